Context: an optimization exercise on an open-source flow, tuned for small area, a short achievable clock period and few clock cycles per item. The choices shown serve that exercise and are no tape-out recipe. At most, simulation tests tie the RTL to the original design; equivalence was not proved. The runs stand in the order in which they began. Some may have run side by side, so a run need not build on the results above it, and the first need not be the original design. The series may have gaps, and a smaller design here may also do less where the tests do not look. Only the layout flow was run in run 1; the RTL was not checked for function there. The flow treats the clock pin as an ideal source, which a real chip does not have. Power figures rest on the tool's default switching activity, not on a simulated workload.

<file path="run.sh">
#!/bin/bash
# synth_recipe.tcl (not shown) runs the flow's synth.tcl, then flattens the netlist and writes it again
# the make line also repeats each setting of config.mk as NAME=value (left out here)
make -C /OpenROAD-flow-scripts/flow DESIGN_CONFIG=/design/flow/config.mk WORK_HOME=/design/flow/orfs CLKGATE_MAP_FILE= SYNTH_SCRIPT=/design/flow/synth_recipe.tcl finish
</file>
<file path="config.mk">
export PLATFORM = sky130hd
export DESIGN_NAME = taylor_sine_cosine_top
export DESIGN_NICKNAME = taylor_sine_cosine_top
export VERILOG_FILES = /design/flow/design.v
export SDC_FILE = /design/flow/constraint.sdc
export NUM_CORES = 4
export LEC_CHECK = 0
export CAP_MARGIN = 20
export CORE_MARGIN = 2
export CORE_UTILIZATION = 40
export SLEW_MARGIN = 20
</file>
<file path="constraint.sdc">
create_clock -name core_clock -period 9.0 [get_ports {clk}]
set_input_delay 1.8000 -clock core_clock [delete_from_list [all_inputs] [get_ports {clk}]]
set_output_delay 1.8000 -clock core_clock [all_outputs]
set_load 0.01 [all_outputs]
</file>
<file path="design.v">
`default_nettype none
package tsc_pkg;
	localparam int MAX_TERMS   = 16;
	localparam int FRAC_BITS   = 24;
	localparam int ANGLE_W     = 5;
	localparam int CNT_W       = 4;
	localparam int XMAG_W      = 5;
	localparam int X2_W        = 9;
	localparam int RES_W       = 37;
	localparam int MAG_W       = 45;
	localparam int SUM_W       = 50;
	localparam int K_W         = 5;
	localparam int D_W         = 10;
	localparam int DIGIT_W     = 8;
	localparam int NUM_DIGITS  = 7;
	localparam int DIG_IDX_W   = 3;
	localparam int DIV_W       = NUM_DIGITS * DIGIT_W;
	localparam int RP_W        = D_W + DIGIT_W;
	localparam int MUL_W       = 28;
	localparam int PROD_W      = 2 * MUL_W;
	localparam int RECIP_SHIFT = 28;
	localparam int RECIP_W     = 28;
	localparam int IN_DATA_W   = 16;
	localparam int OUT_DATA_W  = 40;
	typedef logic [MUL_W-1:0]   mul_op_t;
	typedef logic [PROD_W-1:0]  mul_prod_t;
	typedef logic [RECIP_W-1:0] recip_t;
endpackage
`default_nettype wire
`default_nettype none
import tsc_pkg::*;
module tsc_mul (
	input  wire logic              clk,
	input  wire logic              arst_n,
	input  wire logic [MUL_W-1:0]  a,
	input  wire logic [MUL_W-1:0]  b,
	output logic [PROD_W-1:0]     p
);
	always_ff @(posedge clk or negedge arst_n) begin
		if (!arst_n) begin
			p <= '0;
		end else begin
			p <= PROD_W'(a) * PROD_W'(b);
		end
	end
endmodule
`default_nettype wire
`default_nettype none
import tsc_pkg::*;
module taylor_sine_cosine_top (
	input  wire logic                            clk,
	input  wire logic                            arst_n,
	input  wire logic                            s_tvalid,
	output logic                                 s_tready,
	input  wire logic [tsc_pkg::IN_DATA_W-1:0]   s_tdata,
	input  wire logic                            s_tuser,
	output logic                                 m_tvalid,
	input  wire logic                            m_tready,
	output logic [tsc_pkg::OUT_DATA_W-1:0]       m_tdata,
	output logic                                 m_tuser
);
	typedef enum logic [2:0] {
		IDLE,
		SETUP,
		MHI,
		MSUM,
		DQ,
		DR,
		ACC,
		DONE
	} state_t;
	function automatic logic [RECIP_W-1:0] tsc_recip(input logic [K_W-1:0] k);
		case (k)
			5'd0: tsc_recip = 28'd0;
			5'd1: tsc_recip = 28'd134217728;
			5'd2: tsc_recip = 28'd44739243;
			5'd3: tsc_recip = 28'd22369622;
			5'd4: tsc_recip = 28'd13421773;
			5'd5: tsc_recip = 28'd8947849;
			5'd6: tsc_recip = 28'd6391321;
			5'd7: tsc_recip = 28'd4793491;
			5'd8: tsc_recip = 28'd3728271;
			5'd9: tsc_recip = 28'd2982617;
			5'd10: tsc_recip = 28'd2440323;
			5'd11: tsc_recip = 28'd2033602;
			5'd12: tsc_recip = 28'd1720741;
			5'd13: tsc_recip = 28'd1474921;
			5'd14: tsc_recip = 28'd1278265;
			5'd15: tsc_recip = 28'd1118482;
			5'd16: tsc_recip = 28'd986896;
			5'd17: tsc_recip = 28'd877241;
			5'd18: tsc_recip = 28'd784899;
			5'd19: tsc_recip = 28'd706410;
			5'd20: tsc_recip = 28'd639133;
			5'd21: tsc_recip = 28'd581030;
			5'd22: tsc_recip = 28'd530505;
			5'd23: tsc_recip = 28'd486297;
			5'd24: tsc_recip = 28'd447393;
			5'd25: tsc_recip = 28'd412978;
			5'd26: tsc_recip = 28'd382387;
			5'd27: tsc_recip = 28'd355074;
			5'd28: tsc_recip = 28'd330586;
			5'd29: tsc_recip = 28'd308547;
			5'd30: tsc_recip = 28'd288641;
			5'd31: tsc_recip = 28'd0;
			default: tsc_recip = 28'd0;
		endcase
	endfunction
	function automatic logic [D_W-1:0] tsc_den(input logic [K_W-1:0] k);
		logic [K_W:0] k1;
		k1 = {1'b0, k} + 1'b1;
		tsc_den = k * k1;
	endfunction
	localparam logic signed [SUM_W-1:0] RES_MAX_S = (SUM_W'(1) <<< (RES_W - 1)) - 1;
	localparam logic signed [SUM_W-1:0] RES_MIN_S = -(SUM_W'(1) <<< (RES_W - 1));
	state_t                     state_q;
	logic                       cosine_q;
	logic [X2_W-1:0]            x2_q;
	logic [MAG_W-1:0]           mag_q;
	logic                       neg_q;
	logic signed [SUM_W-1:0]    sum_q;
	logic [CNT_W-1:0]           i_q;
	logic [CNT_W-1:0]           n_q;
	logic [D_W-1:0]             d_q;
	logic [RECIP_W-1:0]                     recip_q;
	logic [PROD_W-1:0]                  plo_q;
	logic [DIV_W-1:0]           div_q;
	logic [DIV_W-1:0]           quo_q;
	logic [DIG_IDX_W-1:0]       dig_q;
	logic                       first_q;
	logic [RP_W-1:0]            rprime_q;
	logic                       m_valid_q;
	logic [RES_W-1:0]           res_q;
	logic                       sat_q;
	logic [MUL_W-1:0]                    mul_a;
	logic [MUL_W-1:0]                    mul_b;
	logic [PROD_W-1:0]                  mul_p;
	logic                       s_accept;
	logic signed [ANGLE_W-1:0]  angle_in;
	logic [CNT_W-1:0]           cnt_in;
	logic [CNT_W-1:0]           n_in;
	logic                       xneg_in;
	logic [XMAG_W-1:0]          xmag_in;
	logic [K_W-1:0]             k_w;
	logic [D_W-1:0]             rem_w;
	logic [RP_W-1:0]            rprime_w;
	logic [DIGIT_W-1:0]         qd_w;
	logic [MAG_W-1:0]           mag_new;
	logic                       sum_hi;
	logic                       sum_lo;
	logic [RES_W-1:0]           res_w;
	logic                       res_at_limit;
	assign s_tready = (state_q == IDLE);
	assign s_accept = s_tvalid && s_tready;
	assign m_tvalid = m_valid_q;
	assign m_tdata  = OUT_DATA_W'(res_q);
	assign m_tuser  = sat_q;
	assign angle_in = s_tdata[ANGLE_W-1:0];
	assign cnt_in   = s_tdata[ANGLE_W +: CNT_W];
	assign n_in     = (cnt_in > CNT_W'(MAX_TERMS - 1)) ? CNT_W'(MAX_TERMS - 1) : cnt_in;
	assign xneg_in  = angle_in[ANGLE_W-1];
	assign xmag_in  = xneg_in ? XMAG_W'(~angle_in + 1'b1) : XMAG_W'(angle_in);
	assign k_w = cosine_q ? K_W'({i_q, 1'b0} - 1'b1) : K_W'({i_q, 1'b0});
	assign rem_w    = first_q ? '0 : D_W'(rprime_q - mul_p[RP_W-1:0]);
	assign rprime_w = {rem_w, div_q[{dig_q, 3'b000} +: DIGIT_W]};
	assign qd_w     = mul_p[RECIP_SHIFT +: DIGIT_W];
	assign mag_new  = quo_q[MAG_W-1:0];
	assign res_at_limit = (res_q == RES_MAX_S[RES_W-1:0]) || (res_q == RES_MIN_S[RES_W-1:0]);
	always_comb begin
		mul_a = '0;
		mul_b = '0;
		case (state_q)
			SETUP: begin
				mul_a = MUL_W'(mag_q[MUL_W-1:0]);
				mul_b = MUL_W'(x2_q);
			end
			MHI: begin
				mul_a = MUL_W'(mag_q[MAG_W-1:MUL_W]);
				mul_b = MUL_W'(x2_q);
			end
			DQ: begin
				mul_a = MUL_W'(rprime_w);
				mul_b = recip_q;
			end
			DR: begin
				mul_a = MUL_W'(qd_w);
				mul_b = MUL_W'(d_q);
			end
			default: begin
				mul_a = '0;
				mul_b = '0;
			end
		endcase
	end
	tsc_mul u_mul (
		.clk    (clk),
		.arst_n (arst_n),
		.a      (mul_a),
		.b      (mul_b),
		.p      (mul_p)
	);
	always_comb begin
		sum_hi = (sum_q > RES_MAX_S);
		sum_lo = (sum_q < RES_MIN_S);
		if (sum_hi) begin
			res_w = RES_MAX_S[RES_W-1:0];
		end else if (sum_lo) begin
			res_w = RES_MIN_S[RES_W-1:0];
		end else begin
			res_w = sum_q[RES_W-1:0];
		end
	end
	always_ff @(posedge clk or negedge arst_n) begin
		if (!arst_n) begin
			state_q   <= IDLE;
			m_valid_q <= 1'b0;
			cosine_q  <= 1'b0;
			x2_q      <= '0;
			mag_q     <= '0;
			neg_q     <= 1'b0;
			sum_q     <= '0;
			i_q       <= '0;
			n_q       <= '0;
			d_q       <= '0;
			recip_q   <= '0;
			plo_q     <= '0;
			div_q     <= '0;
			quo_q     <= '0;
			dig_q     <= '0;
			first_q   <= 1'b0;
			rprime_q  <= '0;
			res_q     <= '0;
			sat_q     <= 1'b0;
		end else begin
			if (m_valid_q && m_tready && state_q != DONE) begin
				m_valid_q <= 1'b0;
			end
			case (state_q)
				IDLE: begin
					if (s_accept) begin
						cosine_q <= s_tuser;
						x2_q     <= X2_W'(xmag_in * xmag_in);
						n_q      <= n_in;
						i_q      <= CNT_W'(1);
						if (s_tuser) begin
							mag_q <= MAG_W'(1) << FRAC_BITS;
							neg_q <= 1'b0;
							sum_q <= SUM_W'(1) <<< FRAC_BITS;
						end else begin
							mag_q <= MAG_W'(xmag_in) << FRAC_BITS;
							neg_q <= xneg_in;
							sum_q <= SUM_W'(angle_in) <<< FRAC_BITS;
						end
						state_q <= (n_in == '0) ? DONE : SETUP;
					end
				end
				SETUP: begin
					d_q     <= tsc_den(k_w);
					recip_q <= tsc_recip(k_w);
					state_q <= MHI;
				end
				MHI: begin
					plo_q   <= mul_p;
					state_q <= MSUM;
				end
				MSUM: begin
					div_q   <= DIV_W'(plo_q) + {mul_p[DIV_W-MUL_W-1:0], MUL_W'(0)}
						+ DIV_W'(d_q >> 1);
					dig_q   <= DIG_IDX_W'(NUM_DIGITS - 1);
					first_q <= 1'b1;
					state_q <= DQ;
				end
				DQ: begin
					rprime_q <= rprime_w;
					first_q  <= 1'b0;
					state_q  <= DR;
				end
				DR: begin
					quo_q <= {quo_q[DIV_W-DIGIT_W-1:0], qd_w};
					if (dig_q == '0) begin
						state_q <= ACC;
					end else begin
						dig_q   <= dig_q - 1'b1;
						state_q <= DQ;
					end
				end
				ACC: begin
					mag_q <= mag_new;
					if (mag_new == '0) begin
						neg_q <= 1'b0;
					end else begin
						neg_q <= !neg_q;
						if (neg_q) begin
							sum_q <= sum_q + SUM_W'(mag_new);
						end else begin
							sum_q <= sum_q - SUM_W'(mag_new);
						end
					end
					if (i_q == n_q) begin
						state_q <= DONE;
					end else begin
						i_q     <= i_q + 1'b1;
						state_q <= SETUP;
					end
				end
				DONE: begin
					if (!m_valid_q || m_tready) begin
						m_valid_q <= 1'b1;
						res_q     <= res_w;
						sat_q     <= sum_hi || sum_lo;
						state_q   <= IDLE;
					end
				end
				default: begin
					state_q <= IDLE;
				end
			endcase
		end
	end
endmodule
`default_nettype wire
</file>
==> run summary, run 1 <==
Clock-pin transition on the worst setup and hold timing paths: 0.06 ns
Wire length of the first global-routing pass: 224,000 µm
Count of inserted antenna diode cells: 0
Max-capacitance violation count: 0
Number of primary I/O pins: 64
Syn-to-layout area delta: 12.6%
Commonest non-fill, non-tap cell in the layout: inv_1
Final Max Slew Viols: 0
Post-synth EDFFs: 0
Mean area per synthesized cell: 8.85 µm²
Critical path's slowest cell: fa_1
Worst-skew pair later-pin latency: 0.61 ns
Startpoint types: flip-flop
Starting Density: 40.2%
Number of library cell types mapped by synthesis: 91
Total of buffers placed on input and output ports: 53
TritonCTS clock tree: built
Slowest Stage Delay on Critical Path: 0.55 ns
Die ar.: 0.125 mm²
Drt total wl: 143,000 µm
H-tree levels: 2
DIE HEIGHT: 353 µm
Number of sinks driven by the clock tree: 418
Run status: timing/DRC/antenna clean
Die X-Extent: 353 µm
Post-synthesis async set-or-reset flop share: 100%
Slack of the critical path: 0.239 ns
Post-placement worst setup slack: -0.218 ns
Total CTS buffers: 44
Combined global-route utilization of all metal layers: 23.1%
Area of combinational cells with multiple inputs: 0.0350 mm²
Core area: 0.121 mm²
Share of post-route cells with drive strength above 1: 8.45%
Number of vias after detailed routing: 38,500
Number of hold violations in the final report: 0
Setup Skew: 0.0320 ns
Start point of the critical path: dig_q[0]
Top cell by count, worst path: fa_1
Cells after Synth: 5,511
Nets@finish: 6,811
Sum Neg Setup Slack: 0 ns
Critical path peak fanout: 18
Post-DR vias/cell: 5.20
Minimum clock period: 8.76 ns
Deepest clock path buffer count: 3
Required time of the critical path: 9.52 ns
Syn. warnings: 2
Setup violation total in the final timing report: 0
Weighted congestion at the end of routability-driven global placement: 0.960
Most instantiated flip-flop cell in the synthesis netlist: dfrtp_1
Sequential share of the synthesized area: 21.4%
Cell area after synthesis: 0.0488 mm²
GRT Residual Overflow: 0
Std cell rows: 128
Worst hold path type: flip-flop to flip-flop
DRC errors left: 0
Buffer type at the clock tree root: clkbuf_16
Post-route ant nets: 0
Number of filler cells placed in the layout: 11,900
Sequential cell area: 0.0105 mm²
Detailed-route wire length per cell: 19.3 µm
Slew Limit Headroom: 21.7%
Highest achievable clock rate: 114 MHz
Measured slew at the worst slew-check pin: 1.17 ns
Vias in the first global route: 38,800
Iter 0 DRT Violations: 3,180
Type of the worst setup path: flip-flop to flip-flop
Post-route fraction of the period consumed by the critical path: 97.3%
Critical path capture point type: flip-flop
Commonest non-fill, non-tap cells in the layout: 912 x inv_1, 845 x nand2_1, 650 x fa_1
Crit path DAT: 9.28 ns
Detailed placer's ending HPWL: 116,000 µm
Origin of the critical flop-to-flop path: dig_q[0]
Launch instance of the worst min-delay path: div_q[4]
Number of synthesized register bits: 418
Largest net degree at the start of global routing: 155
First-pass iteration count of the detailed router: 6
Antenna violations before repair: 2
[cells in the mapped netlist, drive strengths merged, types with 48 or more instances]
cell	count	share of area, %
nand3	117	1.2
fa	663	27
a21oi	253	2.6
inv	913	7.0
dfrtp	418	21
xor2	113	2.0
nor2	393	3.0
mux2	60	1.4
and3	48	0.62
a21o	99	1.5
o21ai	264	2.7
xnor2	109	2.0
ha	380	9.7
and2	54	0.69
buf	62	0.57
nand2	852	6.6
clkbuf	211	1.6
[through the flow]
step                      hold slack [ns]  instances  area [µm²]  util [%]
after floorplan                     0.443       5703       49500         -
after global placement              0.457       7323       53000      43.6
after detailed placement            0.466       7323       53000      43.6
after CTS                           0.481       7399       54500      44.9
after global routing                0.503       7402       54900      45.3
final                               0.475       7402       54900      45.3
[cell type report]
type,instances,share of cell area (%)
repair buffers,271,4.50
clock inverters,18,0.403
clock buffers,58,2.34
flip-flops and latches,418,19.0
multi-input cells,4098,63.8
well taps,1625,3.70
inverters,914,6.24
[cell families after synthesis]
| group | after synthesis | synth area share, % |
|---|---|---|
| other cells | 2 | 0.0154 |
| flops | 418 | 21.4 |
| fa+ha+maj | 1043 | 36.9 |
| buf+inv | 1187 | 9.22 |
| compound gates | 884 | 11.5 |
| xor+xnor | 222 | 3.98 |
| mux | 84 | 2.08 |
| simple gates | 1671 | 14.9 |
[routing by layer]
metal	part of all wire [%]	up-vias	GRT usage, %
met5	0	-	0
met4	3.1	0	6.37
met3	7.4	213	4.49
met2	45	1145	36.3
met1	44	19300	32.4
li1	-	17800	-
[final timing paths]
kind | depth (start not counted) | slack (ns) | endpoint
worst max-delay path | 34 | 0.24 | u_mul.p[48]
worst min-delay path | 1 | 0.48 | div_q[4]
worst max register to register | 34 | 0.24 | u_mul.p[48]
worst min register to register | 1 | 0.48 | div_q[4]
max in group asynchronous | 2 | 6.20 | mag_q[17]
min in group asynchronous | 1 | 1.27 | sat_q
[state kept, by name (all words and copies together), names as in the netlist, 3 cells and up]
register and cells:
sum_q 50, state_q 3, rprime_q 10, u_mul.p 56, recip_q 27, plo_q 56, quo_q 45, res_q 37
i_q 4, mag_q 45, dig_q 3, d_q 9, div_q 56, n_q 4, x2_q 8
[what timing repair did]
action | CTS | global route
pin swaps | 0 | 58
resized for setup | 10 | 91
endpoints found under the setup margin | 6 | 17
setup buffers | 0 | 3
hold buffers | 0 | 0
[critical path: cells and delay by family (launching register included)]
kind            cells  cell delay (ns)
compound gates      6             0.92
fa+ha+maj           8             3.72
buf+inv            12             1.42
flops               1             0.42
mux                 1             0.51
simple gates        7             1.69
Power of run 1 is not shown: the default activity estimate is doubtful for this run.
--- run 2: outline of the changes from run 1 ---
design.v: 321 -> 3608 lines; modules unchanged: 0
  tsc_rom: new, 3519 lines, shown in part
  taylor_sine_cosine_top: edited, 271 -> 73 lines
  removed: tsc_mul
  code outside the modules changed too, not shown
==> module tsc_rom as of run 2, first 27 of 3519 lines <==
module tsc_rom (
	input  wire logic [9:0]  addr,
	output wire logic [37:0] data
);
wire new_n49, new_n50, new_n51, new_n52, new_n53, new_n54, new_n55,
    new_n56, new_n57, new_n58, new_n59, new_n60, new_n61, new_n62, new_n63,
    new_n64, new_n65, new_n66, new_n67, new_n68, new_n69, new_n70, new_n71,
    new_n72, new_n73, new_n74, new_n75, new_n76, new_n77, new_n78, new_n79,
    new_n80, new_n81, new_n82, new_n83, new_n84, new_n85, new_n86, new_n87,
    new_n88, new_n89, new_n90, new_n91, new_n92, new_n93, new_n94, new_n95,
    new_n97, new_n98, new_n99, new_n100, new_n101, new_n102, new_n103,
    new_n104, new_n105, new_n106, new_n107, new_n108, new_n109, new_n110,
    new_n111, new_n112, new_n113, new_n114, new_n115, new_n116, new_n117,
    new_n118, new_n119, new_n120, new_n121, new_n122, new_n123, new_n124,
    new_n125, new_n126, new_n127, new_n128, new_n129, new_n130, new_n131,
    new_n132, new_n133, new_n134, new_n135, new_n136, new_n137, new_n138,
    new_n139, new_n140, new_n141, new_n142, new_n143, new_n144, new_n145,
    new_n146, new_n147, new_n148, new_n149, new_n150, new_n151, new_n152,
    new_n153, new_n154, new_n155, new_n156, new_n157, new_n158, new_n159,
    new_n160, new_n161, new_n162, new_n163, new_n164, new_n165, new_n166,
    new_n168, new_n169, new_n170, new_n171, new_n172, new_n173, new_n174,
    new_n175, new_n176, new_n177, new_n178, new_n179, new_n180, new_n181,
    new_n182, new_n183, new_n184, new_n185, new_n186, new_n187, new_n188,
    new_n189, new_n190, new_n191, new_n192, new_n193, new_n194, new_n195,
    new_n196, new_n197, new_n198, new_n199, new_n200, new_n201, new_n202,
    new_n203, new_n204, new_n205, new_n206, new_n207, new_n208, new_n209,
    new_n210, new_n211, new_n212, new_n213, new_n214, new_n215, new_n216,
==> module taylor_sine_cosine_top as of run 2 <==
module taylor_sine_cosine_top (
	input  wire logic                            clk,
	input  wire logic                            arst_n,
	input  wire logic                            s_tvalid,
	output logic                                 s_tready,
	input  wire logic [tsc_pkg::IN_DATA_W-1:0]   s_tdata,
	input  wire logic                            s_tuser,
	output logic                                 m_tvalid,
	input  wire logic                            m_tready,
	output logic [tsc_pkg::OUT_DATA_W-1:0]       m_tdata,
	output logic                                 m_tuser
);
	logic              a_valid_q;    
	logic [REQ_W:0]    a_req_q;
	logic              b_valid_q;    
	logic [REQ_W:0]    b_req_q;
	logic              m_valid_q;
	logic [RES_W-1:0]  res_q;
	logic              sat_q;
	logic [REQ_W:0]    req_in;
	logic              s_accept;
	logic              out_adv;
	logic              a_load;
	logic [RES_W:0]    rom_data;
	logic [ANGLE_W-1:0] angle_in;
	logic [ANGLE_W-1:0] xmag_in;
	logic              negate;
	logic [RES_W-1:0]  res_w;
	assign angle_in = s_tdata[ANGLE_W-1:0];
	assign xmag_in  = angle_in[ANGLE_W-1] ? ANGLE_W'(~angle_in + 1'b1) : angle_in;
	assign req_in   = {!s_tuser && angle_in[ANGLE_W-1], s_tuser, xmag_in, s_tdata[ANGLE_W +: CNT_W]};
	assign s_tready = !b_valid_q;
	assign s_accept = s_tvalid && !b_valid_q;
	assign out_adv  = !m_valid_q || m_tready;
	assign a_load   = out_adv || !a_valid_q;
	assign m_tvalid = m_valid_q;
	assign m_tdata  = OUT_DATA_W'(res_q);
	assign m_tuser  = sat_q;
	tsc_rom u_rom (
		.addr (a_req_q[REQ_W-1:0]),
		.data (rom_data)
	);
	assign negate = a_req_q[REQ_W];
	assign res_w  = negate ? ~rom_data[RES_W-1:0] + RES_W'(!rom_data[RES_W])
		: rom_data[RES_W-1:0];
	always_ff @(posedge clk or negedge arst_n) begin
		if (!arst_n) begin
			a_valid_q <= 1'b0;
			b_valid_q <= 1'b0;
			m_valid_q <= 1'b0;
		end else begin
			if (out_adv) begin
				m_valid_q <= a_valid_q;
			end
			if (a_load) begin
				a_valid_q <= b_valid_q || s_accept;
			end
			b_valid_q <= !out_adv && a_valid_q && (b_valid_q || s_accept);
		end
	end
	always_ff @(posedge clk) begin
		if (a_load) begin
			a_req_q <= b_valid_q ? b_req_q : req_in;
		end
		if (!b_valid_q) begin
			b_req_q <= req_in;
		end
		if (out_adv) begin
			res_q <= res_w;
			sat_q <= rom_data[RES_W];
		end
	end
endmodule
--- a/config.mk
+++ b/config.mk
@@ -5,7 +5,8 @@
 export SDC_FILE = /design/flow/constraint.sdc
 export NUM_CORES = 4
 export LEC_CHECK = 0
+export ABC_AREA = 1
 export CAP_MARGIN = 20
 export CORE_MARGIN = 2
-export CORE_UTILIZATION = 40
+export CORE_UTILIZATION = 50
 export SLEW_MARGIN = 20
==> run 2 against run 1 <==
  * The run now fails in 5_1_grt
  * Area after synthesis shrank 69%
  * Synthesized cell count shrank 46%
==> run summary, run 2 <==
Mean area per synthesized cell: 5.08 µm² (was 8.85 µm²)
Number of primary I/O pins: 64 (unchanged)
Detailed placer's ending HPWL: 78,300 µm (was 116,000 µm)
Std cell rows: 63 (was 128)
Post-synthesis async set-or-reset flop share: 4.76% (was 100%)
# hold bufs at CTS: 0 (unchanged)
Sequential share of the synthesized area: 11.8% (was 21.4%)
Total of buffers placed on input and output ports: 53 (unchanged)
Run status: aborted with a tool error (was timing/DRC/antenna clean)
Post-CTS setup buffers: 0 (unchanged)
Area leader, netlist: nand2_1 (was fa_1)
Number of gates given a new drive strength after cts: 0 (was 10)
Most instantiated flip-flop cell in the synthesis netlist: edfxtp_1 (was dfrtp_1)
DIE HEIGHT: 177 µm (was 353 µm)
Cells after Synth: 2,952 (was 5,511)
Top cells by instance count after synthesis: 1,267 x nand2_1, 467 x nand3_1, 227 x nor2_1 (was 913 x inv_1, 852 x nand2_1, 663 x fa_1)
Cell types with the largest area share after synthesis: nand2_1 32%, nand3_1 16%, edfxtp_1 9.8%, nor2_1 5.7%, a21oi_1 5.4% (was fa_1 27%, dfrtp_1 21%, ha_1 9.7%, inv_1 7.0%, nand2_1 6.6%)
Area share of the leading cell type in the synthesized netlist: 31.7% (was 27.2%)
Cell area after synthesis: 0.0150 mm² (was 0.0488 mm²)
Die X-Extent: 177 µm (was 353 µm)
Top-count cell post-synth: nand2_1 (was inv_1)
Buffer type at the clock tree root: clkbuf_16 (unchanged)
Stage at which the run stopped: 5_1_grt
Deepest clock path buffer count: 2 (was 3)
Post-synth EDFFs: 49 (was 0)
Number of sinks driven by the clock tree: 63 (was 418)
Number of synthesized register bits: 63 (was 418)
Starting Density: 50.7% (was 40.2%)
Error message: [ERROR GRT-0116] Global routing finished with congestion. Check the congestion regions in the DRC Viewer.
Weighted congestion at the end of routability-driven global placement: 1.51 (was 0.960)
H-tree levels: 3 (was 2)
Syn. warnings: 1 (was 2)
Total CTS buffers: 9 (was 44)
Number of library cell types mapped by synthesis: 47 (was 91)
Largest net degree at the start of global routing: 128
run 2: cell types whose count changed after synthesis, sizes merged, moves of 148 or more:
cell / change
clkbuf: -181
dfrtp: -415
fa: -663
ha: -328
inv: -721
nand2: +425
nand3: +353
nor2: -148
run 2: worst max path at each step:
stage / from / endpoint / slack, ns / depth (start not counted)
floorplan: a_req_q[0] / res_q[24] / 4.50 / 25
global placement: a_req_q[4] / res_q[24] / 3.44 / 23
detailed placement: a_req_q[4] / res_q[24] / 3.35 / 26
CTS: a_req_q[4] / res_q[24] / 3.33 / 26
run 2: logic make-up after synthesis:
logic type      after synthesis  synth area share (%)
fa+ha+maj                    52                  4.34
other cells                   1                0.0250
compound gates              399                  14.4
flops                        63                  11.8
buf+inv                     363                  11.2
simple gates               2054                  57.1
xor+xnor                     20                  1.17
run 2: per-stage QoR:
stage	instance area [µm²]	hold WS, ns	util, %	std cells	setup slack, ns
after floorplan	15000	0.413	-	2954	4.50
after global placement	15500	0.430	52.4	3278	3.44
after detailed placement	15500	0.434	52.4	3278	3.35
after CTS	15800	0.447	53.5	3294	3.33
Testbench counts for the RTL of run 2, summed over its fixed seeds: cycles 2,416, items 2,400.
## Run 3: large edit since run 2, in outline
design.v: 3608 -> 3154 lines; modules unchanged: 0
  tsc_rom: edited, 3519 -> 3058 lines, shown in part
  taylor_sine_cosine_top: edited, 73 -> 80 lines
==> module tsc_rom as of run 3, first 27 of 3058 lines <==
module tsc_rom (
	input  wire logic [9:0]  addr,
	output wire logic [37:0] data
);
wire new_n49, new_n50, new_n51, new_n52, new_n53, new_n54, new_n55,
    new_n56, new_n57, new_n58, new_n59, new_n60, new_n61, new_n62, new_n63,
    new_n64, new_n65, new_n66, new_n67, new_n68, new_n69, new_n70, new_n71,
    new_n72, new_n73, new_n74, new_n75, new_n76, new_n77, new_n78, new_n79,
    new_n80, new_n81, new_n82, new_n83, new_n84, new_n85, new_n86, new_n87,
    new_n88, new_n89, new_n91, new_n92, new_n93, new_n94, new_n95, new_n96,
    new_n97, new_n98, new_n99, new_n100, new_n101, new_n102, new_n103,
    new_n104, new_n105, new_n106, new_n107, new_n108, new_n109, new_n110,
    new_n111, new_n112, new_n113, new_n114, new_n115, new_n116, new_n117,
    new_n118, new_n119, new_n120, new_n121, new_n122, new_n123, new_n124,
    new_n125, new_n126, new_n127, new_n128, new_n129, new_n130, new_n131,
    new_n132, new_n133, new_n134, new_n135, new_n136, new_n137, new_n138,
    new_n139, new_n140, new_n141, new_n142, new_n143, new_n144, new_n145,
    new_n146, new_n147, new_n148, new_n149, new_n150, new_n151, new_n152,
    new_n153, new_n154, new_n155, new_n156, new_n158, new_n159, new_n160,
    new_n161, new_n162, new_n163, new_n164, new_n165, new_n166, new_n167,
    new_n168, new_n169, new_n170, new_n171, new_n172, new_n173, new_n174,
    new_n175, new_n176, new_n177, new_n178, new_n179, new_n180, new_n181,
    new_n182, new_n183, new_n184, new_n185, new_n186, new_n187, new_n188,
    new_n189, new_n190, new_n191, new_n192, new_n194, new_n195, new_n196,
    new_n197, new_n198, new_n199, new_n200, new_n201, new_n202, new_n203,
    new_n204, new_n205, new_n206, new_n207, new_n208, new_n209, new_n210,
    new_n211, new_n212, new_n213, new_n214, new_n215, new_n216, new_n217,
==> module taylor_sine_cosine_top, changes in run 3 <==
@@ -14,6 +14,9 @@
 	logic [REQ_W:0]    a_req_q;
 	logic              b_valid_q;    
 	logic [REQ_W:0]    b_req_q;
+	logic              r_valid_q;    
+	logic [RES_W:0]    r_rom_q;
+	logic              r_neg_q;
 	logic              m_valid_q;
 	logic [RES_W-1:0]  res_q;
 	logic              sat_q;
@@ -40,17 +43,19 @@
 		.addr (a_req_q[REQ_W-1:0]),
 		.data (rom_data)
 	);
-	assign negate = a_req_q[REQ_W];
-	assign res_w  = negate ? ~rom_data[RES_W-1:0] + RES_W'(!rom_data[RES_W])
-		: rom_data[RES_W-1:0];
+	assign negate = r_neg_q ^ r_rom_q[RES_W-1];
+	assign res_w  = negate ? ~{1'b0, r_rom_q[RES_W-2:0]} + RES_W'(!r_rom_q[RES_W])
+		: {1'b0, r_rom_q[RES_W-2:0]};
 	always_ff @(posedge clk or negedge arst_n) begin
 		if (!arst_n) begin
 			a_valid_q <= 1'b0;
+			r_valid_q <= 1'b0;
 			b_valid_q <= 1'b0;
 			m_valid_q <= 1'b0;
 		end else begin
 			if (out_adv) begin
-				m_valid_q <= a_valid_q;
+				r_valid_q <= a_valid_q;
+				m_valid_q <= r_valid_q;
 			end
 			if (a_load) begin
 				a_valid_q <= b_valid_q || s_accept;
@@ -66,8 +71,10 @@
 			b_req_q <= req_in;
 		end
 		if (out_adv) begin
-			res_q <= res_w;
-			sat_q <= rom_data[RES_W];
+			r_rom_q <= rom_data;
+			r_neg_q <= a_req_q[REQ_W];
+			res_q   <= res_w;
+			sat_q   <= r_rom_q[RES_W];
 		end
 	end
 endmodule
removed: run.sh
==> flow/run.sh (new file) <==
#!/bin/bash
set -euo pipefail
bash standard.sh SETUP_SLACK_MARGIN=6 finish > standard.log 2>&1
==> standard.sh (new file) <==
#!/bin/bash
# synth_recipe.tcl (not shown) runs the flow's synth.tcl, then flattens the netlist and writes it again
# the make line also repeats each setting of config.mk as NAME=value (left out here)
make -C /OpenROAD-flow-scripts/flow DESIGN_CONFIG=/design/flow/config.mk WORK_HOME=/design/flow/orfs CLKGATE_MAP_FILE= SYNTH_SCRIPT=/design/flow/synth_recipe.tcl "${@:-finish}"
--- a/config.mk
+++ b/config.mk
@@ -8,5 +8,8 @@
 export ABC_AREA = 1
 export CAP_MARGIN = 20
 export CORE_MARGIN = 2
-export CORE_UTILIZATION = 50
+export CORE_UTILIZATION = 15
+export PLACE_DENSITY = 0.25
 export SLEW_MARGIN = 20
+export SYNTH_HIERARCHICAL = 1
+export TNS_END_PERCENT = 100
==> run 3 against run 2 <==
  * The run now finishes clean
  * Area after synthesis shrank 3.9%
  * Synthesized cell count shrank 15%
==> run summary, run 3 <==
Top cells by instance count after synthesis: 753 x nand2_1, 305 x nand3_1, 277 x nor2_1 (was 1,267 x nand2_1, 467 x nand3_1, 227 x nor2_1)
Most instantiated flip-flop cell in the synthesis netlist: edfxtp_1 (unchanged)
Buffer type at the clock tree root: clkbuf_16 (unchanged)
Register share of total power: 13.0%
First-pass iteration count of the detailed router: 6
H-tree levels: 3 (unchanged)
GRT Residual Overflow: 0
Post-route fraction of the period consumed by the critical path: 35.3%
DRC errors left: 0
Reported net switching power: 4420 µW
Mean area per synthesized cell: 5.76 µm² (was 5.08 µm²)
Critical path peak fanout: 9
Number of vias after detailed routing: 22,800
M1 wire length: 78,300 µm
Run status: timing/DRC/antenna clean (was aborted with a tool error)
Weighted congestion at the end of routability-driven global placement: 1.06 (was 1.51)
Wire length of the first global-routing pass: 238,000 µm
Number of synthesized register bits: 103 (was 63)
Syn. warnings: 7 (was 1)
Startpoint types: flip-flop
Top layer reached by signal wires: met5
Slew Limit Headroom: 14.6%
Flop2flop setup slack: 5.82 ns
Required time of the critical path: 9.09 ns
Max-capacitance violation count: 0
Deepest clock path buffer count: 2 (unchanged)
Worst supply voltage drop on vdd: 0.0000995 V
Cell types with the largest area share after synthesis: nand2_1 20%, edfxtp_1 18%, nand3_1 11%, nor2_1 7.2%, o21ai_0 7.0% (was nand2_1 32%, nand3_1 16%, edfxtp_1 9.8%, nor2_1 5.7%, a21oi_1 5.4%)
Number of flip-flops in the largest register: 38
Gate power share: 80.3%
Area share of the leading cell type in the synthesized netlist: 19.6% (was 31.7%)
DIE HEIGHT: 314 µm (was 177 µm)
Setup violation total in the final timing report: 0
Number of hold violations in the final report: 0
Unrepaired setup endpoints after global routing: true
Sequential share of the synthesized area: 20.6% (was 11.8%)
Measured slew at the worst slew-check pin: 1.27 ns
Combined global-route utilization of all metal layers: 37.7%
Detailed-routed wire length on met2: 73,600 µm
Die X-Extent: 314 µm (was 177 µm)
Commonest non-fill, non-tap cell in the layout: nand2_1
Sw frac: 64.7%
Capturing point of the worst reg2reg path: r_rom_q[2]
Number of sinks driven by the clock tree: 103 (was 63)
Final Max Slew Viols: 0
Std cell rows: 113 (was 63)
Post-DR vias/cell: 5.70
Post-layout instance area: 0.0216 mm²
Total power density per cell area: 317 mW/mm²
Detailed-route wire length per cell: 48.0 µm
Clock-pin transition on the worst setup and hold timing paths: 0.08 ns
Register containing the most flip-flops in the final layout: r_rom_q
Starting Density: 15.2% (was 50.7%)
Vias in the first global route: 21,200
Highest achievable clock rate: 314 MHz
Post-synth EDFFs: 88 (was 49)
Worst hold path type: flip-flop to flip-flop
Clock group share of total power: 6.7%
Syn-to-layout area delta: 50.0%
Pint: 2420 µW
Sum Neg Setup Slack: 0 ns
Reg2Reg Depth: 12
Crit path DAT: 3.27 ns
Largest net degree at the start of global routing: 81
Detailed placer's ending HPWL: 143,000 µm (was 78,300 µm)
Top-count cell post-synth: nand2_1 (unchanged)
Critical path capture point type: flip-flop
Post-synthesis async set-or-reset flop share: 3.88% (was 4.76%)
Drt total wl: 192,000 µm
Area leader, netlist: nand2_1 (unchanged)
Antenna violations before repair: 18
Minimum clock period: 3.18 ns
Hold endpoint: m_valid_q
Post-route ant nets: 0
Nets@finish: 2,773
Placed cell areas: 0.0166 mm² (was 0.0155 mm²)
Number of primary I/O pins: 64 (unchanged)
Cells after Synth: 2,501 (was 2,952)
Die ar.: 0.0985 mm²
Origin of the critical flop-to-flop path: a_req_q[1]
Share of post-route cells with drive strength above 1: 27.5%
Worst-skew pair later-pin latency: 0.39 ns
Largest registers ranked by flip-flop count: r_rom_q (38), res_q (37)
WL met3: 20,900 µm
Total of buffers placed on input and output ports: 53 (unchanged)
Type of the worst setup path: flip-flop to flip-flop
WHS Path Cells: 2
# hold bufs at CTS: 0 (unchanged)
Leak: 0.00908 µW
TritonCTS clock tree: built
Iter 0 DRT Violations: 3,342
Commonest non-fill, non-tap cells in the layout: 642 x nand2_1, 262 x nand3_1, 214 x nor2_1
Cell area after synthesis: 0.0144 mm² (was 0.0150 mm²)
Total power: 6840 µW
Number of library cell types mapped by synthesis: 58 (was 47)
Final core utilization: 22.7%
Total CTS buffers: 9 (unchanged)
Launch instance of the worst min-delay path: r_valid_q
Core area: 0.0950 mm²
Setup Skew: 0.0180 ns
## run 3: final cells by class
cell class	count	area [µm²]
Antenna cell	10	25.0
Clock buffer	9	225
Clock inverter	7	113
Fill cell	11000	73400
Inverter	219	1100
Multi-Input combinational cell	2052	11900
Sequential cell	103	2960
Tap cell	1265	1580
Timing Repair Buffer	332	3660
Timing Repair inverter	1	8.76
## run 3: worst max path at each step
stage                          start    endpoint
after global routing      a_req_q[1]  r_rom_q[8]
after floorplan             m_tready     r_neg_q
after detailed placement  a_req_q[0]  r_rom_q[1]
final                     a_req_q[1]  r_rom_q[2]
after global placement    a_req_q[0]  r_rom_q[1]
after CTS                 a_req_q[1]  r_rom_q[2]
## run 3: metrics by stage
stage          std cells  hold WS, ns  worst slack [ns]
6_report            3998        0.441              5.82
5_1_grt             3991        0.464              5.94
4_1_cts             3934        0.447              5.87
3_5_place_dp        3788        0.429              4.12
3_3_place_gp        3787        0.426              4.03
2_1_floorplan       2503        0.400              5.56
## run 3: power by group through the flow
stage	Sequential, µW	Clock, µW	Combinational, µW
floorplan	900	0	1790
global placement	922	0	4350
detailed placement	924	0	4240
CTS	894	477	4950
global route	908	494	5450
finish	889	458	5490
## run 3: what timing repair did
action | in CTS | in global routing
setup buffers | 124 | 52
setup endpoints to repair | 157 | 41
gates cloned | 6 | 2
pin swaps | 43 | 51
gates resized for setup | 611 | 179
## run 3: cell families (layout without fill, tap and decap cells)
group / count (synthesis) / after routing / synth area share [%]
compound gates: 506 / 506 / 19.7
xor+xnor: 20 / 20 / 1.22
fa+ha+maj: 34 / 34 / 2.95
buf+inv: 349 / 568 / 10.9
flops: 103 / 103 / 20.6
other cells: 1 / 13 / 0.0260
simple gates: 1488 / 1489 / 44.6
## run 3: worst max-delay path, stage by stage (launching register included)
cell and delay, ns:
edfxtp_1 0.41, buf_12 0.17, buf_12 0.15, ha_4 0.19
buf_4 0.19, nand2_4 0.29, nand2_4 0.20, nand3_1 0.18
nand3_1 0.10, o211ai_1 0.58, nand2_1 0.22, nand2_1 0.10
nand2_1 0.07
## run 3: modules after synthesis (local to each module, per instance)
module                  cells  times used
tsc_rom                  2082           1
taylor_sine_cosine_top    419           1
## run 3: metal layers
layer | vias up | global-route usage (%)
met4 | 20 | 28.3
met2 | 1809 | 52.1
met3 | 551 | 10.2
met5 | - | 0
met1 | 11500 | 49.5
li1 | 8901 | -
Testbench counts for the RTL of run 3, summed over its fixed seeds: cycles 2,424, items 2,400.
==> run 4, diff against run 3 <==
--- a/config.mk
+++ b/config.mk
@@ -8,8 +8,8 @@
 export ABC_AREA = 1
 export CAP_MARGIN = 20
 export CORE_MARGIN = 2
-export CORE_UTILIZATION = 15
-export PLACE_DENSITY = 0.25
+export CORE_UTILIZATION = 20
+export PLACE_DENSITY = 0.35
 export SLEW_MARGIN = 20
 export SYNTH_HIERARCHICAL = 1
 export TNS_END_PERCENT = 100
==> run 4 against run 3 <==
  * Worst hold slack is essentially flat
  * Maximum frequency down 2.3%
  * Utilization rose by 7.5 points
  * Total power barely moved
  * Routed wire length fell by 5.4%
  * Combinational power increased by 0.7%
  * Die area down 25%
  * Sequential power is 2% lower
  * Global-route usage up 9.7 points
  * Critical path type unchanged
  * Largest cell class unchanged
==> run summary, run 4 <==
Run status: timing/DRC/antenna clean (unchanged)
Top cells by instance count after synthesis: 753 x nand2_1, 305 x nand3_1, 277 x nor2_1 (unchanged)
Non-Filler Instances: 3,731 (was 3,998)
Share of post-route cells with drive strength above 1: 28.7% (was 27.5%)
Critical path capture point type: flip-flop (unchanged)
H-tree levels: 3 (unchanged)
Sequential share of the synthesized area: 20.6% (unchanged)
Combined global-route utilization of all metal layers: 47.4% (was 37.7%)
TritonCTS clock tree: built (unchanged)
Placed cells: 3,462 (was 3,788)
Total of buffers placed on input and output ports: 53 (unchanged)
Most instantiated flip-flop cell in the synthesis netlist: edfxtp_1 (unchanged)
Worst setup path endpoint: r_rom_q[21] (was r_rom_q[2])
Number of vias after detailed routing: 24,000 (was 22,800)
Largest net degree at the start of global routing: 81 (unchanged)
# hold bufs at CTS: 0 (unchanged)
Reg2Reg Depth: 13 (was 12)
Critical path peak fanout: 8 (was 9)
Slack of the critical path: 5.74 ns (was 5.82 ns)
Die ar.: 0.0742 mm² (was 0.0985 mm²)
Post-route ant nets: 0 (unchanged)
Measured slew at the worst slew-check pin: 0.941 ns (was 1.27 ns)
Minimum clock period: 3.26 ns (was 3.18 ns)
Antenna violations before repair: 30 (was 18)
Total power density per cell area: 317 mW/mm² (about the same)
Startpoint types: flip-flop (unchanged)
Iter 0 DRT Violations: 4,288 (was 3,342)
Post-route fraction of the period consumed by the critical path: 36.2% (was 35.3%)
Drt total wl: 181,000 µm (was 192,000 µm)
Number of library cell types mapped by synthesis: 58 (unchanged)
Syn-to-layout area delta: 50.0% (about the same)
Commonest non-fill, non-tap cells in the layout: 645 x nand2_1, 264 x nand3_1, 231 x buf_4 (was 642 x nand2_1, 262 x nand3_1, 214 x nor2_1)
Flop2flop setup slack: 5.74 ns (was 5.82 ns)
Total CTS buffers: 9 (unchanged)
Crit path DAT: 3.37 ns (was 3.27 ns)
Number of primary I/O pins: 64 (unchanged)
Number of synthesized register bits: 103 (unchanged)
Leak: 0.00923 µW (was 0.00908 µW)
Sum Neg Setup Slack: 0 ns (unchanged)
Syn. warnings: 7 (unchanged)
First-pass iteration count of the detailed router: 8 (was 6)
Number of sinks driven by the clock tree: 103 (unchanged)
Cell area after synthesis: 0.0144 mm² (unchanged)
Post-synthesis async set-or-reset flop share: 3.88% (unchanged)
Unrepaired setup endpoints after global routing: true (unchanged)
Number of hold violations in the final report: 0 (unchanged)
Clock-pin transition on the worst setup and hold timing paths: 0.08 ns (about the same)
Std cell rows: 98 (was 113)
Worst supply voltage drop on vdd: 0.000144 V (was 0.0000995 V)
Required time of the critical path: 9.11 ns (was 9.09 ns)
Top-count cell post-synth: nand2_1 (unchanged)
Deepest clock path buffer count: 2 (unchanged)
Register containing the most flip-flops in the final layout: r_rom_q (unchanged)
Weighted congestion at the end of routability-driven global placement: 1.15 (was 1.06)
Starting Density: 20.2% (was 15.2%)
Post-DR vias/cell: 6.42 (was 5.70)
Post-placement worst setup slack: 4.23 ns (was 4.12 ns)
Cells after Synth: 2,501 (unchanged)
Mean area per synthesized cell: 5.76 µm² (unchanged)
Setup Skew: 0.0141 ns (was 0.0180 ns)
Area leader, netlist: nand2_1 (unchanged)
Vias in the first global route: 21,500 (was 21,200)
Wire length of the first global-routing pass: 227,000 µm (was 238,000 µm)
Slew Limit Headroom: 37.0% (was 14.6%)
Worst-skew pair later-pin latency: 0.38 ns (was 0.39 ns)
Setup violation total in the final timing report: 0 (unchanged)
Number of filler cells placed in the layout: 8,073 (was 11,000)
Buffer type at the clock tree root: clkbuf_16 (unchanged)
Core area: 0.0714 mm² (was 0.0950 mm²)
Highest achievable clock rate: 307 MHz (was 314 MHz)
Max-capacitance violation count: 0 (unchanged)
DRC errors left: 0 (unchanged)
Cell types with the largest area share after synthesis: nand2_1 20%, edfxtp_1 18%, nand3_1 11%, nor2_1 7.2%, o21ai_0 7.0% (unchanged)
Total power: 6840 µW (about the same)
Detailed-route wire length per cell: 48.6 µm (was 48.0 µm)
Launch instance of the worst min-delay path: a_req_q[10] (was r_valid_q)
Detailed placer's ending HPWL: 128,000 µm (was 143,000 µm)
Final Max Slew Viols: 0 (unchanged)
Commonest non-fill, non-tap cell in the layout: nand2_1 (unchanged)
Start point of the critical path: a_req_q[4] (was a_req_q[1])
Area share of the leading cell type in the synthesized netlist: 19.6% (unchanged)
DIE HEIGHT: 272 µm (was 314 µm)
Worst hold path type: flip-flop to flip-flop (unchanged)
Largest registers ranked by flip-flop count: r_rom_q (38), res_q (37) (unchanged)
Origin of the critical flop-to-flop path: a_req_q[4] (was a_req_q[1])
Capturing point of the worst reg2reg path: r_rom_q[21] (was r_rom_q[2])
Type of the worst setup path: flip-flop to flip-flop (unchanged)
Post-synth EDFFs: 88 (unchanged)
Die X-Extent: 272 µm (was 314 µm)
Hold Worst Slack: 0.441 ns (about the same)
Number of flip-flops in the largest register: 38 (unchanged)
Nets@finish: 2,814 (was 2,773)
GRT Residual Overflow: 0 (unchanged)
-- run 4: worst min-delay path by stage --
stage          slack, ns  endpoint  depth (start not counted)
2_1_floorplan       0.40   r_neg_q                          0
3_3_place_gp        0.41   r_neg_q                          0
3_5_place_dp        0.42   r_neg_q                          0
4_1_cts             0.44   r_neg_q                          0
5_1_grt             0.46   r_neg_q                          0
6_report            0.44   r_neg_q                          0
-- run 4: critical path: stages (launching register included) --
cell and delay (ns):
edfxtp_1 0.40, buf_12 0.20, inv_6 0.08, buf_12 0.17, ha_4 0.37, buf_4 0.17
nand2_2 0.13, clkinvlp_4 0.22, nor3_4 0.06, buf_12 0.15, o211ai_1 0.31, nand3_1 0.20
a21oi_4 0.35, nor2_1 0.14
-- run 4: per-stage QoR --
step | area, µm² | util [%]
2_1_floorplan | 14400 | -
3_3_place_gp | 16100 | 22.6
5_1_grt | 21600 | 30.2
6_report | 21600 | 30.3
4_1_cts | 19700 | 27.7
3_5_place_dp | 16100 | 22.6
-- run 4: metal layers --
metal / vias to the layer above / part of all wire, % / global-route usage, %
li1: 8977 / - / -
met4: 30 / 11 / 37.0
met5: - / 0.14 / 0.0642
met2: 2444 / 37 / 64.5
met1: 11700 / 36 / 54.3
met3: 844 / 16 / 26.4
-- run 4: timing repair --
item / CTS / global route
resized for setup: 555 / 226
gates cloned: 6 / 2
setup endpoints to repair: 157 / 35
pin swaps: 46 / 69
setup buffers: 132 / 96
-- run 4: cells by family (layout without fill, tap and decap cells) --
| kind of cell | count (synthesis) | after routing | synth area share, % |
|---|---|---|---|
| DFF | 103 | 103 | 20.6 |
| other | 1 | 20 | 0.0260 |
| and+or+nand+nor | 1488 | 1488 | 44.6 |
| xor gates and xnor gates | 20 | 20 | 1.22 |
| buffers and inverters | 349 | 610 | 10.9 |
| AOI/OAI and AO/OA | 506 | 506 | 19.7 |
| adders and majority gates | 34 | 34 | 2.95 |
-- run 4: final cells by class --
type	instances	area, µm²	share of cell area, %
diodes	17	42.5	0.197
clock buffers	9	225	1.04
clock inverters	7	95.1	0.440
inverters	219	1090	5.03
multi-input cells	2051	12100	55.9
flip-flops and latches	103	2960	13.7
well taps	950	1190	5.50
repair buffers	375	3930	18.2
-- run 4: power breakdown --
group | switching [µW] | internal (µW)
Combinational | 4080 | 1450
Clock | 212 | 225
Sequential | 112 | 760
-- run 4: modules after synthesis, one instance, submodules excluded --
module	cells inside	flip-flops and latches
taylor_sine_cosine_top	419	103
tsc_rom	2082	0
==> run 5, diff against run 4 <==
--- a/config.mk
+++ b/config.mk
@@ -8,8 +8,8 @@
 export ABC_AREA = 1
 export CAP_MARGIN = 20
 export CORE_MARGIN = 2
-export CORE_UTILIZATION = 20
-export PLACE_DENSITY = 0.35
+export CORE_UTILIZATION = 18
+export PLACE_DENSITY = 0.3
 export SLEW_MARGIN = 20
 export SYNTH_HIERARCHICAL = 1
 export TNS_END_PERCENT = 100
==> run 5 against run 4 <==
  * First-iteration DRC count decreased by 18%
  * Largest cell class unchanged
  * Final cell count is 1.9% higher
  * Maximum frequency increased by 2.3%
  * Register-to-register slack better by 0.07 ns
  * Largest power group unchanged
  * Synthesized cell count unchanged
==> run summary, run 5 <==
Run status: timing/DRC/antenna clean (unchanged)
Area leader, netlist: nand2_1 (unchanged)
Post-synth EDFFs: 88 (unchanged)
Detailed placer's ending HPWL: 131,000 µm (was 128,000 µm)
Cell types with the largest area share after synthesis: nand2_1 20%, edfxtp_1 18%, nand3_1 11%, nor2_1 7.2%, o21ai_0 7.0% (unchanged)
Share of post-route cells with drive strength above 1: 29.2% (was 28.7%)
Flop2flop setup slack: 5.82 ns (was 5.74 ns)
Top cell by count, worst path: nand3_1 (was buf_12)
CP Depth: 13 (unchanged)
Total power density per cell area: 313 mW/mm² (was 317 mW/mm²)
Number of hold violations in the final report: 0 (unchanged)
Crit path buffers/inverters: 5 (was 6)
Combined global-route utilization of all metal layers: 42.6% (was 47.4%)
Area of combinational cells with multiple inputs: 0.0122 mm² (was 0.0121 mm²)
Final Max Slew Viols: 0 (unchanged)
Measured slew at the worst slew-check pin: 0.946 ns (was 0.941 ns)
Top cells by instance count after synthesis: 753 x nand2_1, 305 x nand3_1, 277 x nor2_1 (unchanged)
Total CTS buffers: 9 (unchanged)
Hold endpoint: r_neg_q (unchanged)
Mean area per synthesized cell: 5.76 µm² (unchanged)
Launch instance of the worst min-delay path: a_req_q[10] (unchanged)
Sum Neg Setup Slack: 0 ns (unchanged)
Non-Filler Instances: 3,801 (was 3,731)
Commonest non-fill, non-tap cell in the layout: nand2_1 (unchanged)
Crit path DAT: 3.26 ns (was 3.37 ns)
H-tree levels: 3 (unchanged)
Critical path peak fanout: 7 (was 8)
Setup violation total in the final timing report: 0 (unchanged)
Wire length of the first global-routing pass: 227,000 µm (about the same)
Worst hold path type: flip-flop to flip-flop (unchanged)
Number of synthesized register bits: 103 (unchanged)
Nets@finish: 2,793 (was 2,814)
Register containing the most flip-flops in the final layout: r_rom_q (unchanged)
Deepest clock path buffer count: 2 (unchanged)
Startpoint types: flip-flop (unchanged)
Largest registers ranked by flip-flop count: r_rom_q (38), res_q (37) (unchanged)
DIE HEIGHT: 287 µm (was 272 µm)
Critical path's slowest cell: edfxtp_1 (unchanged)
Cells after Synth: 2,501 (unchanged)
Die X-Extent: 287 µm (was 272 µm)
Slew Limit Headroom: 36.3% (was 37.0%)
Number of flip-flops in the largest register: 38 (unchanged)
Max-capacitance violation count: 0 (unchanged)
Sequential share of the synthesized area: 20.6% (unchanged)
CP top delay family: simple AND/OR/NAND/NOR gates (was buffers and inverters)
Setup Skew: 0.0178 ns (was 0.0141 ns)
TritonCTS clock tree: built (unchanged)
Reg2Reg Depth: 13 (unchanged)
Type of the worst setup path: flip-flop to flip-flop (unchanged)
Drt total wl: 180,000 µm (was 181,000 µm)
# hold bufs at CTS: 0 (unchanged)
Final core utilization: 27.3% (was 30.3%)
Vias in the first global route: 21,500 (about the same)
Sequential cell area: 0.00296 mm² (unchanged)
Slowest Stage Delay on Critical Path: 0.42 ns (was 0.40 ns)
Std cell rows: 103 (was 98)
Number of vias after detailed routing: 23,100 (was 24,000)
Clock-pin transition on the worst setup and hold timing paths: 0.08 ns (about the same)
Unrepaired setup endpoints after global routing: true (unchanged)
First-pass iteration count of the detailed router: 8 (unchanged)
Die ar.: 0.0823 mm² (was 0.0742 mm²)
Number of library cell types mapped by synthesis: 58 (unchanged)
Total of buffers placed on input and output ports: 53 (unchanged)
Starting Density: 18.2% (was 20.2%)
Post-route ant nets: 0 (unchanged)
Largest net degree at the start of global routing: 81 (unchanged)
Post-route fraction of the period consumed by the critical path: 35.4% (was 36.2%)
DRC errors left: 0 (unchanged)
Top-count cell post-synth: nand2_1 (unchanged)
Number of filler cells placed in the layout: 9,039 (was 8,073)
Syn-to-layout area delta: 50.0% (about the same)
Cell area after synthesis: 0.0144 mm² (unchanged)
Capturing point of the worst reg2reg path: r_rom_q[10] (was r_rom_q[21])
Number of sinks driven by the clock tree: 103 (unchanged)
Leak: 0.00910 µW (was 0.00923 µW)
Minimum clock period: 3.18 ns (was 3.26 ns)
Detailed-route wire length per cell: 47.3 µm (was 48.6 µm)
Post-DR vias/cell: 6.09 (was 6.42)
Core area: 0.0791 mm² (was 0.0714 mm²)
Syn. warnings: 7 (unchanged)
Number of primary I/O pins: 64 (unchanged)
Worst-skew pair later-pin latency: 0.37 ns (was 0.38 ns)
Area share of the leading cell type in the synthesized netlist: 19.6% (unchanged)
Most instantiated flip-flop cell in the synthesis netlist: edfxtp_1 (unchanged)
Commonest non-fill, non-tap cells in the layout: 630 x nand2_1, 259 x nand3_1, 213 x nor2_1 (was 645 x nand2_1, 264 x nand3_1, 231 x buf_4)
Iter 0 DRT Violations: 3,515 (was 4,288)
Cells traversed along the worst timing path: buf_12, inv_8, buf_12, ha_4, clkinvlp_4, nand2_2, inv_2, nor2_1, o211ai_1, nand3_1, nand3_1, nand2_2, nand3_1 (was buf_12, inv_6, buf_12, ha_4, buf_4, nand2_2, clkinvlp_4, nor3_4, buf_12, o211ai_1, nand3_1, a21oi_4, nor2_1)
Buffer type at the clock tree root: clkbuf_16 (unchanged)
Origin of the critical flop-to-flop path: a_req_q[1] (was a_req_q[4])
Weighted congestion at the end of routability-driven global placement: 1.12 (was 1.15)
WHS Path Cells: 0 (unchanged)
Highest achievable clock rate: 314 MHz (was 307 MHz)
GRT Residual Overflow: 0 (unchanged)
Critical path capture point type: flip-flop (unchanged)
Placed cells: 3,560 (was 3,462)
Required time of the critical path: 9.08 ns (was 9.11 ns)
Worst supply voltage drop on vdd: 0.0000925 V (was 0.000144 V)
Post-synthesis async set-or-reset flop share: 3.88% (unchanged)
Antenna violations before repair: 19 (was 30)
[run 5: routing by layer]
layer  share of wire [%]  vias to the layer above  global-route usage [%]
met5                0.21                        -                    1.22
met1                  38                    11400                    51.5
li1                    -                     8958                       -
met3                  14                      686                    20.8
met4                 9.8                       32                    32.4
met2                  38                     2110                    57.0
[run 5: cells by family after synthesis]
family | Yosys count | share of synthesized area (%)
and+or+nand+nor | 1488 | 44.6
DFF | 103 | 20.6
other | 1 | 0.0260
buffers and inverters | 349 | 10.9
xor gates and xnor gates | 20 | 1.22
adders and majority gates | 34 | 2.95
AOI/OAI and AO/OA | 506 | 19.7
[run 5: final cells by class]
cell class                      instances  area share, %
Multi-Input combinational cell       2052           56.4
Timing Repair Buffer                  352           17.1
Sequential cell                       103           13.7
Tap cell                             1050           6.08
Inverter                              219           5.02
Clock buffer                            9           1.04
Clock inverter                          7          0.463
Antenna cell                            8         0.0927
Timing Repair inverter                  1         0.0405
[run 5: through the flow]
step / power (µW) / instance area (µm²) / hold slack (ns) / setup slack, ns
finish: 6750 / 21600 / 0.438 / 5.82
global route: 6740 / 21600 / 0.459 / 5.89
CTS: 6150 / 20300 / 0.440 / 5.91
detailed placement: 4950 / 16200 / 0.409 / 3.73
global placement: 5050 / 16200 / 0.405 / 3.55
floorplan: 2690 / 14400 / 0.400 / 5.56
[run 5: timing repair]
item / in CTS / in global routing
pin swaps: 52 / 85
cloned: 9 / 1
setup buffers: 145 / 62
setup endpoints to repair: 157 / 44
gates resized for setup: 628 / 203
[run 5: report_power, final]
| part | switching [µW] | internal (µW) |
|---|---|---|
| Combinational | 4020 | 1430 |
| Clock | 206 | 225 |
| Sequential | 119 | 760 |
[run 5: worst max path at each step]
stage,startpoint,endpoint
after floorplan,m_tready,r_neg_q
after global placement,a_req_q[0],r_rom_q[14]
after detailed placement,a_req_q[0],r_rom_q[14]
after CTS,a_req_q[2],r_rom_q[0]
after global routing,a_req_q[2],r_rom_q[6]
final,a_req_q[1],r_rom_q[10]
[run 5: Yosys stat by module (local to each module, per instance)]
module	flops+latches	copies in the design	area, µm²	cells inside
taylor_sine_cosine_top	103	1	4540	419
tsc_rom	0	1	9860	2082
[run 5: worst reg2reg max path: cells and delay by family (launching register included)]
family	cells	cell delay, ns
AOI/OAI and AO/OA	1	0.25
adders and majority gates	1	0.21
buffers and inverters	5	0.90
DFF	1	0.42
and+or+nand+nor	6	1.11
==> run 6, diff against run 5 <==
==> flow/run.sh (replaced) <==
#!/bin/bash
set -euo pipefail
here=$(pwd)
export POST_CTS_TCL="$here/flow/skew.tcl"
export SKEW_CELL=sky130_fd_sc_hd__clkbuf_1
export SKEW_LAST_CELL=sky130_fd_sc_hd__clkbuf_8
export SKEW_STAGES=4
bash standard.sh SETUP_SLACK_MARGIN=6.1 SKIP_CTS_REPAIR_TIMING=1 \
	POST_CTS_TCL="$here/flow/skew.tcl" finish > standard.log 2>&1
==> flow/skew.tcl (new file) <==
# Hook run after clock tree synthesis (POST_CTS_TCL, with the CTS step's own timing
# repair skipped): give the clock of the table output register (r_rom_q, r_neg_q)
# extra delay, so that the long path into it, from the request register through
# the result table, may use time that the short path out of it, through the
# negation into the output register, does not need. Both paths are between
# registers inside the design. Then the CTS step's usual placement and timing
# repair.
set block [ord::get_db_block]
set db [ord::get_db]
set master [$db findMaster $::env(SKEW_CELL)]
set last_master [$db findMaster $::env(SKEW_LAST_CELL)]
set stages $::env(SKEW_STAGES)
array set groups {}
foreach inst [$block getInsts] {
  set name [$inst getName]
  if {[string match {r_rom_q*} $name] || [string match {r_neg_q*} $name]} {
    set it [$inst findITerm CLK]
    lappend groups([[$it getNet] getName]) $it
  }
}
set n 0
foreach netname [lsort [array names groups]] {
  set net [$block findNet $netname]
  set its $groups($netname)
  set sx 0
  set sy 0
  foreach it $its {
    set b [[$it getInst] getBBox]
    set sx [expr {$sx + [$b xMin]}]
    set sy [expr {$sy + [$b yMin]}]
  }
  set cx [expr {int($sx / [llength $its])}]
  set cy [expr {int($sy / [llength $its])}]
  set prev $net
  for {set k 0} {$k < $stages} {incr k} {
    set m [expr {$k == $stages - 1 ? $last_master : $master}]
    set inst [odb::dbInst_create $block $m "skewbuf_${n}_$k"]
    set newnet [odb::dbNet_create $block "skewnet_${n}_$k"]
    $newnet setSigType CLOCK
    [$inst findITerm A] connect $prev
    [$inst findITerm X] connect $newnet
    $inst setLocation $cx $cy
    $inst setPlacementStatus PLACED
    set prev $newnet
  }
  foreach it $its {
    $it disconnect
    $it connect $prev
  }
  puts "skew: [llength $its] sinks of $netname behind $stages buffers"
  incr n
}
set result [catch { detailed_placement } msg]
if { $result != 0 } {
  error "Detailed placement failed after clock skew: $msg"
}
estimate_parasitics -placement
report_clock_skew
repair_timing_helper
set result [catch { detailed_placement } msg]
if { $result != 0 } {
  error "Detailed placement failed in CTS: $msg"
}
check_placement -verbose
report_checks -path_delay max -format end -group_path_count 5
--- a/config.mk
+++ b/config.mk
@@ -8,8 +8,8 @@
 export ABC_AREA = 1
 export CAP_MARGIN = 20
 export CORE_MARGIN = 2
-export CORE_UTILIZATION = 18
-export PLACE_DENSITY = 0.3
+export CORE_UTILIZATION = 15
+export PLACE_DENSITY = 0.25
 export SLEW_MARGIN = 20
 export SYNTH_HIERARCHICAL = 1
 export TNS_END_PERCENT = 100
==> run 6 against run 5 <==
  * Largest cell class unchanged
  * Still clean on timing, DRC and antenna
  * Combinational power is about 10% lower
  * Final cell count is 2.6% higher
  * Synthesized cell count stayed put
  * First-iteration DRC count is 0.48% higher
  * Register-to-register slack better by 0.02 ns
  * Setup slack better by 0.021 ns
  * Sequential power is 2% higher
  * Clock skew is 0.41 ns higher
  * Critical path type unchanged
==> run summary, run 6 <==
Largest net degree at the start of global routing: 81 (unchanged)
Die X-Extent: 314 µm (was 287 µm)
Synthesized-area fraction occupied by adder cells: 2.95% (unchanged)
Wire length of the first global-routing pass: 232,000 µm (was 227,000 µm)
Run status: timing/DRC/antenna clean (unchanged)
Cell area after synthesis: 0.0144 mm² (unchanged)
Nets@finish: 2,670 (was 2,793)
DIE HEIGHT: 314 µm (was 287 µm)
Max-capacitance violation count: 0 (unchanged)
Highest achievable clock rate: 316 MHz (was 314 MHz)
First-pass iteration count of the detailed router: 6 (was 8)
Starting Density: 15.2% (was 18.2%)
Number of hold violations in the final report: 0 (unchanged)
Flop2flop setup slack: 5.84 ns (was 5.82 ns)
Total of buffers placed on input and output ports: 53 (unchanged)
Slew Limit Headroom: 21.1% (was 36.3%)
Startpoint types: flip-flop (unchanged)
Number of library cell types mapped by synthesis: 58 (unchanged)
Unrepaired setup endpoints after global routing: true (unchanged)
Syn-to-layout area delta: 32.3% (was 50.0%)
Launch instance of the worst min-delay path: a_req_q[10] (unchanged)
Area leader, netlist: nand2_1 (unchanged)
Hold endpoint: r_neg_q (unchanged)
Reported net switching power: 4170 µW (was 4340 µW)
Gate power share: 77.1% (was 80.6%)
Share of post-route cells with drive strength above 1: 18.7% (was 29.2%)
Area share of the leading cell type in the synthesized netlist: 19.6% (unchanged)
Number of vias after detailed routing: 22,100 (was 23,100)
Measured slew at the worst slew-check pin: 1.17 ns (was 0.946 ns)
Most instantiated flip-flop cell in the synthesis netlist: edfxtp_1 (unchanged)
Fraction of synthesized area in multiplexers: 0% (unchanged)
Share of the synthesized area in compound gates (AO/OA/AOI/OAI): 19.7% (unchanged)
Clock group share of total power: 8.8% (was 6.4%)
TritonCTS clock tree: built (unchanged)
Pint: 2160 µW (was 2410 µW)
Setup Skew: 0.429 ns (was 0.0178 ns)
Combined global-route utilization of all metal layers: 36.5% (was 42.6%)
Number of filler cells placed in the layout: 11,100 (was 9,039)
Post-synth EDFFs: 88 (unchanged)
Die ar.: 0.0985 mm² (was 0.0823 mm²)
Sw frac: 65.9% (was 64.3%)
Minimum clock period: 3.16 ns (was 3.18 ns)
Worst hold path type: flip-flop to flip-flop (unchanged)
WHS Path Cells: 0 (unchanged)
Largest registers ranked by flip-flop count: r_rom_q (38), res_q (37) (unchanged)
Number of primary I/O pins: 64 (unchanged)
DRC errors left: 0 (unchanged)
Sequential cell area: 0.00296 mm² (unchanged)
Final Max Slew Viols: 0 (unchanged)
Core area: 0.0950 mm² (was 0.0791 mm²)
Total power: 6320 µW (was 6750 µW)
Critical path's slowest cell: buf_4 (was edfxtp_1)
Post-route ant nets: 0 (unchanged)
Worst supply voltage drop on vdd: 0.0000986 V (was 0.0000925 V)
Leak: 0.00805 µW (was 0.00910 µW)
Post-synthesis async set-or-reset flop share: 3.88% (unchanged)
Sum Neg Setup Slack: 0 ns (unchanged)
Number of synthesized register bits: 103 (unchanged)
Slack of the critical path: 5.84 ns (was 5.82 ns)
Top cells by instance count after synthesis: 753 x nand2_1, 305 x nand3_1, 277 x nor2_1 (unchanged)
Crit path DAT: 3.65 ns (was 3.26 ns)
Number of flip-flops in the largest register: 38 (unchanged)
Xor/xnor cell area share of the yosys netlist: 1.22% (unchanged)
Area of combinational cells with multiple inputs: 0.0109 mm² (was 0.0122 mm²)
Capturing point of the worst reg2reg path: r_rom_q[2] (was r_rom_q[10])
Iter 0 DRT Violations: 3,532 (was 3,515)
Top-count cell post-synth: nand2_1 (unchanged)
Required time of the critical path: 9.49 ns (was 9.08 ns)
Antenna violations before repair: 26 (was 19)
GRT Residual Overflow: 0 (unchanged)
Weighted congestion at the end of routability-driven global placement: 1.06 (was 1.12)
Slowest Stage Delay on Critical Path: 0.53 ns (was 0.42 ns)
Cells traversed along the worst timing path: buf_4, nand2_2, buf_4, inv_2, buf_4, nand2_1, o211ai_1, nand2_1, nand2_1, nand2_1 (was buf_12, inv_8, buf_12, ha_4, clkinvlp_4, nand2_2, inv_2, nor2_1, o211ai_1, nand3_1, nand3_1, nand2_2, nand3_1)
Cell types with the largest area share after synthesis: nand2_1 20%, edfxtp_1 18%, nand3_1 11%, nor2_1 7.2%, o21ai_0 7.0% (unchanged)
Detailed placer's ending HPWL: 143,000 µm (was 131,000 µm)
Register share of total power: 14.1% (was 13.0%)
Type of the worst setup path: flip-flop to flip-flop (unchanged)
Sequential share of the synthesized area: 20.6% (unchanged)
Drt total wl: 185,000 µm (was 180,000 µm)
Post-placement worst setup slack: 4.12 ns (was 3.73 ns)
Detailed-route wire length per cell: 47.3 µm (about the same)
Mean area per synthesized cell: 5.76 µm² (unchanged)
Origin of the critical flop-to-flop path: a_req_q[3] (was a_req_q[1])
Post-synthesis share of cell area spent on and, or, nand and nor gates: 44.6% (unchanged)
Std cell rows: 113 (was 103)
Cells after Synth: 2,501 (unchanged)
Total power density per cell area: 332 mW/mm² (was 313 mW/mm²)
Worst-skew pair later-pin latency: 0.78 ns (was 0.37 ns)
Vias in the first global route: 20,800 (was 21,500)
Post-route fraction of the period consumed by the critical path: 35.1% (was 35.4%)
Register containing the most flip-flops in the final layout: r_rom_q (unchanged)
Post-DR vias/cell: 5.66 (was 6.09)
Largest family of logic cells by synthesized area: simple AND/OR/NAND/NOR gates (unchanged)
Critical path peak fanout: 24 (was 7)
Number of sinks driven by the clock tree: 103 (unchanged)
Commonest non-fill, non-tap cell in the layout: nand2_1 (unchanged)
Critical path capture point type: flip-flop (unchanged)
Commonest non-fill, non-tap cells in the layout: 686 x nand2_1, 281 x nand3_1, 241 x nor2_1 (was 630 x nand2_1, 259 x nand3_1, 213 x nor2_1)
Reg2Reg Depth: 10 (was 13)
Top cell by count, worst path: nand2_1 (was nand3_1)
Setup violation total in the final timing report: 0 (unchanged)
Clock-pin transition on the worst setup and hold timing paths: 0.08 ns (about the same)
Syn. warnings: 7 (unchanged)
## run 6: cell types whose count changed in the layout (fill, tap and decap cells not counted), moves of 16 or more
cell	delta
nor2_4	-25
nand2_2	-21
nor2_1	+28
a21oi_1	+18
nand2_8	-22
o21ai_0	+32
o21ai_2	-16
buf_12	-24
inv_1	+16
nand2_1	+56
nand3_1	+22
buf_4	-103
o21ai_1	-16
## run 6: kinds of logic after synthesis
| group | after synthesis |
|---|---|
| compound gates | 506 |
| fa+ha+maj | 34 |
| other cells | 1 |
| buf+inv | 349 |
| simple gates | 1488 |
| flops | 103 |
| xor+xnor | 20 |
## run 6: critical path: cells and delay by family, from the launching register on
family	cells	cell delay [ns]
AO/OA/AOI/OAI	1	0.38
buffers and inverters	4	1.41
flip-flops	1	0.32
AND/OR/NAND/NOR	5	1.07
## run 6: power groups by stage
stage               clock network (µW)  registers, µW  logic, µW
floorplan                            0            900       1790
global placement                     0            922       4350
detailed placement                   0            924       4240
global route                       604            910       4850
finish                             558            893       4870
## run 6: worst max-delay path by stage
stage / start / to / slack (ns) / cells after the start
3_3_place_gp: a_req_q[0] / r_rom_q[1] / 4.03 / 13
6_report: a_req_q[3] / r_rom_q[2] / 5.84 / 10
2_1_floorplan: m_tready / r_neg_q / 5.56 / 2
5_1_grt: a_req_q[4] / r_rom_q[5] / 6.04 / 11
3_5_place_dp: a_req_q[0] / r_rom_q[1] / 4.12 / 13
## run 6: routing by layer
metal	vias up	track usage, %	share of wire (%)
li1	8698	-	-
met1	11200	48.0	42
met2	1637	50.5	39
met3	467	10.0	9.7
met4	10	27.0	8.8
met5	-	0	0.033
## run 6: layout make-up, clock buffers not listed
type                    count  share of cell area, %
inverters                 219                   5.24
repair inverters            1                 0.0460
plain buffers              20                  0.657
well taps                1265                   8.31
repair buffers            209                   10.8
diodes                     15                  0.197
multi-input cells        2052                   57.4
clock inverters             7                  0.591
flip-flops and latches    103                   15.6
## run 6: Yosys stat by module (local to each module, per instance)
module / flops+latches / times used / cell area, µm²
taylor_sine_cosine_top: 103 / 1 / 4540
tsc_rom: 0 / 1 / 9860
## run 6: through the flow
step / hold slack, ns / instance area [µm²] / util [%] / std cells
floorplan: 0.400 / 14400 / - / 2503
global placement: 0.426 / 16600 / 17.4 / 3787
detailed placement: 0.429 / 16600 / 17.4 / 3788
global route: 0.0201 / 19000 / 20.0 / 3885
finish: 0.0841 / 19100 / 20.1 / 3900
==> run 7, diff against run 6 <==
==> flow/run.sh (replaced) <==
#!/bin/bash
set -euo pipefail
here=$(pwd)
export POST_CTS_TCL="$here/flow/skew.tcl"
export SKEW_CELL=sky130_fd_sc_hd__clkbuf_1
export SKEW_LAST_CELL=sky130_fd_sc_hd__clkbuf_8
export SKEW_STAGES=6
bash standard.sh SETUP_SLACK_MARGIN=6.1 SKIP_CTS_REPAIR_TIMING=1 \
	POST_CTS_TCL="$here/flow/skew.tcl" finish > standard.log 2>&1
==> run 7 against run 6 <==
  * Final cell count shrank 0.28%
  * Sequential share of layout area grew 0.55 points
  * Clock skew increased by 0.17 ns
  * Via count down 0.79%
  * Highest routed layer unchanged
  * Still clean on timing, DRC and antenna
  * Maximum frequency is 1.3% lower
  * Worst hold slack gained 0.26 ns
  * Routed wire length shrank 0.36%
==> run summary, run 7 <==
Run status: timing/DRC/antenna clean (unchanged)
Post-placement worst setup slack: 4.12 ns (unchanged)
GRT Residual Overflow: 0 (unchanged)
Startpoint types: flip-flop (unchanged)
Number of primary I/O pins: 64 (unchanged)
Number of sinks driven by the clock tree: 103 (unchanged)
Weighted congestion at the end of routability-driven global placement: 1.06 (unchanged)
Number of vias after detailed routing: 21,900 (was 22,100)
Share of post-route cells with drive strength above 1: 15.9% (was 18.7%)
Cells after Synth: 2,501 (unchanged)
Post-route ant nets: 0 (unchanged)
Final Max Slew Viols: 0 (unchanged)
TritonCTS clock tree: built (unchanged)
Number of library cell types mapped by synthesis: 58 (unchanged)
Vias in the first global route: 20,800 (about the same)
Area share of the leading cell type in the synthesized netlist: 19.6% (unchanged)
Most instantiated flip-flop cell in the synthesis netlist: edfxtp_1 (unchanged)
Required time of the critical path: 9.65 ns (was 9.49 ns)
Cell types with the largest area share after synthesis: nand2_1 20%, edfxtp_1 18%, nand3_1 11%, nor2_1 7.2%, o21ai_0 7.0% (unchanged)
Crit path DAT: 3.85 ns (was 3.65 ns)
Post-route fraction of the period consumed by the critical path: 35.6% (was 35.1%)
Commonest non-fill, non-tap cell in the layout: nand2_1 (unchanged)
Measured slew at the worst slew-check pin: 1.23 ns (was 1.17 ns)
Leak: 0.00785 µW (was 0.00805 µW)
Syn-to-layout area delta: 27.8% (was 32.3%)
Nets@finish: 2,659 (was 2,670)
Mean area per synthesized cell: 5.76 µm² (unchanged)
Total of buffers placed on input and output ports: 53 (unchanged)
Sum Neg Setup Slack: 0 ns (unchanged)
Slew Limit Headroom: 17.2% (was 21.1%)
Detailed placer's ending HPWL: 143,000 µm (unchanged)
Critical path peak fanout: 16 (was 24)
Worst-skew pair later-pin latency: 0.96 ns (was 0.78 ns)
Unrepaired setup endpoints after global routing: true (unchanged)
Worst supply voltage drop on vdd: 0.0000986 V (about the same)
Minimum clock period: 3.21 ns (was 3.16 ns)
Number of flip-flops in the largest register: 38 (unchanged)
Final core utilization: 19.4% (was 20.1%)
Top-count cell post-synth: nand2_1 (unchanged)
Combined global-route utilization of all metal layers: 36.4% (was 36.5%)
Die X-Extent: 314 µm (unchanged)
Largest net degree at the start of global routing: 81 (unchanged)
Top cells by instance count after synthesis: 753 x nand2_1, 305 x nand3_1, 277 x nor2_1 (unchanged)
Type of the worst setup path: flip-flop to flip-flop (unchanged)
Highest achievable clock rate: 312 MHz (was 316 MHz)
Die ar.: 0.0985 mm² (unchanged)
Register containing the most flip-flops in the final layout: r_rom_q (unchanged)
Number of filler cells placed in the layout: 11,200 (was 11,100)
DRC errors left: 0 (unchanged)
Antenna violations before repair: 23 (was 26)
Wire length of the first global-routing pass: 231,000 µm (was 232,000 µm)
Flop2flop setup slack: 5.79 ns (was 5.84 ns)
Number of hold violations in the final report: 0 (unchanged)
Drt total wl: 184,000 µm (was 185,000 µm)
Iter 0 DRT Violations: 3,372 (was 3,532)
Cell area after synthesis: 0.0144 mm² (unchanged)
DIE HEIGHT: 314 µm (unchanged)
Starting Density: 15.2% (unchanged)
Setup Skew: 0.599 ns (was 0.429 ns)
Slack of the critical path: 5.79 ns (was 5.84 ns)
Largest registers ranked by flip-flop count: r_rom_q (38), res_q (37) (unchanged)
Clock-pin transition on the worst setup and hold timing paths: 0.08 ns (about the same)
Worst hold path type: flip-flop to flip-flop (unchanged)
Commonest non-fill, non-tap cells in the layout: 702 x nand2_1, 287 x nand3_1, 251 x nor2_1 (was 686 x nand2_1, 281 x nand3_1, 241 x nor2_1)
Setup violation total in the final timing report: 0 (unchanged)
Post-synth EDFFs: 88 (unchanged)
Number of synthesized register bits: 103 (unchanged)
Detailed-route wire length per cell: 47.3 µm (about the same)
Syn. warnings: 7 (unchanged)
Critical path capture point type: flip-flop (unchanged)
Total power density per cell area: 337 mW/mm² (was 332 mW/mm²)
Post-synthesis async set-or-reset flop share: 3.88% (unchanged)
First-pass iteration count of the detailed router: 6 (unchanged)
Sequential share of the synthesized area: 20.6% (unchanged)
Post-DR vias/cell: 5.63 (was 5.66)
Area leader, netlist: nand2_1 (unchanged)
Core area: 0.0950 mm² (unchanged)
Max-capacitance violation count: 0 (unchanged)
Std cell rows: 113 (unchanged)
[run 7: cell counts after synthesis]
Identical to the previous run, type by type.
[run 7: stage by stage]
step	area [µm²]	hold slack, ns	power [µW]	instances
global route	18400	0.349	6240	3874
finish	18400	0.346	6200	3889
global placement	16600	0.426	5270	3787
floorplan	14400	0.400	2690	2503
detailed placement	16600	0.429	5170	3788
[run 7: cells by family (layout without fill, tap and decap cells)]
| kind of cell | count (synthesis) | after routing | share of synthesized area [%] |
|---|---|---|---|
| buffers and inverters | 349 | 455 | 10.9 |
| other | 1 | 18 | 0.0260 |
| adder cells (fa/ha/maj) | 34 | 34 | 2.95 |
| AO/OA/AOI/OAI | 506 | 506 | 19.7 |
| AND/OR/NAND/NOR | 1488 | 1488 | 44.6 |
| flip-flops | 103 | 103 | 20.6 |
| XOR/XNOR | 20 | 20 | 1.22 |
[run 7: final cells by class, clock buffers not listed]
| type | instances | area [µm²] | share of cell area [%] |
|---|---|---|---|
| Multi-Input combinational cell | 2051 | 10600 | 57.6 |
| Sequential cell | 103 | 2960 | 16.1 |
| Timing Repair Buffer | 190 | 1780 | 9.65 |
| Tap cell | 1265 | 1580 | 8.60 |
| Inverter | 219 | 946 | 5.14 |
| Buffer | 30 | 163 | 0.884 |
| Clock inverter | 7 | 113 | 0.612 |
| Antenna cell | 15 | 37.5 | 0.204 |
[run 7: worst max-delay path: stages (launching register included)]
cell      delay, ns
edfxtp_1       0.32
buf_4          0.22
inv_8          0.13
ha_1           0.25
buf_6          0.19
clkinv_4       0.20
nand2_1        0.19
a21oi_1        0.51
o21ai_0        0.31
nand3_1        0.14
nand2_1        0.14
o211ai_1       0.39
nand2_1        0.22
nand2_1        0.11
nand2_1        0.07
[run 7: routing by layer]
layer | up-vias | wire [µm] | global-route usage, %
met5 | - | 216 | 0
met4 | 16 | 16400 | 26.5
met3 | 452 | 18000 | 9.26
met2 | 1727 | 72100 | 50.7
met1 | 11000 | 77100 | 48.2
li1 | 8652 | - | -
[run 7: final timing paths]
kind | from | endpoint | cells past startpoint
min | a_req_q[8] | r_rom_q[19] | 3
min in group asynchronous | arst_n | b_valid_q | 1
max reg2reg | a_req_q[1] | r_rom_q[2] | 14
min reg2reg | a_req_q[8] | r_rom_q[19] | 3
max | a_req_q[1] | r_rom_q[2] | 14
max in group asynchronous | arst_n | b_valid_q | 1
[run 7: per-module statistics from Yosys, one instance, submodules excluded]
module,flip-flops and latches,area [µm²],cells
tsc_rom,0,9860,2082
taylor_sine_cosine_top,103,4540,419
[run 7: power by group]
part / leakage [µW] / switching [µW] / internal (µW)
combinational: 0.00659 / 3730 / 992
sequential: 0.00103 / 133 / 761
clock: 0.000227 / 245 / 343
==> run 8, diff against run 7 <==
==> flow/run.sh (replaced) <==
#!/bin/bash
set -euo pipefail
here=$(pwd)
export POST_CTS_TCL="$here/flow/skew.tcl"
export SKEW_CELL=sky130_fd_sc_hd__clkbuf_1
export SKEW_LAST_CELL=sky130_fd_sc_hd__clkbuf_8
export SKEW_STAGES=8
bash standard.sh SETUP_SLACK_MARGIN=6.1 SKIP_CTS_REPAIR_TIMING=1 \
	POST_CTS_TCL="$here/flow/skew.tcl" finish > standard.log 2>&1
==> run 8 against run 7 <==
  * Combinational power shrank 2%
  * Die area is the same
  * Final cell count decreased by 0.23%
  * Maximum frequency up 2.6%
  * Clock skew up 0.22 ns
  * Critical path type unchanged
  * Largest power group unchanged
  * Highest routed layer unchanged
==> run summary, run 8 <==
Run status: timing/DRC/antenna clean (unchanged)
Placed cell areas: 0.0166 mm² (unchanged)
Required time of the critical path: 9.89 ns (was 9.65 ns)
Syn-to-layout area delta: 25.1% (was 27.8%)
Max-capacitance violation count: 0 (unchanged)
Number of flip-flops in the largest register: 38 (unchanged)
Largest net degree at the start of global routing: 81 (unchanged)
Total power density per cell area: 342 mW/mm² (was 337 mW/mm²)
Number of library cell types mapped by synthesis: 58 (unchanged)
Top cells by instance count after synthesis: 753 x nand2_1, 305 x nand3_1, 277 x nor2_1 (unchanged)
Area share of the leading cell type in the synthesized netlist: 19.6% (unchanged)
Final Max Slew Viols: 0 (unchanged)
Syn. warnings: 7 (unchanged)
Cell area after synthesis: 0.0144 mm² (unchanged)
First-pass iteration count of the detailed router: 6 (unchanged)
Combined global-route utilization of all metal layers: 36.3% (was 36.4%)
GRT Residual Overflow: 0 (unchanged)
Type of the worst setup path: flip-flop to flip-flop (unchanged)
Share of post-route cells with drive strength above 1: 14.0% (was 15.9%)
Post-synth EDFFs: 88 (unchanged)
Leak: 0.00773 µW (was 0.00785 µW)
Post-synthesis async set-or-reset flop share: 3.88% (unchanged)
Nets@finish: 2,658 (was 2,659)
Mean area per synthesized cell: 5.76 µm² (unchanged)
Reported net switching power: 4090 µW (was 4110 µW)
Highest achievable clock rate: 320 MHz (was 312 MHz)
Register containing the most flip-flops in the final layout: r_rom_q (unchanged)
Critical path's slowest cell: nand3_1 (was a21oi_1)
Crit path buffers/inverters: 4 (unchanged)
Post-route fraction of the period consumed by the critical path: 34.7% (was 35.6%)
Worst hold path type: flip-flop to flip-flop (unchanged)
Setup Skew: 0.815 ns (was 0.599 ns)
Commonest non-fill, non-tap cells in the layout: 716 x nand2_1, 293 x nand3_1, 257 x nor2_1 (was 702 x nand2_1, 287 x nand3_1, 251 x nor2_1)
Post-route ant nets: 0 (unchanged)
Top-count cell post-synth: nand2_1 (unchanged)
Setup violation total in the final timing report: 0 (unchanged)
Measured slew at the worst slew-check pin: 1.25 ns (was 1.23 ns)
Commonest non-fill, non-tap cell in the layout: nand2_1 (unchanged)
Clock group share of total power: 10.1% (was 9.5%)
DRC errors left: 0 (unchanged)
Minimum clock period: 3.12 ns (was 3.21 ns)
Startpoint types: flip-flop (unchanged)
Clock-pin transition on the worst setup and hold timing paths: 0.08 ns (about the same)
Die X-Extent: 314 µm (unchanged)
Number of hold violations in the final report: 0 (unchanged)
Cells traversed along the worst timing path: buf_12, buf_12, nand2_4, clkinv_4, buf_6, nand3_1, o2111ai_1, nand3_1, nand2_1, nand3_1 (was buf_4, inv_8, ha_1, buf_6, clkinv_4, nand2_1, a21oi_1, o21ai_0, nand3_1, nand2_1, o211ai_1, nand2_1, nand2_1, nand2_1)
Starting Density: 15.2% (unchanged)
Sequential share of the synthesized area: 20.6% (unchanged)
Critical path capture point type: flip-flop (unchanged)
DIE HEIGHT: 314 µm (unchanged)
Total of buffers placed on input and output ports: 53 (unchanged)
Sw frac: 66.4% (was 66.2%)
Post-layout instance area: 0.0180 mm² (was 0.0184 mm²)
Slew Limit Headroom: 15.8% (was 17.2%)
Top cell by count, worst path: nand3_1 (was nand2_1)
Critical path peak fanout: 45 (was 16)
Antenna violations before repair: 29 (was 23)
Std cell rows: 113 (unchanged)
Pint: 2070 µW (was 2100 µW)
Gate power share: 75.3% (was 76.1%)
Iter 0 DRT Violations: 3,219 (was 3,372)
Worst-skew pair later-pin latency: 1.17 ns (was 0.96 ns)
TritonCTS clock tree: built (unchanged)
Vias in the first global route: 20,800 (about the same)
Detailed-route wire length per cell: 47.2 µm (was 47.3 µm)
Sum Neg Setup Slack: 0 ns (unchanged)
Most instantiated flip-flop cell in the synthesis netlist: edfxtp_1 (unchanged)
Area leader, netlist: nand2_1 (unchanged)
Number of synthesized register bits: 103 (unchanged)
Number of primary I/O pins: 64 (unchanged)
Slowest Stage Delay on Critical Path: 0.48 ns (was 0.51 ns)
CP top delay family: simple AND/OR/NAND/NOR gates (was compound AO/OA/AOI/OAI gates)
Number of sinks driven by the clock tree: 103 (unchanged)
Drt total wl: 183,000 µm (was 184,000 µm)
Crit path DAT: 4.02 ns (was 3.85 ns)
Cells after Synth: 2,501 (unchanged)
Core area: 0.0950 mm² (unchanged)
Weighted congestion at the end of routability-driven global placement: 1.06 (unchanged)
Largest registers ranked by flip-flop count: r_rom_q (38), res_q (37) (unchanged)
Detailed placer's ending HPWL: 143,000 µm (unchanged)
Register share of total power: 14.5% (was 14.4%)
Die ar.: 0.0985 mm² (unchanged)
Post-DR vias/cell: 5.60 (was 5.63)
Wire length of the first global-routing pass: 230,000 µm (was 231,000 µm)
Number of vias after detailed routing: 21,700 (was 21,900)
Unrepaired setup endpoints after global routing: true (unchanged)
Cell types with the largest area share after synthesis: nand2_1 20%, edfxtp_1 18%, nand3_1 11%, nor2_1 7.2%, o21ai_0 7.0% (unchanged)
Worst supply voltage drop on vdd: 0.0000990 V (was 0.0000986 V)
-- run 8: cell counts after synthesis --
No cell type changed its count.
-- run 8: cells by family (layout without fill, tap and decap cells) --
logic type | count (synthesis) | count (layout) | synth area share (%)
compound gates | 506 | 506 | 19.7
buf+inv | 349 | 454 | 10.9
other cells | 1 | 10 | 0.0260
fa+ha+maj | 34 | 34 | 2.95
simple gates | 1488 | 1488 | 44.6
flops | 103 | 103 | 20.6
xor+xnor | 20 | 20 | 1.22
-- run 8: per-stage QoR --
stage	hold slack, ns	setup WS [ns]	power (µW)	cells	util, %
final	0.129	5.88	6150	3880	19.0
after global routing	0.140	6.02	6190	3875	18.9
after detailed placement	0.429	4.12	5170	3788	17.4
after floorplan	0.400	5.56	2690	2503	-
after global placement	0.426	4.03	5270	3787	17.4
-- run 8: path summary, 6_finish.rpt --
path                            startpoint  cells after the start           to  slack [ns]
max in group asynchronous           arst_n                      1    b_valid_q        7.18
min in group asynchronous           arst_n                      1    b_valid_q        1.63
worst min-delay path            a_req_q[8]                      3  r_rom_q[19]        0.13
worst max-delay path            a_req_q[5]                     10  r_rom_q[30]        5.88
worst max register to register  a_req_q[5]                     10  r_rom_q[30]        5.88
worst min register to register  a_req_q[8]                      3  r_rom_q[19]        0.13
-- run 8: per-module statistics from Yosys, one instance, submodules excluded --
module | times used | cells inside
taylor_sine_cosine_top | 1 | 419
tsc_rom | 1 | 2082
-- run 8: area by class of cell, clock buffers not listed --
class	count	area [µm²]
diodes	7	17.5
multi-input cells	2051	10400
plain buffers	40	200
clock inverters	7	113
well taps	1265	1580
flip-flops and latches	103	2960
fillers	11200	77000
inverters	219	920
repair buffers	179	1600
-- run 8: routing by layer --
| layer | routed length (µm) | up-vias | GRT usage, % | part of all wire (%) |
|---|---|---|---|---|
| met2 | 71300 | 1680 | 50.2 | 39 |
| met4 | 16700 | 22 | 26.8 | 9.1 |
| met5 | 150 | - | 0 | 0.082 |
| li1 | - | 8621 | - | - |
| met1 | 77100 | 10900 | 47.9 | 42 |
| met3 | 18100 | 479 | 9.63 | 9.9 |
-- run 8: worst reg2reg max path, delay by kind of cell (launching register included) --
kind            cells  cell delay [ns]
flops               1             0.38
buf+inv             4             1.33
compound gates      1             0.28
simple gates        5             1.65
-- run 8: power by group through the flow --
| stage | Sequential, µW | Clock, µW | Combinational, µW |
|---|---|---|---|
| 2_1_floorplan | 900 | 0 | 1790 |
| 3_3_place_gp | 922 | 0 | 4350 |
| 3_5_place_dp | 924 | 0 | 4240 |
| 5_1_grt | 913 | 675 | 4600 |
| 6_report | 895 | 624 | 4630 |
==> run 9, diff against run 8 <==
--- a/design.v
+++ b/design.v
@@ -3100,8 +3100,16 @@
 	logic [RES_W:0]    rom_data;
 	logic [ANGLE_W-1:0] angle_in;
 	logic [ANGLE_W-1:0] xmag_in;
+	localparam int MAG_BITS = RES_W - 1;
+	localparam int MAG_GRP  = 6;
 	logic              negate;
 	logic [RES_W-1:0]  res_w;
+	logic [MAG_BITS-1:0]           mag;
+	logic [MAG_BITS-1:0]           in_grp;      
+	logic [MAG_BITS/MAG_GRP-1:0]   grp_or;      
+	logic [MAG_BITS/MAG_GRP-1:0]   grp_below;   
+	logic [MAG_BITS:0]             below;       
+	logic [MAG_BITS:0]             flip;
 	assign angle_in = s_tdata[ANGLE_W-1:0];
 	assign xmag_in  = angle_in[ANGLE_W-1] ? ANGLE_W'(~angle_in + 1'b1) : angle_in;
 	assign req_in   = {!s_tuser && angle_in[ANGLE_W-1], s_tuser, xmag_in, s_tdata[ANGLE_W +: CNT_W]};
@@ -3117,8 +3125,25 @@
 		.data (rom_data)
 	);
 	assign negate = r_neg_q ^ r_rom_q[RES_W-1];
-	assign res_w  = negate ? ~{1'b0, r_rom_q[RES_W-2:0]} + RES_W'(!r_rom_q[RES_W])
-		: {1'b0, r_rom_q[RES_W-2:0]};
+	assign mag    = r_rom_q[MAG_BITS-1:0];
+	for (genvar g = 0; g < MAG_BITS / MAG_GRP; g++) begin : g_grp
+		assign in_grp[g * MAG_GRP] = 1'b0;
+		for (genvar j = 1; j < MAG_GRP; j++) begin : g_in
+			assign in_grp[g * MAG_GRP + j] = in_grp[g * MAG_GRP + j - 1] | mag[g * MAG_GRP + j - 1];
+		end
+		assign grp_or[g] = in_grp[g * MAG_GRP + MAG_GRP - 1] | mag[g * MAG_GRP + MAG_GRP - 1];
+		if (g == 0) begin : g_first
+			assign grp_below[g] = 1'b0;
+		end else begin : g_next
+			assign grp_below[g] = grp_below[g - 1] | grp_or[g - 1];
+		end
+		for (genvar j = 0; j < MAG_GRP; j++) begin : g_bit
+			assign below[g * MAG_GRP + j] = grp_below[g] | in_grp[g * MAG_GRP + j];
+		end
+	end
+	assign below[MAG_BITS] = grp_below[MAG_BITS / MAG_GRP - 1] | grp_or[MAG_BITS / MAG_GRP - 1];
+	assign flip  = {(MAG_BITS + 1){negate}} & ({(MAG_BITS + 1){r_rom_q[RES_W]}} | below);
+	assign res_w = {1'b0, mag} ^ flip;
 	always_ff @(posedge clk or negedge arst_n) begin
 		if (!arst_n) begin
 			a_valid_q <= 1'b0;
==> run 9 against run 8 <==
  * Clock skew is 0.0090 ns lower
  * Die area fell by 1.4%
  * Worst hold slack improved by 0.050 ns
  * Critical endpoint is now r_rom_q[8]
==> run summary, run 9 <==
Setup violation total in the final timing report: 0 (unchanged)
Final core utilization: 19.1% (was 19.0%)
Cell types with the largest area share after synthesis: nand2_1 19%, edfxtp_1 19%, nand3_1 11%, o21ai_0 7.3%, nor2_1 6.3% (was nand2_1 20%, edfxtp_1 18%, nand3_1 11%, nor2_1 7.2%, o21ai_0 7.0%)
Post-layout instance area: 0.0179 mm² (was 0.0180 mm²)
Worst hold path type: flip-flop to flip-flop (unchanged)
Post-synth EDFFs: 88 (unchanged)
Weighted congestion at the end of routability-driven global placement: 1.09 (was 1.06)
Critical path peak fanout: 11 (was 45)
Commonest non-fill, non-tap cell in the layout: nand2_1 (unchanged)
Setup Skew: 0.806 ns (was 0.815 ns)
DIE HEIGHT: 312 µm (was 314 µm)
Syn. warnings: 7 (unchanged)
Commonest non-fill, non-tap cells in the layout: 698 x nand2_1, 304 x nand3_1, 215 x nor2_1 (was 716 x nand2_1, 293 x nand3_1, 257 x nor2_1)
Sequential share of the synthesized area: 20.9% (was 20.6%)
Max-capacitance violation count: 0 (unchanged)
Cell area after synthesis: 0.0142 mm² (was 0.0144 mm²)
Launch instance of the worst min-delay path: a_req_q[10] (was a_req_q[8])
Leak: 0.00769 µW (was 0.00773 µW)
Measured slew at the worst slew-check pin: 1.13 ns (was 1.25 ns)
Post-route ant nets: 0 (unchanged)
Syn-to-layout area delta: 26.1% (was 25.1%)
Starting Density: 15.2% (about the same)
Total of buffers placed on input and output ports: 53 (unchanged)
Largest net degree at the start of global routing: 51 (was 81)
Number of vias after detailed routing: 21,700 (about the same)
Area leader, netlist: nand2_1 (unchanged)
Post-DR vias/cell: 5.67 (was 5.60)
GRT Residual Overflow: 0 (unchanged)
Flop2flop setup slack: 5.85 ns (was 5.88 ns)
Area share of the leading cell type in the synthesized netlist: 19.3% (was 19.6%)
Iter 0 DRT Violations: 3,717 (was 3,219)
Nets@finish: 2,616 (was 2,658)
Placed cells: 3,714 (was 3,788)
Non-Filler Instances: 3,823 (was 3,880)
Drt total wl: 172,000 µm (was 183,000 µm)
Detailed placer's ending HPWL: 132,000 µm (was 143,000 µm)
Run status: timing/DRC/antenna clean (unchanged)
Cells after Synth: 2,445 (was 2,501)
Number of synthesized register bits: 103 (unchanged)
Capturing point of the worst reg2reg path: r_rom_q[8] (was r_rom_q[30])
Share of post-route cells with drive strength above 1: 13.9% (was 14.0%)
Startpoint types: flip-flop (unchanged)
Minimum clock period: 3.15 ns (was 3.12 ns)
Clock-pin transition on the worst setup and hold timing paths: 0.08 ns (about the same)
Highest achievable clock rate: 317 MHz (was 320 MHz)
Number of sinks driven by the clock tree: 103 (unchanged)
Post-route fraction of the period consumed by the critical path: 35.0% (was 34.7%)
Placed cell areas: 0.0163 mm² (was 0.0166 mm²)
Std cell rows: 112 (was 113)
Crit path DAT: 4.06 ns (was 4.02 ns)
Number of hold violations in the final report: 0 (unchanged)
TritonCTS clock tree: built (unchanged)
Sum Neg Setup Slack: 0 ns (unchanged)
First-pass iteration count of the detailed router: 6 (unchanged)
Largest registers ranked by flip-flop count: r_rom_q (38), res_q (37) (unchanged)
WHS Path Cells: 1 (was 3)
Antenna violations before repair: 21 (was 29)
Die ar.: 0.0971 mm² (was 0.0985 mm²)
Origin of the critical flop-to-flop path: a_req_q[9] (was a_req_q[5])
Unrepaired setup endpoints after global routing: true (unchanged)
Top-count cell post-synth: nand2_1 (unchanged)
Number of library cell types mapped by synthesis: 60 (was 58)
Total power density per cell area: 330 mW/mm² (was 342 mW/mm²)
Slew Limit Headroom: 24.4% (was 15.8%)
Post-synthesis async set-or-reset flop share: 3.88% (unchanged)
Combined global-route utilization of all metal layers: 34.5% (was 36.3%)
Reg2Reg Depth: 13 (was 10)
Core area: 0.0936 mm² (was 0.0950 mm²)
Register containing the most flip-flops in the final layout: r_rom_q (unchanged)
Final Max Slew Viols: 0 (unchanged)
Most instantiated flip-flop cell in the synthesis netlist: edfxtp_1 (unchanged)
Hold endpoint: r_neg_q (was r_rom_q[19])
Number of primary I/O pins: 64 (unchanged)
Die X-Extent: 312 µm (was 314 µm)
Vias in the first global route: 20,500 (was 20,800)
Mean area per synthesized cell: 5.80 µm² (was 5.76 µm²)
Wire length of the first global-routing pass: 219,000 µm (was 230,000 µm)
Worst-skew pair later-pin latency: 1.15 ns (was 1.17 ns)
Critical path capture point type: flip-flop (unchanged)
Number of flip-flops in the largest register: 38 (unchanged)
Detailed-route wire length per cell: 45.0 µm (was 47.2 µm)
Worst supply voltage drop on vdd: 0.0000957 V (was 0.0000990 V)
Required time of the critical path: 9.91 ns (was 9.89 ns)
Type of the worst setup path: flip-flop to flip-flop (unchanged)
Top cells by instance count after synthesis: 731 x nand2_1, 312 x nand3_1, 237 x nor2_1 (was 753 x nand2_1, 305 x nand3_1, 277 x nor2_1)
DRC errors left: 0 (unchanged)
## run 9: area by class of cell, clock buffers not listed
cell class	instances	area [µm²]
clock inverter	5	41.3
fill	11100	75700
inverter	221	913
sequential	103	2960
timing repair buffer	186	1690
multi-input combinational	1992	10200
antenna	2	5.00
tap	1254	1570
buffer	48	240
timing repair inverter	2	15.0
## run 9: power by group
group	internal [µW]	leakage (µW)	switching [µW]
logic	929	0.00643	3530
clock network	323	0.000226	264
registers	760	0.00104	105
## run 9: critical path, stage by stage, from the launching register on
cell and delay [ns]:
edfxtp_1 0.32, buf_4 0.28, inv_2 0.07, buf_6 0.20
ha_4 0.23, nor2_2 0.37, buf_4 0.29, nor2_1 0.09
inv_1 0.30, nor2_1 0.14, o21ai_4 0.38, nand4_1 0.48
a21oi_4 0.40, nor2_1 0.10
## run 9: logic make-up after synthesis
kind of cell             Yosys count  synth area share (%)
flip-flops                       103                  20.9
adder cells (fa/ha/maj)           32                  2.82
XOR/XNOR                          21                  1.30
buffers and inverters            353                  11.1
AND/OR/NAND/NOR                 1426                  43.9
other                              1                0.0264
AO/OA/AOI/OAI                    509                  19.9
## run 9: how the worst max path moves through the flow
stage,start,to,slack (ns)
final,a_req_q[9],r_rom_q[8],5.85
after global routing,a_req_q[9],r_rom_q[19],5.97
after detailed placement,a_req_q[0],r_rom_q[14],4.10
after global placement,a_req_q[0],r_rom_q[14],3.99
after floorplan,m_tready,r_neg_q,5.56
## run 9: layer usage
metal  up-vias  track usage [%]  share of wire [%]  wire, µm
met3       518             10.7                 11     19600
met2      1818             48.2                 39     67200
met1     10800             44.6                 40     69600
li1       8501                -                  -         -
met4        28             24.3                9.0     15500
met5         -                0               0.11       192
## run 9: metrics by stage
step           total power (µW)  worst slack, ns  hold WS, ns
2_1_floorplan              2600             5.56        0.400
3_3_place_gp               4990             3.99        0.408
3_5_place_dp               4890             4.10        0.405
5_1_grt                    5960             5.97        0.127
6_report                   5910             5.85        0.180
## run 9: per-module statistics from Yosys (local to each module, per instance)
| module | times used | cells | flip-flops and latches | cell area (µm²) |
|---|---|---|---|---|
| taylor_sine_cosine_top | 1 | 363 | 103 | 4330 |
| tsc_rom | 1 | 2082 | 0 | 9860 |
Testbench counts for the RTL of run 9, summed over its fixed seeds: cycles 2,424, items 2,400.
==> run 10: too many edits to list; what changed since run 9 <==
design.v: 3179 -> 3118 lines; modules unchanged: 1
  tsc_rom: edited, 3058 -> 2997 lines, shown in part
==> module tsc_rom as of run 10, first 27 of 2997 lines <==
module tsc_rom (
	input  wire logic [9:0]  addr,
	output wire logic [37:0] data
);
wire new_n49, new_n50, new_n51, new_n52, new_n53, new_n54, new_n55,
    new_n56, new_n57, new_n58, new_n59, new_n60, new_n61, new_n62, new_n63,
    new_n64, new_n65, new_n66, new_n67, new_n68, new_n69, new_n70, new_n71,
    new_n72, new_n73, new_n74, new_n75, new_n76, new_n77, new_n78, new_n79,
    new_n80, new_n81, new_n82, new_n83, new_n84, new_n85, new_n86, new_n87,
    new_n88, new_n89, new_n90, new_n91, new_n93, new_n94, new_n95, new_n96,
    new_n97, new_n98, new_n99, new_n100, new_n101, new_n102, new_n103,
    new_n104, new_n105, new_n106, new_n107, new_n108, new_n109, new_n110,
    new_n111, new_n112, new_n113, new_n114, new_n115, new_n116, new_n117,
    new_n118, new_n119, new_n120, new_n121, new_n122, new_n123, new_n124,
    new_n125, new_n126, new_n127, new_n128, new_n129, new_n130, new_n131,
    new_n132, new_n133, new_n134, new_n135, new_n136, new_n137, new_n138,
    new_n139, new_n140, new_n141, new_n142, new_n143, new_n144, new_n145,
    new_n146, new_n147, new_n148, new_n149, new_n150, new_n151, new_n152,
    new_n153, new_n154, new_n155, new_n156, new_n157, new_n158, new_n159,
    new_n161, new_n162, new_n163, new_n164, new_n165, new_n166, new_n167,
    new_n168, new_n169, new_n170, new_n171, new_n172, new_n173, new_n174,
    new_n175, new_n176, new_n177, new_n178, new_n179, new_n180, new_n181,
    new_n182, new_n183, new_n184, new_n185, new_n186, new_n187, new_n188,
    new_n189, new_n190, new_n192, new_n193, new_n194, new_n195, new_n196,
    new_n197, new_n198, new_n199, new_n200, new_n201, new_n202, new_n203,
    new_n204, new_n205, new_n206, new_n207, new_n208, new_n209, new_n210,
    new_n211, new_n212, new_n213, new_n214, new_n215, new_n216, new_n217,
==> run 10 against run 9 <==
  * Clock power rose by 9.4%
  * Global-route usage rose by 2.5 points
  * Critical endpoint is now r_rom_q[32]
  * Sequential cell count did not move
  * Highest routed layer unchanged
  * Maximum frequency barely moved
  * Die area fell by 3.1%
  * Cell area fell by 0.19%
==> run summary, run 10 <==
Slack of the critical path: 5.85 ns (about the same)
Starting Density: 15.1% (was 15.2%)
Top cells by instance count after synthesis: 766 x nand2_1, 319 x nand3_1, 268 x nor2_1 (was 731 x nand2_1, 312 x nand3_1, 237 x nor2_1)
Post-synth EDFFs: 88 (unchanged)
Die X-Extent: 307 µm (was 312 µm)
Cell types with the largest area share after synthesis: nand2_1 21%, edfxtp_1 19%, nand3_1 12%, o21ai_0 7.6%, nor2_1 7.3% (was nand2_1 19%, edfxtp_1 19%, nand3_1 11%, o21ai_0 7.3%, nor2_1 6.3%)
Startpoint types: flip-flop (unchanged)
Origin of the critical flop-to-flop path: a_req_q[9] (unchanged)
Total of buffers placed on input and output ports: 53 (unchanged)
Largest net degree at the start of global routing: 52 (was 51)
Syn-to-layout area delta: 29.9% (was 26.1%)
TritonCTS clock tree: built (unchanged)
WHS Path Cells: 2 (was 1)
Worst hold path type: flip-flop to flip-flop (unchanged)
Setup violation total in the final timing report: 0 (unchanged)
Iter 0 DRT Violations: 3,594 (was 3,717)
Number of library cell types mapped by synthesis: 56 (was 60)
Detailed placer's ending HPWL: 137,000 µm (was 132,000 µm)
Post-placement worst setup slack: 3.98 ns (was 4.10 ns)
Commonest non-fill, non-tap cell in the layout: nand2_1 (unchanged)
Number of synthesized register bits: 103 (unchanged)
Die ar.: 0.0941 mm² (was 0.0971 mm²)
Post-layout instance area: 0.0179 mm² (about the same)
Most instantiated flip-flop cell in the synthesis netlist: edfxtp_1 (unchanged)
Post-DR vias/cell: 5.69 (was 5.67)
Drt total wl: 178,000 µm (was 172,000 µm)
Clock-pin transition on the worst setup and hold timing paths: 0.08 ns (about the same)
Top-count cell post-synth: nand2_1 (unchanged)
Run status: timing/DRC/antenna clean (unchanged)
Highest achievable clock rate: 317 MHz (about the same)
Non-Filler Instances: 3,779 (was 3,823)
Worst-skew pair later-pin latency: 1.22 ns (was 1.15 ns)
Number of primary I/O pins: 64 (unchanged)
Hold Worst Slack: 0.174 ns (was 0.180 ns)
Syn. warnings: 7 (unchanged)
Register containing the most flip-flops in the final layout: r_rom_q (unchanged)
Minimum clock period: 3.15 ns (about the same)
Crit path DAT: 4.14 ns (was 4.06 ns)
Vias in the first global route: 20,200 (was 20,500)
Number of flip-flops in the largest register: 38 (unchanged)
DRC errors left: 0 (unchanged)
Combined global-route utilization of all metal layers: 37.0% (was 34.5%)
Sum Neg Setup Slack: 0 ns (unchanged)
Post-synthesis async set-or-reset flop share: 3.88% (unchanged)
Core area: 0.0912 mm² (was 0.0936 mm²)
Flop2flop setup slack: 5.85 ns (about the same)
Area share of the leading cell type in the synthesized netlist: 20.9% (was 19.3%)
Number of vias after detailed routing: 21,500 (was 21,700)
Total power density per cell area: 335 mW/mm² (was 330 mW/mm²)
Final Max Slew Viols: 0 (unchanged)
Detailed-route wire length per cell: 47.1 µm (was 45.0 µm)
DIE HEIGHT: 307 µm (was 312 µm)
Unrepaired setup endpoints after global routing: true (unchanged)
Reg2Reg Depth: 12 (was 13)
Type of the worst setup path: flip-flop to flip-flop (unchanged)
Measured slew at the worst slew-check pin: 1.18 ns (was 1.13 ns)
Std cell rows: 111 (was 112)
Launch instance of the worst min-delay path: a_req_q[7] (was a_req_q[10])
Largest registers ranked by flip-flop count: r_rom_q (38), res_q (37) (unchanged)
Slew Limit Headroom: 20.5% (was 24.4%)
Placed cells: 3,673 (was 3,714)
Post-route ant nets: 0 (unchanged)
Hold endpoint: r_rom_q[23] (was r_neg_q)
GRT Residual Overflow: 0 (unchanged)
Antenna violations before repair: 16 (was 21)
Number of filler cells placed in the layout: 10,700 (was 11,100)
First-pass iteration count of the detailed router: 6 (unchanged)
Critical path capture point type: flip-flop (unchanged)
Cell area after synthesis: 0.0137 mm² (was 0.0142 mm²)
Weighted congestion at the end of routability-driven global placement: 1.06 (was 1.09)
Sequential share of the synthesized area: 21.5% (was 20.9%)
Nets@finish: 2,624 (was 2,616)
Area leader, netlist: nand2_1 (unchanged)
Wire length of the first global-routing pass: 223,000 µm (was 219,000 µm)
Required time of the critical path: 9.98 ns (was 9.91 ns)
Setup Skew: 0.837 ns (was 0.806 ns)
Number of hold violations in the final report: 0 (unchanged)
Mean area per synthesized cell: 5.62 µm² (was 5.80 µm²)
Capturing point of the worst reg2reg path: r_rom_q[32] (was r_rom_q[8])
Leak: 0.00794 µW (was 0.00769 µW)
Cells after Synth: 2,446 (was 2,445)
Start point of the critical path: a_req_q[9] (unchanged)
Worst supply voltage drop on vdd: 0.000103 V (was 0.0000957 V)
Commonest non-fill, non-tap cells in the layout: 717 x nand2_1, 302 x nand3_1, 231 x nor2_1 (was 698 x nand2_1, 304 x nand3_1, 215 x nor2_1)
Placed cell areas: 0.0161 mm² (was 0.0163 mm²)
Max-capacitance violation count: 0 (unchanged)
Share of post-route cells with drive strength above 1: 14.6% (was 13.9%)
Post-route fraction of the period consumed by the critical path: 35.0% (about the same)
Critical path peak fanout: 18 (was 11)
Number of sinks driven by the clock tree: 103 (unchanged)
==> run 10: cell count changes after synthesis, sizes merged, moves of 6 or more <==
cell / delta
a21oi: +14
buf: -20
clkbuf: +24
ha: -12
nand2: +23
nand3: +6
nor2: +10
o2111ai: -6
o211ai: -7
o21ai: -43
==> run 10: worst max path at each step <==
stage,end,slack (ns),cells after the start
3_5_place_dp,r_rom_q[0],3.98,11
6_report,r_rom_q[32],5.85,12
5_1_grt,r_rom_q[32],6.01,11
3_3_place_gp,r_rom_q[0],3.89,11
2_1_floorplan,r_neg_q,5.56,2
==> run 10: final cells by class, clock buffers not listed <==
class / count / area [µm²] / share of cell area [%]
buffer: 48 / 240 / 1.35
sequential: 103 / 2960 / 16.6
clock inverter: 7 / 91.3 / 0.512
timing repair buffer: 212 / 1960 / 11.0
inverter: 219 / 883 / 4.95
tap: 1186 / 1480 / 8.31
antenna: 5 / 12.5 / 0.0701
multi-input combinational: 1990 / 9990 / 56.0
==> run 10: per-layer routing <==
| layer | GRT usage, % | vias up | wire [µm] |
|---|---|---|---|
| li1 | - | 8510 | - |
| met1 | 47.0 | 10800 | 72000 |
| met2 | 53.3 | 1696 | 72300 |
| met3 | 9.51 | 436 | 17300 |
| met4 | 28.0 | 6 | 16200 |
| met5 | 0.310 | - | 43 |
==> run 10: critical path, stage by stage, from the launching register on <==
cell and delay, ns:
edfxtp_1 0.42, buf_12 0.20, ha_1 0.20, buf_4 0.22, inv_1 0.27, nand2_1 0.55
nand2_1 0.37, inv_1 0.22, o21ai_0 0.21, nand2_1 0.07, o21ai_0 0.49, nand3_1 0.25
nand2_1 0.22
==> run 10: power by group <==
group          switching, µW  total [µW]  internal, µW
logic                   3530        4470           944
registers                107         866           760
clock network            310         642           332
==> run 10: per-module statistics from Yosys, one instance, submodules excluded <==
module,flops+latches,cell area [µm²],copies in the design
taylor_sine_cosine_top,103,4330,1
tsc_rom,0,9420,1
==> run 10: logic make-up (layout without fill, tap and decap cells) <==
group | after synthesis | after routing | share of synthesized area (%)
simple gates | 1469 | 1469 | 45.7
flops | 103 | 103 | 21.5
xor+xnor | 21 | 21 | 1.34
other cells | 1 | 8 | 0.0273
compound gates | 477 | 477 | 19.2
fa+ha+maj | 20 | 20 | 1.82
buf+inv | 355 | 495 | 10.4
==> run 10: stage by stage <==
stage                     util, %  total power [µW]
after global placement       17.7              5030
after global routing         19.6              6030
after detailed placement     17.7              4920
after floorplan                 -              2520
final                        19.6              5980
Testbench counts for the RTL of run 10, summed over its fixed seeds: cycles 2,424, items 2,400.
==> run 11, diff against run 10 <==
--- a/config.mk
+++ b/config.mk
@@ -8,8 +8,8 @@
 export ABC_AREA = 1
 export CAP_MARGIN = 20
 export CORE_MARGIN = 2
-export CORE_UTILIZATION = 15
-export PLACE_DENSITY = 0.25
+export CORE_UTILIZATION = 12
+export PLACE_DENSITY = 0.2
 export SLEW_MARGIN = 20
 export SYNTH_HIERARCHICAL = 1
 export TNS_END_PERCENT = 100
==> run 11 against run 10 <==
  * Sequential power down 1%
  * Total power down 2.4%
  * Area after synthesis unchanged
  * Die area up 25%
  * Final cell count up 8.1%
  * Setup slack better by 0.061 ns
  * First-iteration DRC count down 14%
  * Utilization down 3.8 points
==> run summary, run 11 <==
Critical path capture point type: flip-flop (unchanged)
Register containing the most flip-flops in the final layout: r_rom_q (unchanged)
Top cells by instance count after synthesis: 766 x nand2_1, 319 x nand3_1, 268 x nor2_1 (unchanged)
Leak: 0.00778 µW (was 0.00794 µW)
Cells traversed along the worst timing path: buf_8, inv_1, buf_12, buf_6, nor2_2, buf_4, nand2_1, nand2_1, inv_1, nand2_1, nand2_1, o21ai_0, nand2_1, nand2_1, nand3_1, nand3_1 (was buf_12, ha_1, buf_4, inv_1, nand2_1, nand2_1, inv_1, o21ai_0, nand2_1, o21ai_0, nand3_1, nand2_1)
Syn-to-layout area delta: 30.7% (was 29.9%)
Weighted congestion at the end of routability-driven global placement: 1.07 (was 1.06)
Post-route fraction of the period consumed by the critical path: 34.4% (was 35.0%)
Slew Limit Headroom: 20.6% (was 20.5%)
Required time of the critical path: 10.00 ns (was 9.98 ns)
Clock-pin transition on the worst setup and hold timing paths: 0.08 ns (about the same)
Setup Skew: 0.822 ns (was 0.837 ns)
Commonest non-fill, non-tap cell in the layout: nand2_1 (unchanged)
Total of buffers placed on input and output ports: 53 (unchanged)
Area leader, netlist: nand2_1 (unchanged)
Detailed placer's ending HPWL: 130,000 µm (was 137,000 µm)
Mean area per synthesized cell: 5.62 µm² (unchanged)
TritonCTS clock tree: built (unchanged)
Post-DR vias/cell: 5.21 (was 5.69)
Pint: 2010 µW (was 2040 µW)
Run status: timing/DRC/antenna clean (unchanged)
DRC errors left: 0 (unchanged)
Number of library cell types mapped by synthesis: 56 (unchanged)
Worst hold path type: flip-flop to flip-flop (unchanged)
Area share of the leading cell type in the synthesized netlist: 20.9% (unchanged)
DIE HEIGHT: 342 µm (was 307 µm)
Combined global-route utilization of all metal layers: 28.6% (was 37.0%)
Reported net switching power: 3830 µW (was 3940 µW)
Sum Neg Setup Slack: 0 ns (unchanged)
Critical path peak fanout: 28 (was 18)
Unrepaired setup endpoints after global routing: true (unchanged)
Clock group share of total power: 10.6% (was 10.7%)
Max-capacitance violation count: 0 (unchanged)
Antenna violations before repair: 22 (was 16)
Top-count cell post-synth: nand2_1 (unchanged)
Number of sinks driven by the clock tree: 103 (unchanged)
Flop2flop setup slack: 5.91 ns (was 5.85 ns)
Vias in the first global route: 20,400 (was 20,200)
Sw frac: 65.6% (was 66.0%)
Largest registers ranked by flip-flop count: r_rom_q (38), res_q (37) (unchanged)
Highest achievable clock rate: 323 MHz (was 317 MHz)
Final Max Slew Viols: 0 (unchanged)
Cell area after synthesis: 0.0137 mm² (unchanged)
Worst-skew pair later-pin latency: 1.19 ns (was 1.22 ns)
Cells after Synth: 2,446 (unchanged)
Share of post-route cells with drive strength above 1: 13.4% (was 14.6%)
Wire length of the first global-routing pass: 217,000 µm (was 223,000 µm)
Startpoint types: flip-flop (unchanged)
Number of primary I/O pins: 64 (unchanged)
Critical path's slowest cell: nand2_1 (unchanged)
Type of the worst setup path: flip-flop to flip-flop (unchanged)
Sequential share of the synthesized area: 21.5% (unchanged)
Most instantiated flip-flop cell in the synthesis netlist: edfxtp_1 (unchanged)
Crit path DAT: 4.09 ns (was 4.14 ns)
Area of combinational cells with multiple inputs: 0.00997 mm² (was 0.00999 mm²)
Minimum clock period: 3.09 ns (was 3.15 ns)
GRT Residual Overflow: 0 (unchanged)
Total power density per cell area: 325 mW/mm² (was 335 mW/mm²)
Die ar.: 0.117 mm² (was 0.0941 mm²)
Core area: 0.114 mm² (was 0.0912 mm²)
Detailed-route wire length per cell: 42.1 µm (was 47.1 µm)
Post-synthesis async set-or-reset flop share: 3.88% (unchanged)
Register share of total power: 14.7% (was 14.5%)
Slowest Stage Delay on Critical Path: 0.47 ns (was 0.55 ns)
Cell types with the largest area share after synthesis: nand2_1 21%, edfxtp_1 19%, nand3_1 12%, o21ai_0 7.6%, nor2_1 7.3% (unchanged)
Nets@finish: 2,604 (was 2,624)
Worst supply voltage drop on vdd: 0.0000992 V (was 0.000103 V)
Syn. warnings: 7 (unchanged)
Commonest non-fill, non-tap cells in the layout: 721 x nand2_1, 307 x nand3_1, 236 x nor2_1 (was 717 x nand2_1, 302 x nand3_1, 231 x nor2_1)
Number of filler cells placed in the layout: 13,400 (was 10,700)
Post-synth EDFFs: 88 (unchanged)
Number of flip-flops in the largest register: 38 (unchanged)
Number of vias after detailed routing: 21,300 (was 21,500)
Starting Density: 12.1% (was 15.1%)
Number of synthesized register bits: 103 (unchanged)
Top cell by count, worst path: nand2_1 (unchanged)
Gate power share: 74.7% (was 74.8%)
Sequential cell area: 0.00296 mm² (unchanged)
Largest net degree at the start of global routing: 68 (was 52)
First-pass iteration count of the detailed router: 6 (unchanged)
Post-route ant nets: 0 (unchanged)
Std cell rows: 124 (was 111)
Iter 0 DRT Violations: 3,104 (was 3,594)
Die X-Extent: 342 µm (was 307 µm)
Final core utilization: 15.8% (was 19.6%)
Setup violation total in the final timing report: 0 (unchanged)
Measured slew at the worst slew-check pin: 1.19 ns (was 1.18 ns)
Drt total wl: 172,000 µm (was 178,000 µm)
Number of hold violations in the final report: 0 (unchanged)
run 11: metal layers:
metal	track usage (%)	share of wire, %	vias to the layer above
met5	0	0.083	-
met4	22.4	9.3	22
met3	6.93	9.4	537
met2	40.7	40	1686
met1	36.6	41	10600
li1	-	-	8452
run 11: critical path, delay by kind of cell (launching register included):
family / cells / cell delay, ns
AOI/OAI and AO/OA: 1 / 0.42
DFF: 1 / 0.36
and+or+nand+nor: 9 / 1.49
buffers and inverters: 6 / 1.38
run 11: cells by family after synthesis:
family                     synth area share, %
and+or+nand+nor                           45.7
buffers and inverters                     10.4
adders and majority gates                 1.82
xor gates and xnor gates                  1.34
DFF                                       21.5
other                                   0.0273
AOI/OAI and AO/OA                         19.2
run 11: area by class of cell, clock buffers not listed:
type	count	area share [%]
Antenna cell	5	0.0696
Buffer	48	1.34
Clock inverter	7	0.362
Inverter	219	4.93
Multi-Input combinational cell	1991	55.5
Sequential cell	103	16.5
Tap cell	1512	10.5
Timing Repair Buffer	191	9.55
run 11: power by group through the flow:
stage | combinational [µW] | clock (µW) | sequential [µW]
after floorplan | 1630 | 0 | 891
after global placement | 4090 | 0 | 870
after detailed placement | 3970 | 0 | 875
after global routing | 4350 | 682 | 879
final | 4360 | 621 | 856
run 11: path summary, 6_finish.rpt:
path                             startpoint     endpoint  cells after the start
worst max-delay path             a_req_q[0]  r_rom_q[22]                     16
worst min-delay path            a_req_q[10]      r_neg_q                      1
worst max register to register   a_req_q[0]  r_rom_q[22]                     16
worst min register to register  a_req_q[10]      r_neg_q                      1
max in group asynchronous            arst_n    b_valid_q                      1
min in group asynchronous            arst_n    m_valid_q                      1
run 11: modules after synthesis, one instance, submodules excluded:
module / times used / area [µm²] / cells / flip-flops and latches
taylor_sine_cosine_top: 1 / 4330 / 363 / 103
tsc_rom: 1 / 9420 / 2083 / 0
run 11: through the flow:
step,hold WS (ns),setup slack [ns],total power [µW],instance area (µm²),std cells
after detailed placement,0.430,3.66,4850,16400,3980
final,0.192,5.91,5840,18000,4085
after global routing,0.114,6.06,5910,18000,4080
after global placement,0.414,3.68,4960,16400,3980
after floorplan,0.400,5.56,2520,13800,2448
==> run 12, diff against run 11 <==
==> flow/run.sh (replaced) <==
#!/bin/bash
set -euo pipefail
here=$(pwd)
export POST_CTS_TCL="$here/flow/skew.tcl"
export SKEW_CELL=sky130_fd_sc_hd__clkbuf_1
export SKEW_LAST_CELL=sky130_fd_sc_hd__clkbuf_8
export SKEW_STAGES=10
bash standard.sh SETUP_SLACK_MARGIN=6.1 SKIP_CTS_REPAIR_TIMING=1 \
	POST_CTS_TCL="$here/flow/skew.tcl" finish > standard.log 2>&1
--- a/config.mk
+++ b/config.mk
@@ -8,7 +8,7 @@
 export ABC_AREA = 1
 export CAP_MARGIN = 20
 export CORE_MARGIN = 2
-export CORE_UTILIZATION = 12
+export CORE_UTILIZATION = 10
 export PLACE_DENSITY = 0.2
 export SLEW_MARGIN = 20
 export SYNTH_HIERARCHICAL = 1
==> run 12 against run 11 <==
  * Clock skew up 0.25 ns
  * Sequential share of layout area down 0.39 points
  * Utilization down 2.3 points
  * Setup slack worse by 0.071 ns
  * Die area up 20%
  * First-iteration DRC count up 7.5%
  * Sequential power about the same
  * Worst hold slack worse by 0.11 ns
  * Register-to-register slack worse by 0.07 ns
  * Final cell count up 7.5%
  * Combinational power up 2%
  * Global-route usage down 4.2 points
  * Largest cell class unchanged
  * Highest routed layer unchanged
==> run summary, run 12 <==
Clock-pin transition on the worst setup and hold timing paths: 0.08 ns (about the same)
Wire length of the first global-routing pass: 223,000 µm (was 217,000 µm)
Post-placement worst setup slack: 3.85 ns (was 3.66 ns)
Worst-skew pair later-pin latency: 1.45 ns (was 1.19 ns)
Crit path buffers/inverters: 3 (was 6)
DRC errors left: 0 (unchanged)
Cells traversed along the worst timing path: buf_6, inv_1, ha_1, clkinvlp_4, nand2_2, nor2_1, nand2_1, nand2_1, a21oi_1, nand3_1, nand2_1, nand2_1, nand2_1, a21oi_1 (was buf_8, inv_1, buf_12, buf_6, nor2_2, buf_4, nand2_1, nand2_1, inv_1, nand2_1, nand2_1, o21ai_0, nand2_1, nand2_1, nand3_1, nand3_1)
Post-synth EDFFs: 88 (unchanged)
Max-capacitance violation count: 0 (unchanged)
Setup violation total in the final timing report: 0 (unchanged)
Final Max Slew Viols: 0 (unchanged)
Largest registers ranked by flip-flop count: r_rom_q (38), res_q (37) (unchanged)
Minimum clock period: 3.16 ns (was 3.09 ns)
TritonCTS clock tree: built (unchanged)
Drt total wl: 176,000 µm (was 172,000 µm)
Hold Worst Slack: 0.0780 ns (was 0.192 ns)
Post-route ant nets: 0 (unchanged)
Mean area per synthesized cell: 5.62 µm² (unchanged)
Unrepaired setup endpoints after global routing: true (unchanged)
Startpoint types: flip-flop (unchanged)
Run status: timing/DRC/antenna clean (unchanged)
Share of post-route cells with drive strength above 1: 12.6% (was 13.4%)
Detailed placer's ending HPWL: 132,000 µm (was 130,000 µm)
Combined global-route utilization of all metal layers: 24.4% (was 28.6%)
Post-DR vias/cell: 4.88 (was 5.21)
CP top delay family: simple AND/OR/NAND/NOR gates (unchanged)
Cells after Synth: 2,446 (unchanged)
Syn-to-layout area delta: 33.8% (was 30.7%)
Sum Neg Setup Slack: 0 ns (unchanged)
Type of the worst setup path: flip-flop to flip-flop (unchanged)
Number of synthesized register bits: 103 (unchanged)
Setup Skew: 1.07 ns (was 0.822 ns)
Critical path peak fanout: 18 (was 28)
Top layer reached by signal wires: met5 (unchanged)
Measured slew at the worst slew-check pin: 1.09 ns (was 1.19 ns)
Total power density per cell area: 325 mW/mm² (about the same)
M1 wire length: 72,100 µm (was 70,300 µm)
Std cell rows: 136 (was 124)
Commonest non-fill, non-tap cell in the layout: nand2_1 (unchanged)
Worst supply voltage drop on vdd: 0.000107 V (was 0.0000992 V)
Crit path DAT: 4.35 ns (was 4.09 ns)
Final core utilization: 13.4% (was 15.8%)
Top-count cell post-synth: nand2_1 (unchanged)
Top cells by instance count after synthesis: 766 x nand2_1, 319 x nand3_1, 268 x nor2_1 (unchanged)
Cell types with the largest area share after synthesis: nand2_1 21%, edfxtp_1 19%, nand3_1 12%, o21ai_0 7.6%, nor2_1 7.3% (unchanged)
Vias in the first global route: 20,400 (about the same)
Starting Density: 10.0% (was 12.1%)
Number of hold violations in the final report: 0 (unchanged)
Die ar.: 0.140 mm² (was 0.117 mm²)
Die X-Extent: 375 µm (was 342 µm)
Required time of the critical path: 10.18 ns (was 10.00 ns)
Critical path capture point type: flip-flop (unchanged)
Highest achievable clock rate: 316 MHz (was 323 MHz)
Cell area after synthesis: 0.0137 mm² (unchanged)
Nets@finish: 2,624 (was 2,604)
Worst hold path type: flip-flop to flip-flop (unchanged)
WL met3: 16,500 µm (was 16,100 µm)
Largest net degree at the start of global routing: 65 (was 68)
Critical path's slowest cell: nor2_1 (was nand2_1)
Iter 0 DRT Violations: 3,337 (was 3,104)
Post-synthesis async set-or-reset flop share: 3.88% (unchanged)
Most instantiated flip-flop cell in the synthesis netlist: edfxtp_1 (unchanged)
Total of buffers placed on input and output ports: 53 (unchanged)
Weighted congestion at the end of routability-driven global placement: 1.07 (about the same)
Number of primary I/O pins: 64 (unchanged)
Commonest non-fill, non-tap cells in the layout: 731 x nand2_1, 303 x nand3_1, 245 x nor2_1 (was 721 x nand2_1, 307 x nand3_1, 236 x nor2_1)
Post-route fraction of the period consumed by the critical path: 35.1% (was 34.4%)
Area share of the leading cell type in the synthesized netlist: 20.9% (unchanged)
Number of flip-flops in the largest register: 38 (unchanged)
Number of sinks driven by the clock tree: 103 (unchanged)
First-pass iteration count of the detailed router: 6 (unchanged)
Detailed-routed wire length on met2: 72,000 µm (was 69,400 µm)
Slowest Stage Delay on Critical Path: 0.84 ns (was 0.47 ns)
Area leader, netlist: nand2_1 (unchanged)
Slack of the critical path: 5.84 ns (was 5.91 ns)
Top cell by count, worst path: nand2_1 (unchanged)
Sequential share of the synthesized area: 21.5% (unchanged)
Core area: 0.137 mm² (was 0.114 mm²)
Number of library cell types mapped by synthesis: 56 (unchanged)
Antenna violations before repair: 13 (was 22)
Number of filler cells placed in the layout: 16,100 (was 13,400)
Leak: 0.00788 µW (was 0.00778 µW)
GRT Residual Overflow: 0 (unchanged)
Register containing the most flip-flops in the final layout: r_rom_q (unchanged)
Slew Limit Headroom: 26.8% (was 20.6%)
Number of vias after detailed routing: 21,400 (was 21,300)
DIE HEIGHT: 375 µm (was 342 µm)
Detailed-route wire length per cell: 40.1 µm (was 42.1 µm)
Syn. warnings: 7 (unchanged)
run 12: cell count changes in the layout (fill, tap and decap cells not counted), moves of 5 or more:
| cell | change |
|---|---|
| a21oi_2 | -6 |
| nor2_2 | -11 |
| clkdlybuf4s15_1 | +9 |
| clkbuf_2 | +5 |
| buf_4 | +8 |
| dlygate4sd2_1 | -17 |
| clkbuf_1 | +12 |
| a21oi_1 | +6 |
| diode_2 | +5 |
| nor2_1 | +9 |
| nand2_1 | +10 |
| nand2_2 | -7 |
run 12: worst paths after layout:
kind	from	to	slack (ns)	cells after the start
max	a_req_q[9]	r_rom_q[13]	5.84	14
min in group asynchronous	arst_n	r_valid_q	1.60	1
min	a_req_q[8]	r_rom_q[15]	0.08	3
max in group asynchronous	arst_n	m_valid_q	7.20	1
max reg2reg	a_req_q[9]	r_rom_q[13]	5.84	14
min reg2reg	a_req_q[8]	r_rom_q[15]	0.08	3
run 12: logic make-up (layout without fill, tap and decap cells):
family                   count (synthesis)  after routing  synth area share, %
AND/OR/NAND/NOR                       1469           1470                 45.7
buffers and inverters                  355            493                 10.4
XOR/XNOR                                21             21                 1.34
adder cells (fa/ha/maj)                 20             20                 1.82
flip-flops                             103            103                 21.5
other                                    1             13               0.0273
AO/OA/AOI/OAI                          477            477                 19.2
run 12: final cells by class, clock buffers not listed:
type / count / area (µm²) / area share (%)
Clock inverter: 6 / 77.6 / 0.422
Timing Repair Buffer: 199 / 1830 / 9.95
Multi-Input combinational cell: 1991 / 9880 / 53.7
Inverter: 219 / 872 / 4.74
Antenna cell: 10 / 25.0 / 0.136
Buffer: 60 / 285 / 1.55
Sequential cell: 103 / 2960 / 16.1
Tap cell: 1794 / 2240 / 12.2
run 12: worst reg2reg max path: stages (launching register included):
cell	delay (ns)
edfxtp_1	0.35
buf_6	0.30
inv_1	0.15
ha_1	0.25
clkinvlp_4	0.25
nand2_2	0.25
nor2_1	0.85
nand2_1	0.47
nand2_1	0.21
a21oi_1	0.12
nand3_1	0.23
nand2_1	0.10
nand2_1	0.11
nand2_1	0.06
a21oi_1	0.21
run 12: per-module statistics from Yosys (local to each module, per instance):
module,flops+latches,times used
tsc_rom,0,1
taylor_sine_cosine_top,103,1
run 12: stage by stage:
| step | power [µW] | cell area (µm²) | cells |
|---|---|---|---|
| 6_report | 5970 | 18400 | 4391 |
| 5_1_grt | 6040 | 18400 | 4383 |
| 3_5_place_dp | 4890 | 16800 | 4258 |
| 3_3_place_gp | 5000 | 16800 | 4257 |
| 2_1_floorplan | 2520 | 13800 | 2448 |
run 12: power by group:
group	total, µW	switching [µW]	internal [µW]	leakage, µW
logic	4430	3500	928	0.00658
clock network	689	315	374	0.000253
registers	859	99.7	760	0.00104
total	5970	3910	2060	0.00788
run 12: metal layers:
metal  track usage, %  up-vias
li1                 -     8510
met1             31.3    10800
met5                0        -
met4             17.6        8
met2             35.3     1613
met3             6.03      477
==> run 13, diff against run 12 <==
--- a/config.mk
+++ b/config.mk
@@ -8,7 +8,7 @@
 export ABC_AREA = 1
 export CAP_MARGIN = 20
 export CORE_MARGIN = 2
-export CORE_UTILIZATION = 10
+export CORE_UTILIZATION = 12
 export PLACE_DENSITY = 0.2
 export SLEW_MARGIN = 20
 export SYNTH_HIERARCHICAL = 1
==> run 13 against run 12 <==
  * Critical path depth decreased by 3
  * Cell area decreased by 2.0%
  * Largest power group unchanged
  * Clock skew decreased by 0.035 ns
  * Via count decreased by 0.51%
  * Die area decreased by 16%
  * Global-route usage increased by 4.2 points
  * Final cell count decreased by 6.3%
  * Setup slack got worse by 0.047 ns
==> run summary, run 13 <==
Origin of the critical flop-to-flop path: a_req_q[0] (was a_req_q[9])
Final Max Slew Viols: 0 (unchanged)
Post-layout instance area: 0.0180 mm² (was 0.0184 mm²)
Post-synth EDFFs: 88 (unchanged)
Max-capacitance violation count: 0 (unchanged)
Minimum clock period: 3.21 ns (was 3.16 ns)
Slack of the critical path: 5.79 ns (was 5.84 ns)
Post-route fraction of the period consumed by the critical path: 35.7% (was 35.1%)
Mean area per synthesized cell: 5.62 µm² (unchanged)
Commonest non-fill, non-tap cells in the layout: 728 x nand2_1, 307 x nand3_1, 244 x nor2_1 (was 731 x nand2_1, 303 x nand3_1, 245 x nor2_1)
Top-count cell post-synth: nand2_1 (unchanged)
Number of sinks driven by the clock tree: 103 (unchanged)
Post-DR vias/cell: 5.18 (was 4.88)
Startpoint types: flip-flop (unchanged)
Non-Filler Instances: 4,114 (was 4,391)
Hold endpoint: r_rom_q[36] (was r_rom_q[15])
Number of filler cells placed in the layout: 13,400 (was 16,100)
Cell types with the largest area share after synthesis: nand2_1 21%, edfxtp_1 19%, nand3_1 12%, o21ai_0 7.6%, nor2_1 7.3% (unchanged)
Number of vias after detailed routing: 21,300 (was 21,400)
Syn. warnings: 7 (unchanged)
Top cells by instance count after synthesis: 766 x nand2_1, 319 x nand3_1, 268 x nor2_1 (unchanged)
Worst hold path type: flip-flop to flip-flop (unchanged)
GRT Residual Overflow: 0 (unchanged)
First-pass iteration count of the detailed router: 6 (unchanged)
Antenna violations before repair: 18 (was 13)
Total power: 5880 µW (was 5970 µW)
Syn-to-layout area delta: 31.1% (was 33.8%)
Capturing point of the worst reg2reg path: r_rom_q[13] (unchanged)
Post-placement worst setup slack: 3.66 ns (was 3.85 ns)
Post-synthesis async set-or-reset flop share: 3.88% (unchanged)
Leak: 0.00783 µW (was 0.00788 µW)
Die X-Extent: 342 µm (was 375 µm)
Reg2Reg Depth: 11 (was 14)
Most instantiated flip-flop cell in the synthesis netlist: edfxtp_1 (unchanged)
Number of synthesized register bits: 103 (unchanged)
Flop2flop setup slack: 5.79 ns (was 5.84 ns)
Run status: timing/DRC/antenna clean (unchanged)
Area share of the leading cell type in the synthesized netlist: 20.9% (unchanged)
Std cell rows: 124 (was 136)
Drt total wl: 172,000 µm (was 176,000 µm)
Number of primary I/O pins: 64 (unchanged)
Critical path capture point type: flip-flop (unchanged)
Required time of the critical path: 10.13 ns (was 10.18 ns)
Launch instance of the worst min-delay path: a_req_q[8] (unchanged)
Worst-skew pair later-pin latency: 1.41 ns (was 1.45 ns)
Vias in the first global route: 20,600 (was 20,400)
Clock-pin transition on the worst setup and hold timing paths: 0.08 ns (about the same)
Post-route ant nets: 0 (unchanged)
Number of hold violations in the final report: 0 (unchanged)
Setup Skew: 1.04 ns (was 1.07 ns)
Weighted congestion at the end of routability-driven global placement: 1.07 (about the same)
Commonest non-fill, non-tap cell in the layout: nand2_1 (unchanged)
Number of flip-flops in the largest register: 38 (unchanged)
Unrepaired setup endpoints after global routing: true (unchanged)
Core area: 0.114 mm² (was 0.137 mm²)
Sequential share of the synthesized area: 21.5% (unchanged)
Number of library cell types mapped by synthesis: 56 (unchanged)
TritonCTS clock tree: built (unchanged)
Total of buffers placed on input and output ports: 53 (unchanged)
Critical path peak fanout: 28 (was 18)
Cell area after synthesis: 0.0137 mm² (unchanged)
WHS Path Cells: 3 (unchanged)
Placed cell areas: 0.0164 mm² (was 0.0168 mm²)
Share of post-route cells with drive strength above 1: 12.9% (was 12.6%)
Highest achievable clock rate: 311 MHz (was 316 MHz)
Die ar.: 0.117 mm² (was 0.140 mm²)
Slew Limit Headroom: 20.6% (was 26.8%)
Largest net degree at the start of global routing: 68 (was 65)
Detailed placer's ending HPWL: 130,000 µm (was 132,000 µm)
Iter 0 DRT Violations: 3,093 (was 3,337)
Crit path DAT: 4.34 ns (was 4.35 ns)
Area leader, netlist: nand2_1 (unchanged)
Cells after Synth: 2,446 (unchanged)
Nets@finish: 2,626 (was 2,624)
Measured slew at the worst slew-check pin: 1.19 ns (was 1.09 ns)
Wire length of the first global-routing pass: 218,000 µm (was 223,000 µm)
Combined global-route utilization of all metal layers: 28.6% (was 24.4%)
Starting Density: 12.1% (was 10.0%)
Placed cells: 3,980 (was 4,258)
Register containing the most flip-flops in the final layout: r_rom_q (unchanged)
DIE HEIGHT: 342 µm (was 375 µm)
Largest registers ranked by flip-flop count: r_rom_q (38), res_q (37) (unchanged)
Detailed-route wire length per cell: 41.7 µm (was 40.1 µm)
Setup violation total in the final timing report: 0 (unchanged)
Worst supply voltage drop on vdd: 0.000102 V (was 0.000107 V)
DRC errors left: 0 (unchanged)
Type of the worst setup path: flip-flop to flip-flop (unchanged)
Total power density per cell area: 326 mW/mm² (was 325 mW/mm²)
Sum Neg Setup Slack: 0 ns (unchanged)
[run 13: cell counts after synthesis]
Identical to the previous run, type by type.
[run 13: power by group]
part           internal, µW  total (µW)  switching [µW]  leakage, µW
sequential              760         854            94.7      0.00104
clock                   349         659             311     0.000249
combinational           929        4370            3440      0.00654
[run 13: kinds of logic (layout without fill, tap and decap cells)]
group	Yosys count	in the layout	share of synthesized area (%)
AO/OA/AOI/OAI	477	477	19.2
XOR/XNOR	21	21	1.34
adder cells (fa/ha/maj)	20	20	1.82
buffers and inverters	355	496	10.4
flip-flops	103	103	21.5
other	1	15	0.0273
AND/OR/NAND/NOR	1469	1470	45.7
[run 13: cell type report, clock buffers not listed]
type	instances	area, µm²	share of cell area [%]
Clock inverter	7	65.1	0.361
Sequential cell	103	2960	16.4
Buffer	60	285	1.58
Inverter	219	876	4.86
Multi-Input combinational cell	1991	9920	55.0
Antenna cell	12	30.0	0.167
Tap cell	1512	1890	10.5
Timing Repair Buffer	201	1770	9.80
[run 13: worst max path at each step]
stage               startpoint     endpoint  slack, ns  depth (start not counted)
global route        r_rom_q[0]    res_q[36]       5.91                          9
floorplan             m_tready      r_neg_q       5.56                          2
finish              a_req_q[0]  r_rom_q[13]       5.79                         11
global placement    a_req_q[4]  r_rom_q[16]       3.68                         15
detailed placement  a_req_q[4]  r_rom_q[16]       3.66                         15
[run 13: critical path, stage by stage (launching register included)]
cell	delay (ns)
edfxtp_1	0.35
buf_6	0.37
buf_4	0.55
nand2_1	0.49
nand2_2	0.43
nand2_1	0.36
a21oi_1	0.32
nand2_1	0.08
nand2_1	0.07
nand2_1	0.06
nand3_1	0.53
a21oi_2	0.20
[run 13: modules after synthesis (local to each module, per instance)]
module,cell area (µm²),times used,flops+latches
taylor_sine_cosine_top,4330,1,103
tsc_rom,9420,1,0
[run 13: per-stage QoR]
| step | hold slack [ns] | util (%) |
|---|---|---|
| 6_report | 0.0418 | 15.8 |
| 5_1_grt | 0.00129 | 15.8 |
| 3_5_place_dp | 0.430 | 14.4 |
| 3_3_place_gp | 0.414 | 14.4 |
| 2_1_floorplan | 0.400 | - |
[run 13: layer usage]
| layer | share of wire (%) | wire length, µm | up-vias | track usage [%] |
|---|---|---|---|---|
| met1 | 41 | 70300 | 10700 | 36.0 |
| met2 | 40 | 69300 | 1617 | 40.7 |
| met3 | 9.4 | 16100 | 504 | 7.89 |
| met5 | 0.046 | 79 | - | 0 |
| li1 | - | - | 8513 | - |
| met4 | 9.2 | 15800 | 12 | 22.9 |
==> run 14, diff against run 13 <==
==> flow/run.sh (replaced) <==
#!/bin/bash
set -euo pipefail
here=$(pwd)
export POST_CTS_TCL="$here/flow/skew.tcl"
export SKEW_CELL=sky130_fd_sc_hd__clkbuf_1
export SKEW_LAST_CELL=sky130_fd_sc_hd__clkbuf_8
export SKEW_STAGES=8
bash standard.sh SETUP_SLACK_MARGIN=6.2 SKIP_CTS_REPAIR_TIMING=1 \
	POST_CTS_TCL="$here/flow/skew.tcl" finish > standard.log 2>&1
==> run 14 against run 13 <==
  * Worst hold slack improved by 0.15 ns
  * Final cell count about the same
  * Clock power is 5.8% lower
  * Routed wire length up 0.62%
  * Sequential cell count is the same
  * Sequential share of layout area shrank 0.23 points
  * First-iteration DRC count increased by 6.4%
  * Highest routed layer unchanged
==> run summary, run 14 <==
Syn-to-layout area delta: 33.0% (was 31.1%)
Antenna violations before repair: 16 (was 18)
Largest net degree at the start of global routing: 43 (was 68)
Number of hold violations in the final report: 0 (unchanged)
First-pass iteration count of the detailed router: 6 (unchanged)
Unrepaired setup endpoints after global routing: true (unchanged)
Final Max Slew Viols: 0 (unchanged)
Combined global-route utilization of all metal layers: 28.8% (was 28.6%)
Starting Density: 12.1% (unchanged)
Area of combinational cells with multiple inputs: 0.0101 mm² (was 0.00992 mm²)
Post-route fraction of the period consumed by the critical path: 33.5% (was 35.7%)
Slew Limit Headroom: 23.2% (was 20.6%)
Placed cell areas: 0.0164 mm² (unchanged)
Mean area per synthesized cell: 5.62 µm² (unchanged)
Area share of the leading cell type in the synthesized netlist: 20.9% (unchanged)
Leak: 0.00791 µW (was 0.00783 µW)
Top cells by instance count after synthesis: 766 x nand2_1, 319 x nand3_1, 268 x nor2_1 (unchanged)
Cell types with the largest area share after synthesis: nand2_1 21%, edfxtp_1 19%, nand3_1 12%, o21ai_0 7.6%, nor2_1 7.3% (unchanged)
Post-synth EDFFs: 88 (unchanged)
DRC errors left: 0 (unchanged)
Number of sinks driven by the clock tree: 103 (unchanged)
Die X-Extent: 342 µm (unchanged)
Cells after Synth: 2,446 (unchanged)
Post-synthesis async set-or-reset flop share: 3.88% (unchanged)
Nets@finish: 2,627 (was 2,626)
TritonCTS clock tree: built (unchanged)
Commonest non-fill, non-tap cell in the layout: nand2_1 (unchanged)
Total of buffers placed on input and output ports: 53 (unchanged)
Worst supply voltage drop on vdd: 0.000101 V (was 0.000102 V)
Minimum clock period: 3.02 ns (was 3.21 ns)
DIE HEIGHT: 342 µm (unchanged)
GRT Residual Overflow: 0 (unchanged)
Run status: timing/DRC/antenna clean (unchanged)
Most instantiated flip-flop cell in the synthesis netlist: edfxtp_1 (unchanged)
Sequential cell area: 0.00296 mm² (unchanged)
Die ar.: 0.117 mm² (unchanged)
Critical path capture point type: flip-flop (unchanged)
Iter 0 DRT Violations: 3,291 (was 3,093)
Flop2flop setup slack: 5.98 ns (was 5.79 ns)
Setup Skew: 0.830 ns (was 1.04 ns)
Setup violation total in the final timing report: 0 (unchanged)
Sequential share of the synthesized area: 21.5% (unchanged)
Number of filler cells placed in the layout: 13,400 (about the same)
Number of flip-flops in the largest register: 38 (unchanged)
Measured slew at the worst slew-check pin: 1.15 ns (was 1.19 ns)
Critical path peak fanout: 25 (was 28)
Top-count cell post-synth: nand2_1 (unchanged)
Startpoint types: flip-flop (unchanged)
Sum Neg Setup Slack: 0 ns (unchanged)
Max-capacitance violation count: 0 (unchanged)
Std cell rows: 124 (unchanged)
Cell area after synthesis: 0.0137 mm² (unchanged)
Number of primary I/O pins: 64 (unchanged)
Post-DR vias/cell: 5.22 (was 5.18)
Weighted congestion at the end of routability-driven global placement: 1.07 (unchanged)
Drt total wl: 173,000 µm (was 172,000 µm)
Type of the worst setup path: flip-flop to flip-flop (unchanged)
Wire length of the first global-routing pass: 219,000 µm (was 218,000 µm)
Required time of the critical path: 9.97 ns (was 10.13 ns)
Clock-pin transition on the worst setup and hold timing paths: 0.08 ns (about the same)
Crit path DAT: 3.99 ns (was 4.34 ns)
Post-layout instance area: 0.0183 mm² (was 0.0180 mm²)
Number of vias after detailed routing: 21,500 (was 21,300)
Core area: 0.114 mm² (unchanged)
Worst-skew pair later-pin latency: 1.20 ns (was 1.41 ns)
Highest achievable clock rate: 332 MHz (was 311 MHz)
Number of synthesized register bits: 103 (unchanged)
Register containing the most flip-flops in the final layout: r_rom_q (unchanged)
Detailed-route wire length per cell: 42.0 µm (was 41.7 µm)
Worst hold path type: flip-flop to flip-flop (unchanged)
Area leader, netlist: nand2_1 (unchanged)
Largest registers ranked by flip-flop count: r_rom_q (38), res_q (37) (unchanged)
Share of post-route cells with drive strength above 1: 17.0% (was 12.9%)
Number of library cell types mapped by synthesis: 56 (unchanged)
Detailed placer's ending HPWL: 130,000 µm (unchanged)
Vias in the first global route: 20,500 (was 20,600)
Commonest non-fill, non-tap cells in the layout: 710 x nand2_1, 303 x nand3_1, 233 x nor2_1 (was 728 x nand2_1, 307 x nand3_1, 244 x nor2_1)
Post-route ant nets: 0 (unchanged)
Syn. warnings: 7 (unchanged)
Total power density per cell area: 323 mW/mm² (was 326 mW/mm²)
## run 14: cell counts after synthesis
Identical to the previous run, type by type.
## run 14: layer usage
layer | track usage (%) | vias up | share of wire, %
met1 | 36.6 | 10800 | 41
met3 | 7.68 | 544 | 9.4
met4 | 23.1 | 10 | 9.6
met2 | 40.6 | 1637 | 40
li1 | - | 8505 | -
met5 | 0 | - | 0.033
## run 14: where the power goes
part / leakage, µW / internal [µW] / switching [µW] / total, µW
clock network: 0.000235 / 327 / 293 / 621
registers: 0.00104 / 759 / 96.7 / 856
logic: 0.00664 / 947 / 3490 / 4430
total: 0.00791 / 2030 / 3880 / 5910
## run 14: worst max-delay path, cell delays in order (launching register included)
cell	delay, ns
edfxtp_1	0.42
buf_12	0.20
inv_1	0.12
buf_12	0.27
ha_2	0.29
buf_8	0.29
nand2_4	0.22
nand2_2	0.22
buf_6	0.27
nand2_2	0.23
nand3_1	0.12
o21ai_0	0.17
nand3_1	0.16
nand2_1	0.26
a21oi_2	0.28
## run 14: worst paths after layout
check / to / start / cells after the start
max: r_rom_q[23] / a_req_q[4] / 14
min: r_neg_q / a_req_q[10] / 1
max reg2reg: r_rom_q[23] / a_req_q[4] / 14
min reg2reg: r_neg_q / a_req_q[10] / 1
max in group asynchronous: b_valid_q / arst_n / 1
min in group asynchronous: a_valid_q / arst_n / 1
## run 14: logic make-up after synthesis
group / after synthesis / share of synthesized area (%)
adder cells (fa/ha/maj): 20 / 1.82
AND/OR/NAND/NOR: 1469 / 45.7
AO/OA/AOI/OAI: 477 / 19.2
flip-flops: 103 / 21.5
other: 1 / 0.0273
XOR/XNOR: 21 / 1.34
buffers and inverters: 355 / 10.4
## run 14: final cells by class, clock buffers not listed
| class | instances | area share (%) |
|---|---|---|
| multi-input combinational | 1991 | 55.5 |
| buffer | 48 | 1.31 |
| timing repair buffer | 214 | 10.0 |
| inverter | 219 | 4.97 |
| tap | 1512 | 10.3 |
| clock inverter | 7 | 0.356 |
| sequential | 103 | 16.2 |
| antenna | 7 | 0.0958 |
## run 14: modules after synthesis (local to each module, per instance)
module                  cells inside  area [µm²]  copies in the design  flip-flops and latches
tsc_rom                         2083        9420                     1                       0
taylor_sine_cosine_top           363        4330                     1                     103
## run 14: per-stage QoR
| stage | util (%) | total power [µW] | cells | setup WS (ns) | hold WS [ns] |
|---|---|---|---|---|---|
| 2_1_floorplan | - | 2520 | 2448 | 5.56 | 0.400 |
| 3_3_place_gp | 14.4 | 4960 | 3980 | 3.68 | 0.414 |
| 3_5_place_dp | 14.4 | 4850 | 3980 | 3.66 | 0.430 |
| 5_1_grt | 16.0 | 5980 | 4104 | 6.10 | 0.114 |
| 6_report | 16.0 | 5910 | 4110 | 5.98 | 0.191 |
==> run 15, diff against run 14 <==
==> flow/run.sh (replaced) <==
#!/bin/bash
set -euo pipefail
here=$(pwd)
export POST_CTS_TCL="$here/flow/skew.tcl"
export SKEW_CELL=sky130_fd_sc_hd__clkbuf_1
export SKEW_LAST_CELL=sky130_fd_sc_hd__clkbuf_8
export SKEW_STAGES=8
bash standard.sh SETUP_SLACK_MARGIN=6.3 SKIP_CTS_REPAIR_TIMING=1 \
	POST_CTS_TCL="$here/flow/skew.tcl" finish > standard.log 2>&1
==> run 15 against run 14 <==
  * Still clean
  * Sequential share of layout area decreased by 0.47 points
  * Critical path depth is the same
  * Clock power rose by 2%
  * Sequential power up 0.7%
  * Maximum frequency increased by 2.3%
  * Routed wire length increased by 5.1%
  * Final cell count up 0.34%
  * Utilization up 0.49 points
  * Critical endpoint is now r_rom_q[2]
==> run summary, run 15 <==
Run status: timing/DRC/antenna clean (unchanged)
Detailed-route wire length per cell: 44.0 µm (was 42.0 µm)
DRC errors left: 0 (unchanged)
Nets@finish: 2,634 (was 2,627)
Antenna violations before repair: 18 (was 16)
Wire length of the first global-routing pass: 228,000 µm (was 219,000 µm)
Top cells by instance count after synthesis: 766 x nand2_1, 319 x nand3_1, 268 x nor2_1 (unchanged)
Leak: 0.00814 µW (was 0.00791 µW)
Hold endpoint: r_rom_q[23] (was r_neg_q)
Largest registers ranked by flip-flop count: r_rom_q (38), res_q (37) (unchanged)
Die X-Extent: 342 µm (unchanged)
Syn-to-layout area delta: 37.0% (was 33.0%)
Final Max Slew Viols: 0 (unchanged)
Number of synthesized register bits: 103 (unchanged)
Syn. warnings: 7 (unchanged)
Crit path DAT: 3.89 ns (was 3.99 ns)
Global routing usage on met3: 6.80% (was 7.68%)
Largest net degree at the start of global routing: 50 (was 43)
Total of buffers placed on input and output ports: 53 (unchanged)
Area share of the leading cell type in the synthesized netlist: 20.9% (unchanged)
Post-route ant nets: 0 (unchanged)
Measured slew at the worst slew-check pin: 1.16 ns (was 1.15 ns)
Mean area per synthesized cell: 5.62 µm² (unchanged)
First-pass iteration count of the detailed router: 5 (was 6)
Die ar.: 0.117 mm² (unchanged)
Post-synthesis async set-or-reset flop share: 3.88% (unchanged)
Combined global-route utilization of all metal layers: 30.3% (was 28.8%)
Top-count cell post-synth: nand2_1 (unchanged)
Cell types with the largest area share after synthesis: nand2_1 21%, edfxtp_1 19%, nand3_1 12%, o21ai_0 7.6%, nor2_1 7.3% (unchanged)
Highest achievable clock rate: 339 MHz (was 332 MHz)
Vias in the first global route: 20,400 (was 20,500)
Cells after Synth: 2,446 (unchanged)
Total power density per cell area: 324 mW/mm² (was 323 mW/mm²)
Placed cells: 3,978 (was 3,980)
Worst hold path type: flip-flop to flip-flop (unchanged)
Minimum clock period: 2.95 ns (was 3.02 ns)
Origin of the critical flop-to-flop path: a_req_q[4] (unchanged)
Number of flip-flops in the largest register: 38 (unchanged)
Required time of the critical path: 9.94 ns (was 9.97 ns)
Most used routing layer: met2 (unchanged)
Max-capacitance violation count: 0 (unchanged)
Setup violation total in the final timing report: 0 (unchanged)
Starting Density: 12.1% (unchanged)
Clock-pin transition on the worst setup and hold timing paths: 0.08 ns (about the same)
Cell area after synthesis: 0.0137 mm² (unchanged)
Reg2Reg Depth: 14 (unchanged)
Detailed placer's ending HPWL: 138,000 µm (was 130,000 µm)
Number of sinks driven by the clock tree: 103 (unchanged)
DIE HEIGHT: 342 µm (unchanged)
Launch instance of the worst min-delay path: a_req_q[7] (was a_req_q[10])
WHS Path Cells: 2 (was 1)
Unrepaired setup endpoints after global routing: true (unchanged)
Critical path peak fanout: 19 (was 25)
Sequential share of the synthesized area: 21.5% (unchanged)
Commonest non-fill, non-tap cell in the layout: nand2_1 (unchanged)
Post-route fraction of the period consumed by the critical path: 32.7% (was 33.5%)
Capturing point of the worst reg2reg path: r_rom_q[2] (was r_rom_q[23])
Core area: 0.114 mm² (unchanged)
Most instantiated flip-flop cell in the synthesis netlist: edfxtp_1 (unchanged)
Global-route track usage on met1: 38.5% (was 36.6%)
Non-Filler Instances: 4,124 (was 4,110)
Drt total wl: 182,000 µm (was 173,000 µm)
Std cell rows: 124 (unchanged)
Number of primary I/O pins: 64 (unchanged)
Number of library cell types mapped by synthesis: 56 (unchanged)
Slew Limit Headroom: 22.5% (was 23.2%)
Worst-skew pair later-pin latency: 1.25 ns (was 1.20 ns)
Met2 GRT Util: 44.3% (was 40.6%)
Number of hold violations in the final report: 0 (unchanged)
Sum Neg Setup Slack: 0 ns (unchanged)
Number of vias after detailed routing: 21,100 (was 21,500)
GRT Residual Overflow: 0 (unchanged)
Post-synth EDFFs: 88 (unchanged)
Weighted congestion at the end of routability-driven global placement: 1.04 (was 1.07)
Post-DR vias/cell: 5.12 (was 5.22)
Worst supply voltage drop on vdd: 0.0000929 V (was 0.000101 V)
Startpoint types: flip-flop (unchanged)
Flop2flop setup slack: 6.05 ns (was 5.98 ns)
Commonest non-fill, non-tap cells in the layout: 686 x nand2_1, 287 x nand3_1, 224 x nor2_1 (was 710 x nand2_1, 303 x nand3_1, 233 x nor2_1)
TritonCTS clock tree: built (unchanged)
Critical path capture point type: flip-flop (unchanged)
Area leader, netlist: nand2_1 (unchanged)
Setup Skew: 0.882 ns (was 0.830 ns)
Final core utilization: 16.5% (was 16.0%)
Iter 0 DRT Violations: 2,714 (was 3,291)
Type of the worst setup path: flip-flop to flip-flop (unchanged)
Share of post-route cells with drive strength above 1: 19.2% (was 17.0%)
Register containing the most flip-flops in the final layout: r_rom_q (unchanged)
run 15: cell counts after synthesis:
Identical to the previous run, type by type.
run 15: logic make-up after synthesis:
logic type / synth area share (%)
buf+inv: 10.4
xor+xnor: 1.34
fa+ha+maj: 1.82
simple gates: 45.7
compound gates: 19.2
flops: 21.5
other cells: 0.0273
run 15: layout make-up, clock buffers not listed:
type                    count  area, µm²
well taps                1512       1890
inverters                 219        916
fillers                 13400      95200
multi-input cells        1991      10500
clock inverters             7       86.3
plain buffers              48        240
diodes                     14       35.0
flip-flops and latches    103       2970
repair inverters            1       7.51
repair buffers            220       2000
run 15: worst max path at each step:
| stage | start | to | slack [ns] |
|---|---|---|---|
| 6_report | a_req_q[4] | r_rom_q[2] | 6.05 |
| 5_1_grt | b_valid_q | s_tready | 6.06 |
| 3_5_place_dp | a_req_q[9] | r_rom_q[2] | 3.51 |
| 3_3_place_gp | a_req_q[9] | r_rom_q[18] | 3.32 |
| 2_1_floorplan | m_tready | r_neg_q | 5.56 |
run 15: metrics by stage:
| step | power, µW | area, µm² | setup slack [ns] | hold slack, ns |
|---|---|---|---|---|
| final | 6110 | 18800 | 6.05 | 0.171 |
| after global placement | 5080 | 16400 | 3.32 | 0.422 |
| after detailed placement | 4970 | 16400 | 3.51 | 0.441 |
| after global routing | 6210 | 18800 | 6.06 | 0.104 |
| after floorplan | 2520 | 13800 | 5.56 | 0.400 |
run 15: critical path, stage by stage (launching register included):
cell,delay (ns)
edfxtp_1,0.38
buf_6,0.20
inv_2,0.13
buf_12,0.26
ha_2,0.25
buf_8,0.33
nand2_1,0.30
nand2_4,0.30
nor2_1,0.12
o21ai_1,0.34
nand3_1,0.16
nand3_2,0.23
nand2_1,0.15
nand2_1,0.21
nand2_1,0.09
run 15: modules after synthesis, one instance, submodules excluded:
| module | area [µm²] | cells inside |
|---|---|---|
| taylor_sine_cosine_top | 4330 | 363 |
| tsc_rom | 9420 | 2083 |
run 15: where the power goes:
part           switching, µW  internal [µW]
combinational           3610           1000
clock                    304            332
sequential               102            760
run 15: metal layers:
metal	part of all wire (%)	up-vias	wire length (µm)
li1	-	8560	-
met1	41	10700	75000
met2	41	1422	75100
met3	8.2	460	14900
met4	9.0	12	16400
met5	0.059	-	107
==> run 16, diff against run 15 <==
==> flow/run.sh (replaced) <==
#!/bin/bash
set -euo pipefail
here=$(pwd)
export POST_CTS_TCL="$here/flow/skew.tcl"
export SKEW_CELL=sky130_fd_sc_hd__clkbuf_1
export SKEW_LAST_CELL=sky130_fd_sc_hd__clkbuf_8
export SKEW_STAGES=8
bash standard.sh SETUP_SLACK_MARGIN=6.2 SKIP_CTS_REPAIR_TIMING=1 \
	POST_CTS_TCL="$here/flow/skew.tcl" finish > standard.log 2>&1
--- a/config.mk
+++ b/config.mk
@@ -8,7 +8,7 @@
 export ABC_AREA = 1
 export CAP_MARGIN = 20
 export CORE_MARGIN = 2
-export CORE_UTILIZATION = 12
+export CORE_UTILIZATION = 10
 export PLACE_DENSITY = 0.2
 export SLEW_MARGIN = 20
 export SYNTH_HIERARCHICAL = 1
==> run 16 against run 15 <==
  * Still clean
  * Combinational power down 3%
  * Register-to-register slack worse by 0.22 ns
  * Worst hold slack improved by 0.076 ns
  * Sequential power is 0.9% lower
  * Maximum frequency decreased by 6.9%
  * Critical path type unchanged
  * Highest routed layer unchanged
==> run summary, run 16 <==
Core area: 0.137 mm² (was 0.114 mm²)
Number of hold violations in the final report: 0 (unchanged)
Start point of the critical path: a_req_q[1] (was a_req_q[4])
Final core utilization: 13.6% (was 16.5%)
Std cell rows: 136 (was 124)
Area share of the leading cell type in the synthesized netlist: 20.9% (unchanged)
Syn-to-layout area delta: 35.8% (was 37.0%)
Register containing the most flip-flops in the final layout: r_rom_q (unchanged)
Drt total wl: 176,000 µm (was 182,000 µm)
Reg2Reg Depth: 11 (was 14)
Post-synthesis async set-or-reset flop share: 3.88% (unchanged)
Clock-pin transition on the worst setup and hold timing paths: 0.08 ns (about the same)
Top cells by instance count after synthesis: 766 x nand2_1, 319 x nand3_1, 268 x nor2_1 (unchanged)
GRT Residual Overflow: 0 (unchanged)
Flop2flop setup slack: 5.84 ns (was 6.05 ns)
Detailed placer's ending HPWL: 132,000 µm (was 138,000 µm)
Origin of the critical flop-to-flop path: a_req_q[1] (was a_req_q[4])
Capturing point of the worst reg2reg path: r_rom_q[2] (unchanged)
Slew Limit Headroom: 26.0% (was 22.5%)
Number of flip-flops in the largest register: 38 (unchanged)
Combined global-route utilization of all metal layers: 24.4% (was 30.3%)
Most used routing layer: met2 (unchanged)
Area of combinational cells with multiple inputs: 0.0102 mm² (was 0.0105 mm²)
Sw frac: 65.6% (was 65.7%)
Worst setup path endpoint: r_rom_q[2] (unchanged)
Unrepaired setup endpoints after global routing: true (unchanged)
Worst hold path type: flip-flop to flip-flop (unchanged)
Die ar.: 0.140 mm² (was 0.117 mm²)
DIE HEIGHT: 375 µm (was 342 µm)
Startpoint types: flip-flop (unchanged)
Mean area per synthesized cell: 5.62 µm² (unchanged)
Area leader, netlist: nand2_1 (unchanged)
Commonest non-fill, non-tap cell in the layout: nand2_1 (unchanged)
Cell area after synthesis: 0.0137 mm² (unchanged)
Starting Density: 10.0% (was 12.1%)
Number of filler cells placed in the layout: 16,100 (was 13,400)
Sequential cell area: 0.00296 mm² (was 0.00297 mm²)
Clock group share of total power: 10.9% (was 10.4%)
Placed cells: 4,258 (was 3,978)
Global routing usage on met3: 6.40% (was 6.80%)
Post-synth EDFFs: 88 (unchanged)
Detailed-route wire length per cell: 40.2 µm (was 44.0 µm)
Measured slew at the worst slew-check pin: 1.10 ns (was 1.16 ns)
Number of sinks driven by the clock tree: 103 (unchanged)
Sequential share of the synthesized area: 21.5% (unchanged)
Worst supply voltage drop on vdd: 0.000110 V (was 0.0000929 V)
Met2 GRT Util: 35.1% (was 44.3%)
Hold Worst Slack: 0.247 ns (was 0.171 ns)
WHS Path Cells: 3 (was 2)
Top-count cell post-synth: nand2_1 (unchanged)
Setup Skew: 0.897 ns (was 0.882 ns)
Reported net switching power: 3940 µW (was 4020 µW)
Non-Filler Instances: 4,382 (was 4,124)
Post-DR vias/cell: 4.86 (was 5.12)
Commonest non-fill, non-tap cells in the layout: 709 x nand2_1, 299 x nand3_1, 234 x nor2_1 (was 686 x nand2_1, 287 x nand3_1, 224 x nor2_1)
Setup violation total in the final timing report: 0 (unchanged)
Gate power share: 74.9% (was 75.5%)
Number of primary I/O pins: 64 (unchanged)
Share of post-route cells with drive strength above 1: 16.3% (was 19.2%)
Post-route fraction of the period consumed by the critical path: 35.2% (was 32.7%)
Syn. warnings: 7 (unchanged)
DRC errors left: 0 (unchanged)
Run status: timing/DRC/antenna clean (unchanged)
Total power density per cell area: 321 mW/mm² (was 324 mW/mm²)
Type of the worst setup path: flip-flop to flip-flop (unchanged)
Number of vias after detailed routing: 21,300 (was 21,100)
Number of library cell types mapped by synthesis: 56 (unchanged)
Largest registers ranked by flip-flop count: r_rom_q (38), res_q (37) (unchanged)
Critical path capture point type: flip-flop (unchanged)
Pint: 2060 µW (was 2090 µW)
Cells after Synth: 2,446 (unchanged)
Most instantiated flip-flop cell in the synthesis netlist: edfxtp_1 (unchanged)
Global-route track usage on met1: 31.2% (was 38.5%)
Final Max Slew Viols: 0 (unchanged)
Iter 0 DRT Violations: 3,161 (was 2,714)
Wire length of the first global-routing pass: 223,000 µm (was 228,000 µm)
Nets@finish: 2,618 (was 2,634)
Number of synthesized register bits: 103 (unchanged)
Largest net degree at the start of global routing: 65 (was 50)
Critical path peak fanout: 17 (was 19)
Sum Neg Setup Slack: 0 ns (unchanged)
Die X-Extent: 375 µm (was 342 µm)
Post-route ant nets: 0 (unchanged)
Highest achievable clock rate: 316 MHz (was 339 MHz)
Total of buffers placed on input and output ports: 53 (unchanged)
Crit path DAT: 4.05 ns (was 3.89 ns)
Antenna violations before repair: 18 (unchanged)
Minimum clock period: 3.16 ns (was 2.95 ns)
Vias in the first global route: 20,500 (was 20,400)
Max-capacitance violation count: 0 (unchanged)
Leak: 0.00800 µW (was 0.00814 µW)
Cell types with the largest area share after synthesis: nand2_1 21%, edfxtp_1 19%, nand3_1 12%, o21ai_0 7.6%, nor2_1 7.3% (unchanged)
Required time of the critical path: 9.88 ns (was 9.94 ns)
Worst-skew pair later-pin latency: 1.28 ns (was 1.25 ns)
Register share of total power: 14.2% (was 14.1%)
First-pass iteration count of the detailed router: 6 (was 5)
Weighted congestion at the end of routability-driven global placement: 1.07 (was 1.04)
TritonCTS clock tree: built (unchanged)
[run 16: layout make-up, clock buffers not listed]
class,count,share of cell area [%]
multi-input cells,1991,54.5
flip-flops and latches,103,15.9
well taps,1794,12.0
repair buffers,205,9.88
inverters,219,4.74
plain buffers,48,1.29
clock inverters,6,0.415
diodes,7,0.0938
[run 16: metrics by stage]
stage / power, µW / instance area (µm²) / worst slack, ns
2_1_floorplan: 2520 / 13800 / 5.56
3_3_place_gp: 5000 / 16800 / 3.74
3_5_place_dp: 4890 / 16800 / 3.85
5_1_grt: 6070 / 18700 / 6.06
6_report: 6000 / 18700 / 5.84
[run 16: critical path: stages (launching register included)]
cell,delay [ns]
edfxtp_1,0.40
inv_2,0.05
buf_6,0.23
ha_1,0.36
inv_1,0.70
nand3_2,0.59
a31oi_2,0.55
nand3_1,0.26
nand3_1,0.17
nand2_1,0.06
nand2_1,0.16
nand2_1,0.07
[run 16: logic make-up after synthesis]
family | share of synthesized area [%]
AOI/OAI and AO/OA | 19.2
xor gates and xnor gates | 1.34
other | 0.0273
DFF | 21.5
buffers and inverters | 10.4
adders and majority gates | 1.82
and+or+nand+nor | 45.7
[run 16: power groups by stage]
| stage | clock [µW] | sequential (µW) | combinational [µW] |
|---|---|---|---|
| 2_1_floorplan | 0 | 891 | 1630 |
| 3_3_place_gp | 0 | 876 | 4120 |
| 3_5_place_dp | 0 | 882 | 4010 |
| 5_1_grt | 722 | 878 | 4470 |
| 6_report | 652 | 854 | 4490 |
[run 16: worst min-delay path by stage]
stage	from	to	slack, ns
6_report	a_req_q[6]	r_rom_q[37]	0.25
2_1_floorplan	a_req_q[10]	r_neg_q	0.40
3_5_place_dp	r_valid_q	m_valid_q	0.44
5_1_grt	a_req_q[7]	r_rom_q[23]	0.03
3_3_place_gp	r_valid_q	m_valid_q	0.43
[run 16: Yosys stat by module (local to each module, per instance)]
module / copies in the design / cells / flip-flops and latches / area [µm²]
taylor_sine_cosine_top: 1 / 363 / 103 / 4330
tsc_rom: 1 / 2083 / 0 / 9420
[run 16: layer usage]
layer / wire length, µm / vias up
met3: 17300 / 517
met1: 71200 / 10700
li1: - / 8487
met2: 70800 / 1621
met4: 16700 / 24
met5: 176 / -
==> run 17, diff against run 16 <==
==> flow/run.sh (replaced) <==
#!/bin/bash
set -euo pipefail
here=$(pwd)
export POST_CTS_TCL="$here/flow/skew.tcl"
export SKEW_CELL=sky130_fd_sc_hd__clkbuf_1
export SKEW_LAST_CELL=sky130_fd_sc_hd__clkbuf_8
export SKEW_STAGES=10
bash standard.sh SETUP_SLACK_MARGIN=6.2 SKIP_CTS_REPAIR_TIMING=1 \
	POST_CTS_TCL="$here/flow/skew.tcl" finish > standard.log 2>&1
--- a/config.mk
+++ b/config.mk
@@ -8,7 +8,7 @@
 export ABC_AREA = 1
 export CAP_MARGIN = 20
 export CORE_MARGIN = 2
-export CORE_UTILIZATION = 10
+export CORE_UTILIZATION = 12
 export PLACE_DENSITY = 0.2
 export SLEW_MARGIN = 20
 export SYNTH_HIERARCHICAL = 1
==> run 17 against run 16 <==
  * Critical path type unchanged
  * Routed wire length down 2.2%
  * Sequential share of layout area up 0.56 points
  * Highest routed layer unchanged
  * Sequential cell count unchanged
  * Final cell count down 6.0%
  * Still clean
  * Global-route usage up 4.2 points
  * Combinational power down 2%
==> run summary, run 17 <==
Reported net switching power: 3870 µW (was 3940 µW)
Final Max Slew Viols: 0 (unchanged)
WL met3: 16,500 µm (was 17,300 µm)
Leak: 0.00787 µW (was 0.00800 µW)
Largest registers ranked by flip-flop count: r_rom_q (38), res_q (37) (unchanged)
Worst hold path type: flip-flop to flip-flop (unchanged)
Weighted congestion at the end of routability-driven global placement: 1.07 (about the same)
Post-DR vias/cell: 5.21 (was 4.86)
Cell area after synthesis: 0.0137 mm² (unchanged)
Worst-skew pair later-pin latency: 1.42 ns (was 1.28 ns)
Top cells by instance count after synthesis: 766 x nand2_1, 319 x nand3_1, 268 x nor2_1 (unchanged)
Post-route ant nets: 0 (unchanged)
CP top delay family: simple AND/OR/NAND/NOR gates (unchanged)
Hold endpoint: r_rom_q[15] (was r_rom_q[37])
Hold Worst Slack: 0.0419 ns (was 0.247 ns)
Cell types with the largest area share after synthesis: nand2_1 21%, edfxtp_1 19%, nand3_1 12%, o21ai_0 7.6%, nor2_1 7.3% (unchanged)
Cells traversed along the worst timing path: buf_6, nand2_1, buf_4, nand2_1, nand2_1, o21ai_0, nand2_1, nand2_1, nand2_1, nand2_1, nand2_1, nand2_1, nand2_1 (was inv_2, buf_6, ha_1, inv_1, nand3_2, a31oi_2, nand3_1, nand3_1, nand2_1, nand2_1, nand2_1)
Required time of the critical path: 10.15 ns (was 9.88 ns)
GRT Residual Overflow: 0 (unchanged)
Start point of the critical path: a_req_q[5] (was a_req_q[1])
Detailed-route wire length per cell: 41.9 µm (was 40.2 µm)
Number of hold violations in the final report: 0 (unchanged)
Drt total wl: 172,000 µm (was 176,000 µm)
Slowest Stage Delay on Critical Path: 0.75 ns (was 0.70 ns)
Syn-to-layout area delta: 31.3% (was 35.8%)
Die ar.: 0.117 mm² (was 0.140 mm²)
Number of filler cells placed in the layout: 13,400 (was 16,100)
Register share of total power: 14.5% (was 14.2%)
Critical path's slowest cell: nand2_1 (was inv_1)
Startpoint types: flip-flop (unchanged)
Highest achievable clock rate: 323 MHz (was 316 MHz)
Non-Filler Instances: 4,117 (was 4,382)
Critical path peak fanout: 26 (was 17)
Cells after Synth: 2,446 (unchanged)
Setup violation total in the final timing report: 0 (unchanged)
Commonest non-fill, non-tap cells in the layout: 722 x nand2_1, 306 x nand3_1, 241 x nor2_1 (was 709 x nand2_1, 299 x nand3_1, 234 x nor2_1)
Slew Limit Headroom: 19.4% (was 26.0%)
Post-synth EDFFs: 88 (unchanged)
TritonCTS clock tree: built (unchanged)
Antenna violations before repair: 20 (was 18)
Number of sinks driven by the clock tree: 103 (unchanged)
Top layer reached by signal wires: met5 (unchanged)
Syn. warnings: 7 (unchanged)
Gate power share: 74.3% (was 74.9%)
Sum Neg Setup Slack: 0 ns (unchanged)
Number of primary I/O pins: 64 (unchanged)
First-pass iteration count of the detailed router: 6 (unchanged)
Setup Skew: 1.05 ns (was 0.897 ns)
Area share of the leading cell type in the synthesized netlist: 20.9% (unchanged)
Capturing point of the worst reg2reg path: r_rom_q[2] (unchanged)
Total power: 5900 µW (was 6000 µW)
Detailed placer's ending HPWL: 130,000 µm (was 132,000 µm)
DIE HEIGHT: 342 µm (was 375 µm)
Vias in the first global route: 20,700 (was 20,500)
WHS Path Cells: 3 (unchanged)
Top cell by count, worst path: nand2_1 (unchanged)
Std cell rows: 124 (was 136)
Clock-pin transition on the worst setup and hold timing paths: 0.08 ns (about the same)
Final core utilization: 15.8% (was 13.6%)
Largest net degree at the start of global routing: 43 (was 65)
Post-synthesis async set-or-reset flop share: 3.88% (unchanged)
Number of vias after detailed routing: 21,400 (was 21,300)
Sw frac: 65.6% (about the same)
Starting Density: 12.1% (was 10.0%)
Pint: 2030 µW (was 2060 µW)
Total power density per cell area: 327 mW/mm² (was 321 mW/mm²)
Run status: timing/DRC/antenna clean (unchanged)
Wire length of the first global-routing pass: 218,000 µm (was 223,000 µm)
Top-count cell post-synth: nand2_1 (unchanged)
Commonest non-fill, non-tap cell in the layout: nand2_1 (unchanged)
Reg2Reg Depth: 13 (was 11)
Die X-Extent: 342 µm (was 375 µm)
M1 wire length: 70,400 µm (was 71,200 µm)
Register containing the most flip-flops in the final layout: r_rom_q (unchanged)
Measured slew at the worst slew-check pin: 1.20 ns (was 1.10 ns)
Sequential share of the synthesized area: 21.5% (unchanged)
Placed cells: 3,980 (was 4,258)
Number of library cell types mapped by synthesis: 56 (unchanged)
Detailed-routed wire length on met2: 68,900 µm (was 70,800 µm)
Max-capacitance violation count: 0 (unchanged)
Share of post-route cells with drive strength above 1: 15.2% (was 16.3%)
Critical path capture point type: flip-flop (unchanged)
Mean area per synthesized cell: 5.62 µm² (unchanged)
Unrepaired setup endpoints after global routing: true (unchanged)
Number of flip-flops in the largest register: 38 (unchanged)
Worst supply voltage drop on vdd: 0.000100 V (was 0.000110 V)
DRC errors left: 0 (unchanged)
Most instantiated flip-flop cell in the synthesis netlist: edfxtp_1 (unchanged)
Flop2flop setup slack: 5.91 ns (was 5.84 ns)
Crit path buffers/inverters: 2 (was 3)
Core area: 0.114 mm² (was 0.137 mm²)
Minimum clock period: 3.09 ns (was 3.16 ns)
Nets@finish: 2,632 (was 2,618)
Clock group share of total power: 11.2% (was 10.9%)
Launch instance of the worst min-delay path: a_req_q[8] (was a_req_q[6])
Post-route fraction of the period consumed by the critical path: 34.4% (was 35.2%)
Iter 0 DRT Violations: 3,289 (was 3,161)
Combined global-route utilization of all metal layers: 28.6% (was 24.4%)
Origin of the critical flop-to-flop path: a_req_q[5] (was a_req_q[1])
Type of the worst setup path: flip-flop to flip-flop (unchanged)
Area leader, netlist: nand2_1 (unchanged)
Crit path DAT: 4.25 ns (was 4.05 ns)
Number of synthesized register bits: 103 (unchanged)
Total of buffers placed on input and output ports: 53 (unchanged)
-- run 17: cell counts after synthesis --
Identical to the previous run, type by type.
-- run 17: cells by family after synthesis --
kind of cell	share of synthesized area (%)
and+or+nand+nor	45.7
DFF	21.5
AOI/OAI and AO/OA	19.2
buffers and inverters	10.4
xor gates and xnor gates	1.34
other	0.0273
adders and majority gates	1.82
-- run 17: per-layer routing --
layer / track usage (%) / vias up
li1: - / 8536
met4: 23.4 / 12
met3: 7.62 / 500
met1: 36.4 / 10700
met2: 40.3 / 1674
met5: 0 / -
-- run 17: worst max path at each step --
stage / endpoint / cells past startpoint / slack (ns)
2_1_floorplan: r_neg_q / 2 / 5.56
3_3_place_gp: r_rom_q[16] / 15 / 3.68
3_5_place_dp: r_rom_q[16] / 15 / 3.66
6_report: r_rom_q[2] / 13 / 5.91
5_1_grt: res_q[27] / 8 / 5.95
-- run 17: layout make-up, clock buffers not listed --
type / instances / area [µm²] / area share, %
Multi-Input combinational cell: 1991 / 9990 / 55.4
Buffer: 60 / 285 / 1.58
Clock inverter: 7 / 65.1 / 0.361
Timing Repair Buffer: 207 / 1720 / 9.53
Inverter: 219 / 882 / 4.89
Tap cell: 1512 / 1890 / 10.5
Antenna cell: 9 / 22.5 / 0.125
Sequential cell: 103 / 2960 / 16.4
-- run 17: worst min-delay path: stages (launching register included) --
cell and delay [ns]:
edfxtp_1 0.56, o21ai_1 0.17, nand2_1 0.12, nor2_1 0.07
-- run 17: per-stage QoR --
step,area [µm²],worst slack [ns]
6_report,18000,5.91
5_1_grt,18000,5.95
3_5_place_dp,16400,3.66
3_3_place_gp,16400,3.68
2_1_floorplan,13800,5.56
-- run 17: per-module statistics from Yosys, one instance, submodules excluded --
module,cell area (µm²),times used,cells inside,flops+latches
tsc_rom,9420,1,2083,0
taylor_sine_cosine_top,4330,1,363,103
-- run 17: power by group through the flow --
stage	clock network (µW)	registers (µW)	logic, µW
2_1_floorplan	0	891	1630
3_3_place_gp	0	870	4090
3_5_place_dp	0	875	3970
5_1_grt	725	878	4370
6_report	660	856	4390
==> run 18, diff against run 17 <==
==> flow/run.sh (replaced) <==
#!/bin/bash
set -euo pipefail
here=$(pwd)
export POST_CTS_TCL="$here/flow/skew.tcl"
export SKEW_CELL=sky130_fd_sc_hd__clkbuf_1
export SKEW_LAST_CELL=sky130_fd_sc_hd__clkbuf_8
export SKEW_STAGES=8
bash standard.sh SETUP_SLACK_MARGIN=6.25 SKIP_CTS_REPAIR_TIMING=1 \
	POST_CTS_TCL="$here/flow/skew.tcl" finish > standard.log 2>&1
==> run 18 against run 17 <==
  * Still clean
  * Register-to-register slack better by 0.12 ns
  * Global-route usage up 1.2 points
  * Utilization rose by 0.50 points
  * First-iteration DRC count is 11% lower
  * Via count is 0.53% lower
  * Routed wire length up 3.8%
  * Setup slack improved by 0.12 ns
  * Total power is 2.4% higher
  * Sequential share of layout area fell by 0.51 points
  * Sequential power hardly changed
  * Sequential cell count is the same
  * Critical path type unchanged
==> run summary, run 18 <==
Run status: timing/DRC/antenna clean (unchanged)
Syn. warnings: 7 (unchanged)
Largest registers ranked by flip-flop count: r_rom_q (38), res_q (37) (unchanged)
Number of filler cells placed in the layout: 13,400 (about the same)
Crit path DAT: 4.00 ns (was 4.25 ns)
Detailed placer's ending HPWL: 137,000 µm (was 130,000 µm)
Detailed-route wire length per cell: 43.3 µm (was 41.9 µm)
Post-synthesis async set-or-reset flop share: 3.88% (unchanged)
DRC errors left: 0 (unchanged)
First-pass iteration count of the detailed router: 7 (was 6)
Total of buffers placed on input and output ports: 53 (unchanged)
Total power density per cell area: 325 mW/mm² (was 327 mW/mm²)
Setup violation total in the final timing report: 0 (unchanged)
Number of sinks driven by the clock tree: 103 (unchanged)
Weighted congestion at the end of routability-driven global placement: 1.03 (was 1.07)
Area share of the leading cell type in the synthesized netlist: 20.9% (unchanged)
Number of library cell types mapped by synthesis: 56 (unchanged)
Drt total wl: 179,000 µm (was 172,000 µm)
Final Max Slew Viols: 0 (unchanged)
Core area: 0.114 mm² (unchanged)
Vias in the first global route: 20,800 (was 20,700)
Wire length of the first global-routing pass: 226,000 µm (was 218,000 µm)
Antenna violations before repair: 18 (was 20)
Reg2Reg Depth: 11 (was 13)
Required time of the critical path: 10.03 ns (was 10.15 ns)
Critical path capture point type: flip-flop (unchanged)
Clock-pin transition on the worst setup and hold timing paths: 0.08 ns (about the same)
Reported net switching power: 3960 µW (was 3870 µW)
Clock group share of total power: 10.5% (was 11.2%)
Number of primary I/O pins: 64 (unchanged)
Register share of total power: 14.1% (was 14.5%)
Setup Skew: 0.817 ns (was 1.05 ns)
Mean area per synthesized cell: 5.62 µm² (unchanged)
Std cell rows: 124 (unchanged)
Combined global-route utilization of all metal layers: 29.8% (was 28.6%)
Largest net degree at the start of global routing: 46 (was 43)
Worst supply voltage drop on vdd: 0.0000932 V (was 0.000100 V)
Startpoint types: flip-flop (unchanged)
Type of the worst setup path: flip-flop to flip-flop (unchanged)
Critical path peak fanout: 23 (was 26)
GRT Residual Overflow: 0 (unchanged)
Most instantiated flip-flop cell in the synthesis netlist: edfxtp_1 (unchanged)
Number of flip-flops in the largest register: 38 (unchanged)
Nets@finish: 2,651 (was 2,632)
Number of vias after detailed routing: 21,300 (was 21,400)
Syn-to-layout area delta: 35.4% (was 31.3%)
Cell types with the largest area share after synthesis: nand2_1 21%, edfxtp_1 19%, nand3_1 12%, o21ai_0 7.6%, nor2_1 7.3% (unchanged)
Die X-Extent: 342 µm (unchanged)
Top-count cell post-synth: nand2_1 (unchanged)
Post-DR vias/cell: 5.16 (was 5.21)
Cells after Synth: 2,446 (unchanged)
Number of hold violations in the final report: 0 (unchanged)
Register containing the most flip-flops in the final layout: r_rom_q (unchanged)
Sum Neg Setup Slack: 0 ns (unchanged)
Starting Density: 12.1% (unchanged)
Share of post-route cells with drive strength above 1: 18.9% (was 15.2%)
Measured slew at the worst slew-check pin: 1.13 ns (was 1.20 ns)
Area leader, netlist: nand2_1 (unchanged)
WHS Path Cells: 2 (was 3)
Max-capacitance violation count: 0 (unchanged)
Worst hold path type: flip-flop to flip-flop (unchanged)
Unrepaired setup endpoints after global routing: true (unchanged)
Die ar.: 0.117 mm² (unchanged)
Total power: 6050 µW (was 5900 µW)
Post-synth EDFFs: 88 (unchanged)
Slew Limit Headroom: 24.7% (was 19.4%)
Post-route ant nets: 0 (unchanged)
Gate power share: 75.4% (was 74.3%)
Worst-skew pair later-pin latency: 1.19 ns (was 1.42 ns)
Commonest non-fill, non-tap cell in the layout: nand2_1 (unchanged)
Commonest non-fill, non-tap cells in the layout: 692 x nand2_1, 300 x nand3_1, 230 x nor2_1 (was 722 x nand2_1, 306 x nand3_1, 241 x nor2_1)
Leak: 0.00810 µW (was 0.00787 µW)
Cell area after synthesis: 0.0137 mm² (unchanged)
Post-route fraction of the period consumed by the critical path: 33.0% (was 34.4%)
Sequential share of the synthesized area: 21.5% (unchanged)
Highest achievable clock rate: 337 MHz (was 323 MHz)
Number of synthesized register bits: 103 (unchanged)
DIE HEIGHT: 342 µm (unchanged)
Minimum clock period: 2.97 ns (was 3.09 ns)
TritonCTS clock tree: built (unchanged)
Sw frac: 65.5% (was 65.6%)
Pint: 2080 µW (was 2030 µW)
Top cells by instance count after synthesis: 766 x nand2_1, 319 x nand3_1, 268 x nor2_1 (unchanged)
Iter 0 DRT Violations: 2,941 (was 3,289)
-- run 18: cells by family (layout without fill, tap and decap cells) --
logic type	count (synthesis)	count (layout)	synth area share, %
xor gates and xnor gates	21	21	1.34
AOI/OAI and AO/OA	477	477	19.2
and+or+nand+nor	1469	1470	45.7
other	1	8	0.0273
buffers and inverters	355	521	10.4
DFF	103	103	21.5
adders and majority gates	20	20	1.82
-- run 18: final cells by class, clock buffers not listed --
cell class / instances / area, µm² / area share, %
flip-flops and latches: 103 / 2960 / 15.9
inverters: 219 / 913 / 4.91
diodes: 5 / 12.5 / 0.0672
well taps: 1512 / 1890 / 10.2
repair buffers: 238 / 2100 / 11.3
multi-input cells: 1991 / 10200 / 54.7
clock inverters: 7 / 81.3 / 0.437
plain buffers: 48 / 240 / 1.29
-- run 18: per-stage QoR --
step | std cells | worst slack (ns) | utilization, % | hold WS, ns | area (µm²)
after global placement | 3994 | 3.81 | 14.5 | 0.410 | 16500
final | 4132 | 6.03 | 16.3 | 0.111 | 18600
after global routing | 4129 | 6.13 | 16.3 | 0.0672 | 18600
after detailed placement | 3995 | 3.80 | 14.5 | 0.437 | 16500
after floorplan | 2448 | 5.56 | - | 0.400 | 13800
-- run 18: path summary, 6_finish.rpt --
check | end | slack [ns] | startpoint
min reg2reg | r_rom_q[23] | 0.11 | a_req_q[7]
min | r_rom_q[23] | 0.11 | a_req_q[7]
max in group asynchronous | b_valid_q | 7.17 | arst_n
max | r_rom_q[11] | 6.03 | a_req_q[0]
max reg2reg | r_rom_q[11] | 6.03 | a_req_q[0]
min in group asynchronous | a_valid_q | 1.63 | arst_n
-- run 18: critical path, stage by stage (launching register included) --
cell and delay, ns:
edfxtp_1 0.38, buf_12 0.21, buf_6 0.37, buf_4 0.44, nand2_1 0.29, nor2_1 0.40, nor3_1 0.16, o21ai_0 0.54
nand3_1 0.38, nand2_1 0.14, inv_1 0.04, nor2_1 0.12
-- run 18: metal layers --
| metal | track usage, % | wire [µm] | vias to the layer above |
|---|---|---|---|
| met2 | 43.9 | 73700 | 1497 |
| met4 | 22.3 | 16400 | 14 |
| met3 | 8.26 | 16800 | 489 |
| met5 | 0 | 91 | - |
| li1 | - | - | 8564 |
| met1 | 36.9 | 71900 | 10800 |
-- run 18: Yosys stat by module, one instance, submodules excluded --
module                  flops+latches  copies in the design  cell area (µm²)
taylor_sine_cosine_top            103                     1             4330
tsc_rom                             0                     1             9420
-- run 18: power by group through the flow --
stage	clock network [µW]	registers (µW)	logic, µW
3_3_place_gp	0	877	4170
2_1_floorplan	0	891	1630
5_1_grt	695	874	4560
3_5_place_dp	0	880	4070
6_report	636	853	4560
==> run 19, diff against run 18 <==
==> flow/run.sh (replaced) <==
#!/bin/bash
set -euo pipefail
here=$(pwd)
export POST_CTS_TCL="$here/flow/skew.tcl"
export SKEW_CELL=sky130_fd_sc_hd__clkbuf_1
export SKEW_LAST_CELL=sky130_fd_sc_hd__clkbuf_8
export SKEW_STAGES=9
bash standard.sh SETUP_SLACK_MARGIN=6.2 SKIP_CTS_REPAIR_TIMING=1 \
	POST_CTS_TCL="$here/flow/skew.tcl" finish > standard.log 2>&1
==> run 19 against run 18 <==
  * Clock skew rose by 0.13 ns
  * Clock power barely moved
  * Cell area fell by 2.6%
==> run summary, run 19 <==
Number of library cell types mapped by synthesis: 56 (unchanged)
Highest achievable clock rate: 331 MHz (was 337 MHz)
Total of buffers placed on input and output ports: 53 (unchanged)
Nets@finish: 2,624 (was 2,651)
Detailed-route wire length per cell: 41.9 µm (was 43.3 µm)
Fraction of synthesized area in multiplexers: 0% (unchanged)
Cell types with the largest area share after synthesis: nand2_1 21%, edfxtp_1 19%, nand3_1 12%, o21ai_0 7.6%, nor2_1 7.3% (unchanged)
Number of primary I/O pins: 64 (unchanged)
Post-synth EDFFs: 88 (unchanged)
Sequential share of the synthesized area: 21.5% (unchanged)
Vias in the first global route: 20,700 (was 20,800)
Sum Neg Setup Slack: 0 ns (unchanged)
Antenna violations before repair: 22 (was 18)
Total power density per cell area: 325 mW/mm² (about the same)
Largest net degree at the start of global routing: 43 (was 46)
Largest registers ranked by flip-flop count: r_rom_q (38), res_q (37) (unchanged)
Wire length of the first global-routing pass: 218,000 µm (was 226,000 µm)
WL met3: 17,000 µm (was 16,800 µm)
Run status: timing/DRC/antenna clean (unchanged)
Detailed-routed wire length on met2: 68,800 µm (was 73,700 µm)
Syn. warnings: 7 (unchanged)
Startpoint types: flip-flop (unchanged)
Std cell rows: 124 (unchanged)
Share of post-route cells with drive strength above 1: 16.0% (was 18.9%)
Cells traversed along the worst timing path: buf_12, ha_1, buf_4, inv_1, nand2_1, nand2_1, inv_1, o211ai_1, o2111ai_1, nand3_1, nand2_1 (was buf_12, buf_6, buf_4, nand2_1, nor2_1, nor3_1, o21ai_0, nand3_1, nand2_1, inv_1, nor2_1)
Number of hold violations in the final report: 0 (unchanged)
Syn-to-layout area delta: 31.8% (was 35.4%)
Post-route ant nets: 0 (unchanged)
Starting Density: 12.1% (unchanged)
Measured slew at the worst slew-check pin: 1.21 ns (was 1.13 ns)
Clock-pin transition on the worst setup and hold timing paths: 0.08 ns (about the same)
Area leader, netlist: nand2_1 (unchanged)
GRT Residual Overflow: 0 (unchanged)
Critical path peak fanout: 25 (was 23)
Post-route fraction of the period consumed by the critical path: 33.6% (was 33.0%)
Critical path capture point type: flip-flop (unchanged)
Unrepaired setup endpoints after global routing: true (unchanged)
Detailed placer's ending HPWL: 130,000 µm (was 137,000 µm)
Die ar.: 0.117 mm² (unchanged)
Leak: 0.00786 µW (was 0.00810 µW)
Cell area after synthesis: 0.0137 mm² (unchanged)
Minimum clock period: 3.02 ns (was 2.97 ns)
Area share of the leading cell type in the synthesized netlist: 20.9% (unchanged)
Number of flip-flops in the largest register: 38 (unchanged)
Most instantiated flip-flop cell in the synthesis netlist: edfxtp_1 (unchanged)
Xor/xnor cell area share of the yosys netlist: 1.34% (unchanged)
Critical path's slowest cell: inv_1 (was o21ai_0)
Total power: 5890 µW (was 6050 µW)
DIE HEIGHT: 342 µm (unchanged)
Top layer reached by signal wires: met5 (unchanged)
Mean area per synthesized cell: 5.62 µm² (unchanged)
Slowest Stage Delay on Critical Path: 0.71 ns (was 0.54 ns)
Worst-skew pair later-pin latency: 1.31 ns (was 1.19 ns)
Worst hold path type: flip-flop to flip-flop (unchanged)
CP top delay family: buffers and inverters (was simple AND/OR/NAND/NOR gates)
Hold Worst Slack: 0.110 ns (was 0.111 ns)
M1 wire length: 69,600 µm (was 71,900 µm)
Required time of the critical path: 10.00 ns (was 10.03 ns)
Cells after Synth: 2,446 (unchanged)
Crit path buffers/inverters: 4 (unchanged)
Setup violation total in the final timing report: 0 (unchanged)
Post-synthesis async set-or-reset flop share: 3.88% (unchanged)
Register containing the most flip-flops in the final layout: r_rom_q (unchanged)
Post-synthesis share of cell area spent on and, or, nand and nor gates: 45.7% (unchanged)
TritonCTS clock tree: built (unchanged)
Top cell by count, worst path: nand2_1
Setup Skew: 0.944 ns (was 0.817 ns)
Post-DR vias/cell: 5.20 (was 5.16)
Core area: 0.114 mm² (unchanged)
Max-capacitance violation count: 0 (unchanged)
Flop2flop setup slack: 5.98 ns (was 6.03 ns)
Final Max Slew Viols: 0 (unchanged)
Top-count cell post-synth: nand2_1 (unchanged)
DRC errors left: 0 (unchanged)
Final core utilization: 15.9% (was 16.3%)
Number of vias after detailed routing: 21,400 (was 21,300)
Number of sinks driven by the clock tree: 103 (unchanged)
Die X-Extent: 342 µm (unchanged)
Commonest non-fill, non-tap cell in the layout: nand2_1 (unchanged)
Number of synthesized register bits: 103 (unchanged)
Commonest non-fill, non-tap cells in the layout: 715 x nand2_1, 306 x nand3_1, 234 x nor2_1 (was 692 x nand2_1, 300 x nand3_1, 230 x nor2_1)
Crit path DAT: 4.02 ns (was 4.00 ns)
First-pass iteration count of the detailed router: 6 (was 7)
Largest family of logic cells by synthesized area: simple AND/OR/NAND/NOR gates (unchanged)
Weighted congestion at the end of routability-driven global placement: 1.07 (was 1.03)
Synthesized-area fraction occupied by adder cells: 1.82% (unchanged)
Slew Limit Headroom: 19.2% (was 24.7%)
Share of the synthesized area in compound gates (AO/OA/AOI/OAI): 19.2% (unchanged)
Iter 0 DRT Violations: 3,259 (was 2,941)
Top cells by instance count after synthesis: 766 x nand2_1, 319 x nand3_1, 268 x nor2_1 (unchanged)
Drt total wl: 172,000 µm (was 179,000 µm)
Type of the worst setup path: flip-flop to flip-flop (unchanged)
Worst supply voltage drop on vdd: 0.000100 V (was 0.0000932 V)
Combined global-route utilization of all metal layers: 28.7% (was 29.8%)
==> run 19: cell counts after synthesis <==
Identical to the previous run, type by type.
==> run 19: layout make-up, clock buffers not listed <==
type | instances | area [µm²]
diodes | 10 | 25.0
repair buffers | 205 | 1720
fillers | 13400 | 95900
clock inverters | 7 | 65.1
well taps | 1512 | 1890
inverters | 219 | 893
multi-input cells | 1991 | 10100
plain buffers | 54 | 263
flip-flops and latches | 103 | 2960
==> run 19: routing by layer <==
metal	vias to the layer above	GRT usage, %
met3	550	8.06
met1	10600	36.0
met5	-	0
met2	1691	40.6
li1	8514	-
met4	14	23.1
==> run 19: final timing paths <==
kind | from | to | cells past startpoint
max | a_req_q[4] | r_rom_q[14] | 11
min | a_req_q[7] | r_rom_q[23] | 2
max reg2reg | a_req_q[4] | r_rom_q[14] | 11
min reg2reg | a_req_q[7] | r_rom_q[23] | 2
max in group asynchronous | arst_n | b_valid_q | 1
min in group asynchronous | arst_n | a_valid_q | 1
==> run 19: power breakdown <==
part	leakage (µW)	switching, µW	internal (µW)
registers	0.00104	95.4	759
logic	0.00658	3470	930
clock network	0.000242	300	338
==> run 19: through the flow <==
| stage | area [µm²] | worst slack (ns) | cells |
|---|---|---|---|
| after global placement | 16400 | 3.68 | 3980 |
| after detailed placement | 16400 | 3.66 | 3980 |
| final | 18100 | 5.98 | 4110 |
| after floorplan | 13800 | 5.56 | 2448 |
| after global routing | 18100 | 6.06 | 4100 |
==> run 19: kinds of logic after synthesis <==
logic type,after synthesis
and+or+nand+nor,1469
AOI/OAI and AO/OA,477
buffers and inverters,355
DFF,103
xor gates and xnor gates,21
adders and majority gates,20
other,1
==> run 19: Yosys stat by module, one instance, submodules excluded <==
module | flip-flops and latches | copies in the design | cells | cell area [µm²]
taylor_sine_cosine_top | 103 | 1 | 363 | 4330
tsc_rom | 0 | 1 | 2083 | 9420
==> run 19: worst register-to-register path: cells and delay by family (launching register included) <==
kind	cells	cell delay [ns]
and+or+nand+nor	4	1.09
buffers and inverters	4	1.23
DFF	1	0.42
adders and majority gates	1	0.21
AOI/OAI and AO/OA	2	0.67

[static timing again, ports no longer ideal]
In the flow no input, the clock included, has a driving cell. The finished layouts below were timed again as built, in two steps.
Step 1 (the two cells are an assumption about what drives the block):
set clk [get_ports {clk}]
set_driving_cell -lib_cell sky130_fd_sc_hd__clkbuf_16 $clk
set_driving_cell -lib_cell sky130_fd_sc_hd__buf_2 [delete_from_list [all_inputs] $clk]
Step 2, shift: input delay + t, output delay - t, t = (earliest + latest rising clock arrival at the registers) / 2. This alone moves slack from input paths to output paths.
a / b / c = ideal / step 1 / step 2; a / b = the first two.
| run | t (ns) | setup WS [ns] | worst setup path at the end | clock arrival spread, ns | worst slew at a driven data input, ns | cell pins on the clock port's net |
|---|---|---|---|---|---|---|
| run 1 | 0.647 | 0.239 / 0.239 / 0.239 | register to register | 0.033 / 0.033 | 0.05 | 1 |
| run 3 | 0.435 | 5.820 / 5.820 / 5.757 | input to register | 0.018 / 0.018 | 0.05 | 1 |
| run 4 | 0.435 | 5.744 / 5.744 / 5.663 | input to register | 0.014 / 0.014 | 0.06 | 1 |
| run 5 | 0.415 | 5.817 / 5.817 / 5.737 | input to register | 0.018 / 0.018 | 0.04 | 1 |
| run 6 | 0.628 | 5.838 / 5.838 / 5.567 | input to register | 0.429 / 0.429 | 0.05 | 1 |
| run 7 | 0.718 | 5.795 / 5.795 / 5.477 | input to register | 0.605 / 0.605 | 0.05 | 1 |
| run 8 | 0.824 | 5.877 / 5.877 / 5.373 | input to register | 0.815 / 0.816 | 0.05 | 1 |
| run 9 | 0.806 | 5.847 / 5.847 / 5.413 | input to register | 0.807 / 0.806 | 0.03 | 1 |
| run 10 | 0.878 | 5.846 / 5.846 / 5.288 | input to register | 0.838 / 0.838 | 0.04 | 1 |
| run 11 | 0.852 | 5.908 / 5.908 / 5.350 | input to register | 0.825 / 0.825 | 0.04 | 1 |
| run 12 | 0.976 | 5.837 / 5.837 / 5.250 | input to register | 1.074 / 1.073 | 0.03 | 1 |
| run 13 | 0.963 | 5.790 / 5.790 / 5.243 | input to register | 1.039 / 1.039 | 0.04 | 1 |
| run 14 | 0.857 | 5.985 / 5.985 / 5.402 | input to register | 0.832 / 0.831 | 0.04 | 1 |
| run 15 | 0.884 | 6.053 / 6.043 / 5.541 | input to register | 0.882 / 0.882 | 0.03 | 1 |
| run 16 | 0.893 | 5.836 / 5.836 / 5.409 | input to register | 0.897 / 0.898 | 0.03 | 1 |
| run 17 | 0.966 | 5.908 / 5.908 / 5.292 | input to register | 1.054 / 1.054 | 0.04 | 1 |
| run 18 | 0.850 | 6.031 / 6.031 / 5.460 | input to register | 0.818 / 0.817 | 0.03 | 1 |
| run 19 | 0.912 | 5.979 / 5.979 / 5.347 | input to register | 0.945 / 0.944 | 0.04 | 1 |
In 14 of these runs the clock reaches the registers at very different times; t lies between them, and the last value is a rough guide only. For run 19, which loses most, drivers alone change the setup slack by 0.000 ns; drivers and shift together by -0.632 ns.
